From an optimization exercise on the open Yosys and OpenROAD flow, aimed at small area and a short achievable clock period; shortcuts taken in it are not production practice. At most, simulation tests tie the RTL to the original design; equivalence was not proved. Runs are listed by start time; runs that overlapped did not see each other's results, and the first one shown may already differ from the original design. The series may have gaps, and a smaller design here may also do less where the tests do not look. No functional check of the RTL was part of runs 5 to 7, 11, 12, 14 to 16, 25 and 26. Power is estimated from default activity; no workload was simulated.

### run.sh
#!/bin/bash
# synth_recipe.tcl (not shown) runs the flow's synth.tcl, then flattens the netlist and writes it again
# the make line also repeats each setting of config.mk as NAME=value (left out here)
make -C /OpenROAD-flow-scripts/flow DESIGN_CONFIG=/design/flow/config.mk WORK_HOME=/design/flow/orfs CLKGATE_MAP_FILE= SYNTH_SCRIPT=/design/flow/synth_recipe.tcl finish
### config.mk
export PLATFORM = sky130hd
export DESIGN_NAME = dcache_dm
export DESIGN_NICKNAME = dcache_dm
export VERILOG_FILES = /design/flow/design.v
export SDC_FILE = /design/flow/constraint.sdc
export NUM_CORES = 4
export LEC_CHECK = 0
export CAP_MARGIN = 20
export CORE_MARGIN = 2
export CORE_UTILIZATION = 30
export SLEW_MARGIN = 20
### constraint.sdc
create_clock -name core_clock -period 6.5 [get_ports {CLK}]
set_input_delay 1.3000 -clock core_clock [delete_from_list [all_inputs] [get_ports {CLK}]]
set_output_delay 1.3000 -clock core_clock [all_outputs]
set_load 0.01 [all_outputs]
### design.v
module dcache_dm (
  input  logic        CLK,
  input  logic        nRST,
  input  logic        halt,
  input  logic        dmemREN,
  input  logic        dmemWEN,
  input  logic        datomic,
  input  logic [31:0] dmemaddr,
  input  logic [31:0] dmemstore,
  output logic        dhit,
  output logic [31:0] dmemload,
  output logic        dREN,
  output logic        dWEN,
  output logic [31:0] daddr,
  output logic [31:0] dstore,
  input  logic        dwait,
  input  logic [31:0] dload,
  output logic        flushed
);
  typedef enum logic [3:0] {IDLE, WB0, WB1, LD0, LD1, FLUSH, FWB0, FWB1, DONE} state_t;
  state_t      state, next_state;
  logic [7:0]  valid, dirty;
  logic [25:0] tags   [8];
  logic [31:0] words0 [8];
  logic [31:0] words1 [8];
  logic [2:0]  cnt;
  logic [25:0] req_tag;
  logic [2:0]  req_idx;
  logic        req_off;
  logic        req, is_store, hit, do_write;
  logic [31:0] atomic_result;
  logic        unused_bits;
  assign req_tag     = dmemaddr[31:6];
  assign req_idx     = dmemaddr[5:3];
  assign req_off     = dmemaddr[2];
  assign req         = dmemREN | dmemWEN;
  assign is_store    = dmemWEN;
  assign hit         = (state == IDLE) && req && valid[req_idx] && (tags[req_idx] == req_tag);
  assign unused_bits = ^{dmemaddr[1:0], datomic};
  logic [31:0] link;
  logic        link_valid;
  logic        sc_ok;
  assign sc_ok         = link_valid && (link == dmemaddr);
  assign do_write      = hit && is_store && (!datomic || sc_ok);
  assign atomic_result = {31'b0, sc_ok};
  always_ff @(posedge CLK or negedge nRST) begin
    if (!nRST) begin
      link       <= '0;
      link_valid <= 1'b0;
    end else if (hit && !is_store && datomic) begin
      link       <= dmemaddr;
      link_valid <= 1'b1;
    end else if (do_write && (dmemaddr == link)) begin
      link_valid <= 1'b0;
    end
  end
  always_ff @(posedge CLK or negedge nRST) begin
    if (!nRST) state <= IDLE;
    else       state <= next_state;
  end
  always_comb begin
    next_state = state;
    case (state)
      IDLE: begin
        if (halt)        next_state = FLUSH;
        else if (req && !hit) next_state = dirty[req_idx] ? WB0 : LD0;
      end
      WB0:  if (!dwait) next_state = WB1;
      WB1:  if (!dwait) next_state = LD0;
      LD0:  if (!dwait) next_state = LD1;
      LD1:  if (!dwait) next_state = IDLE;
      FLUSH: begin
        if (dirty[cnt])        next_state = FWB0;
        else if (cnt == 3'd7)  next_state = DONE;
      end
      FWB0: if (!dwait) next_state = FWB1;
      FWB1: if (!dwait) next_state = (cnt == 3'd7) ? DONE : FLUSH;
      DONE: next_state = DONE;
      default: next_state = IDLE;
    endcase
  end
  always_comb begin
    dhit     = hit;
    dmemload = '0;
    dREN     = 1'b0;
    dWEN     = 1'b0;
    daddr    = '0;
    dstore   = '0;
    flushed  = 1'b0;
    case (state)
      IDLE: begin
        if (hit) begin
          if (is_store) dmemload = datomic ? atomic_result : '0;
          else          dmemload = req_off ? words1[req_idx] : words0[req_idx];
        end
      end
      WB0: begin
        dWEN   = 1'b1;
        daddr  = {tags[req_idx], req_idx, 1'b0, 2'b00};
        dstore = words0[req_idx];
      end
      WB1: begin
        dWEN   = 1'b1;
        daddr  = {tags[req_idx], req_idx, 1'b1, 2'b00};
        dstore = words1[req_idx];
      end
      LD0: begin
        dREN  = 1'b1;
        daddr = {req_tag, req_idx, 1'b0, 2'b00};
      end
      LD1: begin
        dREN  = 1'b1;
        daddr = {req_tag, req_idx, 1'b1, 2'b00};
      end
      FWB0: begin
        dWEN   = 1'b1;
        daddr  = {tags[cnt], cnt, 1'b0, 2'b00};
        dstore = words0[cnt];
      end
      FWB1: begin
        dWEN   = 1'b1;
        daddr  = {tags[cnt], cnt, 1'b1, 2'b00};
        dstore = words1[cnt];
      end
      DONE:    flushed = 1'b1;
      default: ;
    endcase
  end
  always_ff @(posedge CLK or negedge nRST) begin
    if (!nRST) begin
      valid <= '0;
      dirty <= '0;
      for (int i = 0; i < 8; i++) begin
        tags[i]   <= '0;
        words0[i] <= '0;
        words1[i] <= '0;
      end
    end else begin
      case (state)
        IDLE: begin
          if (do_write) begin
            if (req_off) words1[req_idx] <= dmemstore;
            else         words0[req_idx] <= dmemstore;
            dirty[req_idx] <= 1'b1;
          end
        end
        LD0: if (!dwait) words0[req_idx] <= dload;
        LD1: begin
          if (!dwait) begin
            words1[req_idx] <= dload;
            tags[req_idx]   <= req_tag;
            valid[req_idx]  <= 1'b1;
            dirty[req_idx]  <= 1'b0;
          end
        end
        FWB1:    if (!dwait) dirty[cnt] <= 1'b0;
        default: ;
      endcase
    end
  end
  always_ff @(posedge CLK or negedge nRST) begin
    if (!nRST) begin
      cnt <= '0;
    end else if ((state == FLUSH && !dirty[cnt]) || (state == FWB1 && !dwait)) begin
      if (cnt != 3'd7) cnt <= cnt + 3'd1;
    end
  end
endmodule
==> results of run 1 <==
==> worst max-delay path by stage <==
stage	slack [ns]	start	end
floorplan	0.53	dmemaddr[3]	dmemload[10]
CTS	0.11	dmemaddr[3]	dmemload[19]
global placement	-0.17	dmemaddr[3]	dmemload[19]
global route	0.002	dmemaddr[3]	dmemload[15]
finish	0.13	dmemaddr[3]	dmemload[19]
detailed placement	-0.28	dmemaddr[3]	dmemload[19]
==> where the power goes <==
group / internal [uW] / switching (uW) / total [uW]
Sequential: 6080 / 1110 / 7190
Combinational: 3360 / 4540 / 7890
Clock: 2980 / 2190 / 5170
==> per-layer routing <==
| metal | vias up | global-route usage (%) | share of wire, % |
|---|---|---|---|
| li1 | 14200 | - | - |
| met1 | 17700 | 30.6 | 42 |
| met2 | 2222 | 32.8 | 43 |
| met3 | 378 | 5.81 | 11 |
| met4 | 6 | 7.45 | 3.3 |
| met5 | - | 0 | 0.023 |
==> state kept, by name, summed over array words and instances, names as in the netlist, named ones only <==
| name | cells |
|---|---|
| words0 | 256 |
| words1 | 256 |
| tags | 208 |
| link | 32 |
| valid | 8 |
| state | 4 |
| cnt | 3 |
| link_valid | 1 |
==> through the flow <==
step           cells  worst slack, ns  hold slack, ns  power (uW)  setup TNS, ns
6_report        5776            0.127           0.451       20300              0
5_1_grt         5774          0.00155           0.470       21000              0
4_1_cts         5774            0.111           0.454       20100              0
3_5_place_dp    5606           -0.278           0.440       14900          -7.74
3_3_place_gp    5605           -0.165           0.437       14800          -4.39
2_1_floorplan   3627            0.534           0.423       11300              0
==> timing repair <==
action                                 4_1_cts  5_1_grt
setup buffers                                9        0
pin swaps                                    5        2
setup endpoints to repair                   32       23
gates resized for setup                     10        6
endpoints found under the hold margin        0        0
==> critical path: cells and delay by family <==
kind / cells / cell delay, ns
buffers and inverters: 5 / 1.30
AO/OA/AOI/OAI: 3 / 0.50
adder cells (fa/ha/maj): 2 / 0.45
AND/OR/NAND/NOR: 5 / 1.47
==> kinds of logic (layout without fill, tap and decap cells) <==
logic type | after synthesis | after routing | synth area share [%]
flip-flops | 776 | 776 | 44.9
multiplexers | 1026 | 1026 | 28.6
other | 1 | 4 | 0.00867
XOR/XNOR | 48 | 48 | 0.972
AND/OR/NAND/NOR | 507 | 507 | 5.09
buffers and inverters | 362 | 606 | 4.39
adder cells (fa/ha/maj) | 14 | 14 | 0.405
AO/OA/AOI/OAI | 892 | 892 | 15.6
==> final cells by class <==
class | count | area [um^2]
fill | 13900 | 91900
multi-input combinational | 2489 | 22300
sequential | 776 | 19400
timing repair buffer | 418 | 4290
clock buffer | 123 | 2490
tap | 1903 | 2380
clock inverter | 36 | 485
inverter | 29 | 109
antenna | 2 | 5.00
==> layout by cell type, fill, tap and decap left out, types with 6 or more instances in the layout <==
cell type and instances:
nand4_1 16, a21oi_4 12, mux4_2 6, a22oi_1 232, ha_1 7, a221o_1 23
mux2i_1 114, clkinv_2 15, buf_4 167, o221ai_1 38, a22o_1 9, dlygate4sd2_1 9
mux2_2 639, clkbuf_8 17, mux2_4 240, a221oi_1 48, dfrtp_1 775, clkbuf_1 19
a222oi_1 147, nand2_1 196, a31oi_1 107, nor3_1 24, nand2b_1 10, inv_1 26
clkbuf_16 88, ha_4 7, nor2_4 12, mux2_1 27, o21bai_1 6, nand3_1 13
o22ai_1 11, clkdlybuf4s50_1 183, a21oi_1 115, xnor2_1 42, a2111oi_0 7, buf_12 52
o21ai_0 91, bufinv_16 7, nor2_1 193
==> reports/qor.yml, run 1 <==
outcome: "timing/DRC/antenna clean"
dpl.hpwl_mm: 103
gr-total-overflow: 0
crit_path_max_fanout: 31
hold_viol_final: 0
yosysTopAreaCell: "dfrtp_1"
ir_drop_mv: 0.315
post_drt_via_cell_ratio: 5.98
synth_top_area_share_pct: 44.9
drt_wl_total_mm: 166
synth_commonest_cells: "776 x dfrtp_1, 639 x mux2_2, 240 x mux2_4"
die_height_um: 384
ys_ff_latch: 776
grt_pass1_vias: 34400
maxSlewViolCount: 0
min_period_over_period_pct: 98.0
final_antenna_net_count: 0
port_buffers: 200
critPathMostFrequentCell: "buf_12"
cp.arrival_ns: 5.07
synth_warnings: 4
synth_edf_count: 0
fin_crit_ns: 6.37
required_ns: 5.20
p_leak_uw: 0.0223
powerDensity_nw_per_um2: 394
hold_depth: 1
core_area_um2: 143000
io_pins: 203
worst_pin_slew_ns: 1.17
cpPeakStageDelay_ns: 0.56
clock_path_buffers: 3
grt_pass1_wl_mm: 243
clkSinkCount: 776
hold_start: "valid[4]$_DFFE_PN0P_"
yosys_most_used_dff: "dfrtp_1"
cts_hold_buf: 0
dpl_cell_area_um2: 48400
drive_gt1_share_pct: 34.0
ff2ff_path_depth: 11
syn_to_final_growth_pct: 18.9
place_congestion: 0.901
cp-end-kind: "output port"
via_count: 34600
wl_per_cell_um: 28.8
netlist_area_um2: 43200
rows: 139
ys_seq_area_share_pct: 44.9
initial_core_util_pct: 30.2
syn_inst: 3626
antenna_found_initial: 6
die_w_um: 384
rrSetupSlack_ns: 2.20
grtUsageTotal_pct: 22.0
min_path_type: "reg -> reg"
final_nets: 3918
yosysUniqueCellTypes: 78
die-area_um2: 147000
grt_max_degree: 152
worstPathCellList: "dlygate4sd2_1 > inv_1 > ha_1 > ha_4 > or4_4 > buf_12 > o21ai_1 > a31oi_1 > a221oi_2 > nand4_1 > nor4_4 > nand3_2 > buf_12 > nor2_1 > clkdlybuf4s50_1"
cts_tree: "done"
hold-path-endpoint: "valid[4]$_DFFE_PN0P_"
worst_skew_pair.late_latency_ns: 0.70
r2r-start: "state[1]$_DFFE_PN0P_"
max_freq_mhz: 157
synth_area_leaders: "dfrtp_1 45%, mux2_2 17%, mux2_4 8.3%"
first_pass_iters: 9
cp-start-kind: "input pin"
fin_worst_skew_ns: 0.0435
async_reset_ff_share_pct: 100
drc: 0
critPathSlowestCell: "or4_4"
path_clk_slew_ns: 0.06
rsz0062_at_grt: "false"
yosysMostFrequentCell: "dfrtp_1"
final_util_pct: 35.9
drt_iter0_drc: 5468
htreeDepth: 3
finalSetupViolations: 0
relSlewSlack_pct: 22.1
r2r_end: "words0[4][2]$_DFFE_PN0P_"
final_area_um2: 51400
maxCapViolCount: 0
clock_tree.root_cell: "clkbuf_16"
cts_made_buffers: 87
postSynthAreaPerCell_um2: 11.9
path_class: "in -> out"
==> inputs of run 2 (changes only) <==
==> design.v (replaced) <==
module dcache_dm (
  input  logic        CLK,
  input  logic        nRST,
  input  logic        halt,
  input  logic        dmemREN,
  input  logic        dmemWEN,
  input  logic        datomic,
  input  logic [31:0] dmemaddr,
  input  logic [31:0] dmemstore,
  output logic        dhit,
  output logic [31:0] dmemload,
  output logic        dREN,
  output logic        dWEN,
  output logic [31:0] daddr,
  output logic [31:0] dstore,
  input  logic        dwait,
  input  logic [31:0] dload,
  output logic        flushed
);
  localparam logic [3:0] IDLE  = 4'd0,
                         WB0   = 4'd1,
                         WB1   = 4'd2,
                         LD0   = 4'd3,
                         LD1   = 4'd4,
                         FLUSH = 4'd5,
                         FWB0  = 4'd6,
                         FWB1  = 4'd7,
                         DONE  = 4'd8;
  logic [3:0]  state, next_state;
  logic [7:0]  valid, dirty;
  logic [25:0] tags   [8];
  logic [31:0] words0 [8];
  logic [31:0] words1 [8];
  logic [2:0]  cnt;
  logic [25:0] req_tag;
  logic [2:0]  req_idx;
  logic        req_off;
  logic        req, hit, do_write;
  assign req_tag = dmemaddr[31:6];
  assign req_idx = dmemaddr[5:3];
  assign req_off = dmemaddr[2];
  assign req     = dmemREN | dmemWEN;
  logic st_idle, st_ld0, st_ld1, st_wb1, st_fl;
  assign st_idle = (state == IDLE);
  assign st_ld0  = (state == LD0);
  assign st_ld1  = (state == LD1);
  assign st_wb1  = (state == WB1) || (state == FWB1);
  assign st_fl   = (state == FLUSH) || (state == FWB0) || (state == FWB1);
  logic [2:0]  ridx;
  logic        roff;
  logic [25:0] rtag;
  logic [31:0] rword;
  assign ridx  = st_fl ? cnt : req_idx;
  assign roff  = st_idle ? req_off : st_wb1;
  assign rtag  = tags[ridx];
  assign rword = roff ? words1[ridx] : words0[ridx];
  assign hit = st_idle && req && valid[req_idx] && (rtag == req_tag);
  logic [31:0] link;
  logic        link_valid;
  logic        link_eq, sc_ok;
  assign link_eq  = (link == dmemaddr);
  assign sc_ok    = link_valid && link_eq;
  assign do_write = hit && dmemWEN && (!datomic || sc_ok);
  always_ff @(posedge CLK or negedge nRST) begin
    if (!nRST)                              link_valid <= 1'b0;
    else if (hit && !dmemWEN && datomic)    link_valid <= 1'b1;
    else if (do_write && link_eq)           link_valid <= 1'b0;
  end
  always_ff @(posedge CLK) begin
    if (hit && !dmemWEN && datomic) link <= dmemaddr;
  end
  always_ff @(posedge CLK or negedge nRST) begin
    if (!nRST) state <= IDLE;
    else       state <= next_state;
  end
  always_comb begin
    next_state = state;
    case (state)
      IDLE: begin
        if (halt)             next_state = FLUSH;
        else if (req && !hit) next_state = dirty[req_idx] ? WB0 : LD0;
      end
      WB0:  if (!dwait) next_state = WB1;
      WB1:  if (!dwait) next_state = LD0;
      LD0:  if (!dwait) next_state = LD1;
      LD1:  if (!dwait) next_state = IDLE;
      FLUSH: begin
        if (dirty[cnt])        next_state = FWB0;
        else if (cnt == 3'd7)  next_state = DONE;
      end
      FWB0: if (!dwait) next_state = FWB1;
      FWB1: if (!dwait) next_state = (cnt == 3'd7) ? DONE : FLUSH;
      DONE: next_state = DONE;
      default: next_state = IDLE;
    endcase
  end
  assign dhit     = hit;
  assign dmemload = dmemWEN ? {31'b0, datomic & sc_ok} : rword;
  assign dstore   = rword;
  assign dREN     = st_ld0 || st_ld1;
  assign dWEN     = (state == WB0) || (state == WB1) || (state == FWB0) || (state == FWB1);
  assign daddr    = {(dREN ? req_tag : rtag), ridx, (st_wb1 || st_ld1), 2'b00};
  assign flushed  = (state == DONE);
  logic [31:0] wdata;
  logic        we0, we1, ld_done;
  assign wdata   = st_idle ? dmemstore : dload;
  assign ld_done = st_ld1 && !dwait;
  assign we0     = (do_write && !req_off) || (st_ld0 && !dwait);
  assign we1     = (do_write &&  req_off) || ld_done;
  always_ff @(posedge CLK) begin
    for (int i = 0; i < 8; i++) begin
      if (we0 && req_idx == i)     words0[i] <= wdata;
      if (we1 && req_idx == i)     words1[i] <= wdata;
      if (ld_done && req_idx == i) tags[i]   <= req_tag;
    end
  end
  always_ff @(posedge CLK or negedge nRST) begin
    if (!nRST) begin
      valid <= '0;
      dirty <= '0;
    end else begin
      for (int i = 0; i < 8; i++) begin
        if (ld_done && req_idx == i) begin
          valid[i] <= 1'b1;
          dirty[i] <= 1'b0;
        end else if (do_write && req_idx == i) begin
          dirty[i] <= 1'b1;
        end else if (state == FWB1 && !dwait && cnt == i) begin
          dirty[i] <= 1'b0;
        end
      end
    end
  end
  always_ff @(posedge CLK or negedge nRST) begin
    if (!nRST) begin
      cnt <= '0;
    end else if ((state == FLUSH && !dirty[cnt]) || (state == FWB1 && !dwait)) begin
      if (cnt != 3'd7) cnt <= cnt + 3'd1;
    end
  end
endmodule
--- a/config.mk
+++ b/config.mk
@@ -5,7 +5,8 @@
 export SDC_FILE = /design/flow/constraint.sdc
 export NUM_CORES = 4
 export LEC_CHECK = 0
+export ABC_AREA = 1
 export CAP_MARGIN = 20
 export CORE_MARGIN = 2
-export CORE_UTILIZATION = 30
+export CORE_UTILIZATION = 50
 export SLEW_MARGIN = 20
==> run 2 against run 1 <==
  * Register-to-register slack lost 0.88 ns
  * Still clean on timing, DRC and antenna
  * Critical path type unchanged
  * Global-route usage grew 6.1 points
  * Final area shrank 26%
  * Fmax grew 3.1%
==> reports/qor.yml, run 2 <==
yosysMostFrequentCell: "edfxtp_1"
path_clk_slew_ns: 0.06
cts_resized: 0
cts_tree: "done"
fillers: 4871
port_buffers: 200
yosys_most_used_dff: "edfxtp_1"
postCtsSetupBuffers: 0
worst_slack_ns: 0.316
holdWs_ns: 0.465
drt_wl_total_mm: 92.5
rsz0062_at_grt: "false"
crit_path_max_fanout: 33
hold_depth: 2
pwr-share-clk_pct: 26.3
drt_iter0_drc: 2360
max_freq_mhz: 162
postSynthAreaPerCell_um2: 12.9
cp-start-kind: "input pin"
core_area_um2: 63000
regArea_um2: 23200
clock_tree.root_cell: "clkbuf_16"
final_common_cell: "edfxtp_1"
htreeDepth: 3
die_height_um: 256
pre_cts_ws_ns: 0.370
final_nets: 2808
wl_per_cell_um: 25.6
grt_pass1_wl_mm: 137
ys_ff_latch: 776
finalSetupViolations: 0
rows: 92
hold-path-endpoint: "valid[0]$_DFFE_PN0P_"
synth_top_area_share_pct: 71.1
synth_commonest_cells: "752 x edfxtp_1, 493 x nand2_1, 190 x a22oi_1"
drc: 0
seqPwrFrac_pct: 37.0
syn_inst: 2454
async_reset_ff_share_pct: 3.09
final_antenna_net_count: 0
r2r-start: "state[1]$_DFFE_PN0P_"
io_pins: 203
ff2ff_path_depth: 21
min_path_type: "reg -> reg"
grt_pass1_vias: 20900
synth_edf_count: 752
gr-total-overflow: 0
multi_input_area_um2: 7830
grtUsageTotal_pct: 28.1
p_int_uw: 10700
die-area_um2: 65500
clkSinkCount: 776
rrSetupSlack_ns: 1.32
fin_crit_ns: 6.18
cp-end-kind: "output port"
synth_warnings: 4
relSlewSlack_pct: 30.9
maxSlewViolCount: 0
synth_area_leaders: "edfxtp_1 71%, nand2_1 5.8%, a22oi_1 4.5%"
yosysUniqueCellTypes: 48
first_pass_iters: 5
initial_core_util_pct: 50.4
ir_drop_mv: 0.371
reg_top3: "words0 x256, words1 x256, tags x208"
syn_to_final_growth_pct: 20.1
p_leak_uw: 0.0132
worst_pin_slew_ns: 1.04
drive_gt1_share_pct: 10.3
powerDensity_nw_per_um2: 439
netlist_area_um2: 31800
hold_viol_final: 0
cts_made_buffers: 81
antenna_found_initial: 1
post_drt_via_cell_ratio: 5.96
p_comb_share_pct: 36.7
required_ns: 5.20
final_cell_mix: "752 x edfxtp_1, 489 x nand2_1, 198 x clkdlybuf4s50_1"
die_w_um: 256
worst_skew_pair.late_latency_ns: 0.63
min_period_over_period_pct: 95.1
cp.arrival_ns: 4.88
cts_hold_buf: 0
ys_seq_area_share_pct: 73.0
via_count: 21500
finalSetupTns_ns: 0
switching_share_pct: 35.8
outcome: "timing/DRC/antenna clean"
fin_worst_skew_ns: 0.0291
maxCapViolCount: 0
clock_path_buffers: 3
grt_max_degree: 65
place_congestion: 0.931
hold_start: "valid[0]$_DFFE_PN0P_"
yosysTopAreaCell: "edfxtp_1"
dpl.hpwl_mm: 54.3
path_class: "in -> out"
r2r_end: "words1[0][24]$_DFFE_PP_"
p_sw_uw: 6000
-- run 2: power by group through the flow --
| stage | Combinational (uW) | Clock, uW | Sequential, uW |
|---|---|---|---|
| finish | 6150 | 4400 | 6180 |
| global route | 6650 | 4650 | 6190 |
| detailed placement | 6110 | 0 | 6290 |
| global placement | 6050 | 0 | 6280 |
| CTS | 6140 | 4450 | 6180 |
| floorplan | 3200 | 0 | 6260 |
-- run 2: cells by family after synthesis --
group                      after synthesis  share of synthesized area [%]
and+or+nand+nor                        933                           13.3
muxes                                    1                         0.0315
adders and majority gates                6                          0.236
other                                    1                         0.0118
xor gates and xnor gates                20                          0.552
buffers and inverters                  252                           3.24
AOI/OAI and AO/OA                      465                           9.58
DFF                                    776                           73.0
-- run 2: through the flow --
stage | std cells | power (uW) | util (%) | cell area [um^2]
finish | 3612 | 16700 | 60.5 | 38100
global route | 3611 | 17500 | 60.5 | 38100
CTS | 3611 | 16800 | 60.5 | 38100
detailed placement | 3462 | 12400 | 56.6 | 35600
global placement | 3457 | 12300 | 56.4 | 35500
floorplan | 2455 | 9460 | - | 31800
-- run 2: worst max path at each step --
stage | from | end | cells after the start
floorplan | dmemaddr[5] | words0[0][0]$_DFFE_PP_ | 19
global placement | dmemaddr[4] | dhit | 17
detailed placement | dmemaddr[4] | dhit | 17
CTS | dmemaddr[4] | dhit | 17
global route | dmemaddr[4] | dhit | 17
finish | dmemaddr[4] | dmemload[0] | 14
-- run 2: area by class of cell --
cell class                      count  share of cell area, %
Antenna cell                        1                0.00656
Clock buffer                      102                   5.64
Clock inverter                     47                  0.955
Inverter                          116                   1.14
Multi-Input combinational cell   1427                   20.5
Sequential cell                   776                   60.8
Tap cell                          846                   2.78
Timing Repair Buffer              297                   8.13
-- run 2: per-layer routing --
| layer | vias to the layer above | share of wire (%) | global-route usage, % |
|---|---|---|---|
| li1 | 9708 | - | - |
| met1 | 10700 | 43 | 40.7 |
| met2 | 922 | 47 | 44.4 |
| met3 | 149 | 7.9 | 4.80 |
| met4 | 0 | 2.5 | 7.59 |
| met5 | - | 0 | 0 |
-- run 2: critical path, cell delays in order --
cell and delay [ns]:
clkdlybuf4s50_1 0.65, nand2_2 0.11, o21ai_4 0.22, nand3_1 0.31
inv_2 0.31, buf_4 0.51, a22oi_1 0.22, nand4_1 0.15
a21oi_1 0.06, mux2i_1 0.15, buf_4 0.17, nand2_1 0.05
o21ai_0 0.07, clkdlybuf4s50_1 0.56
==> inputs of run 3 (changes only) <==
--- a/config.mk
+++ b/config.mk
@@ -9,4 +9,6 @@
 export CAP_MARGIN = 20
 export CORE_MARGIN = 2
 export CORE_UTILIZATION = 50
+export CTS_BUF_LIST = sky130_fd_sc_hd__clkbuf_8
+export SETUP_SLACK_MARGIN = 1.5
 export SLEW_MARGIN = 20
==> run 3 against run 2 <==
  * Area after synthesis stayed put
  * Die area stayed put
  * Highest routed layer is now met5
  * Core utilization rose by 3.7 points
  * Non-clock buffer count grew 115
  * Still clean
  * Clock skew up 0.017 ns
  * Fmax increased by 24%
  * Final area up 6.1%
  * Largest cell class unchanged
  * Via count is 7.7% higher
  * Wire length increased by 15%
  * Register-to-register slack better by 0.98 ns
  * Sequential power about the same
==> reports/qor.yml, run 3 <==
critPathSlowestCell: "clkdlybuf4s50_1"
final_common_cell: "edfxtp_1"
synth_top_area_share_pct: 71.1
relSlewSlack_pct: 22.6
p_leak_uw: 0.0146
gr-total-overflow: 0
pre_cts_ws_ns: 0.292
via_count: 23200
maxCapViolCount: 0
crit_path_max_fanout: 8
hold_viol_final: 0
io_pins: 203
fin_cells: 3818
holdWs_ns: 0.462
rows: 92
drt_iter0_drc: 2880
drive_gt1_share_pct: 19.2
die_w_um: 256
cp.arrival_ns: 3.68
port_buffers: 200
required_ns: 5.20
postSynthAreaPerCell_um2: 12.9
cpPeakStageDelay_ns: 0.61
htreeDepth: 4
wl_per_cell_um: 27.8
final_antenna_net_count: 0
ys_seq_area_share_pct: 73.0
initial_core_util_pct: 50.4
rsz0062_at_grt: "true"
cp-end-kind: "output port"
final_nets: 2980
drt_wl_total_mm: 106
netlist_area_um2: 31800
powerDensity_nw_per_um2: 439
clock_tree.root_cell: "clkbuf_8"
worstPathCellList: "nor2_4 > buf_12 > nand2_8 > nand2_4 > o21ai_4 > buf_12 > nor2_4 > buf_12 > buf_12 > nand3_1 > nand2_2 > nor2_1 > nand2_1 > nand2_1 > o21ai_0 > clkdlybuf4s50_1"
crit_family: "buffers and inverters"
synth_warnings: 4
grtUsageTotal_pct: 31.5
die_height_um: 256
min_path_type: "reg -> reg"
post_drt_via_cell_ratio: 6.07
path_clk_slew_ns: 0.05
first_pass_iters: 5
cts_tree: "done"
drc: 0
worstSetupStartpoint: "state[3]$_DFFE_PN0P_"
min_period_over_period_pct: 76.6
place_congestion: 0.911
worst_pin_slew_ns: 1.16
core_area_um2: 63000
grt_pass1_vias: 22300
fin_crit_ns: 4.98
yosys_most_used_dff: "edfxtp_1"
outcome: "timing/DRC/antenna clean"
finalSetupTns_ns: 0
r2r-start: "state[3]$_DFFE_PN0P_"
critPathMostFrequentCell: "buf_12"
die-area_um2: 65500
dp.cells: 3449
clock_path_buffers: 3
syn_inst: 2454
cts_made_buffers: 132
yosysMostFrequentCell: "edfxtp_1"
path_class: "reg -> out"
cp-start-kind: "flip-flop"
ys_ff_latch: 776
final_cell_mix: "752 x edfxtp_1, 439 x nand2_1, 187 x a22oi_1"
dpl.hpwl_mm: 55.6
clkSinkCount: 776
antenna_found_initial: 5
worst_skew_pair.late_latency_ns: 0.81
synth_commonest_cells: "752 x edfxtp_1, 493 x nand2_1, 190 x a22oi_1"
yosysUniqueCellTypes: 48
hold_start: "valid[3]$_DFFE_PN0P_"
maxSlewViolCount: 0
finalSetupViolations: 0
syn_to_final_growth_pct: 27.3
synth_edf_count: 752
worst_slack_ns: 1.52
ir_drop_mv: 0.255
synth_area_leaders: "edfxtp_1 71%, nand2_1 5.8%, a22oi_1 4.5%"
async_reset_ff_share_pct: 3.09
grt_max_degree: 55
fin_worst_skew_ns: 0.0459
cp_num_buf_inv: 5
max_freq_mhz: 201
yosysTopAreaCell: "edfxtp_1"
grt_pass1_wl_mm: 150
reg_top3: "words0 x256, words1 x256, tags x208"
-- run 3: cell counts after synthesis --
No cell type changed its count.
-- run 3: path summary, 6_finish.rpt --
| path | endpoint | slack (ns) | cells past startpoint |
|---|---|---|---|
| max | daddr[14] | 1.52 | 16 |
| min | valid[3]$_DFFE_PN0P_ | 0.46 | 2 |
| max reg2reg | words0[6][3]$_DFFE_PP_ | 2.30 | 23 |
| min reg2reg | valid[3]$_DFFE_PN0P_ | 0.46 | 2 |
| max in group asynchronous | cnt[2]$_DFFE_PN0P_ | 5.31 | 2 |
| min in group asynchronous | valid[1]$_DFFE_PN0P_ | 0.87 | 2 |
-- run 3: cells by family (layout without fill, tap and decap cells) --
family          after synthesis  count (layout)  synth area share (%)
simple gates                933             938                  13.3
flops                       776             776                  73.0
compound gates              465             466                  9.58
buf+inv                     252             761                  3.24
xor+xnor                     20              20                 0.552
fa+ha+maj                     6               6                 0.236
other cells                   1               4                0.0118
mux                           1               1                0.0315
-- run 3: worst register-to-register path, delay by kind of cell, from the launching register on --
| family | cells | cell delay [ns] |
|---|---|---|
| buffers and inverters | 7 | 1.22 |
| DFF | 1 | 0.44 |
| AOI/OAI and AO/OA | 2 | 0.44 |
| and+or+nand+nor | 14 | 1.68 |
-- run 3: cell type report --
class	count	area [um^2]
sequential	776	23200
fill	4763	22500
multi-input combinational	1433	8420
timing repair buffer	412	4960
clock buffer	139	1910
tap	846	1060
inverter	116	475
clock inverter	94	408
antenna	2	5.00
-- run 3: where the power goes --
part           internal (uW)  switching (uW)
registers               6130            69.2
clock network           1980            1990
logic                   2830            4760
-- run 3: metrics by stage --
step | util, % | cell area [um^2] | total power (uW)
final | 64.2 | 40400 | 17800
after detailed placement | 56.4 | 35500 | 12500
after CTS | 62.7 | 39500 | 17100
after global placement | 56.4 | 35500 | 12400
after global routing | 64.2 | 40400 | 18400
after floorplan | - | 31800 | 9460
-- run 3: layer usage --
layer / routed length, um / global-route usage [%] / part of all wire, % / vias to the layer above
met4: 2380 / 9.37 / 2.2 / 2
met2: 49900 / 49.6 / 47 / 1353
met5: 13 / 0 / 0.012 / -
met1: 43500 / 44.8 / 41 / 11600
li1: - / - / - / 10100
met3: 10400 / 6.00 / 9.8 / 190
-- run 3: timing repair --
item                                    4_1_cts  5_1_grt
hold buffers                                  0        0
gates cloned                                 23       11
endpoints found under the setup margin       91       78
pin swaps                                    34       38
setup buffers                                65       32
resized for setup                           241      128
==> inputs of run 4 (changes only) <==
--- a/config.mk
+++ b/config.mk
@@ -9,6 +9,5 @@
 export CAP_MARGIN = 20
 export CORE_MARGIN = 2
 export CORE_UTILIZATION = 50
-export CTS_BUF_LIST = sky130_fd_sc_hd__clkbuf_8
-export SETUP_SLACK_MARGIN = 1.5
+export CTS_BUF_LIST = sky130_fd_sc_hd__clkbuf_4
 export SLEW_MARGIN = 20
==> run 4 against run 3 <==
  * Still clean
  * Clock-buffer cell count rose by 135
  * Core utilization shrank 3.6 points
  * Register-to-register slack worse by 0.92 ns
  * Synthesized cell count unchanged
  * Global-route usage decreased by 2.8 points
  * Combinational power decreased by 19%
  * Hold slack got worse by 0.20 ns
  * Critical endpoint is now dhit
==> reports/qor.yml, run 4 <==
relSlewSlack_pct: 32.0
final_antenna_net_count: 0
port_buffers: 200
postSynthAreaPerCell_um2: 12.9
dpl.hpwl_mm: 54.3
grt_max_degree: 65
wl_per_cell_um: 24.7
path_class: "in -> out"
rows: 92
netlist_area_um2: 31800
regArea_um2: 23200
required_ns: 5.20
yosysTopAreaCell: "edfxtp_1"
io_pins: 203
outcome: "timing/DRC/antenna clean"
rrSetupSlack_ns: 1.38
clkSinkCount: 776
seqPwrFrac_pct: 37.4
reg_top3: "words0 x256, words1 x256, tags x208"
synth_area_leaders: "edfxtp_1 71%, nand2_1 5.8%, a22oi_1 4.5%"
finalSetupTns_ns: 0
cp.arrival_ns: 4.93
place_congestion: 0.931
crit_path_max_fanout: 15
syn_inst: 2454
ir_drop_mv: 0.390
yosys_most_used_dff: "edfxtp_1"
synth_commonest_cells: "752 x edfxtp_1, 493 x nand2_1, 190 x a22oi_1"
drc: 0
use_met1_pct: 40.3
antenna_found_initial: 3
clock_path_buffers: 3
rsz0062_at_grt: "false"
htreeDepth: 4
p_comb_share_pct: 37.4
syn_to_final_growth_pct: 20.2
die_w_um: 256
maxSlewViolCount: 0
via_count: 22300
powerDensity_nw_per_um2: 433
ys_ff_latch: 776
fin_crit_ns: 6.23
final_nets: 2926
maxCapViolCount: 0
synth_top_area_share_pct: 71.1
final_cell_mix: "752 x edfxtp_1, 489 x nand2_1, 274 x clkbuf_4"
post_drt_via_cell_ratio: 5.86
yosysMostFrequentCell: "edfxtp_1"
fillers: 5007
grt_pass1_vias: 21900
use_met2_pct: 44.4
async_reset_ff_share_pct: 3.09
drt_wl_total_mm: 94.0
gr-total-overflow: 0
multi_input_area_um2: 7840
min_path_type: "in -> async"
die-area_um2: 65500
die_height_um: 256
max_freq_mhz: 161
synth_warnings: 4
p_leak_uw: 0.0135
p_sw_uw: 6050
holdWs_ns: 0.266
ys_seq_area_share_pct: 73.0
first_pass_iters: 6
cts_tree: "done"
fin_worst_skew_ns: 0.0660
cp-end-kind: "output port"
grtUsageTotal_pct: 28.7
core_area_um2: 63000
pwr-share-clk_pct: 25.2
min_period_over_period_pct: 95.8
path_clk_slew_ns: 0.07
drive_gt1_share_pct: 15.9
ff2ff_path_depth: 20
worst_skew_pair.late_latency_ns: 1.04
clock_tree.root_cell: "clkbuf_4"
grt_pass1_wl_mm: 139
grt_busiest_layer: "met2"
synth_edf_count: 752
postCtsSetupBuffers: 0
r2r-start: "state[0]$_DFFE_PN0P_"
cp-start-kind: "input pin"
switching_share_pct: 36.6
cts_resized: 0
worst_pin_slew_ns: 1.02
cts_hold_buf: 0
initial_core_util_pct: 50.4
use_met3_pct: 5.76
finalSetupViolations: 0
final_common_cell: "edfxtp_1"
r2r_end: "words1[1][19]$_DFFE_PP_"
p_int_uw: 10500
hold_viol_final: 0
cts_made_buffers: 195
drt_iter0_drc: 2328
yosysUniqueCellTypes: 48
-- run 4: critical path, cell delays in order --
cell,delay [ns]
clkdlybuf4s50_1,0.57
inv_1,0.20
nand2_1,0.22
o21ai_4,0.28
nand3_1,0.17
inv_2,0.20
buf_4,0.28
nand2_1,0.08
nand2_1,0.08
nor2_1,0.04
nand2_1,0.09
nand3_1,0.07
nand2_1,0.16
nand2_1,0.07
nor2_1,0.10
nand3_1,0.11
nor2_2,0.31
clkdlybuf4s50_1,0.60
-- run 4: worst max path at each step --
| stage | startpoint | end | slack, ns |
|---|---|---|---|
| after global routing | state[0]$_DFFE_PN0P_ | dhit | 0.05 |
| after floorplan | dmemaddr[5] | words0[0][0]$_DFFE_PP_ | 1.13 |
| after detailed placement | dmemaddr[4] | dhit | 0.37 |
| after CTS | state[0]$_DFFE_PN0P_ | dhit | 0.21 |
| final | dmemaddr[4] | dhit | 0.27 |
| after global placement | dmemaddr[4] | dhit | 0.37 |
-- run 4: area by class of cell --
| cell class | count | share of cell area [%] |
|---|---|---|
| Inverter | 116 | 1.14 |
| Multi-Input combinational cell | 1428 | 20.5 |
| Clock inverter | 62 | 1.22 |
| Sequential cell | 776 | 60.7 |
| Timing Repair Buffer | 300 | 8.17 |
| Tap cell | 846 | 2.77 |
| Clock buffer | 274 | 5.39 |
| Antenna cell | 6 | 0.0393 |
-- run 4: power groups by stage --
stage	clock network [uW]	logic, uW	registers [uW]
final	4170	6180	6190
after floorplan	0	3200	6260
after CTS	4250	6140	6180
after detailed placement	0	6110	6290
after global routing	4520	6670	6190
after global placement	0	6050	6280
-- run 4: cells by family after synthesis --
family / Yosys count / share of synthesized area [%]
buffers and inverters: 252 / 3.24
AND/OR/NAND/NOR: 933 / 13.3
other: 1 / 0.0118
adder cells (fa/ha/maj): 6 / 0.236
XOR/XNOR: 20 / 0.552
AO/OA/AOI/OAI: 465 / 9.58
multiplexers: 1 / 0.0315
flip-flops: 776 / 73.0
-- run 4: through the flow --
stage | worst slack (ns) | cell area, um^2 | utilization [%] | power (uW) | cells
floorplan | 1.13 | 31800 | - | 9460 | 2455
global route | 0.0457 | 38200 | 60.6 | 17400 | 3805
finish | 0.271 | 38200 | 60.6 | 16500 | 3808
detailed placement | 0.370 | 35600 | 56.6 | 12400 | 3462
global placement | 0.374 | 35500 | 56.4 | 12300 | 3457
CTS | 0.211 | 38100 | 60.6 | 16600 | 3798
-- run 4: per-layer routing --
| metal | wire (um) | part of all wire (%) |
|---|---|---|
| met1 | 39800 | 42 |
| met2 | 43900 | 47 |
| met3 | 7870 | 8.4 |
| met4 | 2410 | 2.6 |
| met5 | 0 | 0 |
==> inputs of run 5 (changes only) <==
--- a/design.v
+++ b/design.v
@@ -99,19 +99,20 @@
   assign dstore   = rword;
   assign dREN     = st_ld0 || st_ld1;
   assign dWEN     = (state == WB0) || (state == WB1) || (state == FWB0) || (state == FWB1);
-  assign daddr    = {(dREN ? req_tag : rtag), ridx, (st_wb1 || st_ld1), 2'b00};
+  assign daddr    = {rtag, ridx, (st_wb1 || st_ld1), 2'b00};
   assign flushed  = (state == DONE);
   logic [31:0] wdata;
-  logic        we0, we1, ld_done;
+  logic        we0, we1, ld_done, tag_we;
   assign wdata   = st_idle ? dmemstore : dload;
   assign ld_done = st_ld1 && !dwait;
   assign we0     = (do_write && !req_off) || (st_ld0 && !dwait);
   assign we1     = (do_write &&  req_off) || ld_done;
+  assign tag_we  = (st_idle && req && !dirty[req_idx]) || (state == WB1 && !dwait);
   always_ff @(posedge CLK) begin
     for (int i = 0; i < 8; i++) begin
       if (we0 && req_idx == i)     words0[i] <= wdata;
       if (we1 && req_idx == i)     words1[i] <= wdata;
-      if (ld_done && req_idx == i) tags[i]   <= req_tag;
+      if (tag_we && req_idx == i)  tags[i]   <= req_tag;
     end
   end
   always_ff @(posedge CLK or negedge nRST) begin
--- a/config.mk
+++ b/config.mk
@@ -9,5 +9,7 @@
 export CAP_MARGIN = 20
 export CORE_MARGIN = 2
 export CORE_UTILIZATION = 50
-export CTS_BUF_LIST = sky130_fd_sc_hd__clkbuf_4
+export CTS_CLUSTER_DIAMETER = 80
+export CTS_CLUSTER_SIZE = 30
+export SETUP_SLACK_MARGIN = 2.0
 export SLEW_MARGIN = 20
==> run 5 against run 4 <==
  * Critical endpoint unchanged
  * Still clean on timing, DRC and antenna
  * Critical path type unchanged
  * Cell count shrank 4.3%
  * Largest cell class unchanged
  * Worst setup slack gained 1.4 ns
  * Core utilization grew 4.5 points
  * Global-route usage grew 1.5 points
  * Via count grew 0.62%
  * Highest routed layer unchanged
==> reports/qor.yml, run 5 <==
syn_inst: 2382
final_util_pct: 65.1
yosys_most_used_dff: "edfxtp_1"
powerDensity_nw_per_um2: 415
worst_skew_pair.late_latency_ns: 0.62
yosysUniqueCellTypes: 48
async_reset_ff_share_pct: 3.09
drc: 0
pwr-share-clk_pct: 16.7
required_ns: 5.20
clock_tree.root_cell: "clkbuf_16"
synth_edf_count: 752
synth_top_area_share_pct: 71.8
gr-total-overflow: 0
io_pins: 203
cts_made_buffers: 37
synth_warnings: 4
grtUsageTotal_pct: 30.1
outcome: "timing/DRC/antenna clean"
crit_family: "simple AND/OR/NAND/NOR gates"
grt_pass1_vias: 21300
grt_pass1_wl_mm: 142
p_comb_share_pct: 45.9
cts_tree: "done"
fin_cells: 3643
postSynthAreaPerCell_um2: 13.2
hold_viol_final: 0
cpPeakStageDelay_ns: 0.48
min_path_type: "reg -> reg"
syn_to_final_growth_pct: 28.2
path_clk_slew_ns: 0.10
rows: 91
cp-end-kind: "output port"
fillers: 4434
critPathSlowestCell: "buf_2"
dpl.hpwl_mm: 50.7
p_sw_uw: 6410
maxCapViolCount: 0
via_count: 22400
wl_per_cell_um: 27.6
final_common_cell: "edfxtp_1"
crit_path_max_fanout: 18
worst_pin_slew_ns: 0.951
reg_top3: "words0 x256, words1 x256, tags x208"
p_int_uw: 10300
insertedDiodeCount: 0
die_height_um: 255
path_class: "in -> out"
finalSetupViolations: 0
place_congestion: 0.853
core_area_um2: 61900
finalSetupTns_ns: 0
ys_seq_area_share_pct: 73.7
seqPwrFrac_pct: 37.4
p_leak_uw: 0.0145
maxSlewViolCount: 0
cts_hold_buf: 0
die-area_um2: 64900
synth_commonest_cells: "752 x edfxtp_1, 436 x nand2_1, 196 x nand4_1"
clkSinkCount: 776
drt_iter0_drc: 2912
netlist_area_um2: 31500
ys_ff_latch: 776
switching_share_pct: 38.3
rsz0062_at_grt: "true"
fin_crit_ns: 4.78
drive_gt1_share_pct: 24.7
first_pass_iters: 6
final_cell_mix: "752 x edfxtp_1, 392 x nand2_1, 196 x nand4_1"
min_period_over_period_pct: 73.6
cp_num_buf_inv: 5
cp.arrival_ns: 3.48
clock_path_buffers: 3
synth_area_leaders: "edfxtp_1 72%, nand2_1 5.2%, a22oi_1 4.4%"
die_w_um: 255
max_freq_mhz: 209
grt_max_degree: 45
drt_wl_total_mm: 101
antenna_found_initial: 0
post_drt_via_cell_ratio: 6.16
port_buffers: 200
yosysTopAreaCell: "edfxtp_1"
final_nets: 2897
cp-start-kind: "input pin"
ir_drop_mv: 0.298
fin_worst_skew_ns: 0.0332
initial_core_util_pct: 50.8
worstPathCellList: "buf_2 > nor2_1 > inv_1 > nand3_1 > nor2_1 > nand2_1 > inv_1 > nand2_1 > nor2_4 > nand3_2 > buf_6 > nor2_4 > buf_6"
relSlewSlack_pct: 36.2
dp.cells: 3385
final_antenna_net_count: 0
yosysMostFrequentCell: "edfxtp_1"
htreeDepth: 2
==> run 5: changes by cell type in the layout (fill, tap and decap cells not counted), sizes merged, moves of 18 or more <==
cell           delta
clkdlybuf4s50   -107
nor2             +18
a21oi            +41
buf             +249
nand2            -48
inv              +20
clkinv           -36
o21ai            -80
clkbuf          -216
==> run 5: logic make-up (layout without fill, tap and decap cells) <==
| kind of cell | Yosys count | in the layout | share of synthesized area (%) |
|---|---|---|---|
| and+or+nand+nor | 885 | 891 | 13.0 |
| xor gates and xnor gates | 19 | 19 | 0.529 |
| buffers and inverters | 269 | 685 | 3.49 |
| DFF | 776 | 776 | 73.7 |
| AOI/OAI and AO/OA | 426 | 427 | 9.08 |
| adders and majority gates | 6 | 6 | 0.239 |
| other | 1 | 2 | 0.0119 |
==> run 5: worst reg2reg max path: cells and delay by family (launching register included) <==
| family | cells | cell delay, ns |
|---|---|---|
| and+or+nand+nor | 7 | 1.09 |
| DFF | 1 | 0.39 |
| buffers and inverters | 22 | 2.63 |
==> run 5: power by group through the flow <==
stage | Sequential (uW) | Combinational [uW] | Clock, uW
4_1_cts | 6270 | 7010 | 2810
3_3_place_gp | 6370 | 5770 | 0
2_1_floorplan | 6340 | 3090 | 0
3_5_place_dp | 6370 | 5830 | 0
5_1_grt | 6290 | 8120 | 2970
6_report | 6270 | 7680 | 2800
==> run 5: final cells by class <==
type / instances / area [um^2] / share of cell area (%)
repair inverters: 1 / 16.3 / 0.0403
flip-flops and latches: 776 / 23200 / 57.5
repair buffers: 491 / 5780 / 14.3
multi-input cells: 1345 / 8520 / 21.1
inverters: 136 / 594 / 1.47
clock buffers: 39 / 933 / 2.31
clock inverters: 18 / 251 / 0.624
well taps: 837 / 1050 / 2.60
==> run 5: path summary, 6_finish.rpt <==
path / start / cells after the start / to / slack [ns]
min in group asynchronous: nRST / 1 / dirty[4]$_DFFE_PN0P_ / 0.69
min reg2reg: valid[7]$_DFFE_PN0P_ / 2 / valid[7]$_DFFE_PN0P_ / 0.49
min: valid[7]$_DFFE_PN0P_ / 2 / valid[7]$_DFFE_PN0P_ / 0.49
max reg2reg: link[15]$_DFFE_PP_ / 29 / link_valid$_DFFE_PN0P_ / 2.31
max in group asynchronous: nRST / 1 / cnt[0]$_DFFE_PN0P_ / 5.37
max: dmemWEN / 13 / dhit / 1.72
==> run 5: layer usage <==
| metal | GRT usage (%) | up-vias | share of wire [%] |
|---|---|---|---|
| li1 | - | 9736 | - |
| met1 | 43.8 | 11200 | 40 |
| met2 | 48.8 | 1317 | 48 |
| met3 | 3.96 | 148 | 9.7 |
| met4 | 7.08 | 0 | 2.2 |
| met5 | 0 | - | 0 |
==> run 5: timing repair <==
item / 4_1_cts / 5_1_grt
hold endpoints to repair: 0 / 0
setup endpoints to repair: 641 / 86
cloned: 35 / 10
setup buffers: 101 / 54
pin swaps: 125 / 149
gates resized for setup: 559 / 205
==> run 5: metrics by stage <==
stage	hold WS [ns]	worst slack [ns]	power, uW	area [um^2]
3_3_place_gp	0.443	0.521	12100	35200
6_report	0.486	1.72	16800	40300
4_1_cts	0.482	1.78	16100	39000
2_1_floorplan	0.427	1.80	9430	31500
5_1_grt	0.513	1.63	17400	40300
3_5_place_dp	0.455	0.427	12200	35200
==> inputs of run 6 (changes only) <==
--- a/config.mk
+++ b/config.mk
@@ -11,5 +11,5 @@
 export CORE_UTILIZATION = 50
 export CTS_CLUSTER_DIAMETER = 80
 export CTS_CLUSTER_SIZE = 30
-export SETUP_SLACK_MARGIN = 2.0
+export SETUP_SLACK_MARGIN = 2.5
 export SLEW_MARGIN = 20
==> run 6 against run 5 <==
  * Global-route usage up 0.76 points
  * Final area rose by 4.0%
  * Worst setup slack got worse by 0.089 ns
  * Area after synthesis unchanged
  * Clock power about the same
  * Cell count grew 2.3%
  * First-iteration DRC count up 9.0%
  * Combinational power up 3.1%
  * Hold slack got worse by 0.0039 ns
  * Sequential share of layout area fell by 2.2 points
  * Critical endpoint is now dmemload[0]
  * Largest cell class unchanged
==> reports/qor.yml, run 6 <==
outcome: "timing/DRC/antenna clean"
cp-start-kind: "input pin"
place_congestion: 0.851
finalSetupTns_ns: 0
postSynthAreaPerCell_um2: 13.2
crit_path_max_fanout: 6
gr-total-overflow: 0
cp-end-kind: "output port"
p_sw_uw: 6460
drc: 0
switching_share_pct: 38.0
seqPwrFrac_pct: 36.8
rrSetupSlack_ns: 2.18
htreeDepth: 2
ys_seq_area_share_pct: 73.7
worst_skew_pair.late_latency_ns: 0.61
r2r-start: "state[1]$_DFFE_PN0P_"
powerDensity_nw_per_um2: 405
hold_viol_final: 0
die_height_um: 255
yosysTopAreaCell: "edfxtp_1"
worst_slack_ns: 1.63
final_cell_mix: "752 x edfxtp_1, 377 x nand2_1, 196 x nand4_1"
finalSetupViolations: 0
cp.arrival_ns: 3.57
rsz0062_at_grt: "true"
grt_max_degree: 45
core_area_um2: 61900
antenna_found_initial: 0
p_comb_share_pct: 46.6
async_reset_ff_share_pct: 3.09
required_ns: 5.20
initial_core_util_pct: 50.8
yosysUniqueCellTypes: 48
syn_inst: 2382
relSlewSlack_pct: 28.3
post_drt_via_cell_ratio: 6.25
first_pass_iters: 6
min_period_over_period_pct: 74.9
p_int_uw: 10500
path_class: "in -> out"
worst_pin_slew_ns: 1.08
hold_depth: 1
reg_top3: "words0 x256, words1 x256, tags x208"
io_pins: 203
ys_ff_latch: 776
die_w_um: 255
drt_wl_total_mm: 111
ir_drop_mv: 0.269
p_leak_uw: 0.0151
dpl.hpwl_mm: 50.3
synth_area_leaders: "edfxtp_1 72%, nand2_1 5.2%, a22oi_1 4.4%"
fin_crit_ns: 4.87
via_count: 23300
r2r_end: "words0[2][5]$_DFFE_PP_"
netlist_area_um2: 31500
synth_commonest_cells: "752 x edfxtp_1, 436 x nand2_1, 196 x nand4_1"
grt_pass1_vias: 21600
drt_iter0_drc: 3173
grtUsageTotal_pct: 30.9
pwr-share-clk_pct: 16.6
die-area_um2: 64900
grt_pass1_wl_mm: 145
min_path_type: "reg -> reg"
clkSinkCount: 776
rows: 91
yosys_most_used_dff: "edfxtp_1"
fin_worst_skew_ns: 0.0362
maxSlewViolCount: 0
synth_top_area_share_pct: 71.8
clock_path_buffers: 3
cts_made_buffers: 36
hold_start: "valid[0]$_DFFE_PN0P_"
synth_warnings: 4
hold-path-endpoint: "valid[0]$_DFFE_PN0P_"
ff2ff_path_depth: 28
maxCapViolCount: 0
clock_tree.root_cell: "clkbuf_16"
wl_per_cell_um: 29.8
port_buffers: 200
syn_to_final_growth_pct: 33.4
pre_cts_ws_ns: 0.155
final_antenna_net_count: 0
cts_tree: "done"
yosysMostFrequentCell: "edfxtp_1"
final_nets: 2979
path_clk_slew_ns: 0.10
drive_gt1_share_pct: 28.9
final_common_cell: "edfxtp_1"
synth_edf_count: 752
max_freq_mhz: 205
## run 6: power groups by stage
stage | Sequential, uW | Clock (uW) | Combinational, uW
after floorplan | 6340 | 0 | 3280
after global placement | 6360 | 0 | 5850
after detailed placement | 6370 | 0 | 5910
after CTS | 6250 | 2810 | 7110
after global routing | 6270 | 2980 | 8350
final | 6260 | 2820 | 7920
## run 6: how the worst max path moves through the flow
stage / start / to / slack, ns / cells after the start
floorplan: dmemaddr[5] / dhit / 2.19 / 20
global placement: dmemaddr[5] / dhit / 0.18 / 17
detailed placement: dmemaddr[5] / dhit / 0.15 / 17
CTS: state[2]$_DFFE_PN0P_ / dhit / 1.68 / 23
global route: state[1]$_DFFE_PN0P_ / dhit / 1.52 / 22
finish: dmemaddr[3] / dmemload[0] / 1.63 / 19
## run 6: logic make-up (layout without fill, tap and decap cells)
| group | count (synthesis) | count (layout) | synth area share, % |
|---|---|---|---|
| AND/OR/NAND/NOR | 885 | 887 | 13.0 |
| flip-flops | 776 | 776 | 73.7 |
| AO/OA/AOI/OAI | 426 | 427 | 9.08 |
| buffers and inverters | 269 | 771 | 3.49 |
| XOR/XNOR | 19 | 19 | 0.529 |
| adder cells (fa/ha/maj) | 6 | 6 | 0.239 |
| other | 1 | 3 | 0.0119 |
## run 6: routing by layer
metal | part of all wire, % | wire [um] | GRT usage, % | up-vias
li1 | - | - | - | 9919
met1 | 38 | 41900 | 43.2 | 11600
met2 | 48 | 53200 | 51.6 | 1528
met3 | 10 | 11300 | 3.80 | 263
met4 | 4.2 | 4720 | 8.59 | 0
met5 | 0 | 0 | 0 | -
## run 6: timing repair
| action | CTS | global route |
|---|---|---|
| cloned | 39 | 43 |
| hold buffers | 0 | 0 |
| gates resized for setup | 476 | 349 |
| pin swaps | 69 | 134 |
| setup buffers | 119 | 93 |
| setup endpoints to repair | 651 | 642 |
## run 6: area by class of cell
| cell class | instances | area (um^2) |
|---|---|---|
| diodes | 1 | 2.50 |
| clock buffers | 40 | 937 |
| clock inverters | 16 | 225 |
| fillers | 4339 | 20000 |
| inverters | 136 | 591 |
| multi-input cells | 1341 | 8560 |
| flip-flops and latches | 776 | 23200 |
| well taps | 837 | 1050 |
| repair buffers | 579 | 7400 |
## run 6: critical path, stage by stage
cell and delay [ns]:
buf_8 0.10, inv_8 0.04, nand2_4 0.07, o21ai_4 0.06, buf_12 0.14, buf_12 0.12, buf_6 0.11, nand3_4 0.12
buf_12 0.12, inv_8 0.04, buf_6 0.13, buf_16 0.15, buf_12 0.13, a221o_1 0.33, o221ai_2 0.18, o21ai_4 0.14
nand2_1 0.08, o21ai_1 0.07, buf_2 0.14
## run 6: stage by stage
step,area [um^2],cells,utilization (%),hold slack (ns),total power (uW)
global placement,35400,3375,57.1,0.448,12200
finish,41900,3726,67.7,0.482,17000
detailed placement,35400,3375,57.1,0.451,12300
global route,41900,3725,67.7,0.489,17600
CTS,39400,3589,63.6,0.471,16200
floorplan,32000,2383,-,0.427,9620
==> inputs of run 7 (changes only) <==
==> flow/run.sh (new file) <==
#!/bin/bash
# Standard layout, with the ports buffered by buf_4 cells instead of the default buffer.
set -e
cp standard.sh standard_sh_copy.log
export BUFFER_PORTS_ARGS="-buffer_cell sky130_fd_sc_hd__buf_4"
bash standard.sh > standard_flow.log 2>&1
==> standard.sh (new file) <==
#!/bin/bash
# synth_recipe.tcl (not shown) runs the flow's synth.tcl, then flattens the netlist and writes it again
# the make line also repeats each setting of config.mk as NAME=value (left out here)
make -C /OpenROAD-flow-scripts/flow DESIGN_CONFIG=/design/flow/config.mk WORK_HOME=/design/flow/orfs CLKGATE_MAP_FILE= SYNTH_SCRIPT=/design/flow/synth_recipe.tcl "${@:-finish}"
--- a/config.mk
+++ b/config.mk
@@ -11,5 +11,5 @@
 export CORE_UTILIZATION = 50
 export CTS_CLUSTER_DIAMETER = 80
 export CTS_CLUSTER_SIZE = 30
-export SETUP_SLACK_MARGIN = 2.5
+export SETUP_SLACK_MARGIN = 2.0
 export SLEW_MARGIN = 20
removed: run.sh
==> run 7 against run 6 <==
  * Final area decreased by 6.6%
  * Critical path type unchanged
  * Critical endpoint is now dmemload[7]
  * Highest routed layer unchanged
  * Global-route usage increased by 0.11 points
  * Still clean on timing, DRC and antenna
  * Wire length decreased by 7.8%
  * Core utilization decreased by 4.5 points
  * Clock skew decreased by 0.0066 ns
  * Cell count decreased by 3.9%
  * Via count decreased by 4.4%
  * Combinational power decreased by 5.6%
  * Critical path depth decreased by 1
  * Die area unchanged
==> reports/qor.yml, run 7 <==
port_buffers: 200
io_pins: 203
wl_per_cell_um: 28.6
worst_pin_slew_ns: 1.17
die_height_um: 255
rsz0062_at_grt: "true"
critPathMostFrequentCell: "buf_12"
antenna_found_initial: 1
ir_drop_mv: 0.427
yosys_most_used_dff: "edfxtp_1"
drt_iter0_drc: 2523
cp-start-kind: "input pin"
cts_hold_buf: 0
clkSinkCount: 776
yosysTopAreaCell: "edfxtp_1"
cp.arrival_ns: 3.55
grt_pass1_wl_mm: 146
maxSlewViolCount: 0
final_antenna_net_count: 0
critPathSlowestCell: "nor3_4"
powerDensity_nw_per_um2: 422
drive_gt1_share_pct: 26.0
cts_made_buffers: 37
clock_tree.root_cell: "clkbuf_16"
finalSetupTns_ns: 0
ys_ff_latch: 776
reg_top3: "words0 x256, words1 x256, tags x208"
p_total_uw: 16500
hold_viol_final: 0
rows: 91
yosysUniqueCellTypes: 48
via_count: 22300
cp-end-kind: "output port"
htreeDepth: 2
postSynthAreaPerCell_um2: 13.2
outcome: "timing/DRC/antenna clean"
async_reset_ff_share_pct: 3.09
path_class: "in -> out"
gr-total-overflow: 0
ys_seq_area_share_pct: 73.7
cpPeakStageDelay_ns: 0.22
crit_path_max_fanout: 8
fillers: 4628
synth_top_area_share_pct: 71.8
worstSetupStartpoint: "dmemaddr[3]"
path_clk_slew_ns: 0.09
synth_edf_count: 752
netlist_area_um2: 31500
drc: 0
finalSetupViolations: 0
worst_skew_pair.late_latency_ns: 0.60
die_w_um: 255
final_common_cell: "edfxtp_1"
synth_commonest_cells: "752 x edfxtp_1, 436 x nand2_1, 196 x nand4_1"
fin_worst_skew_ns: 0.0297
cts_tree: "done"
drt_wl_total_mm: 102
insertedDiodeCount: 0
fin_crit_ns: 4.85
required_ns: 5.20
min_period_over_period_pct: 74.6
synth_warnings: 4
relSlewSlack_pct: 22.0
min_path_type: "reg -> reg"
synth_area_leaders: "edfxtp_1 72%, nand2_1 5.2%, a22oi_1 4.4%"
core_area_um2: 61900
clock_path_buffers: 3
grtUsageTotal_pct: 31.0
dpl.hpwl_mm: 53.2
r2r-start: "state[3]$_DFFE_PN0P_"
initial_core_util_pct: 50.8
grt_pass1_vias: 21000
p_leak_uw: 0.0140
die-area_um2: 64900
syn_to_final_growth_pct: 24.6
holdWs_ns: 0.479
hold_start: "valid[3]$_DFFE_PN0P_"
worstPathCellList: "buf_8 > inv_6 > nand2_4 > o21ai_4 > buf_12 > buf_8 > buf_12 > nor3_4 > buf_12 > buf_12 > buf_12 > buf_8 > buf_16 > a21oi_2 > nand4_1 > o211ai_1 > a21oi_1 > buf_4"
grt_max_degree: 53
yosysMostFrequentCell: "edfxtp_1"
syn_inst: 2382
post_drt_via_cell_ratio: 6.22
place_congestion: 0.892
max_freq_mhz: 206
final_nets: 2835
maxCapViolCount: 0
first_pass_iters: 5
final_cell_mix: "752 x edfxtp_1, 410 x nand2_1, 289 x buf_4"
-- run 7: changes by cell type in the layout (fill, tap and decap cells not counted), sizes merged, moves of 4 or more --
cell	change
buf	+15
clkbuf	-58
clkdlybuf4s15	-6
clkdlybuf4s50	-79
clkinvlp	-4
dlygate4sd2	-10
dlymetal6s2s	-13
inv	+7
-- run 7: cells by family (layout without fill, tap and decap cells) --
| logic type | Yosys count | after routing | synth area share [%] |
|---|---|---|---|
| other | 1 | 2 | 0.0119 |
| XOR/XNOR | 19 | 19 | 0.529 |
| buffers and inverters | 269 | 626 | 3.49 |
| flip-flops | 776 | 776 | 73.7 |
| AO/OA/AOI/OAI | 426 | 426 | 9.08 |
| adder cells (fa/ha/maj) | 6 | 6 | 0.239 |
| AND/OR/NAND/NOR | 885 | 888 | 13.0 |
-- run 7: where the power goes --
group          total (uW)  switching (uW)  internal (uW)
combinational        7480            4630           2840
clock                2800            1650           1160
sequential           6270            79.9           6190
-- run 7: through the flow --
step / cells / instance area, um^2 / setup slack, ns / util [%]
floorplan: 2383 / 31500 / 1.80 / -
global placement: 3365 / 34500 / 0.802 / 55.7
detailed placement: 3365 / 34500 / 0.849 / 55.7
CTS: 3535 / 38400 / 1.72 / 62.1
global route: 3580 / 39200 / 1.54 / 63.3
finish: 3580 / 39200 / 1.65 / 63.3
-- run 7: layout make-up --
type                    count  area (um^2)  share of cell area [%]
flip-flops and latches    776        23200                    59.2
multi-input cells        1341         8280                    21.1
repair buffers            433         4900                    12.5
well taps                 837         1050                    2.67
clock buffers              37          926                    2.36
inverters                 136          589                    1.50
clock inverters            19          246                   0.629
repair inverters            1         8.76                  0.0224
-- run 7: final timing paths --
path                                            to  slack, ns  cells past startpoint
setup / recovery                       dmemload[7]       1.65                     18
hold / removal                valid[3]$_DFFE_PN0P_       0.48                      2
setup reg to reg           words0[1][10]$_DFFE_PP_       2.06                     28
hold reg to reg               valid[3]$_DFFE_PN0P_       0.48                      2
max in group asynchronous       cnt[0]$_DFFE_PN0P_       5.62                      1
min in group asynchronous     dirty[1]$_DFFE_PN0P_       0.60                      1
-- run 7: routing by layer --
layer | GRT usage [%] | part of all wire (%) | vias to the layer above
met4 | 7.13 | 2.4 | 0
li1 | - | - | 9621
met1 | 45.7 | 40 | 11200
met5 | 0 | 0 | -
met2 | 49.5 | 48 | 1326
met3 | 4.33 | 9.9 | 151
-- run 7: timing repair --
item,in CTS,in global routing
pin swaps,120,65
gates resized for setup,278,63
cloned,33,5
endpoints found under the setup margin,635,539
setup buffers,81,40
-- run 7: critical path: cells and delay by family --
family / cells / cell delay [ns]
buffers and inverters: 11 / 1.36
AO/OA/AOI/OAI: 4 / 0.50
AND/OR/NAND/NOR: 3 / 0.37
==> inputs of run 8 (changes only) <==
==> design.v (replaced) <==
module dcache_dm (
  input  logic        CLK,
  input  logic        nRST,
  input  logic        halt,
  input  logic        dmemREN,
  input  logic        dmemWEN,
  input  logic        datomic,
  input  logic [31:0] dmemaddr,
  input  logic [31:0] dmemstore,
  output logic        dhit,
  output logic [31:0] dmemload,
  output logic        dREN,
  output logic        dWEN,
  output logic [31:0] daddr,
  output logic [31:0] dstore,
  input  logic        dwait,
  input  logic [31:0] dload,
  output logic        flushed
);
  logic s_idle, s_wb0, s_wb1, s_ld0, s_ld1, s_flush, s_fwb0, s_fwb1, s_done, s_fl;
  logic [7:0]  valid, dirty;
  logic [25:0] tags   [8];
  logic [31:0] words0 [8];
  logic [31:0] words1 [8];
  logic [2:0]  cnt;
  logic [25:0] req_tag;
  logic [2:0]  req_idx;
  logic        req_off;
  logic        req, hit, miss, do_write;
  assign req_tag = dmemaddr[31:6];
  assign req_idx = dmemaddr[5:3];
  assign req_off = dmemaddr[2];
  assign req     = dmemREN | dmemWEN;
  logic [2:0]  ridx;
  logic        roff;
  logic [25:0] rtag;
  logic [31:0] rword;
  assign ridx  = s_fl ? cnt : req_idx;
  assign roff  = s_idle ? req_off : (s_wb1 | s_fwb1);
  assign rtag  = tags[ridx];
  assign rword = roff ? words1[ridx] : words0[ridx];
  assign hit  = s_idle && req && valid[req_idx] && (rtag == req_tag);
  assign miss = s_idle && req && !hit && !halt;
  logic [31:0] link;
  logic        link_valid;
  logic        link_eq, sc_ok;
  assign link_eq  = (link == dmemaddr);
  assign sc_ok    = link_valid && link_eq;
  assign do_write = hit && dmemWEN && (!datomic || sc_ok);
  always_ff @(posedge CLK or negedge nRST) begin
    if (!nRST)                              link_valid <= 1'b0;
    else if (hit && !dmemWEN && datomic)    link_valid <= 1'b1;
    else if (do_write && link_eq)           link_valid <= 1'b0;
  end
  always_ff @(posedge CLK) begin
    if (hit && !dmemWEN && datomic) link <= dmemaddr;
  end
  logic fl_last, fl_clean;
  assign fl_last  = (cnt == 3'd7);
  assign fl_clean = !dirty[cnt];
  always_ff @(posedge CLK or negedge nRST) begin
    if (!nRST) begin
      s_idle  <= 1'b1;
      s_wb0   <= 1'b0;
      s_wb1   <= 1'b0;
      s_ld0   <= 1'b0;
      s_ld1   <= 1'b0;
      s_flush <= 1'b0;
      s_fwb0  <= 1'b0;
      s_fwb1  <= 1'b0;
      s_done  <= 1'b0;
      s_fl    <= 1'b0;
    end else begin
      s_idle  <= s_idle ? (!halt && !miss) : (s_ld1 && !dwait);
      s_wb0   <= (miss && dirty[req_idx]) || (s_wb0 && dwait);
      s_wb1   <= (s_wb0 && !dwait) || (s_wb1 && dwait);
      s_ld0   <= (miss && !dirty[req_idx]) || (s_wb1 && !dwait) || (s_ld0 && dwait);
      s_ld1   <= (s_ld0 && !dwait) || (s_ld1 && dwait);
      s_flush <= (s_idle && halt) || (s_flush && fl_clean && !fl_last) ||
                 (s_fwb1 && !dwait && !fl_last);
      s_fwb0  <= (s_flush && !fl_clean) || (s_fwb0 && dwait);
      s_fwb1  <= (s_fwb0 && !dwait) || (s_fwb1 && dwait);
      s_done  <= s_done || (s_flush && fl_clean && fl_last) || (s_fwb1 && !dwait && fl_last);
      s_fl    <= (s_idle && halt) || (s_flush && !(fl_clean && fl_last)) || s_fwb0 ||
                 (s_fwb1 && !(!dwait && fl_last));
    end
  end
  assign dhit     = hit;
  assign dmemload = dmemWEN ? {31'b0, datomic & sc_ok} : rword;
  assign dstore   = rword;
  assign dREN     = s_ld0 | s_ld1;
  assign dWEN     = s_wb0 | s_wb1 | s_fwb0 | s_fwb1;
  assign daddr    = {rtag, ridx, (s_wb1 | s_ld1 | s_fwb1), 2'b00};
  assign flushed  = s_done;
  logic [31:0] wdata;
  logic        we0, we1, ld_done, tag_we;
  assign wdata   = s_idle ? dmemstore : dload;
  assign ld_done = s_ld1 && !dwait;
  assign we0     = (do_write && !req_off) || (s_ld0 && !dwait);
  assign we1     = (do_write &&  req_off) || ld_done;
  assign tag_we  = (s_idle && req && !dirty[req_idx]) || (s_wb1 && !dwait);
  always_ff @(posedge CLK) begin
    for (int i = 0; i < 8; i++) begin
      if (we0 && req_idx == i)    words0[i] <= wdata;
      if (we1 && req_idx == i)    words1[i] <= wdata;
      if (tag_we && req_idx == i) tags[i]   <= req_tag;
    end
  end
  always_ff @(posedge CLK or negedge nRST) begin
    if (!nRST) begin
      valid <= '0;
      dirty <= '0;
    end else begin
      for (int i = 0; i < 8; i++) begin
        if (ld_done && req_idx == i) begin
          valid[i] <= 1'b1;
          dirty[i] <= 1'b0;
        end else if (do_write && req_idx == i) begin
          dirty[i] <= 1'b1;
        end else if (s_fwb1 && !dwait && cnt == i) begin
          dirty[i] <= 1'b0;
        end
      end
    end
  end
  always_ff @(posedge CLK or negedge nRST) begin
    if (!nRST) begin
      cnt <= '0;
    end else if ((s_flush && fl_clean) || (s_fwb1 && !dwait)) begin
      if (!fl_last) cnt <= cnt + 3'd1;
    end
  end
endmodule
==> flow/run.sh (replaced) <==
#!/bin/bash
# Standard layout, with the ports buffered by buf_4 cells instead of the default buffer.
set -e
export BUFFER_PORTS_ARGS="-buffer_cell sky130_fd_sc_hd__buf_4"
bash standard.sh > standard_flow.log 2>&1
--- a/config.mk
+++ b/config.mk
@@ -8,8 +8,9 @@
 export ABC_AREA = 1
 export CAP_MARGIN = 20
 export CORE_MARGIN = 2
-export CORE_UTILIZATION = 50
+export CORE_UTILIZATION = 70
 export CTS_CLUSTER_DIAMETER = 80
 export CTS_CLUSTER_SIZE = 30
+export PLACE_DENSITY = 0.8
 export SETUP_SLACK_MARGIN = 2.0
 export SLEW_MARGIN = 20
==> run 8 against run 7 <==
  * Sequential power shrank 9.7%
  * Wire length rose by 1.5%
  * Critical path type unchanged
  * Still clean on timing, DRC and antenna
  * First-iteration DRC count grew 78%
==> reports/qor.yml, run 8 <==
final_antenna_net_count: 0
synth_warnings: 4
clock_path_buffers: 3
drt_wl_total_mm: 104
hold_viol_final: 0
synth_top_area_share_pct: 71.6
syn_inst: 2350
finalSetupViolations: 0
place_congestion: 0.924
clock_tree.root_cell: "clkbuf_16"
clkSinkCount: 782
relSlewSlack_pct: 20.1
io_pins: 203
final_common_cell: "edfxtp_1"
async_reset_ff_share_pct: 3.84
maxCapViolCount: 0
cp-start-kind: "input pin"
required_ns: 5.20
ir_drop_mv: 0.264
synth_area_leaders: "edfxtp_1 72%, nand2_1 4.8%, a22oi_1 4.3%"
grt_pass1_wl_mm: 135
reg_top3: "words0 x256, words1 x256, tags x208"
insertedDiodeCount: 0
yosysTopAreaCell: "edfxtp_1"
yosysMostFrequentCell: "edfxtp_1"
wl_per_cell_um: 31.9
post_drt_via_cell_ratio: 7.35
die_w_um: 216
min_path_type: "reg -> reg"
min_period_over_period_pct: 77.2
yosysUniqueCellTypes: 49
use_met2_pct: 64.4
crit_path_max_fanout: 7
die-area_um2: 46800
ys_seq_area_share_pct: 73.9
path_class: "in -> out"
fillers: 1838
cp.arrival_ns: 3.72
synth_commonest_cells: "752 x edfxtp_1, 407 x nand2_1, 181 x a22oi_1"
postSynthAreaPerCell_um2: 13.4
final_nets: 2760
final_util_pct: 86.4
antenna_found_initial: 0
grt_pass1_vias: 22400
drt_iter0_drc: 4503
syn_to_final_growth_pct: 21.4
outcome: "timing/DRC/antenna clean"
rsz0062_at_grt: "true"
via_count: 24000
cp-end-kind: "output port"
ys_ff_latch: 782
first_pass_iters: 11
die_height_um: 216
initial_core_util_pct: 71.2
path_clk_slew_ns: 0.09
fin_crit_ns: 5.02
grt_max_degree: 45
cts_made_buffers: 34
gr-total-overflow: 0
final_cell_mix: "752 x edfxtp_1, 371 x nand2_1, 266 x buf_4"
finalSetupTns_ns: 0
grtUsageTotal_pct: 39.4
fin_worst_skew_ns: 0.0400
drc: 0
cts_hold_buf: 0
synth_edf_count: 752
rows: 77
netlist_area_um2: 31600
maxSlewViolCount: 0
use_met3_pct: 7.52
grt_busiest_layer: "met2"
htreeDepth: 2
max_freq_mhz: 199
powerDensity_nw_per_um2: 342
use_met1_pct: 49.6
core_area_um2: 44300
drive_gt1_share_pct: 26.2
dpl.hpwl_mm: 45.1
worst_skew_pair.late_latency_ns: 0.62
cts_tree: "done"
port_buffers: 200
p_leak_uw: 0.0137
worst_pin_slew_ns: 1.20
yosys_most_used_dff: "edfxtp_1"
[run 8: changes by cell type in the layout (fill, tap and decap cells not counted), sizes merged, moves of 9 or more]
cell    delta
nor2      -11
clkbuf     +9
nand2     -30
buf       -48
o21ai     +23
nand4     -29
[run 8: worst max-delay path, stage by stage]
cell and delay (ns):
buf_12 0.12, nand2_8 0.07, nand2_8 0.11, nor2_4 0.17, buf_6 0.12, buf_12 0.11, nand2_8 0.08, buf_4 0.19
or2_1 0.25, nand3_1 0.12, nand2_2 0.08, nor2_4 0.27, nand2_2 0.11, inv_2 0.09, nand3_4 0.12, nor2_4 0.23
buf_6 0.14
[run 8: path summary, 6_finish.rpt]
path | from | cells after the start | slack [ns] | endpoint
min in group asynchronous | nRST | 1 | 0.61 | dirty[4]$_DFFE_PN0P_
hold / removal | s_done$_DFF_PN0_ | 1 | 0.47 | s_done$_DFF_PN0_
setup / recovery | dmemaddr[5] | 17 | 1.48 | dhit
setup reg to reg | cnt[1]$_DFFE_PN0P_ | 18 | 1.76 | words0[6][8]$_DFFE_PP_
hold reg to reg | s_done$_DFF_PN0_ | 1 | 0.47 | s_done$_DFF_PN0_
max in group asynchronous | nRST | 1 | 5.56 | s_fl$_DFF_PN0_
[run 8: kinds of logic after synthesis]
kind of cell	share of synthesized area [%]
muxes	0.0317
other	0.0119
xor gates and xnor gates	0.666
and+or+nand+nor	12.0
buffers and inverters	3.73
adders and majority gates	0.238
DFF	73.9
AOI/OAI and AO/OA	9.42
[run 8: per-layer routing]
layer,up-vias,share of wire [%]
met4,0,8.4
met5,-,0
met2,2619,47
li1,9358,-
met1,11300,30
met3,639,15
[run 8: cell type report]
class | instances | area, um^2 | area share [%]
inverter | 136 | 611 | 1.59
multi-input combinational | 1303 | 8150 | 21.3
clock inverter | 14 | 209 | 0.546
clock buffer | 38 | 930 | 2.43
timing repair inverter | 4 | 45.0 | 0.118
timing repair buffer | 390 | 4280 | 11.2
sequential | 782 | 23300 | 60.9
tap | 592 | 741 | 1.93
[run 8: stage by stage]
stage          worst slack [ns]  cells  cell area, um^2  hold slack, ns  total power [uW]
2_1_floorplan              1.50   2351            31600           0.427              7590
6_report                   1.48   3259            38300           0.475             13100
5_1_grt                    1.48   3259            38300           0.482             13400
4_1_cts                    1.92   3211            36800           0.477             12200
3_3_place_gp              0.787   3069            33800           0.445              8820
3_5_place_dp              0.690   3069            33800           0.453              8880
[run 8: report_power, final]
part / total (uW) / leakage, uW / internal (uW) / switching [uW]
combinational: 4640 / 0.00597 / 1880 / 2760
sequential: 5660 / 0.00714 / 5610 / 48.7
clock: 2810 / 0.000559 / 1230 / 1590
[run 8: repair_timing]
item	CTS	global route
gates cloned	18	17
pin swaps	61	113
resized for setup	193	204
endpoints found under the setup margin	620	578
setup buffers	72	31
==> inputs of run 9 (changes only) <==
--- a/config.mk
+++ b/config.mk
@@ -8,9 +8,9 @@
 export ABC_AREA = 1
 export CAP_MARGIN = 20
 export CORE_MARGIN = 2
-export CORE_UTILIZATION = 70
+export CORE_UTILIZATION = 85
 export CTS_CLUSTER_DIAMETER = 80
 export CTS_CLUSTER_SIZE = 30
-export PLACE_DENSITY = 0.8
+export PLACE_DENSITY = 0.92
 export SETUP_SLACK_MARGIN = 2.0
 export SLEW_MARGIN = 20
==> run 9 against run 8 <==
  * The flow now stops in 4_1_cts
  * Area after synthesis did not move
  * Synthesized cell count did not move
==> reports/qor.yml, run 9 <==
outcome: "did not finish"
stop_stage: "4_1_cts"
tool.error: "[ERROR DPL-0038] Utilization greater than 100%, impossible to legalize"
cts_made_buffers: 34
synth_commonest_cells: "752 x edfxtp_1, 407 x nand2_1, 181 x a22oi_1"
clkSinkCount: 782
yosysUniqueCellTypes: 49
ys_ff_latch: 782
dpl.hpwl_mm: 49.0
initial_core_util_pct: 86.2
htreeDepth: 2
yosysTopAreaCell: "edfxtp_1"
netlist_area_um2: 31600
synth_top_area_share_pct: 71.6
synth_edf_count: 752
yosys_most_used_dff: "edfxtp_1"
die_height_um: 197
dpl_cell_area_um2: 33700
postSynthAreaPerCell_um2: 13.4
async_reset_ff_share_pct: 3.84
postCtsSetupBuffers: 59
io_pins: 203
clock_tree.root_cell: "clkbuf_16"
clock_path_buffers: 3
rows: 70
syn_inst: 2350
synth_warnings: 4
place_congestion: 0.936
cts_resized: 211
cts_hold_buf: 0
synth_area_leaders: "edfxtp_1 72%, nand2_1 4.8%, a22oi_1 4.3%"
ys_seq_area_share_pct: 73.9
port_buffers: 200
pre_cts_ws_ns: 0.643
yosysMostFrequentCell: "edfxtp_1"
die_w_um: 197
## run 9: how the worst max path moves through the flow
stage	start	endpoint	slack, ns
after detailed placement	dmemaddr[3]	words1[0][30]$_DFFE_PP_	0.64
after global placement	dmemaddr[3]	dmemload[11]	0.91
after floorplan	dmemaddr[3]	words0[0][0]$_DFFE_PP_	1.50
## run 9: power by group through the flow
stage	sequential, uW	clock, uW	combinational (uW)
after detailed placement	5760	0	3180
after global placement	5760	0	3020
after floorplan	5740	0	1840
## run 9: through the flow
step                      cells  hold WS (ns)
after floorplan            2351         0.427
after global placement     2942         0.441
after detailed placement   2942         0.449
## run 9: cell families after synthesis
group,share of synthesized area [%]
and+or+nand+nor,12.0
DFF,73.9
AOI/OAI and AO/OA,9.42
buffers and inverters,3.73
xor gates and xnor gates,0.666
adders and majority gates,0.238
other,0.0119
muxes,0.0317
==> inputs of run 10 (changes only) <==
==> flow/run.sh (replaced) <==
#!/bin/bash
# Standard layout, with the ports buffered by buf_4 cells instead of the default buffer
# and no dummy loads in the clock tree.
set -e
export BUFFER_PORTS_ARGS="-buffer_cell sky130_fd_sc_hd__buf_4"
export CTS_ARGS="-sink_clustering_enable -repair_clock_nets -sink_clustering_size 30 -sink_clustering_max_diameter 80 -dont_use_dummy_load"
bash standard.sh > standard_flow.log 2>&1
--- a/config.mk
+++ b/config.mk
@@ -8,9 +8,8 @@
 export ABC_AREA = 1
 export CAP_MARGIN = 20
 export CORE_MARGIN = 2
-export CORE_UTILIZATION = 85
+export CORE_UTILIZATION = 60
 export CTS_CLUSTER_DIAMETER = 80
 export CTS_CLUSTER_SIZE = 30
-export PLACE_DENSITY = 0.92
-export SETUP_SLACK_MARGIN = 2.0
+export SETUP_SLACK_MARGIN = 1.5
 export SLEW_MARGIN = 20
==> run 10 against run 9 <==
  * Now clean on timing, DRC and antenna
  * Area after synthesis stayed put
  * Synthesized cell count stayed put
==> reports/qor.yml, run 10 <==
wl_met3_mm: 7.00
drive_gt1_share_pct: 16.0
final_util_pct: 67.5
reg_top3: "words0 x256, words1 x256, tags x208"
worstPathCellList: "buf_4 > inv_1 > nand2_4 > nand2_8 > buf_4 > nand2_1 > a21oi_1 > nor2_1 > nand2_1 > nand2_1 > nand2_1 > nand2_1 > nor2_1 > nand2_1 > inv_1 > nand3_1 > nor2_4 > buf_4"
grt_max_degree: 65
fin_crit_ns: 4.96
worst_slack_ns: 1.54
grtUsageTotal_pct: 31.2
outcome: "timing/DRC/antenna clean"
antenna_found_initial: 1
min_path_type: "reg -> reg"
required_ns: 5.20
crit_path_max_fanout: 12
multi_input_area_um2: 7350
routed-wl-met2_mm: 41.2
finalSetupTns_ns: 0
fin_cells: 3219
synth_area_leaders: "edfxtp_1 72%, nand2_1 4.8%, a22oi_1 4.3%"
path_clk_slew_ns: 0.08
p_sw_uw: 3640
regArea_um2: 23300
p_leak_uw: 0.0125
r2r-start: "cnt[1]$_DFFE_PN0P_"
io_pins: 203
wl_met1_mm: 33.8
yosys_most_used_dff: "edfxtp_1"
synth_commonest_cells: "752 x edfxtp_1, 407 x nand2_1, 181 x a22oi_1"
core_area_um2: 52200
gr-total-overflow: 0
synth_edf_count: 752
post_drt_via_cell_ratio: 6.30
cp.arrival_ns: 3.66
yosysTopAreaCell: "edfxtp_1"
hold_viol_final: 0
rsz0062_at_grt: "true"
clock_tree.root_cell: "clkbuf_16"
finalSetupViolations: 0
ir_drop_mv: 0.337
drc: 0
dp.cells: 3170
max_freq_mhz: 202
ys_seq_area_share_pct: 73.9
final_cell_mix: "752 x edfxtp_1, 405 x nand2_1, 260 x buf_4"
yosysMostFrequentCell: "edfxtp_1"
r2r_end: "words1[0][26]$_DFFE_PP_"
drt_iter0_drc: 2364
fin_worst_skew_ns: 0.0373
worst_skew_pair.late_latency_ns: 0.60
hold-path-endpoint: "s_done$_DFF_PN0_"
holdWs_ns: 0.460
cts_tree: "done"
clkSinkCount: 782
final_nets: 2641
dpl.hpwl_mm: 46.6
p_int_uw: 7840
htreeDepth: 2
die_w_um: 233
cpPeakStageDelay_ns: 0.23
powerDensity_nw_per_um2: 326
ff2ff_path_depth: 20
rrSetupSlack_ns: 1.95
cp-end-kind: "output port"
rows: 84
switching_share_pct: 31.7
yosysUniqueCellTypes: 49
pre_cts_ws_ns: 1.03
seqPwrFrac_pct: 49.2
hold_start: "s_done$_DFF_PN0_"
cp_num_buf_inv: 5
maxSlewViolCount: 0
crit_family: "simple AND/OR/NAND/NOR gates"
place_congestion: 0.863
syn_to_final_growth_pct: 11.7
die_height_um: 233
min_period_over_period_pct: 76.3
via_count: 20300
critPathSlowestCell: "buf_4"
synth_warnings: 4
worstSetupStartpoint: "dmemaddr[4]"
synth_top_area_share_pct: 71.6
initial_core_util_pct: 60.4
pwr-share-clk_pct: 21.7
grt_pass1_wl_mm: 124
drt_wl_total_mm: 84.7
async_reset_ff_share_pct: 3.84
clock_path_buffers: 3
first_pass_iters: 6
die-area_um2: 54400
cp-start-kind: "input pin"
p_comb_share_pct: 29.1
postSynthAreaPerCell_um2: 13.4
hold_depth: 1
relSlewSlack_pct: 29.5
maxCapViolCount: 0
fillers: 3752
top_layer_used: "met4"
syn_inst: 2350
critPathMostFrequentCell: "nand2_1"
wl_per_cell_um: 26.3
port_buffers: 200
final_common_cell: "edfxtp_1"
path_class: "in -> out"
worst_pin_slew_ns: 1.05
cts_made_buffers: 37
ys_ff_latch: 782
netlist_area_um2: 31600
final_antenna_net_count: 0
grt_pass1_vias: 19600
[run 10: kinds of logic after synthesis]
| logic type | synth area share, % |
|---|---|
| AOI/OAI and AO/OA | 9.42 |
| xor gates and xnor gates | 0.666 |
| adders and majority gates | 0.238 |
| buffers and inverters | 3.73 |
| DFF | 73.9 |
| muxes | 0.0317 |
| other | 0.0119 |
| and+or+nand+nor | 12.0 |
[run 10: stage by stage]
stage	area (um^2)	power, uW
floorplan	31600	7590
global placement	34100	8960
detailed placement	34100	8990
CTS	35100	11400
global route	35200	12000
finish	35200	11500
[run 10: what timing repair did]
| item | CTS | global route |
|---|---|---|
| gates cloned | 1 | 1 |
| pin swaps | 1 | 3 |
| setup buffers | 1 | 8 |
| setup endpoints to repair | 64 | 37 |
| resized for setup | 15 | 13 |
| hold buffers | 0 | 0 |
[run 10: worst max-delay path by stage]
stage,endpoint,depth (start not counted)
6_report,dhit,18
5_1_grt,dhit,19
4_1_cts,dmemload[4],12
3_5_place_dp,dmemload[29],12
3_3_place_gp,words1[0][22]$_DFFE_PP_,20
2_1_floorplan,words0[0][0]$_DFFE_PP_,18
[run 10: power by group through the flow]
stage               sequential [uW]  combinational (uW)  clock [uW]
floorplan                      5740                1840           0
global placement               5760                3200           0
detailed placement             5760                3220           0
CTS                            5650                3270        2520
global route                   5660                3610        2690
finish                         5650                3330        2490
[run 10: per-layer routing]
metal	vias to the layer above	global-route usage [%]
met5	-	0
met4	0	9.85
met3	135	4.14
met2	1037	51.2
met1	10000	43.7
li1	9081	-
[run 10: layout make-up]
cell class                 count  share of cell area, %
sequential                   782                   66.2
multi-input combinational   1301                   20.8
timing repair buffer         274                   6.34
clock buffer                  37                   2.63
tap                          688                   2.44
inverter                     136                   1.52
antenna                        1                0.00710
[run 10: worst reg2reg max path, stage by stage, from the launching register on]
cell	delay (ns)
dfrtp_1	0.46
inv_1	0.21
nand2_2	0.24
nand2_8	0.21
buf_4	0.24
nand2_1	0.12
a21oi_1	0.19
nor2_1	0.08
nand2_1	0.08
nand2_1	0.07
nand2_1	0.06
nand2_1	0.04
nor2_1	0.13
nand2_1	0.10
inv_1	0.06
nand3_1	0.22
nor2_4	0.22
buf_4	0.19
nand3_2	0.35
a21oi_4	0.24
buf_4	0.63
==> inputs of run 11 (changes only) <==
--- a/design.v
+++ b/design.v
@@ -22,7 +22,6 @@
   logic [25:0] tags   [8];
   logic [31:0] words0 [8];
   logic [31:0] words1 [8];
-  logic [2:0]  cnt;
   logic [25:0] req_tag;
   logic [2:0]  req_idx;
   logic        req_off;
@@ -31,14 +30,22 @@
   assign req_idx = dmemaddr[5:3];
   assign req_off = dmemaddr[2];
   assign req     = dmemREN | dmemWEN;
-  logic [2:0]  ridx;
+  logic [7:0]  fsel, rsel;
+  logic [2:0]  cnt;
   logic        roff;
   logic [25:0] rtag;
   logic [31:0] rword;
-  assign ridx  = s_fl ? cnt : req_idx;
-  assign roff  = s_idle ? req_off : (s_wb1 | s_fwb1);
-  assign rtag  = tags[ridx];
-  assign rword = roff ? words1[ridx] : words0[ridx];
+  always_comb begin
+    rtag  = '0;
+    rword = '0;
+    for (int i = 0; i < 8; i++) begin
+      rsel[i] = fsel[i] | (!s_fl && req_idx == i);
+      rtag    = rtag  | ({26{rsel[i]}} & tags[i]);
+      rword   = rword | ({32{rsel[i] && !roff}} & words0[i]) | ({32{rsel[i] && roff}} & words1[i]);
+    end
+  end
+  assign cnt  = {|fsel[7:4], |{fsel[7:6], fsel[3:2]}, |{fsel[7], fsel[5], fsel[3], fsel[1]}};
+  assign roff = s_idle ? req_off : (s_wb1 | s_fwb1);
   assign hit  = s_idle && req && valid[req_idx] && (rtag == req_tag);
   assign miss = s_idle && req && !hit && !halt;
   logic [31:0] link;
@@ -56,8 +63,8 @@
     if (hit && !dmemWEN && datomic) link <= dmemaddr;
   end
   logic fl_last, fl_clean;
-  assign fl_last  = (cnt == 3'd7);
-  assign fl_clean = !dirty[cnt];
+  assign fl_last  = fsel[7];
+  assign fl_clean = !(|(dirty & fsel));
   always_ff @(posedge CLK or negedge nRST) begin
     if (!nRST) begin
       s_idle  <= 1'b1;
@@ -90,7 +97,7 @@
   assign dstore   = rword;
   assign dREN     = s_ld0 | s_ld1;
   assign dWEN     = s_wb0 | s_wb1 | s_fwb0 | s_fwb1;
-  assign daddr    = {rtag, ridx, (s_wb1 | s_ld1 | s_fwb1), 2'b00};
+  assign daddr    = {rtag, (s_fl ? cnt : req_idx), (s_wb1 | s_ld1 | s_fwb1), 2'b00};
   assign flushed  = s_done;
   logic [31:0] wdata;
   logic        we0, we1, ld_done, tag_we;
@@ -117,7 +124,7 @@
           dirty[i] <= 1'b0;
         end else if (do_write && req_idx == i) begin
           dirty[i] <= 1'b1;
-        end else if (s_fwb1 && !dwait && cnt == i) begin
+        end else if (s_fwb1 && !dwait && fsel[i]) begin
           dirty[i] <= 1'b0;
         end
       end
@@ -125,9 +132,11 @@
   end
   always_ff @(posedge CLK or negedge nRST) begin
     if (!nRST) begin
-      cnt <= '0;
+      fsel <= '0;
+    end else if (s_idle && halt) begin
+      fsel <= 8'd1;
     end else if ((s_flush && fl_clean) || (s_fwb1 && !dwait)) begin
-      if (!fl_last) cnt <= cnt + 3'd1;
+      fsel <= {fsel[6:0], 1'b0};
     end
   end
 endmodule
--- a/config.mk
+++ b/config.mk
@@ -11,5 +11,5 @@
 export CORE_UTILIZATION = 60
 export CTS_CLUSTER_DIAMETER = 80
 export CTS_CLUSTER_SIZE = 30
-export SETUP_SLACK_MARGIN = 1.5
+export SETUP_SLACK_MARGIN = 2.0
 export SLEW_MARGIN = 20
==> run 11 against run 10 <==
  * Still clean
  * Fmax grew 6.5%
  * Sequential cell count grew 5
  * Worst setup slack gained 0.30 ns
  * Hold slack gained 0.011 ns
  * Clock power shrank 3%
  * Die area shrank 1.9%
  * Clock-buffer cell count shrank 2
  * Largest cell class unchanged
  * Highest routed layer is now met5
==> reports/qor.yml, run 11 <==
critPathSlowestCell: "a2111oi_2"
ys_ff_latch: 787
outcome: "timing/DRC/antenna clean"
synth_warnings: 4
path_clk_slew_ns: 0.07
cts_tree: "done"
powerDensity_nw_per_um2: 362
post_drt_via_cell_ratio: 6.02
rsz0062_at_grt: "true"
worstPathCellList: "buf_12 > inv_4 > nand4_1 > nand2_4 > buf_4 > nand2_1 > bufinv_16 > nand2_1 > nand4_1 > a2111oi_2 > buf_4 > a21oi_1 > buf_4"
die-area_um2: 53400
insertedDiodeCount: 0
dpl_cell_area_um2: 33700
via_count: 20500
first_pass_iters: 5
wl_met3_mm: 6.71
gr-total-overflow: 0
min_period_over_period_pct: 71.6
required_ns: 5.20
yosysMostFrequentCell: "nand2_1"
drive_gt1_share_pct: 24.5
yosysTopAreaCell: "edfxtp_1"
die_height_um: 231
synth_area_leaders: "edfxtp_1 73%, nand2_1 9.3%, dfrtp_1 2.7%"
ir_drop_mv: 0.309
routed-wl-met2_mm: 44.6
fin_cells: 3404
reg_top3: "words0 x256, words1 x256, tags x208"
crit_family: "buffers and inverters"
clock_tree.root_cell: "clkbuf_16"
cts_made_buffers: 35
place_congestion: 0.836
relSlewSlack_pct: 31.7
grtUsageTotal_pct: 32.9
final_common_cell: "edfxtp_1"
grt_max_degree: 36
final_area_um2: 37700
port_buffers: 200
final_nets: 2829
cts_hold_buf: 0
clock_path_buffers: 3
p_leak_uw: 0.0140
drt_iter0_drc: 2216
top_layer_used: "met5"
final_cell_mix: "752 x edfxtp_1, 720 x nand2_1, 281 x buf_4"
cp.arrival_ns: 3.35
finalSetupTns_ns: 0
antenna_found_initial: 1
cpPeakStageDelay_ns: 0.34
final_antenna_net_count: 0
hold_viol_final: 0
io_pins: 203
synth_top_area_share_pct: 73.0
worst_slack_ns: 1.85
fin_crit_ns: 4.65
finalSetupViolations: 0
clkSinkCount: 787
syn_to_final_growth_pct: 21.9
worst_pin_slew_ns: 1.02
fin_worst_skew_ns: 0.0619
final_util_pct: 73.7
htreeDepth: 2
dp.cells: 3234
crit_path_max_fanout: 28
initial_core_util_pct: 60.4
synth_edf_count: 752
core_area_um2: 51200
cp-end-kind: "output port"
pre_cts_ws_ns: 0.877
yosysUniqueCellTypes: 42
drt_wl_total_mm: 88.1
ys_seq_area_share_pct: 75.8
drc: 0
async_reset_ff_share_pct: 4.45
maxCapViolCount: 0
wl_met1_mm: 34.2
path_class: "in -> out"
grt_pass1_vias: 19700
wl_per_cell_um: 25.9
min_path_type: "reg -> reg"
die_w_um: 231
postSynthAreaPerCell_um2: 13.0
netlist_area_um2: 30900
worst_skew_pair.late_latency_ns: 0.59
synth_commonest_cells: "763 x nand2_1, 752 x edfxtp_1, 142 x inv_1"
cp-start-kind: "input pin"
grt_pass1_wl_mm: 127
max_freq_mhz: 215
syn_inst: 2372
critPathMostFrequentCell: "buf_4"
rows: 83
cp_num_buf_inv: 6
yosys_most_used_dff: "edfxtp_1"
maxSlewViolCount: 0
dpl.hpwl_mm: 49.1
[run 11: worst paths after layout]
| path | start | endpoint | slack (ns) | depth (start not counted) |
|---|---|---|---|---|
| max | dmemaddr[4] | dmemload[17] | 1.85 | 13 |
| min | valid[7]$_DFFE_PN0P_ | valid[7]$_DFFE_PN0P_ | 0.47 | 1 |
| max reg2reg | fsel[7]$_DFFE_PN0P_ | words1[0][11]$_DFFE_PP_ | 2.28 | 19 |
| min reg2reg | valid[7]$_DFFE_PN0P_ | valid[7]$_DFFE_PN0P_ | 0.47 | 1 |
| max in group asynchronous | nRST | s_idle$_DFF_PN1_ | 5.48 | 1 |
| min in group asynchronous | nRST | dirty[6]$_DFFE_PN0P_ | 0.67 | 1 |
[run 11: metrics by stage]
step,hold WS (ns),total power (uW)
after floorplan,0.427,7860
after global placement,0.454,9720
after detailed placement,0.454,9760
after CTS,0.474,13300
after global routing,0.486,14200
final,0.472,13700
[run 11: per-layer routing]
metal  up-vias  global-route usage [%]
met1     10200                    44.3
met4         2                    10.0
met5         -                       0
li1       9146                       -
met3       132                    4.11
met2       970                    56.7
[run 11: kinds of logic (layout without fill, tap and decap cells)]
group,Yosys count,in the layout,share of synthesized area (%)
compound gates,267,267,6.44
other cells,1,2,0.0121
xor+xnor,28,28,0.792
flops,787,787,75.8
buf+inv,237,587,3.09
simple gates,1052,1053,13.9
[run 11: area by class of cell]
type / instances / area, um^2
timing repair buffer: 402 / 4100
sequential: 787 / 23500
multi-input combinational: 1350 / 7760
inverter: 148 / 672
tap: 680 / 851
clock buffer: 35 / 876
timing repair inverter: 2 / 15.0
fill: 3300 / 13500
[run 11: power breakdown]
group	switching, uW	internal, uW
registers	32.9	5640
clock network	1440	974
logic	3040	2520
total	4520	9140
[run 11: timing repair]
action | 4_1_cts | 5_1_grt
gates resized for setup | 290 | 105
pin swaps | 71 | 73
endpoints found under the setup margin | 545 | 420
setup buffers | 96 | 23
gates cloned | 15 | 1
==> inputs of run 12 (changes only) <==
--- a/design.v
+++ b/design.v
@@ -31,17 +31,20 @@
   assign req_off = dmemaddr[2];
   assign req     = dmemREN | dmemWEN;
   logic [7:0]  fsel, rsel;
+  logic        wsel_en;
   logic [2:0]  cnt;
   logic        roff;
   logic [25:0] rtag;
   logic [31:0] rword;
+  assign wsel_en = !(s_idle && dmemWEN);
   always_comb begin
     rtag  = '0;
     rword = '0;
     for (int i = 0; i < 8; i++) begin
       rsel[i] = fsel[i] | (!s_fl && req_idx == i);
       rtag    = rtag  | ({26{rsel[i]}} & tags[i]);
-      rword   = rword | ({32{rsel[i] && !roff}} & words0[i]) | ({32{rsel[i] && roff}} & words1[i]);
+      rword   = rword | ({32{rsel[i] && wsel_en && !roff}} & words0[i]) |
+                        ({32{rsel[i] && wsel_en &&  roff}} & words1[i]);
     end
   end
   assign cnt  = {|fsel[7:4], |{fsel[7:6], fsel[3:2]}, |{fsel[7], fsel[5], fsel[3], fsel[1]}};
@@ -93,7 +96,7 @@
     end
   end
   assign dhit     = hit;
-  assign dmemload = dmemWEN ? {31'b0, datomic & sc_ok} : rword;
+  assign dmemload = {rword[31:1], rword[0] | (dmemWEN & datomic & sc_ok)};
   assign dstore   = rword;
   assign dREN     = s_ld0 | s_ld1;
   assign dWEN     = s_wb0 | s_wb1 | s_fwb0 | s_fwb1;
==> run 12 against run 11 <==
  * Fmax fell by 0.74%
  * Cell count fell by 1.1%
  * Final area fell by 0.67%
  * Non-clock buffer count did not move
  * Critical path type unchanged
  * Register-to-register slack improved by 0.05 ns
  * Highest routed layer is now met4
==> reports/qor.yml, run 12 <==
outcome: "timing/DRC/antenna clean"
grtUsageTotal_pct: 33.0
port_buffers: 200
drt_iter0_drc: 2451
yosysUniqueCellTypes: 42
dp.cells: 3182
cts_made_buffers: 37
p_sw_uw: 4390
cp-start-kind: "input pin"
final_nets: 2792
cts_tree: "done"
use_met1_pct: 44.0
p_int_uw: 8850
via_count: 20200
clock_tree.root_cell: "clkbuf_16"
finalSetupTns_ns: 0
rrSetupSlack_ns: 2.33
first_pass_iters: 5
synth_area_leaders: "edfxtp_1 73%, nand2_1 7.6%, dfrtp_1 2.7%"
grt_pass1_vias: 19900
clkSinkCount: 787
ys_ff_latch: 787
yosys_most_used_dff: "edfxtp_1"
drc: 0
yosysTopAreaCell: "edfxtp_1"
grt_pass1_wl_mm: 128
dpl.hpwl_mm: 45.1
post_drt_via_cell_ratio: 6.01
p_leak_uw: 0.0139
min_period_over_period_pct: 72.1
insertedDiodeCount: 0
pwr-share-clk_pct: 18.8
path_clk_slew_ns: 0.08
final_common_cell: "edfxtp_1"
synth_edf_count: 752
core_area_um2: 51200
drt_wl_total_mm: 87.2
fin_crit_ns: 4.69
required_ns: 5.20
maxCapViolCount: 0
cp-end-kind: "output port"
path_class: "in -> out"
rows: 83
drive_gt1_share_pct: 23.8
p_comb_share_pct: 38.3
wl_per_cell_um: 25.9
powerDensity_nw_per_um2: 353
relSlewSlack_pct: 36.3
io_pins: 203
maxSlewViolCount: 0
ys_seq_area_share_pct: 75.7
grt_busiest_layer: "met2"
hold_depth: 2
final_antenna_net_count: 0
worst_skew_pair.late_latency_ns: 0.61
reg_top3: "words0 x256, words1 x256, tags x208"
syn_to_final_growth_pct: 20.9
yosysMostFrequentCell: "edfxtp_1"
die-area_um2: 53500
async_reset_ff_share_pct: 4.45
htreeDepth: 2
place_congestion: 0.874
fin_worst_skew_ns: 0.0527
finalSetupViolations: 0
max_freq_mhz: 213
antenna_found_initial: 0
use_met2_pct: 56.4
synth_commonest_cells: "752 x edfxtp_1, 627 x nand2_1, 198 x inv_1"
fin_cells: 3367
netlist_area_um2: 31000
gr-total-overflow: 0
postSynthAreaPerCell_um2: 13.2
synth_warnings: 4
synth_top_area_share_pct: 72.8
clock_path_buffers: 3
worst_pin_slew_ns: 0.949
min_path_type: "reg -> reg"
rsz0062_at_grt: "true"
fillers: 3314
grt_max_degree: 36
seqPwrFrac_pct: 42.9
die_height_um: 231
die_w_um: 231
initial_core_util_pct: 60.6
cp.arrival_ns: 3.39
switching_share_pct: 33.1
crit_path_max_fanout: 5
hold_viol_final: 0
cts_hold_buf: 0
ir_drop_mv: 0.365
final_cell_mix: "752 x edfxtp_1, 610 x nand2_1, 304 x buf_4"
ff2ff_path_depth: 17
syn_inst: 2350
use_met3_pct: 4.23
## run 12: cell types whose count changed in the layout (fill, tap and decap cells not counted), sizes merged, moves of 8 or more
cell,before,now
xnor2,14,29
a22o,80,41
nor4,11,1
inv,133,193
a32o,16,0
o22ai,8,35
nand2,769,643
o21ai,36,44
a21oi,48,59
xor2,14,3
o2111a,0,8
a221oi,53,88
nor2,128,147
## run 12: stage by stage
step	instance area [um^2]	setup WS [ns]	power (uW)	hold WS, ns	util (%)
2_1_floorplan	31000	1.39	8080	0.427	-
3_3_place_gp	33500	0.958	9750	0.453	65.5
3_5_place_dp	33500	0.824	9770	0.458	65.5
4_1_cts	36800	1.83	13000	0.477	72.0
5_1_grt	37500	1.75	13700	0.496	73.2
6_report	37500	1.81	13200	0.482	73.2
## run 12: path summary, 6_finish.rpt
| kind | endpoint | startpoint |
|---|---|---|
| worst max register to register | words0[1][18]$_DFFE_PP_ | fsel[7]$_DFFE_PN0P_ |
| min in group asynchronous | dirty[7]$_DFFE_PN0P_ | nRST |
| worst max-delay path | dhit | dmemaddr[5] |
| max in group asynchronous | fsel[2]$_DFFE_PN0P_ | nRST |
| worst min register to register | link_valid$_DFFE_PN0P_ | link_valid$_DFFE_PN0P_ |
| worst min-delay path | link_valid$_DFFE_PN0P_ | link_valid$_DFFE_PN0P_ |
## run 12: cell families after synthesis
group                  after synthesis  synth area share [%]
XOR/XNOR                            32                 0.904
flip-flops                         787                  75.7
AO/OA/AOI/OAI                      292                  6.73
other                                1                0.0121
AND/OR/NAND/NOR                    924                  12.2
buffers and inverters              314                  4.43
## run 12: layout make-up
cell class / count / area (um^2) / area share, %
Sequential cell: 787 / 23500 / 62.6
Multi-Input combinational cell: 1257 / 7420 / 19.8
Timing Repair Buffer: 402 / 3980 / 10.6
Clock buffer: 37 / 926 / 2.47
Tap cell: 680 / 851 / 2.27
Inverter: 202 / 828 / 2.21
Timing Repair inverter: 2 / 15.0 / 0.0401
## run 12: critical path, stage by stage
cell,delay (ns)
buf_12,0.09
clkinvlp_4,0.12
buf_6,0.15
nand3_4,0.09
nand2_8,0.09
buf_4,0.20
buf_4,0.13
nand2_1,0.05
nand2_1,0.06
nor2_2,0.14
nand3b_1,0.12
nand2_1,0.10
nand2_1,0.07
nor2_2,0.17
nand3_2,0.15
nor2_4,0.20
buf_6,0.13
## run 12: power by group through the flow
stage / clock, uW / combinational (uW) / sequential, uW
floorplan: 0 / 2310 / 5780
global placement: 0 / 3960 / 5790
detailed placement: 0 / 3990 / 5790
CTS: 2510 / 4860 / 5680
global route: 2670 / 5390 / 5680
finish: 2490 / 5070 / 5680
## run 12: routing by layer
metal / part of all wire (%) / vias to the layer above / wire length, um
met4: 3.4 / 0 / 3010
met5: 0 / - / 0
met3: 8.0 / 154 / 6950
met2: 50 / 985 / 43900
li1: - / 8999 / -
met1: 38 / 10100 / 33400
## run 12: repair_timing
action / in CTS / in global routing
gates resized for setup: 208 / 94
cloned: 22 / 2
setup buffers: 104 / 20
setup endpoints to repair: 579 / 567
pin swaps: 74 / 57
==> inputs of run 13 (changes only) <==
==> design.v: back to that of run 8 <==
==> flow/run.sh (replaced) <==
#!/bin/bash
# Standard layout, with the ports buffered by buf_2 cells instead of the default buffer
# and no dummy loads in the clock tree.
set -e
export BUFFER_PORTS_ARGS="-buffer_cell sky130_fd_sc_hd__buf_2"
export CTS_ARGS="-sink_clustering_enable -repair_clock_nets -sink_clustering_size 30 -sink_clustering_max_diameter 80 -dont_use_dummy_load"
bash standard.sh > standard_flow.log 2>&1
==> run 13 against run 12 <==
  * Total power fell by 7.2%
  * Global-route usage grew 0.43 points
  * Core utilization is 1.6 points lower
  * Clock skew fell by 0.011 ns
  * Combinational power shrank 19%
  * Via count is 5.7% higher
  * Wire length up 7.4%
  * Critical path type unchanged
  * Clock-buffer cell count unchanged
  * Area after synthesis is 1.8% higher
  * Sequential power hardly changed
  * Worst setup slack improved by 0.0068 ns
  * Largest cell class unchanged
  * Critical path depth is the same
==> reports/qor.yml, run 13 <==
cp.arrival_ns: 3.38
drive_gt1_share_pct: 24.2
wl_met1_mm: 35.7
final_antenna_net_count: 0
via_count: 21400
wl_per_cell_um: 28.1
fin_worst_skew_ns: 0.0418
worst_skew_pair.late_latency_ns: 0.60
switching_share_pct: 32.9
drt_wl_total_mm: 93.6
top_layer_used: "met4"
path_class: "in -> out"
grt_pass1_vias: 19900
first_pass_iters: 5
syn_to_final_growth_pct: 18.6
final_util_pct: 71.7
antenna_found_initial: 1
min_period_over_period_pct: 72.0
cts_tree: "done"
reg_top3: "words0 x256, words1 x256, tags x208"
die-area_um2: 54400
yosysMostFrequentCell: "edfxtp_1"
pwr-share-clk_pct: 20.4
die_height_um: 233
maxCapViolCount: 0
dpl.hpwl_mm: 47.5
initial_core_util_pct: 60.4
cp-end-kind: "output port"
hold_viol_final: 0
min_path_type: "reg -> reg"
place_congestion: 0.873
finalSetupViolations: 0
p_total_uw: 12300
post_drt_via_cell_ratio: 6.42
synth_top_area_share_pct: 71.6
synth_area_leaders: "edfxtp_1 72%, nand2_1 4.8%, a22oi_1 4.3%"
crit_path_max_fanout: 6
die_w_um: 233
rsz0062_at_grt: "true"
routed-wl-met2_mm: 46.2
synth_warnings: 4
core_area_um2: 52200
postSynthAreaPerCell_um2: 13.4
final_nets: 2756
ys_seq_area_share_pct: 73.9
ir_drop_mv: 0.277
netlist_area_um2: 31600
p_sw_uw: 4040
multi_input_area_um2: 8040
p_int_uw: 8240
clock_path_buffers: 3
rows: 84
drc: 0
p_leak_uw: 0.0133
grt_max_degree: 68
gr-total-overflow: 0
grt_pass1_wl_mm: 131
fillers: 3472
holdWs_ns: 0.459
port_buffers: 200
relSlewSlack_pct: 26.2
clock_tree.root_cell: "clkbuf_16"
final_cell_mix: "752 x edfxtp_1, 370 x nand2_1, 194 x buf_2"
max_freq_mhz: 214
htreeDepth: 2
maxSlewViolCount: 0
required_ns: 5.20
yosysTopAreaCell: "edfxtp_1"
cp-start-kind: "input pin"
regArea_um2: 23300
cts_made_buffers: 37
powerDensity_nw_per_um2: 328
synth_edf_count: 752
synth_commonest_cells: "752 x edfxtp_1, 407 x nand2_1, 181 x a22oi_1"
io_pins: 203
p_comb_share_pct: 33.6
fin_crit_ns: 4.68
async_reset_ff_share_pct: 3.84
syn_inst: 2350
seqPwrFrac_pct: 46.0
path_clk_slew_ns: 0.08
yosysUniqueCellTypes: 49
clkSinkCount: 782
grtUsageTotal_pct: 33.5
drt_iter0_drc: 2529
ys_ff_latch: 782
wl_met3_mm: 7.89
outcome: "timing/DRC/antenna clean"
final_common_cell: "edfxtp_1"
worst_pin_slew_ns: 1.10
finalSetupTns_ns: 0
yosys_most_used_dff: "edfxtp_1"
==> run 13: cell count changes in the layout (fill, tap and decap cells not counted), sizes merged, moves of 25 or more <==
cell / delta
o22ai: -34
o211ai: +53
nand4: +116
or2: +25
nand2: -225
a22oi: +177
buf: -28
a21oi: +69
inv: -56
a221oi: -83
a22o: -33
==> run 13: final cells by class <==
| type | instances | area share, % |
|---|---|---|
| antenna | 1 | 0.00669 |
| clock buffer | 37 | 2.47 |
| timing repair buffer | 379 | 9.58 |
| multi-input combinational | 1305 | 21.5 |
| tap | 688 | 2.30 |
| sequential | 782 | 62.3 |
| timing repair inverter | 6 | 0.167 |
| inverter | 136 | 1.65 |
==> run 13: worst max-delay path, cell delays in order <==
cell and delay (ns):
buf_12 0.12, inv_8 0.06, nand2_8 0.06, nand2_8 0.10
buf_12 0.17, buf_12 0.12, nand2_8 0.09, buf_6 0.15
or2_4 0.22, nand3b_1 0.14, nand2_1 0.08, nor2_1 0.14
nand2_1 0.09, nor2_2 0.13, nand2_2 0.08, nor2_4 0.18
buf_6 0.14
==> run 13: stage by stage <==
| step | worst slack, ns | std cells | cell area, um^2 |
|---|---|---|---|
| after detailed placement | 0.732 | 3170 | 33600 |
| after global placement | 0.768 | 3170 | 33600 |
| final | 1.82 | 3334 | 37400 |
| after floorplan | 1.50 | 2351 | 31600 |
| after global routing | 1.78 | 3334 | 37400 |
| after CTS | 1.92 | 3292 | 36500 |
==> run 13: worst paths after layout <==
path	start	endpoint	slack, ns	cells after the start
setup reg to reg	cnt[1]$_DFFE_PN0P_	words1[1][14]$_DFFE_PP_	2.20	20
min in group asynchronous	nRST	dirty[7]$_DFFE_PN0P_	0.76	1
max in group asynchronous	nRST	s_fl$_DFF_PN0_	5.26	1
hold / removal	valid[7]$_DFFE_PN0P_	valid[7]$_DFFE_PN0P_	0.46	2
setup / recovery	dmemaddr[4]	dhit	1.82	17
hold reg to reg	valid[7]$_DFFE_PN0P_	valid[7]$_DFFE_PN0P_	0.46	2
==> run 13: what timing repair did <==
action / 4_1_cts / 5_1_grt
hold endpoints to repair: 0 / 0
endpoints found under the setup margin: 617 / 537
setup buffers: 64 / 26
gates resized for setup: 201 / 114
gates cloned: 21 / 15
pin swaps: 73 / 70
hold buffers: 0 / 0
==> run 13: cells by family (layout without fill, tap and decap cells) <==
logic type	count (synthesis)	after routing	synth area share (%)
XOR/XNOR	24	24	0.666
other	1	3	0.0119
AO/OA/AOI/OAI	449	449	9.42
multiplexers	1	1	0.0317
AND/OR/NAND/NOR	818	823	12.0
flip-flops	782	782	73.9
adder cells (fa/ha/maj)	6	6	0.238
buffers and inverters	269	558	3.73
==> run 13: power by group through the flow <==
stage | clock, uW | combinational (uW) | sequential (uW)
floorplan | 0 | 1840 | 5740
detailed placement | 0 | 2990 | 5760
global route | 2680 | 4380 | 5660
CTS | 2530 | 3730 | 5650
finish | 2500 | 4130 | 5650
global placement | 0 | 2960 | 5760
==> run 13: metal layers <==
metal,vias up,global-route usage (%)
li1,9346,-
met1,10700,45.7
met2,1182,56.1
met3,202,4.21
met4,0,11.4
met5,-,0
==> inputs of run 14 (changes only) <==
==> design.v: back to that of run 11 <==
==> flow/run.sh (replaced) <==
#!/bin/bash
# Standard layout, with the ports buffered by buf_4 cells instead of the default buffer
# and no dummy loads in the clock tree.
set -e
export BUFFER_PORTS_ARGS="-buffer_cell sky130_fd_sc_hd__buf_4"
export CTS_ARGS="-sink_clustering_enable -repair_clock_nets -sink_clustering_size 30 -sink_clustering_max_diameter 80 -dont_use_dummy_load"
bash standard.sh > standard_flow.log 2>&1
--- a/config.mk
+++ b/config.mk
@@ -6,10 +6,10 @@
 export NUM_CORES = 4
 export LEC_CHECK = 0
 export ABC_AREA = 1
-export CAP_MARGIN = 20
+export CAP_MARGIN = 5
 export CORE_MARGIN = 2
 export CORE_UTILIZATION = 60
 export CTS_CLUSTER_DIAMETER = 80
 export CTS_CLUSTER_SIZE = 30
 export SETUP_SLACK_MARGIN = 2.0
-export SLEW_MARGIN = 20
+export SLEW_MARGIN = 5
==> run 14 against run 13 <==
  * Still clean on timing, DRC and antenna
  * Clock power decreased by 3%
  * Die area fell by 1.9%
  * Combinational power grew 35%
  * First-iteration DRC count decreased by 12%
  * Clock skew rose by 0.020 ns
  * Non-clock buffer count rose by 23
  * Global-route usage shrank 0.52 points
  * Sequential cell count up 5
  * Wire length is 5.9% lower
  * Hold slack better by 0.013 ns
  * Via count decreased by 4.2%
  * Worst setup slack better by 0.028 ns
  * Critical path type unchanged
  * Largest cell class unchanged
  * Highest routed layer is now met5
==> reports/qor.yml, run 14 <==
clock_path_buffers: 3
clock_tree.root_cell: "clkbuf_16"
initial_core_util_pct: 60.4
min_period_over_period_pct: 71.6
relSlewSlack_pct: 31.7
hold-path-endpoint: "valid[7]$_DFFE_PN0P_"
cts_made_buffers: 35
critPathSlowestCell: "a2111oi_2"
rows: 83
core_area_um2: 51200
ff2ff_path_depth: 19
r2r-start: "fsel[7]$_DFFE_PN0P_"
final_common_cell: "edfxtp_1"
final_antenna_net_count: 0
crit_path_max_fanout: 28
critPathMostFrequentCell: "buf_4"
min_path_type: "reg -> reg"
antenna_found_initial: 1
syn_inst: 2372
drive_gt1_share_pct: 24.5
gr-total-overflow: 0
worst_slack_ns: 1.85
cp.arrival_ns: 3.35
switching_share_pct: 33.1
fillers: 3300
hold_viol_final: 0
synth_top_area_share_pct: 73.0
wl_per_cell_um: 25.9
p_sw_uw: 4520
cp_num_buf_inv: 6
grt_pass1_wl_mm: 127
synth_commonest_cells: "763 x nand2_1, 752 x edfxtp_1, 142 x inv_1"
htreeDepth: 2
worst_pin_slew_ns: 1.02
rsz0062_at_grt: "true"
post_drt_via_cell_ratio: 6.02
cp-end-kind: "output port"
path_class: "in -> out"
p_int_uw: 9140
netlist_area_um2: 30900
ys_ff_latch: 787
die_w_um: 231
maxSlewViolCount: 0
regArea_um2: 23500
async_reset_ff_share_pct: 4.45
final_cell_mix: "752 x edfxtp_1, 720 x nand2_1, 281 x buf_4"
powerDensity_nw_per_um2: 362
fin_crit_ns: 4.65
first_pass_iters: 5
clkSinkCount: 787
p_comb_share_pct: 40.7
ys_seq_area_share_pct: 75.8
seqPwrFrac_pct: 41.6
yosysMostFrequentCell: "nand2_1"
finalSetupViolations: 0
worst_skew_pair.late_latency_ns: 0.59
path_clk_slew_ns: 0.07
via_count: 20500
grt_max_degree: 36
outcome: "timing/DRC/antenna clean"
worstPathCellList: "buf_12 > inv_4 > nand4_1 > nand2_4 > buf_4 > nand2_1 > bufinv_16 > nand2_1 > nand4_1 > a2111oi_2 > buf_4 > a21oi_1 > buf_4"
ir_drop_mv: 0.309
r2r_end: "words1[0][11]$_DFFE_PP_"
finalSetupTns_ns: 0
postSynthAreaPerCell_um2: 13.0
cp-start-kind: "input pin"
pwr-share-clk_pct: 17.7
yosysTopAreaCell: "edfxtp_1"
drt_iter0_drc: 2216
die_height_um: 231
final_nets: 2829
hold_depth: 1
yosys_most_used_dff: "edfxtp_1"
syn_to_final_growth_pct: 21.9
synth_area_leaders: "edfxtp_1 73%, nand2_1 9.3%, dfrtp_1 2.7%"
drt_wl_total_mm: 88.1
insertedDiodeCount: 0
yosysUniqueCellTypes: 42
drc: 0
die-area_um2: 53400
dpl.hpwl_mm: 49.1
cts_tree: "done"
fin_worst_skew_ns: 0.0619
synth_edf_count: 752
cpPeakStageDelay_ns: 0.34
port_buffers: 200
grt_pass1_vias: 19700
p_leak_uw: 0.0140
maxCapViolCount: 0
reg_top3: "words0 x256, words1 x256, tags x208"
max_freq_mhz: 215
grtUsageTotal_pct: 32.9
crit_family: "buffers and inverters"
multi_input_area_um2: 7760
io_pins: 203
place_congestion: 0.836
pre_cts_ws_ns: 0.877
rrSetupSlack_ns: 2.28
hold_start: "valid[7]$_DFFE_PN0P_"
synth_warnings: 4
required_ns: 5.20
-- run 14: changes by cell type after synthesis, sizes merged, moves of 48 or more --
cell    previous run  this run
a221oi             5        53
nand2            413       768
nand4            169        52
o211ai            53         0
a21oi            128        48
a22o               8        80
a22oi            181         3
-- run 14: power by group through the flow --
stage,sequential [uW],clock [uW],combinational [uW]
finish,5680,2420,5560
CTS,5670,2430,5160
global route,5680,2580,5900
global placement,5790,0,3940
detailed placement,5790,0,3980
floorplan,5780,0,2080
-- run 14: cell families after synthesis --
family	Yosys count	synth area share, %
other	1	0.0121
buffers and inverters	237	3.09
AO/OA/AOI/OAI	267	6.44
flip-flops	787	75.8
XOR/XNOR	28	0.792
AND/OR/NAND/NOR	1052	13.9
-- run 14: worst max-delay path by stage --
stage / slack (ns) / start / cells after the start / to
floorplan: 1.42 / dmemaddr[3] / 19 / words0[0][0]$_DFFE_PP_
global placement: 0.93 / dmemaddr[4] / 13 / dmemload[0]
detailed placement: 0.88 / dmemaddr[4] / 13 / dmemload[9]
CTS: 1.85 / dmemaddr[4] / 20 / dhit
global route: 1.76 / dmemaddr[4] / 20 / dhit
finish: 1.85 / dmemaddr[4] / 13 / dmemload[17]
-- run 14: cell type report --
cell class / instances / share of cell area, %
clock buffer: 35 / 2.32
sequential: 787 / 62.2
tap: 680 / 2.25
inverter: 148 / 1.78
timing repair inverter: 2 / 0.0398
multi-input combinational: 1350 / 20.6
timing repair buffer: 402 / 10.9
-- run 14: what timing repair did --
action,4_1_cts,5_1_grt
setup buffers,96,23
endpoints found under the setup margin,545,420
pin swaps,71,73
gates resized for setup,290,105
hold buffers,0,0
cloned,15,1
-- run 14: per-layer routing --
layer  part of all wire, %  vias to the layer above  global-route usage [%]
li1                      -                     9146                       -
met4                   3.0                        2                    10.0
met3                   7.6                      132                    4.11
met2                    51                      970                    56.7
met5                 0.012                        -                       0
met1                    39                    10200                    44.3
-- run 14: per-stage QoR --
stage               std cells  total power [uW]  utilization [%]  hold slack [ns]  cell area, um^2
global route             3404             14200             73.7            0.486            37700
global placement         3234              9720             65.8            0.454            33700
finish                   3404             13700             73.7            0.472            37700
detailed placement       3234              9760             65.8            0.454            33700
floorplan                2373              7860                -            0.427            30900
CTS                      3380             13300             72.5            0.474            37100
==> inputs of run 15 (changes only) <==
--- a/config.mk
+++ b/config.mk
@@ -5,11 +5,11 @@
 export SDC_FILE = /design/flow/constraint.sdc
 export NUM_CORES = 4
 export LEC_CHECK = 0
-export ABC_AREA = 1
-export CAP_MARGIN = 5
+export ABC_AREA = 0
+export CAP_MARGIN = 20
 export CORE_MARGIN = 2
 export CORE_UTILIZATION = 60
 export CTS_CLUSTER_DIAMETER = 80
 export CTS_CLUSTER_SIZE = 30
 export SETUP_SLACK_MARGIN = 2.0
-export SLEW_MARGIN = 5
+export SLEW_MARGIN = 20
==> run 15 against run 14 <==
  * Still clean
  * Clock-buffer cell count up 1
  * Largest power group is now combinational cells
  * Critical path depth shrank 1
  * Largest cell class unchanged
  * Hold slack improved by 0.0054 ns
==> reports/qor.yml, run 15 <==
syn_to_final_growth_pct: 20.3
pre_cts_ws_ns: 0.824
crit_path_max_fanout: 15
switching_share_pct: 37.1
rsz0062_at_grt: "true"
postSynthAreaPerCell_um2: 15.3
maxSlewViolCount: 0
dpl.hpwl_mm: 53.2
drc: 0
clock_tree.root_cell: "clkbuf_16"
drive_gt1_share_pct: 28.6
drt_iter0_drc: 3733
die-area_um2: 53600
die_w_um: 232
io_pins: 203
cp.arrival_ns: 3.64
max_freq_mhz: 202
worst_pin_slew_ns: 1.10
finalSetupTns_ns: 0
wl_per_cell_um: 33.0
p_comb_share_pct: 48.5
final_common_cell: "edfxtp_1"
yosysMostFrequentCell: "edfxtp_1"
drt_wl_total_mm: 99.5
synth_top_area_share_pct: 72.7
ys_seq_area_share_pct: 75.5
core_area_um2: 51300
grt_pass1_wl_mm: 139
worstPathCellList: "buf_16 > nor4bb_4 > buf_6 > o21ai_0 > nand4_1 > or3_1 > nand4_1 > nor4_4 > nand4_1 > buf_6 > inv_6 > buf_6"
powerDensity_nw_per_um2: 448
regArea_um2: 23500
min_period_over_period_pct: 76.0
p_leak_uw: 0.0125
rows: 83
outcome: "timing/DRC/antenna clean"
finalSetupViolations: 0
syn_inst: 2032
path_class: "in -> out"
relSlewSlack_pct: 26.6
multi_input_area_um2: 8050
seqPwrFrac_pct: 36.7
place_congestion: 0.894
path_clk_slew_ns: 0.06
die_height_um: 232
port_buffers: 200
grtUsageTotal_pct: 36.6
synth_commonest_cells: "752 x edfxtp_1, 237 x o21ai_0, 120 x nand2_1"
clkSinkCount: 787
clock_path_buffers: 3
cp-end-kind: "output port"
final_cell_mix: "752 x edfxtp_1, 274 x buf_4, 195 x o21ai_0"
min_path_type: "reg -> reg"
synth_area_leaders: "edfxtp_1 73%, o21ai_0 3.8%, dfrtp_1 2.7%"
fin_crit_ns: 4.94
worst_slack_ns: 1.56
final_nets: 2435
yosysTopAreaCell: "edfxtp_1"
p_total_uw: 16800
crit_family: "simple AND/OR/NAND/NOR gates"
synth_edf_count: 752
dpl_cell_area_um2: 33900
rrSetupSlack_ns: 2.17
async_reset_ff_share_pct: 4.45
post_drt_via_cell_ratio: 7.08
reg_top3: "words0 x256, words1 x256, tags x208"
cts_tree: "done"
yosysUniqueCellTypes: 66
gr-total-overflow: 0
critPathSlowestCell: "nor4_4"
fin_worst_skew_ns: 0.0830
grt_max_degree: 36
initial_core_util_pct: 60.6
p_int_uw: 10500
via_count: 21300
cp_num_buf_inv: 5
htreeDepth: 2
synth_warnings: 4
required_ns: 5.20
pwr-share-clk_pct: 14.7
first_pass_iters: 8
maxCapViolCount: 0
cts_hold_buf: 0
netlist_area_um2: 31100
hold_viol_final: 0
ir_drop_mv: 0.422
fillers: 3294
cpPeakStageDelay_ns: 0.37
worst_skew_pair.late_latency_ns: 0.61
final_area_um2: 37400
p_sw_uw: 6220
yosys_most_used_dff: "edfxtp_1"
grt_pass1_vias: 20100
final_antenna_net_count: 0
antenna_found_initial: 3
cts_made_buffers: 36
ys_ff_latch: 787
cp-start-kind: "input pin"
-- run 15: changes by cell type after synthesis, moves of 28 or more --
cell,delta
nand4_1,+34
o21ai_0,+201
a222oi_1,+52
a22oi_1,+82
nand2_1,-643
or2_2,+28
inv_1,-115
clkbuf_1,+49
nor2_1,-63
mux2_2,+34
a22o_1,-65
-- run 15: power by group through the flow --
| stage | Sequential, uW | Clock [uW] | Combinational (uW) |
|---|---|---|---|
| floorplan | 6140 | 0 | 3470 |
| global placement | 6240 | 0 | 6230 |
| detailed placement | 6240 | 0 | 6290 |
| CTS | 6140 | 2470 | 7260 |
| global route | 6160 | 2640 | 8500 |
| finish | 6160 | 2470 | 8130 |
-- run 15: cells by family after synthesis --
group / Yosys count / share of synthesized area (%)
DFF: 787 / 75.5
AOI/OAI and AO/OA: 539 / 11.4
and+or+nand+nor: 455 / 7.91
buffers and inverters: 155 / 1.96
muxes: 62 / 2.29
xor gates and xnor gates: 33 / 0.930
other: 1 / 0.0121
-- run 15: final cells by class --
cell class                      instances  area share [%]
Timing Repair Buffer                  385            10.8
Clock buffer                           36            2.41
Tap cell                              680            2.28
Sequential cell                       787            62.7
Multi-Input combinational cell       1095            21.5
Inverter                               27           0.284
Antenna cell                            1         0.00669
-- run 15: worst paths after layout --
check                                     startpoint                      end  depth (start not counted)
worst max register to register   fsel[1]$_DFFE_PN0P_  words0[3][14]$_DFFE_PP_                         11
worst max-delay path                     dmemaddr[3]                     dhit                         12
worst min-delay path            valid[2]$_DFFE_PN0P_     valid[2]$_DFFE_PN0P_                          1
min in group asynchronous                       nRST     dirty[7]$_DFFE_PN0P_                          1
max in group asynchronous                       nRST         s_idle$_DFF_PN1_                          1
worst min register to register  valid[2]$_DFFE_PN0P_     valid[2]$_DFFE_PN0P_                          1
-- run 15: what timing repair did --
action / in CTS / in global routing
endpoints found under the setup margin: 578 / 483
setup buffers: 53 / 35
gates resized for setup: 166 / 139
pin swaps: 60 / 91
gates cloned: 21 / 7
-- run 15: layer usage --
metal | vias to the layer above | share of wire [%] | GRT usage [%]
met5 | - | 0.0080 | 0
met4 | 2 | 3.2 | 11.1
met3 | 209 | 13 | 8.92
met2 | 1655 | 46 | 55.1
met1 | 10700 | 38 | 53.6
li1 | 8709 | - | -
-- run 15: worst register-to-register path, stage by stage (launching register included) --
cell	delay (ns)
dfrtp_1	0.86
buf_4	0.46
o21ai_0	0.17
nand4_1	0.22
or3_1	0.18
buf_4	0.10
nand4_1	0.09
nor4_1	0.47
nand4_2	0.15
buf_4	0.33
o31ai_4	0.26
buf_4	0.57
-- run 15: per-stage QoR --
step / hold slack (ns) / std cells / util (%)
floorplan: 0.434 / 2033 / -
global placement: 0.454 / 2858 / 66.1
detailed placement: 0.451 / 2858 / 66.1
CTS: 0.473 / 2968 / 71.0
global route: 0.497 / 3011 / 72.9
finish: 0.477 / 3011 / 72.9
==> inputs of run 16 (changes only) <==
==> flow/run.sh (replaced) <==
#!/bin/bash
# Standard layout, with the ports buffered by buf_1 cells instead of the default buffer
# and no dummy loads in the clock tree.
set -e
export BUFFER_PORTS_ARGS="-buffer_cell sky130_fd_sc_hd__buf_1"
export CTS_ARGS="-sink_clustering_enable -repair_clock_nets -sink_clustering_size 30 -sink_clustering_max_diameter 80 -dont_use_dummy_load"
bash standard.sh > standard_flow.log 2>&1
--- a/config.mk
+++ b/config.mk
@@ -5,7 +5,7 @@
 export SDC_FILE = /design/flow/constraint.sdc
 export NUM_CORES = 4
 export LEC_CHECK = 0
-export ABC_AREA = 0
+export ABC_AREA = 1
 export CAP_MARGIN = 20
 export CORE_MARGIN = 2
 export CORE_UTILIZATION = 60
==> run 16 against run 15 <==
  * Largest cell class unchanged
  * Worst setup slack better by 0.29 ns
  * Sequential share of layout area is 0.72 points lower
  * Critical endpoint is now dmemload[17]
  * Non-clock buffer count is 50 higher
  * Core utilization is 0.98 points higher
==> reports/qor.yml, run 16 <==
worstPathCellList: "buf_8 > nand2_4 > o21ai_4 > buf_6 > nand2_1 > bufinv_16 > buf_4 > nand2_1 > nand4_1 > a2111oi_4 > buf_4 > a21oi_1 > buf_2"
worst_pin_slew_ns: 1.07
path_clk_slew_ns: 0.05
ys_ff_latch: 787
dpl_cell_area_um2: 33200
synth_warnings: 4
reg_top3: "words0 x256, words1 x256, tags x208"
dp.cells: 3237
relSlewSlack_pct: 28.2
ys_seq_area_share_pct: 75.8
netlist_area_um2: 30900
maxCapViolCount: 0
die_height_um: 231
p_leak_uw: 0.0137
io_pins: 203
fin_worst_skew_ns: 0.0602
finalSetupTns_ns: 0
cts_tree: "done"
clock_path_buffers: 3
grt_max_degree: 36
rsz0062_at_grt: "true"
critPathSlowestCell: "a2111oi_4"
dpl.hpwl_mm: 49.5
cp-end-kind: "output port"
die-area_um2: 53400
via_count: 20900
min_period_over_period_pct: 71.6
crit_path_max_fanout: 21
multi_input_area_um2: 8080
rrSetupSlack_ns: 2.47
maxSlewViolCount: 0
grtUsageTotal_pct: 33.8
yosysUniqueCellTypes: 42
regArea_um2: 23500
final_common_cell: "edfxtp_1"
required_ns: 5.20
async_reset_ff_share_pct: 4.45
synth_area_leaders: "edfxtp_1 73%, nand2_1 9.3%, dfrtp_1 2.7%"
final_cell_mix: "752 x edfxtp_1, 698 x nand2_1, 135 x buf_1"
initial_core_util_pct: 60.4
wl_per_cell_um: 26.6
drt_wl_total_mm: 91.7
pre_cts_ws_ns: 0.764
yosysMostFrequentCell: "nand2_1"
ir_drop_mv: 0.288
worst_slack_ns: 1.85
hold_viol_final: 0
finalSetupViolations: 0
path_class: "in -> out"
place_congestion: 0.870
gr-total-overflow: 0
final_nets: 2866
postSynthAreaPerCell_um2: 13.0
drc: 0
final_antenna_net_count: 0
min_path_type: "reg -> reg"
clock_tree.root_cell: "clkbuf_16"
synth_commonest_cells: "763 x nand2_1, 752 x edfxtp_1, 142 x inv_1"
syn_to_final_growth_pct: 22.2
cts_made_buffers: 36
p_total_uw: 13600
synth_top_area_share_pct: 73.0
powerDensity_nw_per_um2: 359
syn_inst: 2372
worst_skew_pair.late_latency_ns: 0.60
final_area_um2: 37800
fin_crit_ns: 4.65
post_drt_via_cell_ratio: 6.07
core_area_um2: 51200
rows: 83
grt_pass1_wl_mm: 130
die_w_um: 231
grt_pass1_vias: 19900
synth_edf_count: 752
fillers: 3307
max_freq_mhz: 215
drt_iter0_drc: 2674
cp-start-kind: "input pin"
fin_cells: 3442
port_buffers: 200
htreeDepth: 2
first_pass_iters: 5
yosys_most_used_dff: "edfxtp_1"
antenna_found_initial: 1
clkSinkCount: 787
cp.arrival_ns: 3.35
drive_gt1_share_pct: 21.6
cpPeakStageDelay_ns: 0.33
outcome: "timing/DRC/antenna clean"
yosysTopAreaCell: "edfxtp_1"
-- run 16: worst max-delay path, delay by kind of cell --
family,cells,cell delay (ns)
compound gates,3,0.46
simple gates,4,0.44
buf+inv,6,1.12
-- run 16: cells by family (layout without fill, tap and decap cells) --
group | count (synthesis) | after routing | share of synthesized area, %
AO/OA/AOI/OAI | 267 | 267 | 6.44
XOR/XNOR | 28 | 28 | 0.792
buffers and inverters | 237 | 623 | 3.09
flip-flops | 787 | 787 | 75.8
other | 1 | 3 | 0.0121
AND/OR/NAND/NOR | 1052 | 1054 | 13.9
-- run 16: timing repair --
| action | CTS | global route |
|---|---|---|
| hold buffers | 0 | 0 |
| gates cloned | 15 | 8 |
| setup buffers | 116 | 29 |
| resized for setup | 341 | 181 |
| pin swaps | 93 | 88 |
| setup endpoints to repair | 635 | 74 |
-- run 16: layout make-up --
class,count,share of cell area (%)
diodes,1,0.00662
clock buffers,36,2.38
inverters,148,1.81
multi-input cells,1351,21.4
flip-flops and latches,787,62.0
well taps,680,2.25
repair buffers,435,10.1
repair inverters,4,0.0893
-- run 16: layer usage --
layer  wire length (um)  share of wire (%)  vias up  GRT usage [%]
met5                  0                  0        -              0
met4               3370                3.7        0           13.5
met3               7870                8.6      167           4.76
met2              45900                 50     1129           56.3
met1              34500                 38    10400           45.6
li1                   -                  -     9215              -
-- run 16: final timing paths --
check / startpoint / end / cells past startpoint
max in group asynchronous: nRST / valid[4]$_DFFE_PN0P_ / 1
worst max-delay path: dmemaddr[2] / dmemload[17] / 13
worst max register to register: s_fl$_DFF_PN0_ / words0[1][5]$_DFFE_PP_ / 19
worst min register to register: valid[4]$_DFFE_PN0P_ / valid[4]$_DFFE_PN0P_ / 1
min in group asynchronous: nRST / dirty[2]$_DFFE_PN0P_ / 1
worst min-delay path: valid[4]$_DFFE_PN0P_ / valid[4]$_DFFE_PN0P_ / 1
-- run 16: per-stage QoR --
step / util (%) / hold WS [ns]
final: 73.9 / 0.465
after global routing: 73.9 / 0.475
after CTS: 71.9 / 0.468
after detailed placement: 64.8 / 0.455
after global placement: 64.8 / 0.451
after floorplan: - / 0.427
-- run 16: power breakdown --
part | leakage, uW | internal [uW] | switching [uW]
clock network | 0.000444 | 1000 | 1460
registers | 0.00722 | 5640 | 34.5
logic | 0.00607 | 2250 | 3190
==> inputs of run 17 (changes only) <==
==> design.v: back to that of run 8 <==
==> flow/run.sh (replaced) <==
#!/bin/bash
# Standard layout, with the ports buffered by buf_4 cells instead of the default buffer
# and no dummy loads in the clock tree.
set -e
export BUFFER_PORTS_ARGS="-buffer_cell sky130_fd_sc_hd__buf_4"
export CTS_ARGS="-sink_clustering_enable -repair_clock_nets -sink_clustering_size 30 -sink_clustering_max_diameter 80 -dont_use_dummy_load"
bash standard.sh > standard_flow.log 2>&1
==> run 17 against run 16 <==
  * Still clean
  * Hold slack got worse by 0.0048 ns
  * Fmax increased by 0.26%
  * Sequential share of layout area is 0.62 points higher
  * Critical path type unchanged
  * Largest cell class unchanged
==> reports/qor.yml, run 17 <==
hold-path-endpoint: "s_done$_DFF_PN0_"
fin_cells: 3294
crit_family: "simple AND/OR/NAND/NOR gates"
rows: 84
place_congestion: 0.863
netlist_area_um2: 31600
finalSetupTns_ns: 0
min_period_over_period_pct: 71.4
die-area_um2: 54400
initial_core_util_pct: 60.4
yosys_most_used_dff: "edfxtp_1"
drive_gt1_share_pct: 22.7
htreeDepth: 2
critPathMostFrequentCell: "nand2_1"
maxSlewViolCount: 0
antenna_found_initial: 1
postSynthAreaPerCell_um2: 13.4
cp-end-kind: "output port"
post_drt_via_cell_ratio: 6.43
critPathSlowestCell: "nor2_4"
cts_hold_buf: 0
r2r_end: "words1[4][22]$_DFFE_PP_"
insertedDiodeCount: 0
cts_tree: "done"
final_common_cell: "edfxtp_1"
path_class: "in -> out"
final_util_pct: 71.3
cp-start-kind: "input pin"
r2r-start: "s_fl$_DFF_PN0_"
grt_max_degree: 47
die_w_um: 233
synth_top_area_share_pct: 71.6
yosysTopAreaCell: "edfxtp_1"
dp.cells: 3170
yosysUniqueCellTypes: 49
final_cell_mix: "752 x edfxtp_1, 377 x nand2_1, 266 x buf_4"
async_reset_ff_share_pct: 3.84
required_ns: 5.20
drt_wl_total_mm: 92.4
reg_top3: "words0 x256, words1 x256, tags x208"
final_nets: 2717
worst_pin_slew_ns: 1.06
dpl.hpwl_mm: 46.6
wl_per_cell_um: 28.1
io_pins: 203
syn_inst: 2350
ff2ff_path_depth: 20
first_pass_iters: 6
hold_start: "s_done$_DFF_PN0_"
cp.arrival_ns: 3.34
outcome: "timing/DRC/antenna clean"
min_path_type: "reg -> reg"
gr-total-overflow: 0
fin_crit_ns: 4.64
path_clk_slew_ns: 0.08
drt_iter0_drc: 2761
p_total_uw: 12200
hold_viol_final: 0
max_freq_mhz: 215
cpPeakStageDelay_ns: 0.18
powerDensity_nw_per_um2: 328
cts_made_buffers: 37
hold_depth: 1
synth_area_leaders: "edfxtp_1 72%, nand2_1 4.8%, a22oi_1 4.3%"
yosysMostFrequentCell: "edfxtp_1"
clkSinkCount: 782
ys_ff_latch: 782
die_height_um: 233
fin_worst_skew_ns: 0.0404
grt_pass1_vias: 20100
port_buffers: 200
synth_warnings: 4
relSlewSlack_pct: 29.1
synth_edf_count: 752
ir_drop_mv: 0.347
final_area_um2: 37300
grtUsageTotal_pct: 33.6
worstPathCellList: "buf_12 > nand2_8 > nand2_8 > nor2_4 > buf_12 > nand2_8 > nand2_1 > nor2_1 > nand2_1 > nand2_1 > nand2_1 > nand2_1 > nor2_1 > nand2_1 > inv_2 > nand3_4 > nor2_4 > buf_6"
syn_to_final_growth_pct: 18.0
crit_path_max_fanout: 9
maxCapViolCount: 0
dpl_cell_area_um2: 34100
grt_pass1_wl_mm: 132
drc: 0
clock_path_buffers: 3
rsz0062_at_grt: "true"
synth_commonest_cells: "752 x edfxtp_1, 407 x nand2_1, 181 x a22oi_1"
worst_skew_pair.late_latency_ns: 0.60
cp_num_buf_inv: 4
final_antenna_net_count: 0
finalSetupViolations: 0
via_count: 21200
ys_seq_area_share_pct: 73.9
rrSetupSlack_ns: 2.22
core_area_um2: 52200
clock_tree.root_cell: "clkbuf_16"
p_leak_uw: 0.0132
-- run 17: metal layers --
layer  track usage, %  share of wire (%)  vias to the layer above
met3             4.59                9.4                      174
li1                 -                  -                     9263
met5                0              0.014                        -
met4             13.0                4.0                        2
met1             46.1                 38                    10500
met2             55.1                 48                     1235
-- run 17: worst reg2reg max path, stage by stage, from the launching register on --
cell and delay [ns]:
dfrtp_2 0.52, nand2_2 0.29, nand2_8 0.15, nor2_4 0.17
buf_12 0.16, nand2_8 0.14, nand2_1 0.11, nor2_1 0.05
nand2_1 0.07, nand2_1 0.08, nand2_1 0.14, nand2_1 0.08
nor2_1 0.09, nand2_1 0.09, inv_2 0.08, nand3_4 0.12
nor2_4 0.18, buf_4 0.19, nand3_2 0.35, a21oi_4 0.24
buf_4 0.58
-- run 17: cell families (layout without fill, tap and decap cells) --
| family | count (synthesis) | in the layout | synth area share, % |
|---|---|---|---|
| compound gates | 449 | 449 | 9.42 |
| xor+xnor | 24 | 24 | 0.666 |
| fa+ha+maj | 6 | 6 | 0.238 |
| buf+inv | 269 | 518 | 3.73 |
| flops | 782 | 782 | 73.9 |
| mux | 1 | 1 | 0.0317 |
| other cells | 1 | 2 | 0.0119 |
| simple gates | 818 | 824 | 12.0 |
-- run 17: worst max path at each step --
stage	from	end	depth (start not counted)
3_5_place_dp	dmemaddr[4]	dmemload[29]	12
6_report	dmemaddr[3]	dhit	18
3_3_place_gp	dmemaddr[4]	words1[0][22]$_DFFE_PP_	20
4_1_cts	dmemaddr[3]	dhit	19
2_1_floorplan	dmemaddr[3]	words0[0][0]$_DFFE_PP_	18
5_1_grt	dmemaddr[4]	dhit	18
-- run 17: per-stage QoR --
stage	worst slack (ns)	hold slack, ns
2_1_floorplan	1.50	0.427
6_report	1.86	0.460
3_5_place_dp	1.03	0.446
5_1_grt	1.83	0.479
4_1_cts	1.90	0.465
3_3_place_gp	1.06	0.446
-- run 17: area by class of cell --
class	count	area, um^2
repair buffers	343	3470
flip-flops and latches	782	23300
well taps	688	861
multi-input cells	1306	8000
inverters	136	631
repair inverters	2	27.5
clock buffers	37	926
fillers	3504	15000
-- run 17: power by group --
group,internal (uW),switching (uW)
registers,5610,48.5
clock network,1030,1480
logic,1600,2470
-- run 17: what timing repair did --
action                                  in CTS  in global routing
resized for setup                          131                144
pin swaps                                   19                 88
setup buffers                               29                 29
endpoints found under the setup margin     577                467
cloned                                      21                  8
==> inputs of run 18 (changes only) <==
--- a/config.mk
+++ b/config.mk
@@ -11,5 +11,6 @@
 export CORE_UTILIZATION = 60
 export CTS_CLUSTER_DIAMETER = 80
 export CTS_CLUSTER_SIZE = 30
+export PLACE_DENSITY = 0.75
 export SETUP_SLACK_MARGIN = 2.0
 export SLEW_MARGIN = 20
==> run 18 against run 17 <==
  * Non-clock buffer count up 35
  * Still clean
  * Largest power group unchanged
  * Worst setup slack got worse by 0.066 ns
  * Hold slack better by 0.026 ns
  * Core utilization increased by 1.2 points
==> reports/qor.yml, run 18 <==
yosysUniqueCellTypes: 49
final_cell_mix: "752 x edfxtp_1, 371 x nand2_1, 277 x buf_4"
min_path_type: "reg -> reg"
finalSetupTns_ns: 0
p_total_uw: 12500
syn_inst: 2350
async_reset_ff_share_pct: 3.84
post_drt_via_cell_ratio: 6.70
drive_gt1_share_pct: 23.8
yosys_most_used_dff: "edfxtp_1"
finalSetupViolations: 0
worstSetupStartpoint: "dmemaddr[3]"
grt_pass1_wl_mm: 134
maxSlewViolCount: 0
synth_warnings: 4
powerDensity_nw_per_um2: 329
p_sw_uw: 4070
rsz0062_at_grt: "true"
cts_hold_buf: 0
dpl.hpwl_mm: 47.8
switching_share_pct: 32.7
drt_iter0_drc: 3643
final_common_cell: "edfxtp_1"
final_util_pct: 72.5
hold_start: "valid[1]$_DFFE_PN0P_"
fin_worst_skew_ns: 0.0432
cts_tree: "done"
grt_pass1_vias: 21100
reg_top3: "words0 x256, words1 x256, tags x208"
hold-path-endpoint: "valid[1]$_DFFE_PN0P_"
p_leak_uw: 0.0135
via_count: 22300
antenna_found_initial: 1
yosysMostFrequentCell: "edfxtp_1"
relSlewSlack_pct: 31.8
grtUsageTotal_pct: 34.0
final_antenna_net_count: 0
first_pass_iters: 8
drt_wl_total_mm: 94.6
fillers: 3120
maxCapViolCount: 0
path_class: "in -> out"
insertedDiodeCount: 0
io_pins: 203
p_comb_share_pct: 35.2
rrSetupSlack_ns: 2.13
max_freq_mhz: 212
synth_area_leaders: "edfxtp_1 72%, nand2_1 4.8%, a22oi_1 4.3%"
postSynthAreaPerCell_um2: 13.4
clock_path_buffers: 3
ys_seq_area_share_pct: 73.9
min_period_over_period_pct: 72.4
die_w_um: 233
cp.arrival_ns: 3.41
clock_tree.root_cell: "clkbuf_16"
outcome: "timing/DRC/antenna clean"
required_ns: 5.20
syn_to_final_growth_pct: 20.0
synth_top_area_share_pct: 71.6
worst_pin_slew_ns: 1.02
core_area_um2: 52200
drc: 0
die-area_um2: 54400
cp-start-kind: "input pin"
r2r_end: "words0[3][7]$_DFFE_PP_"
seqPwrFrac_pct: 45.4
initial_core_util_pct: 60.4
ff2ff_path_depth: 19
ir_drop_mv: 0.231
wl_per_cell_um: 28.4
hold_viol_final: 0
cts_made_buffers: 35
synth_edf_count: 752
grt_max_degree: 68
crit_path_max_fanout: 8
netlist_area_um2: 31600
place_congestion: 0.847
p_int_uw: 8380
worst_skew_pair.late_latency_ns: 0.59
htreeDepth: 2
final_nets: 2753
ys_ff_latch: 782
r2r-start: "cnt[2]$_DFFE_PN0P_"
rows: 84
hold_depth: 1
pwr-share-clk_pct: 19.4
port_buffers: 200
synth_commonest_cells: "752 x edfxtp_1, 407 x nand2_1, 181 x a22oi_1"
yosysTopAreaCell: "edfxtp_1"
fin_crit_ns: 4.71
gr-total-overflow: 0
clkSinkCount: 782
die_height_um: 233
cp-end-kind: "output port"
path_clk_slew_ns: 0.08
-- run 18: cell count changes in the layout (fill, tap and decap cells not counted), sizes merged, moves of 3 or more --
| cell | previous run | this run |
|---|---|---|
| buf | 333 | 366 |
| bufbuf | 2 | 6 |
| inv | 131 | 140 |
| clkbuf | 44 | 41 |
| clkinv | 7 | 1 |
-- run 18: final cells by class --
| cell class | count | area [um^2] | share of cell area [%] |
|---|---|---|---|
| tap | 688 | 861 | 2.27 |
| sequential | 782 | 23300 | 61.6 |
| multi-input combinational | 1305 | 7960 | 21.0 |
| clock buffer | 35 | 876 | 2.31 |
| timing repair buffer | 378 | 4150 | 11.0 |
| timing repair inverter | 6 | 52.6 | 0.139 |
| inverter | 136 | 634 | 1.67 |
-- run 18: critical path, cell delays in order --
cell and delay, ns:
buf_12 0.12, nand2_8 0.06, nand2_8 0.09, nor2_4 0.15
buf_6 0.15, buf_12 0.14, nand2_8 0.10, buf_4 0.16
or2_4 0.22, nand3_1 0.08, nand2_1 0.07, nor2_1 0.08
nand2_1 0.11, nor2_1 0.12, nand2_1 0.09, nor2_4 0.19
buf_6 0.15
-- run 18: worst max path at each step --
stage / slack [ns] / to / cells after the start
2_1_floorplan: 1.50 / words0[0][0]$_DFFE_PP_ / 18
3_3_place_gp: 0.82 / dmemload[11] / 11
3_5_place_dp: 0.81 / dmemload[11] / 11
4_1_cts: 1.90 / dhit / 19
5_1_grt: 1.72 / dhit / 17
6_report: 1.79 / dhit / 17
-- run 18: logic make-up (layout without fill, tap and decap cells) --
family / count (synthesis) / count (layout) / synth area share [%]
buf+inv: 269 / 555 / 3.73
flops: 782 / 782 / 73.9
mux: 1 / 1 / 0.0317
xor+xnor: 24 / 24 / 0.666
simple gates: 818 / 823 / 12.0
compound gates: 449 / 449 / 9.42
fa+ha+maj: 6 / 6 / 0.238
other cells: 1 / 2 / 0.0119
-- run 18: power by group through the flow --
stage | Sequential (uW) | Clock (uW) | Combinational, uW
after floorplan | 5740 | 0 | 1840
after global placement | 5760 | 0 | 3100
after detailed placement | 5760 | 0 | 3150
after CTS | 5650 | 2410 | 4020
after global routing | 5660 | 2560 | 4610
final | 5660 | 2410 | 4380
-- run 18: repair_timing --
item	in CTS	in global routing
setup buffers	70	27
setup endpoints to repair	587	499
gates cloned	31	7
pin swaps	66	79
resized for setup	213	100
-- run 18: stage by stage --
step | cells | cell area, um^2 | hold WS, ns | setup WS (ns)
after floorplan | 2351 | 31600 | 0.427 | 1.50
after global placement | 3160 | 34100 | 0.452 | 0.823
after detailed placement | 3160 | 34100 | 0.456 | 0.812
after CTS | 3296 | 37200 | 0.485 | 1.90
after global routing | 3330 | 37900 | 0.498 | 1.72
final | 3330 | 37900 | 0.486 | 1.79
-- run 18: per-layer routing --
layer,up-vias,global-route usage (%),wire length (um)
met5,-,0,0
met4,0,11.9,3420
met3,270,7.42,12800
met2,1851,51.9,43700
met1,10800,48.9,34700
li1,9338,-,-
==> inputs of run 19 (changes only) <==
--- a/config.mk
+++ b/config.mk
@@ -8,9 +8,8 @@
 export ABC_AREA = 1
 export CAP_MARGIN = 20
 export CORE_MARGIN = 2
-export CORE_UTILIZATION = 60
+export CORE_UTILIZATION = 65
 export CTS_CLUSTER_DIAMETER = 80
 export CTS_CLUSTER_SIZE = 30
-export PLACE_DENSITY = 0.75
 export SETUP_SLACK_MARGIN = 2.0
 export SLEW_MARGIN = 20
==> run 19 against run 18 <==
  * Critical path depth is 2 higher
  * Cell count shrank 2.8%
  * Core utilization grew 5.2 points
  * Via count decreased by 3.6%
  * Synthesized cell count did not move
  * Still clean
  * Hold slack worse by 0.023 ns
  * Critical path type unchanged
  * Final area fell by 1.8%
==> reports/qor.yml, run 19 <==
maxCapViolCount: 0
synth_warnings: 4
final_common_cell: "edfxtp_1"
top_layer_used: "met5"
netlist_area_um2: 31600
synth_area_leaders: "edfxtp_1 72%, nand2_1 4.8%, a22oi_1 4.3%"
die-area_um2: 50300
relSlewSlack_pct: 31.7
ys_ff_latch: 782
drive_gt1_share_pct: 22.6
yosysMostFrequentCell: "edfxtp_1"
io_pins: 203
fin_worst_skew_ns: 0.0447
gr-total-overflow: 0
min_period_over_period_pct: 71.6
clkSinkCount: 782
final_antenna_net_count: 0
cts_tree: "done"
grt_pass1_vias: 20500
min_path_type: "reg -> reg"
first_pass_iters: 5
yosysTopAreaCell: "edfxtp_1"
hold_viol_final: 0
worst_pin_slew_ns: 1.03
multi_input_area_um2: 7880
dp.cells: 3097
p_total_uw: 12300
rsz0062_at_grt: "true"
via_count: 21500
maxSlewViolCount: 0
worst_skew_pair.late_latency_ns: 0.59
core_area_um2: 47800
cp.arrival_ns: 3.35
async_reset_ff_share_pct: 3.84
path_class: "in -> out"
cts_made_buffers: 36
finalSetupViolations: 0
synth_commonest_cells: "752 x edfxtp_1, 407 x nand2_1, 181 x a22oi_1"
finalSetupTns_ns: 0
p_sw_uw: 3960
yosysUniqueCellTypes: 49
switching_share_pct: 32.3
cp-end-kind: "output port"
rows: 80
clock_tree.root_cell: "clkbuf_16"
powerDensity_nw_per_um2: 329
cp-start-kind: "input pin"
outcome: "timing/DRC/antenna clean"
ir_drop_mv: 0.377
wl_per_cell_um: 27.9
synth_edf_count: 752
routed-wl-met2_mm: 44.9
htreeDepth: 2
drt_iter0_drc: 2868
fillers: 2844
synth_top_area_share_pct: 71.6
p_comb_share_pct: 34.0
drc: 0
initial_core_util_pct: 66.0
p_int_uw: 8300
p_leak_uw: 0.0132
clock_path_buffers: 3
fin_cells: 3237
required_ns: 5.20
postSynthAreaPerCell_um2: 13.4
drt_wl_total_mm: 90.2
max_freq_mhz: 215
wl_met3_mm: 8.77
seqPwrFrac_pct: 46.2
reg_top3: "words0 x256, words1 x256, tags x208"
pwr-share-clk_pct: 19.8
fin_crit_ns: 4.65
regArea_um2: 23300
ys_seq_area_share_pct: 73.9
final_nets: 2733
grtUsageTotal_pct: 35.2
post_drt_via_cell_ratio: 6.64
dpl.hpwl_mm: 45.8
yosys_most_used_dff: "edfxtp_1"
wl_met1_mm: 32.9
syn_inst: 2350
final_cell_mix: "752 x edfxtp_1, 383 x nand2_1, 276 x buf_4"
grt_max_degree: 49
place_congestion: 0.860
insertedDiodeCount: 0
grt_pass1_wl_mm: 129
antenna_found_initial: 2
syn_to_final_growth_pct: 17.9
path_clk_slew_ns: 0.09
cts_hold_buf: 0
holdWs_ns: 0.464
die_w_um: 224
crit_path_max_fanout: 8
port_buffers: 200
die_height_um: 224
## run 19: cell count changes in the layout (fill, tap and decap cells not counted), sizes merged
| cell | before | now |
|---|---|---|
| clkinv | 1 | 4 |
| bufbuf | 6 | 5 |
| inv | 140 | 131 |
| nand2 | 418 | 420 |
| buf | 366 | 350 |
| bufinv | 0 | 1 |
## run 19: kinds of logic after synthesis
logic type      Yosys count  share of synthesized area, %
xor+xnor                 24                         0.666
other cells               1                        0.0119
buf+inv                 269                          3.73
compound gates          449                          9.42
flops                   782                          73.9
fa+ha+maj                 6                         0.238
mux                       1                        0.0317
simple gates            818                          12.0
## run 19: final timing paths
path / slack (ns) / startpoint / depth (start not counted) / end
setup / recovery: 1.85 / dmemaddr[4] / 19 / dhit
hold / removal: 0.46 / valid[7]$_DFFE_PN0P_ / 2 / valid[7]$_DFFE_PN0P_
setup reg to reg: 2.12 / cnt[0]$_DFFE_PN0P_ / 22 / words1[3][25]$_DFFE_PP_
hold reg to reg: 0.46 / valid[7]$_DFFE_PN0P_ / 2 / valid[7]$_DFFE_PN0P_
max in group asynchronous: 5.52 / nRST / 1 / cnt[2]$_DFFE_PN0P_
min in group asynchronous: 0.65 / nRST / 1 / dirty[7]$_DFFE_PN0P_
## run 19: per-stage QoR
step                instance area, um^2  worst slack, ns  utilization (%)
finish                            37200             1.85             77.7
floorplan                         31600             1.50                -
global placement                  33900            0.993             70.9
CTS                               36600             1.91             76.5
detailed placement                33900            0.901             70.9
global route                      37200             1.79             77.7
## run 19: final cells by class
class / count / share of cell area [%]
repair buffers: 360 / 9.93
repair inverters: 1 / 0.0235
flip-flops and latches: 782 / 62.7
inverters: 136 / 1.63
multi-input cells: 1307 / 21.2
clock buffers: 36 / 2.42
well taps: 615 / 2.07
## run 19: routing by layer
metal  vias up  GRT usage (%)
met5         -              0
met4         2           13.5
met3       215           5.15
met2      1347           59.4
met1     10600           46.9
li1       9293              -
## run 19: power groups by stage
stage               Sequential [uW]  Combinational, uW  Clock, uW
CTS                            5650               3900       2430
detailed placement             5760               3180          0
floorplan                      5740               1840          0
global placement               5760               3130          0
finish                         5660               4170       2430
global route                   5660               4390       2570
## run 19: worst max-delay path: stages
cell and delay (ns):
buf_8 0.12, inv_6 0.06, nand2_4 0.06, nand2_8 0.08, buf_12 0.17, buf_6 0.12, nand3_4 0.13, nor2_4 0.16
nor2_1 0.05, nand2_1 0.13, nand2_2 0.09, nand2_2 0.07, nand2_2 0.06, nor2_2 0.10, nand2_1 0.12, nor2_2 0.14
nand2_2 0.07, nor2_4 0.15, buf_6 0.14
## run 19: what timing repair did
| item | CTS | global route |
|---|---|---|
| setup endpoints to repair | 635 | 474 |
| pin swaps | 46 | 63 |
| resized for setup | 167 | 92 |
| setup buffers | 63 | 12 |
| endpoints found under the hold margin | 0 | 0 |
| cloned | 22 | 7 |
==> inputs of run 20 (changes only) <==
--- a/config.mk
+++ b/config.mk
@@ -8,7 +8,7 @@
 export ABC_AREA = 1
 export CAP_MARGIN = 20
 export CORE_MARGIN = 2
-export CORE_UTILIZATION = 65
+export CORE_UTILIZATION = 55
 export CTS_CLUSTER_DIAMETER = 80
 export CTS_CLUSTER_SIZE = 30
 export SETUP_SLACK_MARGIN = 2.0
==> run 20 against run 19 <==
  * Register-to-register slack improved by 0.04 ns
  * Largest cell class unchanged
  * Critical path depth rose by 2
  * Wire length rose by 6.5%
  * Fmax fell by 0.60%
  * Combinational power rose by 6.0%
  * Area after synthesis did not move
  * Critical endpoint unchanged
==> reports/qor.yml, run 20 <==
fin_crit_ns: 4.68
cpPeakStageDelay_ns: 0.19
place_congestion: 0.862
grt_max_degree: 64
async_reset_ff_share_pct: 3.84
clock_tree.root_cell: "clkbuf_16"
outcome: "timing/DRC/antenna clean"
reg_top3: "words0 x256, words1 x256, tags x208"
die_w_um: 244
die-area_um2: 59300
cp-end-kind: "output port"
grtUsageTotal_pct: 31.4
final_common_cell: "edfxtp_1"
relSlewSlack_pct: 28.0
cts_made_buffers: 37
postSynthAreaPerCell_um2: 13.4
final_antenna_net_count: 0
wl_met1_mm: 37.4
io_pins: 203
routed-wl-met2_mm: 47.7
top_layer_used: "met5"
synth_edf_count: 752
cts_hold_buf: 0
first_pass_iters: 6
grt_pass1_vias: 20300
cp-start-kind: "input pin"
final_cell_mix: "752 x edfxtp_1, 376 x nand2_1, 293 x buf_4"
rows: 87
htreeDepth: 2
cts_tree: "done"
max_freq_mhz: 214
grt_pass1_wl_mm: 136
core_area_um2: 56600
yosysMostFrequentCell: "edfxtp_1"
regArea_um2: 23300
required_ns: 5.20
crit_family: "simple AND/OR/NAND/NOR gates"
finalSetupViolations: 0
antenna_found_initial: 1
drive_gt1_share_pct: 23.5
finalSetupTns_ns: 0
rsz0062_at_grt: "true"
wl_per_cell_um: 28.1
die_height_um: 244
critPathMostFrequentCell: "nand2_1"
multi_input_area_um2: 7880
clkSinkCount: 782
yosysUniqueCellTypes: 49
fillers: 4087
fin_worst_skew_ns: 0.0384
via_count: 21300
drc: 0
final_util_pct: 67.1
powerDensity_nw_per_um2: 332
worst_pin_slew_ns: 1.08
wl_met3_mm: 7.94
syn_to_final_growth_pct: 20.3
drt_iter0_drc: 2386
maxCapViolCount: 0
min_path_type: "reg -> reg"
post_drt_via_cell_ratio: 6.24
netlist_area_um2: 31600
initial_core_util_pct: 55.8
dpl.hpwl_mm: 48.7
path_class: "in -> out"
synth_warnings: 4
p_leak_uw: 0.0135
final_nets: 2769
gr-total-overflow: 0
worst_skew_pair.late_latency_ns: 0.61
cp.arrival_ns: 3.38
drt_wl_total_mm: 96.1
worstPathCellList: "buf_12 > inv_12 > nand2_8 > nand2_8 > buf_8 > buf_12 > clkbuf_16 > nand4_1 > nand2_1 > nor2_1 > nand2_1 > nand2_1 > nand2_2 > nand2_1 > nor2_1 > nand2_1 > inv_2 > nand3_4 > nor2_4 > buf_8 > buf_6"
synth_commonest_cells: "752 x edfxtp_1, 407 x nand2_1, 181 x a22oi_1"
clock_path_buffers: 3
path_clk_slew_ns: 0.08
yosysTopAreaCell: "edfxtp_1"
min_period_over_period_pct: 72.0
synth_area_leaders: "edfxtp_1 72%, nand2_1 4.8%, a22oi_1 4.3%"
hold_viol_final: 0
yosys_most_used_dff: "edfxtp_1"
ir_drop_mv: 0.279
maxSlewViolCount: 0
port_buffers: 200
synth_top_area_share_pct: 71.6
syn_inst: 2350
crit_path_max_fanout: 6
ys_ff_latch: 782
cp_num_buf_inv: 8
critPathSlowestCell: "nor2_4"
ys_seq_area_share_pct: 73.9
insertedDiodeCount: 0
run 20: stage by stage:
step	instance area [um^2]	worst slack, ns	hold slack (ns)	total power [uW]	std cells
detailed placement	34200	0.928	0.451	9030	3239
floorplan	31600	1.50	0.427	7590	2351
CTS	37200	1.86	0.473	12300	3380
finish	38000	1.82	0.468	12600	3414
global placement	34200	1.00	0.445	9010	3239
global route	38000	1.74	0.487	13000	3414
run 20: worst paths after layout:
kind	startpoint	to	slack, ns	depth (start not counted)
max	dmemaddr[5]	dhit	1.82	21
min	valid[3]$_DFFE_PN0P_	valid[3]$_DFFE_PN0P_	0.47	2
max reg2reg	s_fl$_DFF_PN0_	words1[1][5]$_DFFE_PP_	2.16	21
min reg2reg	valid[3]$_DFFE_PN0P_	valid[3]$_DFFE_PN0P_	0.47	2
max in group asynchronous	nRST	s_idle$_DFF_PN1_	5.55	1
min in group asynchronous	nRST	cnt[0]$_DFFE_PN0P_	0.63	1
run 20: metal layers:
layer | up-vias | GRT usage (%)
li1 | 9370 | -
met3 | 170 | 4.26
met1 | 10700 | 43.3
met2 | 1099 | 52.6
met5 | - | 0
met4 | 2 | 9.54
run 20: worst min-delay path: stages (launching register included):
cell     delay [ns]
dfrtp_1        0.33
inv_1          0.05
o21ai_0        0.06
run 20: power breakdown:
| group | switching [uW] | internal, uW |
|---|---|---|
| Combinational | 2560 | 1860 |
| Clock | 1490 | 1030 |
| Sequential | 45.5 | 5610 |
| Total | 4100 | 8490 |
run 20: logic make-up (layout without fill, tap and decap cells):
logic type | after synthesis | in the layout | synth area share [%]
AO/OA/AOI/OAI | 449 | 449 | 9.42
XOR/XNOR | 24 | 24 | 0.666
buffers and inverters | 269 | 570 | 3.73
multiplexers | 1 | 1 | 0.0317
other | 1 | 2 | 0.0119
AND/OR/NAND/NOR | 818 | 824 | 12.0
flip-flops | 782 | 782 | 73.9
adder cells (fa/ha/maj) | 6 | 6 | 0.238
run 20: timing repair:
action                                  in CTS  in global routing
gates cloned                                29                  6
gates resized for setup                    193                 87
pin swaps                                   53                 61
setup buffers                               75                 28
endpoints found under the setup margin     588                272
run 20: cell type report:
cell class,instances,area share (%)
inverters,136,1.57
flip-flops and latches,782,61.5
multi-input cells,1306,20.8
repair inverters,2,0.0429
well taps,756,2.49
clock buffers,37,2.44
repair buffers,395,11.2
==> inputs of run 21 (changes only) <==
--- a/config.mk
+++ b/config.mk
@@ -8,8 +8,8 @@
 export ABC_AREA = 1
 export CAP_MARGIN = 20
 export CORE_MARGIN = 2
-export CORE_UTILIZATION = 55
+export CORE_UTILIZATION = 60
 export CTS_CLUSTER_DIAMETER = 80
 export CTS_CLUSTER_SIZE = 30
-export SETUP_SLACK_MARGIN = 2.0
+export SETUP_SLACK_MARGIN = 2.2
 export SLEW_MARGIN = 20
==> run 21 against run 20 <==
  * Sequential power is essentially flat
  * Worst setup slack better by 0.0024 ns
  * Wire length is 0.97% higher
  * Clock-buffer cell count unchanged
  * Fmax hardly changed
  * Register-to-register slack gained 0.21 ns
  * Die area is 8.2% lower
  * Final area increased by 3.8%
  * Clock skew is 0.0052 ns higher
  * Cell count down 1.1%
  * Critical endpoint unchanged
  * Largest power group unchanged
==> reports/qor.yml, run 21 <==
outcome: "timing/DRC/antenna clean"
drive_gt1_share_pct: 28.1
max_freq_mhz: 214
place_congestion: 0.897
worstPathCellList: "buf_12 > nand2_8 > nand2_8 > nor2_4 > buf_12 > buf_12 > nand2_8 > or2_1 > nand3b_1 > nand2_1 > nor2_1 > nand2_1 > inv_2 > nand3_4 > nor2_4 > buf_6"
hold_viol_final: 0
p_sw_uw: 4190
cp.arrival_ns: 3.38
drc: 0
drt_wl_total_mm: 97.0
crit_path_max_fanout: 8
switching_share_pct: 32.4
grt_pass1_vias: 21100
gr-total-overflow: 0
post_drt_via_cell_ratio: 6.47
path_clk_slew_ns: 0.07
cp-start-kind: "input pin"
ir_drop_mv: 0.236
relSlewSlack_pct: 33.9
die_w_um: 233
final_nets: 2799
maxCapViolCount: 0
cp-end-kind: "output port"
worst_slack_ns: 1.82
r2r_end: "words0[0][25]$_DFFE_PP_"
yosysMostFrequentCell: "edfxtp_1"
core_area_um2: 52200
maxSlewViolCount: 0
hold_depth: 1
fin_crit_ns: 4.68
cp_num_buf_inv: 5
critPathSlowestCell: "or2_1"
p_leak_uw: 0.0140
p_comb_share_pct: 37.0
initial_core_util_pct: 60.4
final_antenna_net_count: 0
rrSetupSlack_ns: 2.37
min_path_type: "reg -> reg"
synth_edf_count: 752
grt_pass1_wl_mm: 140
p_int_uw: 8740
yosysUniqueCellTypes: 49
postSynthAreaPerCell_um2: 13.4
hold_start: "s_done$_DFF_PN0_"
final_area_um2: 39400
drt_iter0_drc: 2706
io_pins: 203
seqPwrFrac_pct: 43.8
synth_warnings: 4
cpPeakStageDelay_ns: 0.27
htreeDepth: 2
grt_max_degree: 47
finalSetupTns_ns: 0
r2r-start: "s_fl$_DFF_PN0_"
yosysTopAreaCell: "edfxtp_1"
dpl.hpwl_mm: 46.6
rows: 84
reg_top3: "words0 x256, words1 x256, tags x208"
die_height_um: 233
worst_pin_slew_ns: 0.991
required_ns: 5.20
pwr-share-clk_pct: 19.2
via_count: 21800
crit_family: "simple AND/OR/NAND/NOR gates"
wl_per_cell_um: 28.7
fin_worst_skew_ns: 0.0437
die-area_um2: 54400
cts_made_buffers: 37
hold-path-endpoint: "s_done$_DFF_PN0_"
syn_inst: 2350
worst_skew_pair.late_latency_ns: 0.60
async_reset_ff_share_pct: 3.84
antenna_found_initial: 1
fin_cells: 3377
netlist_area_um2: 31600
final_common_cell: "edfxtp_1"
port_buffers: 200
path_class: "in -> out"
synth_top_area_share_pct: 71.6
grtUsageTotal_pct: 35.8
cts_tree: "done"
ff2ff_path_depth: 18
clkSinkCount: 782
ys_ff_latch: 782
final_cell_mix: "752 x edfxtp_1, 379 x nand2_1, 250 x buf_4"
syn_to_final_growth_pct: 24.8
min_period_over_period_pct: 72.0
clock_tree.root_cell: "clkbuf_16"
finalSetupViolations: 0
synth_area_leaders: "edfxtp_1 72%, nand2_1 4.8%, a22oi_1 4.3%"
powerDensity_nw_per_um2: 328
ys_seq_area_share_pct: 73.9
synth_commonest_cells: "752 x edfxtp_1, 407 x nand2_1, 181 x a22oi_1"
rsz0062_at_grt: "true"
clock_path_buffers: 3
p_total_uw: 12900
dp.cells: 3164
yosys_most_used_dff: "edfxtp_1"
pre_cts_ws_ns: 0.697
first_pass_iters: 5
dpl_cell_area_um2: 34100
==> run 21: cell counts after synthesis <==
Identical to the previous run, type by type.
==> run 21: repair_timing <==
action	in CTS	in global routing
hold buffers	0	0
pin swaps	136	101
endpoints found under the hold margin	0	0
endpoints found under the setup margin	635	577
resized for setup	365	85
setup buffers	108	18
gates cloned	46	3
==> run 21: worst max path at each step <==
| stage | start | endpoint | slack (ns) | depth (start not counted) |
|---|---|---|---|---|
| 2_1_floorplan | dmemaddr[3] | words0[0][0]$_DFFE_PP_ | 2.03 | 18 |
| 3_3_place_gp | dmemaddr[4] | words1[0][22]$_DFFE_PP_ | 0.75 | 20 |
| 3_5_place_dp | dmemaddr[4] | words1[5][25]$_DFFE_PP_ | 0.70 | 20 |
| 4_1_cts | dmemWEN | dhit | 1.95 | 12 |
| 5_1_grt | dmemaddr[3] | dhit | 1.77 | 17 |
| 6_report | dmemaddr[3] | dhit | 1.82 | 16 |
==> run 21: cell type report <==
class	count	area [um^2]
repair inverters	2	17.5
flip-flops and latches	782	23300
repair buffers	427	5200
clock buffers	37	926
diodes	1	2.50
well taps	688	861
multi-input cells	1304	8420
fillers	3166	12900
inverters	136	621
==> run 21: logic make-up after synthesis <==
kind of cell	after synthesis	share of synthesized area, %
AND/OR/NAND/NOR	818	12.0
flip-flops	782	73.9
AO/OA/AOI/OAI	449	9.42
buffers and inverters	269	3.73
XOR/XNOR	24	0.666
adder cells (fa/ha/maj)	6	0.238
other	1	0.0119
multiplexers	1	0.0317
==> run 21: power by group through the flow <==
stage                     logic (uW)  clock network (uW)  registers (uW)
after global placement          3160                   0            5760
after CTS                       4530                2490            5650
after detailed placement        3190                   0            5760
after global routing            5040                2650            5660
final                           4780                2490            5650
after floorplan                 1860                   0            5740
==> run 21: per-layer routing <==
metal	up-vias	wire length (um)	GRT usage, %	part of all wire (%)
li1	9450	-	-	-
met1	10900	36100	47.7	37
met2	1290	47000	58.9	48
met3	237	9420	5.98	9.7
met4	0	4540	15.0	4.7
met5	-	0	0	0
==> run 21: metrics by stage <==
| step | hold WS [ns] | util (%) |
|---|---|---|
| 2_1_floorplan | 0.427 | - |
| 3_3_place_gp | 0.442 | 65.2 |
| 3_5_place_dp | 0.454 | 65.2 |
| 4_1_cts | 0.472 | 74.3 |
| 5_1_grt | 0.487 | 75.4 |
| 6_report | 0.469 | 75.4 |
==> inputs of run 22 (changes only) <==
--- a/config.mk
+++ b/config.mk
@@ -11,5 +11,5 @@
 export CORE_UTILIZATION = 60
 export CTS_CLUSTER_DIAMETER = 80
 export CTS_CLUSTER_SIZE = 30
-export SETUP_SLACK_MARGIN = 2.2
+export SETUP_SLACK_MARGIN = 1.9
 export SLEW_MARGIN = 20
==> run 22 against run 21 <==
  * Core utilization is 5.7 points lower
  * Combinational power is about 20% lower
  * Area after synthesis stayed put
  * Via count is 4.6% lower
  * First-iteration DRC count is 1.2% lower
  * Still clean
  * Largest cell class unchanged
  * Final area is 7.6% lower
  * Register-to-register slack worse by 0.25 ns
  * Clock power hardly changed
  * Die area stayed put
  * Sequential cell count stayed put
  * Total power is 7.4% lower
  * Non-clock buffer count is 117 lower
==> reports/qor.yml, run 22 <==
die_height_um: 233
core_area_um2: 52200
crit_family: "simple AND/OR/NAND/NOR gates"
synth_area_leaders: "edfxtp_1 72%, nand2_1 4.8%, a22oi_1 4.3%"
drc: 0
drt_iter0_drc: 2673
grt_pass1_wl_mm: 130
path_class: "in -> out"
synth_commonest_cells: "752 x edfxtp_1, 407 x nand2_1, 181 x a22oi_1"
initial_core_util_pct: 60.4
dpl_cell_area_um2: 34100
yosysUniqueCellTypes: 49
cts_hold_buf: 0
synth_top_area_share_pct: 71.6
worst_pin_slew_ns: 1.06
p_leak_uw: 0.0129
ys_seq_area_share_pct: 73.9
syn_inst: 2350
yosysMostFrequentCell: "edfxtp_1"
netlist_area_um2: 31600
max_freq_mhz: 215
syn_to_final_growth_pct: 15.3
antenna_found_initial: 2
hold_viol_final: 0
min_period_over_period_pct: 71.6
r2r-start: "s_fl$_DFF_PN0_"
regArea_um2: 23300
ir_drop_mv: 0.347
place_congestion: 0.863
die-area_um2: 54400
final_nets: 2684
worst_skew_pair.late_latency_ns: 0.61
drt_wl_total_mm: 90.0
hold_start: "s_done$_DFF_PN0_"
cp.arrival_ns: 3.35
cp-start-kind: "input pin"
wl_per_cell_um: 27.6
finalSetupViolations: 0
outcome: "timing/DRC/antenna clean"
via_count: 20800
final_common_cell: "edfxtp_1"
grtUsageTotal_pct: 33.0
crit_path_max_fanout: 8
fin_worst_skew_ns: 0.0458
cts_tree: "done"
required_ns: 5.20
cpPeakStageDelay_ns: 0.19
ys_ff_latch: 782
gr-total-overflow: 0
clock_tree.root_cell: "clkbuf_16"
insertedDiodeCount: 0
critPathSlowestCell: "nor2_4"
worst_slack_ns: 1.85
relSlewSlack_pct: 28.7
first_pass_iters: 6
yosysTopAreaCell: "edfxtp_1"
maxSlewViolCount: 0
async_reset_ff_share_pct: 3.84
worstSetupStartpoint: "dmemaddr[5]"
io_pins: 203
yosys_most_used_dff: "edfxtp_1"
multi_input_area_um2: 7700
clock_path_buffers: 3
powerDensity_nw_per_um2: 329
fillers: 3614
critPathMostFrequentCell: "nand2_1"
drive_gt1_share_pct: 19.5
final_antenna_net_count: 0
reg_top3: "words0 x256, words1 x256, tags x208"
path_clk_slew_ns: 0.08
clkSinkCount: 782
final_area_um2: 36400
postSynthAreaPerCell_um2: 13.4
fin_crit_ns: 4.65
min_path_type: "reg -> reg"
final_cell_mix: "752 x edfxtp_1, 385 x nand2_1, 262 x buf_4"
rsz0062_at_grt: "true"
grt_max_degree: 47
htreeDepth: 2
rows: 84
cts_made_buffers: 37
die_w_um: 233
pre_cts_ws_ns: 1.03
synth_warnings: 4
port_buffers: 200
cp_num_buf_inv: 5
post_drt_via_cell_ratio: 6.39
dpl.hpwl_mm: 46.6
maxCapViolCount: 0
cp-end-kind: "output port"
synth_edf_count: 752
finalSetupTns_ns: 0
worstPathCellList: "buf_8 > nand2_8 > nand2_8 > nor2_4 > buf_12 > clkbuf_16 > o21ai_1 > nand2_1 > nor2_1 > nand2_1 > nand2_1 > nand2_1 > nand2_1 > nor2_1 > nand2_1 > inv_2 > nand3_4 > nor2_4 > buf_6"
grt_pass1_vias: 20100
[run 22: cell count changes in the layout (fill, tap and decap cells not counted), sizes merged]
cell / before / now
nand2: 417 / 419
diode: 1 / 0
buf: 421 / 301
bufinv: 0 / 1
bufbuf: 2 / 6
inv: 135 / 134
clkbuf: 41 / 40
[run 22: worst register-to-register path, delay by kind of cell, from the launching register on]
kind	cells	cell delay, ns
buffers and inverters	5	1.21
DFF	1	0.51
AOI/OAI and AO/OA	2	0.30
and+or+nand+nor	14	1.97
[run 22: final cells by class]
type                    count  share of cell area [%]
flip-flops and latches    782                    64.1
multi-input cells        1306                    21.2
clock buffers              37                    2.54
repair inverters            2                  0.0550
well taps                 688                    2.37
inverters                 136                    1.67
repair buffers            310                    8.05
[run 22: through the flow]
| step | hold WS [ns] | power, uW | util, % | std cells |
|---|---|---|---|---|
| after floorplan | 0.427 | 7590 | - | 2351 |
| after global placement | 0.446 | 8960 | 65.2 | 3170 |
| after detailed placement | 0.446 | 8990 | 65.2 | 3170 |
| after CTS | 0.465 | 11800 | 68.9 | 3245 |
| after global routing | 0.478 | 12400 | 69.7 | 3261 |
| final | 0.460 | 12000 | 69.7 | 3261 |
[run 22: per-layer routing]
metal / up-vias / routed length (um) / global-route usage, %
li1: 9183 / - / -
met4: 4 / 3530 / 12.3
met3: 176 / 7610 / 4.46
met2: 1112 / 43900 / 54.0
met5: - / 38 / 0
met1: 10400 / 34900 / 45.8
[run 22: kinds of logic (layout without fill, tap and decap cells)]
family,after synthesis,count (layout),share of synthesized area [%]
flops,782,782,73.9
compound gates,449,449,9.42
buf+inv,269,485,3.73
xor+xnor,24,24,0.666
fa+ha+maj,6,6,0.238
mux,1,1,0.0317
simple gates,818,824,12.0
other cells,1,2,0.0119
[run 22: what timing repair did]
| item | in CTS | in global routing |
|---|---|---|
| endpoints found under the setup margin | 577 | 324 |
| resized for setup | 103 | 68 |
| setup buffers | 24 | 11 |
| cloned | 14 | 5 |
| endpoints found under the hold margin | 0 | 0 |
| pin swaps | 13 | 35 |
[run 22: where the power goes]
group	total, uW	internal (uW)	switching [uW]
combinational	3820	1470	2350
clock	2500	1030	1470
sequential	5650	5610	46.2
total	12000	8100	3870
[run 22: final timing paths]
kind | to | slack (ns) | cells past startpoint
worst max-delay path | dhit | 1.85 | 19
worst max register to register | words1[2][19]$_DFFE_PP_ | 2.12 | 21
min in group asynchronous | cnt[2]$_DFFE_PN0P_ | 0.65 | 1
worst min register to register | s_done$_DFF_PN0_ | 0.46 | 1
max in group asynchronous | s_idle$_DFF_PN1_ | 5.52 | 1
worst min-delay path | s_done$_DFF_PN0_ | 0.46 | 1
==> inputs of run 23 (changes only) <==
--- a/config.mk
+++ b/config.mk
@@ -11,5 +11,5 @@
 export CORE_UTILIZATION = 60
 export CTS_CLUSTER_DIAMETER = 80
 export CTS_CLUSTER_SIZE = 30
-export SETUP_SLACK_MARGIN = 1.9
+export SETUP_SLACK_MARGIN = 1.7
 export SLEW_MARGIN = 20
==> run 23 against run 22 <==
  * Core utilization decreased by 1.2 points
  * Via count decreased by 1.4%
  * Cell count is 0.77% lower
  * Largest power group unchanged
  * Hold slack better by 0.00095 ns
  * Final area shrank 1.7%
  * First-iteration DRC count decreased by 5.3%
  * Critical path type unchanged
==> reports/qor.yml, run 23 <==
relSlewSlack_pct: 28.2
finalSetupTns_ns: 0
p_total_uw: 11700
p_int_uw: 7960
postSynthAreaPerCell_um2: 13.4
ys_seq_area_share_pct: 73.9
finalSetupViolations: 0
drt_iter0_drc: 2532
post_drt_via_cell_ratio: 6.35
insertedDiodeCount: 0
core_area_um2: 52200
seqPwrFrac_pct: 48.2
max_freq_mhz: 207
wl_met1_mm: 34.8
p_leak_uw: 0.0127
final_nets: 2659
drive_gt1_share_pct: 17.0
synth_comb_area_leader: "simple AND/OR/NAND/NOR gates"
path_class: "in -> out"
yosysMostFrequentCell: "edfxtp_1"
fin_crit_ns: 4.84
rows: 84
clock_tree.root_cell: "clkbuf_16"
hold_depth: 1
cp-start-kind: "input pin"
cpPeakStageDelay_ns: 0.20
first_pass_iters: 5
top_layer_used: "met5"
wl_met3_mm: 7.41
yosysTopAreaCell: "edfxtp_1"
maxCapViolCount: 0
synth_compound_area_share_pct: 9.42
fillers: 3689
drc: 0
r2r-start: "cnt[1]$_DFFE_PN0P_"
hold_start: "s_done$_DFF_PN0_"
synth_edf_count: 752
cp.arrival_ns: 3.54
switching_share_pct: 32.0
grt_pass1_vias: 19700
r2r_end: "words1[0][22]$_DFFE_PP_"
netlist_area_um2: 31600
via_count: 20600
cp_num_buf_inv: 4
gr-total-overflow: 0
worst_pin_slew_ns: 1.07
cts_made_buffers: 37
die_height_um: 233
routed-wl-met2_mm: 43.1
syn_to_final_growth_pct: 13.3
rsz0062_at_grt: "true"
synth_commonest_cells: "752 x edfxtp_1, 407 x nand2_1, 181 x a22oi_1"
grtUsageTotal_pct: 32.0
critPathMostFrequentCell: "nand2_1"
worst_skew_pair.late_latency_ns: 0.60
fin_cells: 3236
outcome: "timing/DRC/antenna clean"
rrSetupSlack_ns: 2.07
io_pins: 203
final_antenna_net_count: 0
port_buffers: 200
ir_drop_mv: 0.339
synth-simple-area-share_pct: 12.0
die_w_um: 233
synth_adder_area_share_pct: 0.238
htreeDepth: 2
fin_worst_skew_ns: 0.0396
synth_top_area_share_pct: 71.6
clkSinkCount: 782
cts_tree: "done"
grt_pass1_wl_mm: 126
synth_warnings: 4
crit_path_max_fanout: 16
pwr-share-clk_pct: 21.3
initial_core_util_pct: 60.4
yosysUniqueCellTypes: 49
hold_viol_final: 0
final_common_cell: "edfxtp_1"
ff2ff_path_depth: 20
cp-end-kind: "output port"
dp.cells: 3170
final_area_um2: 35700
maxSlewViolCount: 0
powerDensity_nw_per_um2: 328
ys_ff_latch: 782
wl_per_cell_um: 27.2
grt_max_degree: 65
path_clk_slew_ns: 0.08
required_ns: 5.20
antenna_found_initial: 2
async_reset_ff_share_pct: 3.84
die-area_um2: 54400
min_period_over_period_pct: 74.5
place_congestion: 0.863
worstPathCellList: "buf_4 > nand2_1 > nand2_4 > nor2_4 > buf_4 > nand2_8 > nand2_1 > nor2_1 > nand2_1 > nand2_1 > nand2_1 > nand2_1 > nor2_1 > nand2_1 > inv_1 > nand3_2 > nor2_4 > buf_4"
synthMuxAreaShare_pct: 0.0317
holdWs_ns: 0.461
min_path_type: "reg -> reg"
dpl_cell_area_um2: 34100
hold-path-endpoint: "s_done$_DFF_PN0_"
clock_path_buffers: 3
crit_family: "simple AND/OR/NAND/NOR gates"
drt_wl_total_mm: 88.1
final_cell_mix: "752 x edfxtp_1, 403 x nand2_1, 256 x buf_4"
syn_inst: 2350
reg_top3: "words0 x256, words1 x256, tags x208"
p_sw_uw: 3750
synth_xor_area_share_pct: 0.666
synth_area_leaders: "edfxtp_1 72%, nand2_1 4.8%, a22oi_1 4.3%"
dpl.hpwl_mm: 46.6
yosys_most_used_dff: "edfxtp_1"
p_comb_share_pct: 30.4
critPathSlowestCell: "nor2_4"
run 23: cell types whose count changed in the layout (fill, tap and decap cells not counted), moves of 4 or more:
cell	before	now
nand3_1	35	39
buf_4	262	256
nand2_2	19	4
inv_8	4	0
nand3_4	7	3
nand2_1	385	403
nand2_8	10	3
o21ai_1	12	4
o21ai_0	41	52
nor2_1	119	130
buf_8	9	4
buf_12	10	6
nor2_2	18	8
run 23: routing by layer:
layer,track usage [%],vias up
met5,0,-
met4,10.3,4
met3,4.36,143
met2,52.6,1064
met1,44.6,10200
li1,-,9131
run 23: per-stage QoR:
stage	setup slack, ns	utilization (%)
floorplan	1.50	-
global placement	1.06	65.2
detailed placement	1.03	65.2
CTS	1.67	67.7
global route	1.59	68.4
finish	1.66	68.4
run 23: power by group through the flow:
stage          clock network (uW)  registers [uW]  logic, uW
2_1_floorplan                   0            5740       1840
3_5_place_dp                    0            5760       3220
3_3_place_gp                    0            5760       3200
6_report                     2500            5650       3560
4_1_cts                      2520            5650       3390
5_1_grt                      2690            5660       3830
run 23: area by class of cell:
type / count / area (um^2) / share of cell area [%]
flip-flops and latches: 782 / 23300 / 65.3
multi-input cells: 1302 / 7420 / 20.7
repair buffers: 291 / 2630 / 7.36
clock buffers: 37 / 926 / 2.59
well taps: 688 / 861 / 2.41
inverters: 136 / 576 / 1.61
run 23: how the worst max path moves through the flow:
stage,startpoint,to,slack [ns],cells after the start
after detailed placement,dmemaddr[4],dmemload[29],1.03,12
after floorplan,dmemaddr[3],words0[0][0]$_DFFE_PP_,1.50,18
final,dmemaddr[5],dhit,1.66,18
after global routing,dmemaddr[5],dhit,1.59,19
after global placement,dmemaddr[4],words1[0][22]$_DFFE_PP_,1.06,20
after CTS,dmemaddr[3],dmemload[29],1.67,12
run 23: kinds of logic (layout without fill, tap and decap cells):
kind of cell,after synthesis,after routing
simple gates,818,820
other cells,1,2
compound gates,449,449
fa+ha+maj,6,6
buf+inv,269,464
flops,782,782
mux,1,1
xor+xnor,24,24
run 23: what timing repair did:
action / CTS / global route
pin swaps: 6 / 8
gates cloned: 6 / 5
resized for setup: 33 / 43
hold buffers: 0 / 0
setup endpoints to repair: 247 / 297
setup buffers: 8 / 10
==> inputs of run 24 (changes only) <==
--- a/config.mk
+++ b/config.mk
@@ -11,5 +11,5 @@
 export CORE_UTILIZATION = 60
 export CTS_CLUSTER_DIAMETER = 80
 export CTS_CLUSTER_SIZE = 30
-export SETUP_SLACK_MARGIN = 1.7
+export SETUP_SLACK_MARGIN = 1.8
 export SLEW_MARGIN = 20
==> run 24 against run 23 <==
  * Still clean on timing, DRC and antenna
  * Register-to-register slack gained 0.04 ns
  * Clock skew grew 0.0014 ns
  * Non-clock buffer count grew 9
  * Clock-buffer cell count is the same
  * Fmax grew 4.1%
==> reports/qor.yml, run 24 <==
ff2ff_path_depth: 20
cpPeakStageDelay_ns: 0.18
cts_made_buffers: 37
drt_iter0_drc: 2560
die-area_um2: 54400
cp.arrival_ns: 3.35
r2r-start: "s_fl$_DFF_PN0_"
io_pins: 203
ys_ff_latch: 782
max_freq_mhz: 215
hold_viol_final: 0
antenna_found_initial: 1
maxSlewViolCount: 0
fin_crit_ns: 4.65
finalSetupTns_ns: 0
async_reset_ff_share_pct: 3.84
initial_core_util_pct: 60.4
synth_commonest_cells: "752 x edfxtp_1, 407 x nand2_1, 181 x a22oi_1"
reg_top3: "words0 x256, words1 x256, tags x208"
crit_family: "simple AND/OR/NAND/NOR gates"
worstPathCellList: "buf_6 > nand2_8 > nand2_8 > nor2_4 > buf_12 > nand2_8 > nand2_1 > nor2_1 > nand2_1 > nand2_1 > nand2_1 > nand2_1 > nor2_1 > nand2_1 > inv_1 > nand3_4 > nor2_4 > buf_6"
yosys_most_used_dff: "edfxtp_1"
clkSinkCount: 782
final_cell_mix: "752 x edfxtp_1, 392 x nand2_1, 259 x buf_4"
drt_wl_total_mm: 88.9
cp_num_buf_inv: 4
worst_pin_slew_ns: 1.04
grt_pass1_wl_mm: 129
wl_per_cell_um: 27.4
core_area_um2: 52200
die_w_um: 233
path_clk_slew_ns: 0.08
relSlewSlack_pct: 30.4
critPathSlowestCell: "nor2_4"
path_class: "in -> out"
fillers: 3653
cp-end-kind: "output port"
synth_top_area_share_pct: 71.6
maxCapViolCount: 0
min_path_type: "reg -> reg"
yosysUniqueCellTypes: 49
hold_depth: 1
die_height_um: 233
drive_gt1_share_pct: 18.3
rsz0062_at_grt: "true"
postSynthAreaPerCell_um2: 13.4
r2r_end: "words1[0][26]$_DFFE_PP_"
powerDensity_nw_per_um2: 328
syn_to_final_growth_pct: 14.2
netlist_area_um2: 31600
grt_pass1_vias: 19900
worst_skew_pair.late_latency_ns: 0.60
clock_path_buffers: 3
fin_cells: 3249
rrSetupSlack_ns: 2.11
min_period_over_period_pct: 71.5
htreeDepth: 2
place_congestion: 0.863
p_total_uw: 11800
hold_start: "s_done$_DFF_PN0_"
hold-path-endpoint: "s_done$_DFF_PN0_"
cp-start-kind: "input pin"
p_leak_uw: 0.0128
finalSetupViolations: 0
synth_area_leaders: "edfxtp_1 72%, nand2_1 4.8%, a22oi_1 4.3%"
cts_tree: "done"
final_antenna_net_count: 0
fin_worst_skew_ns: 0.0410
syn_inst: 2350
dpl.hpwl_mm: 46.6
outcome: "timing/DRC/antenna clean"
final_common_cell: "edfxtp_1"
dp.cells: 3170
ys_seq_area_share_pct: 73.9
yosysMostFrequentCell: "edfxtp_1"
critPathMostFrequentCell: "nand2_1"
gr-total-overflow: 0
ir_drop_mv: 0.343
clock_tree.root_cell: "clkbuf_16"
grt_max_degree: 47
port_buffers: 200
grtUsageTotal_pct: 32.8
post_drt_via_cell_ratio: 6.40
drc: 0
first_pass_iters: 6
holdWs_ns: 0.461
via_count: 20800
final_nets: 2671
required_ns: 5.20
rows: 84
crit_path_max_fanout: 16
yosysTopAreaCell: "edfxtp_1"
synth_warnings: 4
synth_edf_count: 752
==> run 24: report_power, final <==
group          switching [uW]  internal, uW
logic                    2280          1390
clock network            1480          1030
registers                45.3          5610
total                    3800          8030
==> run 24: logic make-up after synthesis <==
| logic type | Yosys count | synth area share (%) |
|---|---|---|
| buffers and inverters | 269 | 3.73 |
| other | 1 | 0.0119 |
| AOI/OAI and AO/OA | 449 | 9.42 |
| xor gates and xnor gates | 24 | 0.666 |
| adders and majority gates | 6 | 0.238 |
| muxes | 1 | 0.0317 |
| DFF | 782 | 73.9 |
| and+or+nand+nor | 818 | 12.0 |
==> run 24: worst max-delay path by stage <==
| stage | from | end | slack [ns] | cells past startpoint |
|---|---|---|---|---|
| 5_1_grt | s_fl$_DFF_PN0_ | dhit | 1.75 | 17 |
| 3_3_place_gp | dmemaddr[4] | words1[0][22]$_DFFE_PP_ | 1.06 | 20 |
| 3_5_place_dp | dmemaddr[4] | dmemload[29] | 1.03 | 12 |
| 2_1_floorplan | dmemaddr[3] | words0[0][0]$_DFFE_PP_ | 1.50 | 18 |
| 4_1_cts | dmemaddr[3] | dhit | 1.81 | 18 |
| 6_report | dmemaddr[3] | dhit | 1.85 | 18 |
==> run 24: final cells by class <==
class | count | area, um^2 | share of cell area [%]
Clock buffer | 37 | 926 | 2.57
Sequential cell | 782 | 23300 | 64.7
Antenna cell | 1 | 2.50 | 0.00694
Tap cell | 688 | 861 | 2.39
Timing Repair Buffer | 300 | 2770 | 7.67
Inverter | 136 | 591 | 1.64
Multi-Input combinational cell | 1305 | 7560 | 21.0
==> run 24: worst reg2reg max path, delay by kind of cell (launching register included) <==
family / cells / cell delay [ns]
buffers and inverters: 4 / 1.07
and+or+nand+nor: 15 / 2.19
AOI/OAI and AO/OA: 1 / 0.24
DFF: 1 / 0.50
==> run 24: timing repair <==
item,4_1_cts,5_1_grt
gates resized for setup,70,48
endpoints found under the setup margin,577,82
pin swaps,10,17
setup buffers,23,4
cloned,12,2
hold buffers,0,0
==> run 24: stage by stage <==
stage | utilization [%] | setup slack [ns] | cell area, um^2
final | 69.0 | 1.85 | 36000
after global routing | 69.0 | 1.75 | 36000
after CTS | 68.5 | 1.81 | 35800
after detailed placement | 65.2 | 1.03 | 34100
after global placement | 65.2 | 1.06 | 34100
after floorplan | - | 1.50 | 31600
==> run 24: metal layers <==
| metal | wire, um | up-vias | track usage [%] |
|---|---|---|---|
| li1 | - | 9172 | - |
| met1 | 34600 | 10300 | 45.7 |
| met2 | 43400 | 1131 | 53.9 |
| met3 | 7700 | 156 | 4.32 |
| met4 | 3230 | 0 | 11.3 |
| met5 | 0 | - | 0 |
==> inputs of run 25 (changes only) <==
==> design.v: back to that of run 11 <==
==> run 25 against run 24 <==
  * First-iteration DRC count shrank 12%
  * Synthesized cell count grew 0.94%
  * Clock power shrank 4%
  * Critical path type unchanged
  * Critical endpoint unchanged
  * Still clean
  * Clock-buffer cell count shrank 2
  * Clock skew grew 0.014 ns
  * Wire length shrank 3.0%
==> reports/qor.yml, run 25 <==
drt_wl_total_mm: 86.2
postSynthAreaPerCell_um2: 13.0
cts_made_buffers: 35
r2r-start: "s_fl$_DFF_PN0_"
worstSetupStartpoint: "dmemaddr[4]"
synth_edf_count: 752
grt_pass1_vias: 19200
cts_tree: "done"
first_pass_iters: 5
yosys_most_used_dff: "edfxtp_1"
clock_tree.root_cell: "clkbuf_16"
p_leak_uw: 0.0136
drive_gt1_share_pct: 21.5
htreeDepth: 2
yosysMostFrequentCell: "nand2_1"
via_count: 20300
pre_cts_ws_ns: 0.877
yosysTopAreaCell: "edfxtp_1"
initial_core_util_pct: 60.4
finalSetupTns_ns: 0
final_cell_mix: "752 x edfxtp_1, 737 x nand2_1, 298 x buf_4"
seqPwrFrac_pct: 43.4
worst_pin_slew_ns: 1.02
grt_max_degree: 36
cp-end-kind: "output port"
cp.arrival_ns: 3.40
antenna_found_initial: 1
grtUsageTotal_pct: 32.2
fillers: 3436
clock_path_buffers: 3
ys_ff_latch: 787
die_w_um: 231
worst_skew_pair.late_latency_ns: 0.59
rsz0062_at_grt: "true"
fin_crit_ns: 4.70
post_drt_via_cell_ratio: 6.02
synthMuxAreaShare_pct: 0
p_int_uw: 8750
pwr-share-clk_pct: 18.4
synth_xor_area_share_pct: 0.792
final_common_cell: "edfxtp_1"
drc: 0
final_nets: 2794
synth_compound_area_share_pct: 6.44
maxCapViolCount: 0
powerDensity_nw_per_um2: 356
core_area_um2: 51200
gr-total-overflow: 0
p_comb_share_pct: 38.2
syn_to_final_growth_pct: 18.8
ys_seq_area_share_pct: 75.8
clkSinkCount: 787
rows: 83
p_sw_uw: 4330
switching_share_pct: 33.1
crit_path_max_fanout: 11
die_height_um: 231
path_clk_slew_ns: 0.07
place_congestion: 0.836
cts_hold_buf: 0
maxSlewViolCount: 0
synth-simple-area-share_pct: 13.9
synth_warnings: 4
reg_top3: "words0 x256, words1 x256, tags x208"
cp-start-kind: "input pin"
hold_start: "valid[7]$_DFFE_PN0P_"
die-area_um2: 53400
wl_per_cell_um: 25.6
outcome: "timing/DRC/antenna clean"
io_pins: 203
required_ns: 5.20
hold_viol_final: 0
synth_commonest_cells: "763 x nand2_1, 752 x edfxtp_1, 142 x inv_1"
max_freq_mhz: 213
ir_drop_mv: 0.309
path_class: "in -> out"
finalSetupViolations: 0
synth_top_area_share_pct: 73.0
relSlewSlack_pct: 31.7
min_period_over_period_pct: 72.3
dpl.hpwl_mm: 49.1
drt_iter0_drc: 2247
port_buffers: 200
async_reset_ff_share_pct: 4.45
syn_inst: 2372
worst_slack_ns: 1.80
netlist_area_um2: 30900
synth_adder_area_share_pct: 0
synth_comb_area_leader: "simple AND/OR/NAND/NOR gates"
synth_area_leaders: "edfxtp_1 73%, nand2_1 9.3%, dfrtp_1 2.7%"
insertedDiodeCount: 0
yosysUniqueCellTypes: 42
min_path_type: "reg -> reg"
grt_pass1_wl_mm: 125
fin_worst_skew_ns: 0.0553
final_antenna_net_count: 0
==> run 25: metrics by stage <==
step | total power (uW) | hold WS, ns | cells | cell area (um^2) | utilization [%]
floorplan | 7860 | 0.427 | 2373 | 30900 | -
global placement | 9720 | 0.454 | 3234 | 33700 | 65.8
detailed placement | 9760 | 0.454 | 3234 | 33700 | 65.8
CTS | 12800 | 0.474 | 3343 | 36100 | 70.6
global route | 13600 | 0.486 | 3369 | 36800 | 71.8
finish | 13100 | 0.471 | 3369 | 36800 | 71.8
==> run 25: repair_timing <==
| action | CTS | global route |
|---|---|---|
| resized for setup | 175 | 80 |
| pin swaps | 24 | 23 |
| endpoints found under the hold margin | 0 | 0 |
| setup endpoints to repair | 524 | 71 |
| setup buffers | 64 | 25 |
| gates cloned | 10 | 1 |
==> run 25: critical path: stages <==
cell,delay [ns]
buf_8,0.13
inv_2,0.09
nor2_4,0.06
nand3_2,0.12
nand2_8,0.12
buf_8,0.18
nand2_1,0.06
nand2_1,0.04
nor2_1,0.19
nand2_2,0.13
nand2_1,0.08
nand2_1,0.06
nor2_1,0.11
nand2_1,0.07
nor2_2,0.16
nand2_2,0.09
nor2_4,0.16
buf_8,0.13
buf_4,0.11
==> run 25: final timing paths <==
| check | to | slack (ns) | cells past startpoint |
|---|---|---|---|
| worst max-delay path | dhit | 1.80 | 19 |
| worst min-delay path | valid[7]$_DFFE_PN0P_ | 0.47 | 1 |
| worst max register to register | words1[0][11]$_DFFE_PP_ | 2.20 | 20 |
| worst min register to register | valid[7]$_DFFE_PN0P_ | 0.47 | 1 |
| max in group asynchronous | s_idle$_DFF_PN1_ | 5.47 | 1 |
| min in group asynchronous | dirty[6]$_DFFE_PN0P_ | 0.68 | 1 |
==> run 25: layout make-up <==
type	instances	area (um^2)	area share, %
Multi-Input combinational cell	1350	7450	20.3
Inverter	148	626	1.70
Clock buffer	35	876	2.38
Timing Repair Buffer	367	3470	9.45
Sequential cell	787	23500	63.8
Tap cell	680	851	2.32
Timing Repair inverter	2	15.0	0.0409
==> run 25: power groups by stage <==
stage | clock (uW) | sequential [uW] | combinational (uW)
floorplan | 0 | 5780 | 2080
global placement | 0 | 5790 | 3940
detailed placement | 0 | 5790 | 3980
CTS | 2430 | 5670 | 4710
global route | 2580 | 5680 | 5340
finish | 2410 | 5680 | 5000
==> run 25: kinds of logic (layout without fill, tap and decap cells) <==
family / Yosys count / in the layout
buffers and inverters: 237 / 552
flip-flops: 787 / 787
AND/OR/NAND/NOR: 1052 / 1053
XOR/XNOR: 28 / 28
other: 1 / 2
AO/OA/AOI/OAI: 267 / 267
==> run 25: per-layer routing <==
layer | wire, um | vias up | GRT usage, % | part of all wire (%)
met2 | 43300 | 963 | 55.2 | 50
met4 | 2610 | 2 | 9.35 | 3.0
met1 | 33200 | 10100 | 43.8 | 38
li1 | - | 9063 | - | -
met3 | 7130 | 147 | 4.06 | 8.3
met5 | 12 | - | 0 | 0.014
==> inputs of run 26 (changes only) <==
--- a/design.v
+++ b/design.v
@@ -31,17 +31,20 @@
   assign req_off = dmemaddr[2];
   assign req     = dmemREN | dmemWEN;
   logic [7:0]  fsel, rsel;
+  logic        wsel_en;
   logic [2:0]  cnt;
   logic        roff;
   logic [25:0] rtag;
   logic [31:0] rword;
+  assign wsel_en = !(s_idle && dmemWEN);
   always_comb begin
     rtag  = '0;
     rword = '0;
     for (int i = 0; i < 8; i++) begin
       rsel[i] = fsel[i] | (!s_fl && req_idx == i);
       rtag    = rtag  | ({26{rsel[i]}} & tags[i]);
-      rword   = rword | ({32{rsel[i] && !roff}} & words0[i]) | ({32{rsel[i] && roff}} & words1[i]);
+      rword   = rword | ({32{rsel[i] && wsel_en && !roff}} & words0[i]) |
+                        ({32{rsel[i] && wsel_en &&  roff}} & words1[i]);
     end
   end
   assign cnt  = {|fsel[7:4], |{fsel[7:6], fsel[3:2]}, |{fsel[7], fsel[5], fsel[3], fsel[1]}};
@@ -93,7 +96,7 @@
     end
   end
   assign dhit     = hit;
-  assign dmemload = dmemWEN ? {31'b0, datomic & sc_ok} : rword;
+  assign dmemload = {rword[31:1], rword[0] | (dmemWEN & datomic & sc_ok)};
   assign dstore   = rword;
   assign dREN     = s_ld0 | s_ld1;
   assign dWEN     = s_wb0 | s_wb1 | s_fwb0 | s_fwb1;
==> run 26 against run 25 <==
  * Still clean
  * Largest power group unchanged
  * Critical path type unchanged
  * Combinational power decreased by 7.4%
  * Sequential power is essentially flat
  * Largest cell class unchanged
  * Core utilization fell by 0.74 points
  * Critical endpoint is now dmemload[29]
==> reports/qor.yml, run 26 <==
rows: 83
via_count: 19700
final_common_cell: "edfxtp_1"
cp-end-kind: "output port"
worst_slack_ns: 1.79
synth_compound_area_share_pct: 6.73
worstSetupStartpoint: "dmemaddr[4]"
initial_core_util_pct: 60.6
outcome: "timing/DRC/antenna clean"
wl_per_cell_um: 25.0
maxCapViolCount: 0
drt_iter0_drc: 2291
place_congestion: 0.874
io_pins: 203
grt_max_degree: 36
r2r_end: "words1[7][18]$_DFFE_PP_"
synth_xor_area_share_pct: 0.904
postSynthAreaPerCell_um2: 13.2
rsz0062_at_grt: "true"
dpl.hpwl_mm: 44.1
fillers: 3383
clock_tree.root_cell: "clkbuf_16"
p_leak_uw: 0.0134
p_total_uw: 12800
ir_drop_mv: 0.252
fin_crit_ns: 4.71
synth_top_area_share_pct: 72.8
synth_commonest_cells: "752 x edfxtp_1, 627 x nand2_1, 198 x inv_1"
port_buffers: 200
worst_skew_pair.late_latency_ns: 0.59
synth_adder_area_share_pct: 0
die_w_um: 231
clkSinkCount: 787
maxSlewViolCount: 0
finalSetupTns_ns: 0
synth_area_leaders: "edfxtp_1 73%, nand2_1 7.6%, dfrtp_1 2.7%"
finalSetupViolations: 0
first_pass_iters: 6
grt_pass1_vias: 18800
cts_made_buffers: 36
die_height_um: 231
fin_worst_skew_ns: 0.0437
final_antenna_net_count: 0
pre_cts_ws_ns: 0.862
ys_seq_area_share_pct: 75.7
path_clk_slew_ns: 0.06
grt_pass1_wl_mm: 118
post_drt_via_cell_ratio: 5.97
synth_edf_count: 752
syn_inst: 2350
die-area_um2: 53500
holdWs_ns: 0.477
insertedDiodeCount: 0
reg_top3: "words0 x256, words1 x256, tags x208"
clock_path_buffers: 3
synth_comb_area_leader: "simple AND/OR/NAND/NOR gates"
cts_tree: "done"
hold_viol_final: 0
gr-total-overflow: 0
antenna_found_initial: 0
async_reset_ff_share_pct: 4.45
min_period_over_period_pct: 72.4
worst_pin_slew_ns: 1.05
syn_to_final_growth_pct: 17.3
yosysTopAreaCell: "edfxtp_1"
synthMuxAreaShare_pct: 0
netlist_area_um2: 31000
synth-simple-area-share_pct: 12.2
drc: 0
powerDensity_nw_per_um2: 351
cts_hold_buf: 0
drt_wl_total_mm: 82.4
endpoint: "dmemload[29]"
yosysUniqueCellTypes: 42
path_class: "in -> out"
cp.arrival_ns: 3.41
r2r-start: "fsel[1]$_DFFE_PN0P_"
rrSetupSlack_ns: 2.21
cp-start-kind: "input pin"
relSlewSlack_pct: 29.7
synth_warnings: 4
yosysMostFrequentCell: "edfxtp_1"
yosys_most_used_dff: "edfxtp_1"
ff2ff_path_depth: 16
required_ns: 5.20
crit_path_max_fanout: 7
max_freq_mhz: 212
ys_ff_latch: 787
final_cell_mix: "752 x edfxtp_1, 602 x nand2_1, 286 x buf_4"
htreeDepth: 2
core_area_um2: 51200
min_path_type: "reg -> reg"
grtUsageTotal_pct: 30.2
final_nets: 2726
drive_gt1_share_pct: 21.7
-- run 26: changes by cell type after synthesis, sizes merged, moves of 10 or more --
cell    before  now
a21oi       48   59
a221oi      53   88
a22o        80   41
a32o        16    0
buf         38   64
inv        146  199
nand2      768  636
nor2       128  147
nor4        11    1
o22ai        8   35
xnor2       14   29
xor2        14    3
-- run 26: cell families (layout without fill, tap and decap cells) --
family / after synthesis / in the layout
buffers and inverters: 314 / 576
xor gates and xnor gates: 32 / 32
DFF: 787 / 787
AOI/OAI and AO/OA: 292 / 292
and+or+nand+nor: 924 / 932
other: 1 / 2
-- run 26: cell type report --
class,instances,area [um^2],area share [%]
Sequential cell,787,23500,64.5
Inverter,202,792,2.18
Multi-Input combinational cell,1258,7290,20.0
Tap cell,680,851,2.34
Timing Repair Buffer,338,3080,8.47
Clock buffer,36,901,2.48
-- run 26: power breakdown --
group          internal, uW  switching, uW  leakage, uW
sequential             5640           34.5      0.00722
combinational          1910           2720      0.00572
clock                  1000           1440     0.000444
-- run 26: timing repair --
action	4_1_cts	5_1_grt
pin swaps	22	48
endpoints found under the setup margin	566	534
resized for setup	90	142
setup buffers	39	33
cloned	8	7
-- run 26: metrics by stage --
step	std cells	area [um^2]	util (%)
finish	3301	36400	71.0
global route	3301	36400	71.0
detailed placement	3178	33500	65.4
floorplan	2351	31000	-
CTS	3261	35400	69.1
global placement	3178	33500	65.4
-- run 26: per-layer routing --
metal | track usage, % | vias to the layer above | share of wire, %
met2 | 52.2 | 860 | 51
met1 | 39.6 | 9800 | 39
met5 | 0 | - | 0
met4 | 10.2 | 0 | 3.4
li1 | - | 8869 | -
met3 | 4.29 | 164 | 7.0
-- run 26: worst min-delay path by stage --
stage,startpoint,to,slack (ns),cells after the start
global route,link_valid$_DFFE_PN0P_,link_valid$_DFFE_PN0P_,0.51,2
floorplan,valid[3]$_DFFE_PN0P_,valid[3]$_DFFE_PN0P_,0.43,2
finish,link_valid$_DFFE_PN0P_,link_valid$_DFFE_PN0P_,0.48,2
global placement,valid[3]$_DFFE_PN0P_,valid[3]$_DFFE_PN0P_,0.45,2
detailed placement,link_valid$_DFFE_PN0P_,link_valid$_DFFE_PN0P_,0.46,2
CTS,link_valid$_DFFE_PN0P_,link_valid$_DFFE_PN0P_,0.47,2
-- run 26: critical path: stages --
cell and delay [ns]:
buf_8 0.12, inv_2 0.07, nor2_4 0.21, nand3_4 0.15, nand2_8 0.15, clkinvlp_4 0.15
nor3_4 0.25, clkbuf_16 0.19, clkinvlp_4 0.16, buf_6 0.19, nor2_2 0.10, a221oi_2 0.05
nand4_1 0.15, buf_4 0.15
==> inputs of run 27 (changes only) <==
==> design.v: back to that of run 8 <==
==> flow/run.sh (replaced) <==
#!/bin/bash
# Standard layout, with the ports buffered by buf_4 cells instead of the default buffer
# and no dummy loads in the clock tree.
set -e
export BUFFER_PORTS_ARGS="-buffer_cell sky130_fd_sc_hd__buf_4"
export CTS_ARGS="-sink_clustering_enable -repair_clock_nets -sink_clustering_size 20 -sink_clustering_max_diameter 60 -buf_list sky130_fd_sc_hd__clkbuf_8 -dont_use_dummy_load"
bash standard.sh > standard_flow.log 2>&1
--- a/config.mk
+++ b/config.mk
@@ -9,7 +9,8 @@
 export CAP_MARGIN = 20
 export CORE_MARGIN = 2
 export CORE_UTILIZATION = 60
-export CTS_CLUSTER_DIAMETER = 80
-export CTS_CLUSTER_SIZE = 30
+export CTS_BUF_LIST = sky130_fd_sc_hd__clkbuf_8
+export CTS_CLUSTER_DIAMETER = 60
+export CTS_CLUSTER_SIZE = 20
 export SETUP_SLACK_MARGIN = 1.8
 export SLEW_MARGIN = 20
==> run 27 against run 26 <==
  * Still clean on timing, DRC and antenna
  * Sequential cell count shrank 5
  * Sequential power hardly changed
  * Clock skew is 0.028 ns higher
  * Via count increased by 5.6%
  * Fmax rose by 0.75%
  * Synthesized cell count did not move
  * Final area down 1.8%
  * Non-clock buffer count fell by 47
  * Critical endpoint is now dhit
==> reports/qor.yml, run 27 <==
die_height_um: 233
grtUsageTotal_pct: 32.8
path_clk_slew_ns: 0.08
cp-end-kind: "output port"
yosys_most_used_dff: "edfxtp_1"
synth_warnings: 4
io_pins: 203
final_cell_mix: "752 x edfxtp_1, 394 x nand2_1, 254 x buf_4"
wl_per_cell_um: 27.4
rsz0062_at_grt: "true"
maxCapViolCount: 0
async_reset_ff_share_pct: 3.84
cts_hold_buf: 0
powerDensity_nw_per_um2: 321
r2r_end: "words1[0][14]$_DFFE_PP_"
syn_inst: 2350
grt_pass1_vias: 20100
cp.arrival_ns: 3.37
clkSinkCount: 782
via_count: 20800
hold_viol_final: 0
relSlewSlack_pct: 29.7
finalSetupViolations: 0
p_leak_uw: 0.0126
grt_max_degree: 47
insertedDiodeCount: 0
synthMuxAreaShare_pct: 0.0317
die_w_um: 233
synth_compound_area_share_pct: 9.42
yosysTopAreaCell: "edfxtp_1"
maxSlewViolCount: 0
worst_pin_slew_ns: 1.05
cts_tree: "done"
worst_skew_pair.late_latency_ns: 0.72
synth_comb_area_leader: "simple AND/OR/NAND/NOR gates"
outcome: "timing/DRC/antenna clean"
dpl.hpwl_mm: 46.6
reg_top3: "words0 x256, words1 x256, tags x208"
yosysMostFrequentCell: "edfxtp_1"
fin_worst_skew_ns: 0.0716
clock_tree.root_cell: "clkbuf_8"
final_nets: 2677
synth_edf_count: 752
synth-simple-area-share_pct: 12.0
ff2ff_path_depth: 20
rrSetupSlack_ns: 2.24
drc: 0
antenna_found_initial: 1
min_period_over_period_pct: 71.9
yosysUniqueCellTypes: 49
path_class: "in -> out"
initial_core_util_pct: 60.4
crit_path_max_fanout: 27
critPathSlowestCell: "buf_6"
htreeDepth: 2
r2r-start: "s_fl$_DFF_PN0_"
min_path_type: "reg -> reg"
max_freq_mhz: 214
core_area_um2: 52200
drive_gt1_share_pct: 18.4
final_common_cell: "edfxtp_1"
synth_adder_area_share_pct: 0.238
worstPathCellList: "buf_4 > nand2_1 > nand2_4 > buf_6 > nand4_1 > nand2_1 > nor2_1 > nand2_1 > nand2_1 > nand2_1 > nand2_1 > nor2_1 > nand2_1 > inv_1 > nand3_4 > nor2_4 > buf_4"
cts_made_buffers: 52
syn_to_final_growth_pct: 13.1
die-area_um2: 54400
p_total_uw: 11500
synth_top_area_share_pct: 71.6
cp-start-kind: "input pin"
netlist_area_um2: 31600
drt_wl_total_mm: 89.1
grt_pass1_wl_mm: 129
post_drt_via_cell_ratio: 6.39
rows: 84
critPathMostFrequentCell: "nand2_1"
fin_crit_ns: 4.67
ys_ff_latch: 782
ys_seq_area_share_pct: 73.9
hold_start: "s_done$_DFF_PN0_"
hold-path-endpoint: "s_done$_DFF_PN0_"
postSynthAreaPerCell_um2: 13.4
synth_commonest_cells: "752 x edfxtp_1, 407 x nand2_1, 181 x a22oi_1"
synth_area_leaders: "edfxtp_1 72%, nand2_1 4.8%, a22oi_1 4.3%"
hold_depth: 1
final_antenna_net_count: 0
gr-total-overflow: 0
required_ns: 5.20
drt_iter0_drc: 2417
fillers: 3706
port_buffers: 200
place_congestion: 0.863
clock_path_buffers: 3
ir_drop_mv: 0.243
first_pass_iters: 5
synth_xor_area_share_pct: 0.666
finalSetupTns_ns: 0
cpPeakStageDelay_ns: 0.28
==> run 27: worst max-delay path, delay by kind of cell <==
kind	cells	cell delay, ns
buffers and inverters	4	0.68
and+or+nand+nor	13	1.35
==> run 27: what timing repair did <==
item                                    CTS  global route
setup buffers                            18             1
resized for setup                        71            42
gates cloned                             11             2
endpoints found under the setup margin  130            39
pin swaps                                10             7
==> run 27: routing by layer <==
layer,GRT usage [%],up-vias,wire [um]
li1,-,9157,-
met1,45.0,10300,34900
met2,53.6,1132,43300
met3,5.14,173,7700
met4,12.4,2,3240
met5,0,-,12
==> run 27: logic make-up (layout without fill, tap and decap cells) <==
family,Yosys count,count (layout)
adder cells (fa/ha/maj),6,6
XOR/XNOR,24,24
multiplexers,1,1
other,1,2
AND/OR/NAND/NOR,818,822
flip-flops,782,782
buffers and inverters,269,480
AO/OA/AOI/OAI,449,449
==> run 27: worst max-delay path by stage <==
stage                               to      startpoint  slack, ns  depth (start not counted)
2_1_floorplan   words0[0][0]$_DFFE_PP_     dmemaddr[3]       1.50                         18
3_3_place_gp   words1[0][22]$_DFFE_PP_     dmemaddr[4]       1.06                         20
3_5_place_dp              dmemload[29]     dmemaddr[4]       1.03                         12
4_1_cts                           dhit  s_fl$_DFF_PN0_       1.81                         18
5_1_grt                           dhit     dmemaddr[4]       1.73                         18
6_report                          dhit     dmemaddr[4]       1.83                         17
==> run 27: cell type report <==
cell class / instances / area [um^2] / share of cell area, %
multi-input cells: 1304 / 7550 / 21.1
repair inverters: 1 / 8.76 / 0.0245
well taps: 688 / 861 / 2.41
flip-flops and latches: 782 / 23300 / 65.4
clock buffers: 52 / 716 / 2.00
inverters: 136 / 586 / 1.64
repair buffers: 291 / 2650 / 7.41
==> run 27: metrics by stage <==
| stage | instances | hold WS [ns] | area [um^2] | utilization (%) | setup WS [ns] |
|---|---|---|---|---|---|
| 2_1_floorplan | 2351 | 0.427 | 31600 | - | 1.50 |
| 3_3_place_gp | 3170 | 0.446 | 34100 | 65.2 | 1.06 |
| 3_5_place_dp | 3170 | 0.446 | 34100 | 65.2 | 1.03 |
| 4_1_cts | 3251 | 0.468 | 35500 | 68.0 | 1.81 |
| 5_1_grt | 3254 | 0.482 | 35700 | 68.4 | 1.73 |
| 6_report | 3254 | 0.460 | 35700 | 68.4 | 1.83 |
==> run 27: report_power, final <==
part / internal (uW) / switching [uW] / total, uW / leakage, uW
clock: 718 / 1460 / 2180 / 0.000374
sequential: 5610 / 46.7 / 5650 / 0.00714
combinational: 1360 / 2280 / 3630 / 0.00511
==> inputs of run 28 (changes only) <==
==> flow/run.sh (replaced) <==
#!/bin/bash
# Standard layout, with the ports buffered by buf_4 cells instead of the default buffer
# and no dummy loads in the clock tree.
set -e
export BUFFER_PORTS_ARGS="-buffer_cell sky130_fd_sc_hd__buf_4"
export CTS_ARGS="-sink_clustering_enable -repair_clock_nets -sink_clustering_size 30 -sink_clustering_max_diameter 80 -dont_use_dummy_load"
bash standard.sh > standard_flow.log 2>&1
--- a/config.mk
+++ b/config.mk
@@ -8,9 +8,8 @@
 export ABC_AREA = 1
 export CAP_MARGIN = 20
 export CORE_MARGIN = 2
-export CORE_UTILIZATION = 60
-export CTS_BUF_LIST = sky130_fd_sc_hd__clkbuf_8
-export CTS_CLUSTER_DIAMETER = 60
-export CTS_CLUSTER_SIZE = 20
+export CORE_UTILIZATION = 65
+export CTS_CLUSTER_DIAMETER = 80
+export CTS_CLUSTER_SIZE = 30
 export SETUP_SLACK_MARGIN = 1.8
 export SLEW_MARGIN = 20
==> run 28 against run 27 <==
  * Still clean on timing, DRC and antenna
  * Clock power rose by 11%
  * Hold slack better by 0.0061 ns
  * Sequential share of layout area is 0.82 points lower
  * Worst setup slack improved by 0.0014 ns
  * Register-to-register slack lost 0.02 ns
  * Sequential cell count is the same
  * First-iteration DRC count is 11% higher
  * Total power grew 3.3%
  * Critical endpoint unchanged
==> reports/qor.yml, run 28 <==
worst_skew_pair.late_latency_ns: 0.59
max_freq_mhz: 214
post_drt_via_cell_ratio: 6.59
synth_edf_count: 752
yosysUniqueCellTypes: 49
hold_viol_final: 0
grt_pass1_wl_mm: 124
antenna_found_initial: 2
ys_seq_area_share_pct: 73.9
cp.arrival_ns: 3.37
yosysMostFrequentCell: "edfxtp_1"
p_leak_uw: 0.0129
syn_inst: 2350
final_area_um2: 36200
first_pass_iters: 5
htreeDepth: 2
path_class: "in -> out"
synth_top_area_share_pct: 71.6
required_ns: 5.20
worst_pin_slew_ns: 1.03
die_w_um: 224
r2r-start: "s_fl$_DFF_PN0_"
clock_path_buffers: 3
min_period_over_period_pct: 71.9
die_height_um: 224
yosys_most_used_dff: "edfxtp_1"
drc: 0
ir_drop_mv: 0.355
dpl_cell_area_um2: 33900
rsz0062_at_grt: "true"
async_reset_ff_share_pct: 3.84
min_path_type: "reg -> reg"
yosysTopAreaCell: "edfxtp_1"
drt_iter0_drc: 2681
path_clk_slew_ns: 0.09
synth_warnings: 4
hold_start: "valid[7]$_DFFE_PN0P_"
cp-start-kind: "input pin"
holdWs_ns: 0.466
clkSinkCount: 782
place_congestion: 0.860
synth_area_leaders: "edfxtp_1 72%, nand2_1 4.8%, a22oi_1 4.3%"
via_count: 21000
crit_path_max_fanout: 16
port_buffers: 200
finalSetupViolations: 0
grt_max_degree: 49
drt_wl_total_mm: 86.9
dpl.hpwl_mm: 45.8
final_antenna_net_count: 0
io_pins: 203
drive_gt1_share_pct: 18.9
die-area_um2: 50300
postSynthAreaPerCell_um2: 13.4
grtUsageTotal_pct: 33.9
fin_worst_skew_ns: 0.0436
powerDensity_nw_per_um2: 328
relSlewSlack_pct: 31.6
fin_crit_ns: 4.67
worstSetupStartpoint: "dmemaddr[3]"
reg_top3: "words0 x256, words1 x256, tags x208"
core_area_um2: 47800
initial_core_util_pct: 66.0
p_total_uw: 11800
grt_pass1_vias: 19900
maxSlewViolCount: 0
final_nets: 2686
final_cell_mix: "752 x edfxtp_1, 392 x nand2_1, 266 x buf_4"
gr-total-overflow: 0
rows: 80
cts_made_buffers: 36
maxCapViolCount: 0
netlist_area_um2: 31600
synth_commonest_cells: "752 x edfxtp_1, 407 x nand2_1, 181 x a22oi_1"
cts_tree: "done"
outcome: "timing/DRC/antenna clean"
cp-end-kind: "output port"
finalSetupTns_ns: 0
ys_ff_latch: 782
final_common_cell: "edfxtp_1"
syn_to_final_growth_pct: 14.6
wl_per_cell_um: 27.2
clock_tree.root_cell: "clkbuf_16"
[run 28: cell types whose count changed in the layout (fill, tap and decap cells not counted), sizes merged]
cell | before | now
diode | 0 | 2
nand2 | 417 | 419
clkinvlp | 0 | 1
buf | 285 | 307
clkbuf | 53 | 39
inv | 134 | 130
clkinv | 2 | 4
[run 28: kinds of logic (layout without fill, tap and decap cells)]
kind of cell | count (synthesis) | in the layout | share of synthesized area [%]
AO/OA/AOI/OAI | 449 | 449 | 9.42
other | 1 | 4 | 0.0119
multiplexers | 1 | 1 | 0.0317
adder cells (fa/ha/maj) | 6 | 6 | 0.238
buffers and inverters | 269 | 487 | 3.73
flip-flops | 782 | 782 | 73.9
XOR/XNOR | 24 | 24 | 0.666
AND/OR/NAND/NOR | 818 | 824 | 12.0
[run 28: worst paths after layout]
check	end	slack (ns)	depth (start not counted)
hold / removal	valid[7]$_DFFE_PN0P_	0.47	2
max in group asynchronous	s_fl$_DFF_PN0_	5.52	1
min in group asynchronous	dirty[7]$_DFFE_PN0P_	0.65	1
hold reg to reg	valid[7]$_DFFE_PN0P_	0.47	2
setup / recovery	dhit	1.83	17
setup reg to reg	words1[5][22]$_DFFE_PP_	2.22	19
[run 28: report_power, final]
group / internal [uW] / switching (uW) / total [uW]
logic: 1450 / 2320 / 3770
clock network: 1000 / 1420 / 2420
registers: 5610 / 48.1 / 5650
[run 28: timing repair]
item | 4_1_cts | 5_1_grt
endpoints found under the setup margin | 577 | 40
cloned | 12 | 4
hold buffers | 0 | 0
gates resized for setup | 95 | 58
hold endpoints to repair | 0 | 0
setup buffers | 22 | 19
pin swaps | 10 | 20
[run 28: worst max-delay path: stages]
cell and delay, ns:
buf_6 0.13, o21ai_4 0.15, buf_12 0.16, buf_4 0.27
nand4_1 0.12, nand2_1 0.10, nor2_1 0.05, nand2_1 0.08
nand2_1 0.08, nand2_1 0.08, nand2_1 0.05, nor2_1 0.13
nand2_1 0.08, inv_1 0.08, nand3_2 0.14, nor2_4 0.20
buf_6 0.15
[run 28: final cells by class]
| class | count | area, um^2 |
|---|---|---|
| clock buffers | 36 | 901 |
| multi-input cells | 1306 | 7610 |
| flip-flops and latches | 782 | 23300 |
| well taps | 615 | 769 |
| repair buffers | 315 | 2960 |
| diodes | 2 | 5.00 |
| fillers | 3007 | 11700 |
| inverters | 136 | 568 |
[run 28: routing by layer]
layer	vias up	wire length (um)	track usage (%)	share of wire, %
met2	1215	43000	57.4	50
met3	180	8010	4.43	9.2
met4	0	3320	11.5	3.8
met1	10400	32500	46.1	37
met5	-	0	0	0
li1	9198	-	-	-
[run 28: stage by stage]
step / setup WS [ns] / util, % / cells
6_report: 1.83 / 75.6 / 3192
5_1_grt: 1.79 / 75.6 / 3190
4_1_cts: 1.80 / 74.7 / 3167
3_5_place_dp: 0.901 / 70.9 / 3097
3_3_place_gp: 0.993 / 70.9 / 3097
2_1_floorplan: 1.50 / - / 2351
==> inputs of run 29 (changes only) <==
==> flow/run.sh (replaced) <==
#!/bin/bash
# Standard layout, with the ports buffered by buf_4 cells instead of the default buffer
# and no dummy loads in the clock tree.
set -e
export BUFFER_PORTS_ARGS="-buffer_cell sky130_fd_sc_hd__buf_4"
export CTS_ARGS="-sink_clustering_enable -repair_clock_nets -sink_clustering_size 16 -sink_clustering_max_diameter 50 -buf_list sky130_fd_sc_hd__clkbuf_8 -dont_use_dummy_load"
bash standard.sh > standard_flow.log 2>&1
--- a/config.mk
+++ b/config.mk
@@ -8,8 +8,9 @@
 export ABC_AREA = 1
 export CAP_MARGIN = 20
 export CORE_MARGIN = 2
-export CORE_UTILIZATION = 65
-export CTS_CLUSTER_DIAMETER = 80
-export CTS_CLUSTER_SIZE = 30
+export CORE_UTILIZATION = 60
+export CTS_BUF_LIST = sky130_fd_sc_hd__clkbuf_8
+export CTS_CLUSTER_DIAMETER = 50
+export CTS_CLUSTER_SIZE = 16
 export SETUP_SLACK_MARGIN = 1.8
 export SLEW_MARGIN = 20
==> run 29 against run 28 <==
  * Non-clock buffer count is 15 lower
  * Total power is 0.25% higher
  * Sequential share of layout area hardly changed
  * Cell count is 2.9% higher
  * Critical path depth is 2 lower
  * Sequential power hardly changed
  * Fmax is 1.4% lower
  * Area after synthesis stayed put
  * Register-to-register slack worse by 0.04 ns
  * Combinational power is 2% lower
  * Hold slack worse by 0.0097 ns
  * Clock skew is 0.040 ns higher
  * Critical path type unchanged
==> reports/qor.yml, run 29 <==
ys_ff_latch: 782
worstSetupStartpoint: "dmemaddr[4]"
htreeDepth: 3
outcome: "timing/DRC/antenna clean"
hold_viol_final: 0
synth_warnings: 4
p_total_uw: 11900
port_buffers: 200
pre_cts_ws_ns: 1.03
synth_top_area_share_pct: 71.6
required_ns: 5.20
worst_pin_slew_ns: 1.07
cts_tree: "done"
synth_area_leaders: "edfxtp_1 72%, nand2_1 4.8%, a22oi_1 4.3%"
post_drt_via_cell_ratio: 6.41
die-area_um2: 54400
grt_pass1_wl_mm: 130
min_period_over_period_pct: 72.9
core_area_um2: 52200
postSynthAreaPerCell_um2: 13.4
critPathSlowestCell: "or2_1"
cp-start-kind: "input pin"
ff2ff_path_depth: 17
cp-end-kind: "output port"
drive_gt1_share_pct: 19.3
final_common_cell: "edfxtp_1"
cts_made_buffers: 74
min_path_type: "reg -> reg"
yosysMostFrequentCell: "edfxtp_1"
final_util_pct: 69.2
first_pass_iters: 8
async_reset_ff_share_pct: 3.84
reg_top3: "words0 x256, words1 x256, tags x208"
die_w_um: 233
final_nets: 2708
antenna_found_initial: 1
fin_worst_skew_ns: 0.0835
hold_depth: 1
hold_start: "s_done$_DFF_PN0_"
holdWs_ns: 0.457
ys_seq_area_share_pct: 73.9
rrSetupSlack_ns: 2.18
r2r-start: "cnt[1]$_DFFE_PN0P_"
yosysUniqueCellTypes: 49
relSlewSlack_pct: 27.9
die_height_um: 233
crit_family: "simple AND/OR/NAND/NOR gates"
drc: 0
maxCapViolCount: 0
ir_drop_mv: 0.245
powerDensity_nw_per_um2: 328
dpl.hpwl_mm: 46.6
drt_wl_total_mm: 89.6
cpPeakStageDelay_ns: 0.28
yosys_most_used_dff: "edfxtp_1"
rsz0062_at_grt: "true"
netlist_area_um2: 31600
wl_per_cell_um: 27.3
final_antenna_net_count: 0
clkSinkCount: 782
place_congestion: 0.863
rows: 84
crit_path_max_fanout: 16
yosysTopAreaCell: "edfxtp_1"
critPathMostFrequentCell: "nand2_8"
cts_hold_buf: 0
path_clk_slew_ns: 0.06
worst_skew_pair.late_latency_ns: 0.69
clock_tree.root_cell: "clkbuf_8"
worstPathCellList: "buf_4 > inv_4 > nand2_8 > nand2_8 > buf_4 > nand2_8 > or2_1 > nand3b_1 > nand2_1 > nor2_1 > nand2_1 > inv_1 > nand3_4 > nor2_4 > buf_6"
synth_edf_count: 752
finalSetupTns_ns: 0
via_count: 21100
initial_core_util_pct: 60.4
finalSetupViolations: 0
worst_slack_ns: 1.76
clock_path_buffers: 3
io_pins: 203
endpoint: "dhit"
cp.arrival_ns: 3.44
path_class: "in -> out"
syn_to_final_growth_pct: 14.6
worst-path-stages: 15
grtUsageTotal_pct: 33.2
fin_crit_ns: 4.74
final_cell_mix: "752 x edfxtp_1, 398 x nand2_1, 262 x buf_4"
gr-total-overflow: 0
p_leak_uw: 0.0128
drt_iter0_drc: 2425
syn_inst: 2350
synth_commonest_cells: "752 x edfxtp_1, 407 x nand2_1, 181 x a22oi_1"
max_freq_mhz: 211
grt_pass1_vias: 20400
grt_max_degree: 47
cp_num_buf_inv: 5
r2r_end: "words1[0][21]$_DFFE_PP_"
maxSlewViolCount: 0
[run 29: cell counts after synthesis]
No cell type changed its count.
[run 29: report_power, final]
| group | internal [uW] | switching [uW] | total, uW |
|---|---|---|---|
| sequential | 5610 | 47.4 | 5660 |
| combinational | 1390 | 2290 | 3680 |
| clock | 1020 | 1520 | 2530 |
[run 29: stage by stage]
| step | area [um^2] | std cells |
|---|---|---|
| after global placement | 34100 | 3170 |
| final | 36200 | 3286 |
| after global routing | 36200 | 3285 |
| after CTS | 35900 | 3277 |
| after detailed placement | 34100 | 3170 |
| after floorplan | 31600 | 2351 |
[run 29: final cells by class]
class	instances	area, um^2
antenna	1	2.50
clock buffer	74	1020
fill	3645	16100
inverter	136	593
multi-input combinational	1305	7590
sequential	782	23300
tap	688	861
timing repair buffer	300	2750
[run 29: kinds of logic after synthesis]
kind of cell / share of synthesized area [%]
xor+xnor: 0.666
compound gates: 9.42
other cells: 0.0119
buf+inv: 3.73
flops: 73.9
mux: 0.0317
simple gates: 12.0
fa+ha+maj: 0.238
[run 29: how the worst min path moves through the flow]
stage | to | slack, ns
after global placement | s_done$_DFF_PN0_ | 0.45
after detailed placement | s_done$_DFF_PN0_ | 0.45
after floorplan | valid[7]$_DFFE_PN0P_ | 0.43
final | s_done$_DFF_PN0_ | 0.46
after CTS | s_done$_DFF_PN0_ | 0.46
after global routing | s_done$_DFF_PN0_ | 0.47
[run 29: worst register-to-register path, delay by kind of cell (launching register included)]
kind	cells	cell delay [ns]
simple gates	11	1.95
buf+inv	5	1.26
flops	1	0.47
compound gates	1	0.24
[run 29: layer usage]
layer,track usage (%),up-vias,wire (um)
met5,0,-,0
met4,14.1,0,3390
met3,5.14,177,8100
met2,53.9,1199,43500
met1,45.2,10500,34700
li1,-,9222,-
[run 29: what timing repair did]
item                       CTS  global route
resized for setup           81            44
gates cloned                13             1
setup buffers               20             7
setup endpoints to repair  460            47
pin swaps                   13             7
==> inputs of run 30 (changes only) <==
==> flow/run.sh (replaced) <==
#!/bin/bash
# Standard layout, with the ports buffered by buf_4 cells instead of the default buffer
# and no dummy loads in the clock tree.
set -e
export BUFFER_PORTS_ARGS="-buffer_cell sky130_fd_sc_hd__buf_4"
export CTS_ARGS="-sink_clustering_enable -repair_clock_nets -sink_clustering_size 24 -sink_clustering_max_diameter 70 -buf_list {sky130_fd_sc_hd__clkbuf_8 sky130_fd_sc_hd__clkbuf_16} -dont_use_dummy_load"
bash standard.sh > standard_flow.log 2>&1
--- a/config.mk
+++ b/config.mk
@@ -10,7 +10,7 @@
 export CORE_MARGIN = 2
 export CORE_UTILIZATION = 60
 export CTS_BUF_LIST = sky130_fd_sc_hd__clkbuf_8
-export CTS_CLUSTER_DIAMETER = 50
-export CTS_CLUSTER_SIZE = 16
+export CTS_CLUSTER_DIAMETER = 60
+export CTS_CLUSTER_SIZE = 20
 export SETUP_SLACK_MARGIN = 1.8
 export SLEW_MARGIN = 20
==> run 30 against run 29 <==
  * Cell count down 1.1%
  * Largest power group unchanged
  * Critical path depth fell by 2
  * Via count down 1.0%
  * Synthesized cell count stayed put
  * Wire length fell by 1.2%
  * Final area decreased by 0.23%
  * Hold slack got worse by 0.0038 ns
==> reports/qor.yml, run 30 <==
min_period_over_period_pct: 72.0
hold_viol_final: 0
via_count: 20800
fin_worst_skew_ns: 0.0438
grt_pass1_vias: 20000
grt_max_degree: 47
critPathSlowestCell: "a21oi_2"
required_ns: 5.20
yosysUniqueCellTypes: 49
drc: 0
clkSinkCount: 782
io_pins: 203
post_drt_via_cell_ratio: 6.41
ir_drop_mv: 0.244
worst_skew_pair.late_latency_ns: 0.61
cp-start-kind: "input pin"
ys_ff_latch: 782
grtUsageTotal_pct: 32.7
final_antenna_net_count: 0
netlist_area_um2: 31600
drt_wl_total_mm: 88.6
cts_tree: "done"
final_common_cell: "edfxtp_1"
fin_crit_ns: 4.68
cp-end-kind: "output port"
dpl.hpwl_mm: 46.6
postSynthAreaPerCell_um2: 13.4
core_area_um2: 52200
yosysTopAreaCell: "edfxtp_1"
reg_top3: "words0 x256, words1 x256, tags x208"
cpPeakStageDelay_ns: 0.31
worstPathCellList: "buf_6 > inv_4 > nand2_2 > nand2_8 > buf_4 > nand3_4 > inv_6 > buf_16 > a22oi_1 > nand4_1 > o211ai_1 > a21oi_2 > buf_4"
synth_area_leaders: "edfxtp_1 72%, nand2_1 4.8%, a22oi_1 4.3%"
critPathMostFrequentCell: "buf_4"
async_reset_ff_share_pct: 3.84
synth_warnings: 4
final_cell_mix: "752 x edfxtp_1, 394 x nand2_1, 258 x buf_4"
rsz0062_at_grt: "true"
min_path_type: "reg -> reg"
path_class: "in -> out"
worst_pin_slew_ns: 1.03
maxCapViolCount: 0
synth_top_area_share_pct: 71.6
max_freq_mhz: 214
synth_edf_count: 752
clock_path_buffers: 3
syn_inst: 2350
crit_path_max_fanout: 31
place_congestion: 0.863
p_leak_uw: 0.0128
insertedDiodeCount: 0
powerDensity_nw_per_um2: 332
holdWs_ns: 0.453
rows: 84
initial_core_util_pct: 60.4
finalSetupTns_ns: 0
drt_iter0_drc: 2365
syn_to_final_growth_pct: 14.3
clock_tree.root_cell: "clkbuf_16"
antenna_found_initial: 1
gr-total-overflow: 0
yosys_most_used_dff: "edfxtp_1"
finalSetupViolations: 0
cts_hold_buf: 0
p_total_uw: 12000
maxSlewViolCount: 0
final_nets: 2672
yosysMostFrequentCell: "edfxtp_1"
die-area_um2: 54400
first_pass_iters: 6
outcome: "timing/DRC/antenna clean"
cts_made_buffers: 43
ys_seq_area_share_pct: 73.9
cp.arrival_ns: 3.38
wl_per_cell_um: 27.3
drive_gt1_share_pct: 18.3
die_height_um: 233
relSlewSlack_pct: 30.6
die_w_um: 233
path_clk_slew_ns: 0.05
grt_pass1_wl_mm: 129
htreeDepth: 2
port_buffers: 200
synth_commonest_cells: "752 x edfxtp_1, 407 x nand2_1, 181 x a22oi_1"
==> run 30: cell count changes in the layout (fill, tap and decap cells not counted), moves of 4 or more <==
cell       change
buf_4          -4
buf_6          +6
buf_8          -5
clkbuf_16     +43
clkbuf_8      -74
nand2_1        -4
nand2_2        +5
nand2_8        -4
==> run 30: cell families (layout without fill, tap and decap cells) <==
group                    after synthesis  count (layout)  synth area share (%)
buffers and inverters                269             474                  3.73
AND/OR/NAND/NOR                      818             823                  12.0
flip-flops                           782             782                  73.9
multiplexers                           1               1                0.0317
other                                  1               2                0.0119
XOR/XNOR                              24              24                 0.666
AO/OA/AOI/OAI                        449             449                  9.42
adder cells (fa/ha/maj)                6               6                 0.238
==> run 30: worst max-delay path: cells and delay by family <==
family | cells | cell delay, ns
buffers and inverters | 6 | 0.97
AO/OA/AOI/OAI | 3 | 0.58
AND/OR/NAND/NOR | 4 | 0.50
==> run 30: what timing repair did <==
| item | 4_1_cts | 5_1_grt |
|---|---|---|
| pin swaps | 11 | 11 |
| setup buffers | 23 | 1 |
| gates resized for setup | 71 | 42 |
| setup endpoints to repair | 573 | 59 |
| gates cloned | 11 | 1 |
==> run 30: where the power goes <==
part,internal [uW],switching [uW],total [uW],leakage (uW)
Sequential,5610,44.9,5650,0.00714
Clock,1180,1510,2690,0.000530
Combinational,1360,2270,3630,0.00510
Total,8150,3820,12000,0.0128
==> run 30: final timing paths <==
kind / startpoint / end / slack (ns) / cells past startpoint
hold reg to reg: s_done$_DFF_PN0_ / s_done$_DFF_PN0_ / 0.45 / 1
setup reg to reg: cnt[0]$_DFFE_PN0P_ / words1[0][3]$_DFFE_PP_ / 2.14 / 19
setup / recovery: dmemaddr[5] / dmemload[5] / 1.82 / 13
max in group asynchronous: nRST / s_idle$_DFF_PN1_ / 5.53 / 1
min in group asynchronous: nRST / cnt[0]$_DFFE_PN0P_ / 0.63 / 1
hold / removal: s_done$_DFF_PN0_ / s_done$_DFF_PN0_ / 0.45 / 1
==> run 30: area by class of cell <==
cell class,instances,area [um^2]
fillers,3640,16200
inverters,136,582
clock buffers,43,1080
flip-flops and latches,782,23300
repair buffers,295,2660
multi-input cells,1305,7550
well taps,688,861
==> run 30: metal layers <==
| metal | track usage (%) | wire length (um) | vias to the layer above |
|---|---|---|---|
| li1 | - | - | 9168 |
| met1 | 45.3 | 34400 | 10300 |
| met2 | 54.0 | 43100 | 1163 |
| met3 | 4.08 | 7800 | 168 |
| met4 | 11.4 | 3270 | 2 |
| met5 | 0 | 12 | - |
==> run 30: through the flow <==
step,cell area [um^2],std cells,utilization [%],setup slack (ns)
5_1_grt,36100,3249,69.1,1.77
3_3_place_gp,34100,3170,65.2,1.06
3_5_place_dp,34100,3170,65.2,1.03
2_1_floorplan,31600,2351,-,1.50
6_report,36100,3249,69.1,1.82
4_1_cts,35900,3247,68.8,1.80
==> inputs of run 31 (changes only) <==
==> flow/run.sh (replaced) <==
#!/bin/bash
# Standard layout, with the ports buffered by buf_4 cells instead of the default buffer
# and no dummy loads in the clock tree.
set -e
export BUFFER_PORTS_ARGS="-buffer_cell sky130_fd_sc_hd__buf_4"
export CTS_ARGS="-sink_clustering_enable -repair_clock_nets -sink_clustering_size 30 -sink_clustering_max_diameter 80 -dont_use_dummy_load"
bash standard.sh > standard_flow.log 2>&1
--- a/config.mk
+++ b/config.mk
@@ -9,8 +9,8 @@
 export CAP_MARGIN = 20
 export CORE_MARGIN = 2
 export CORE_UTILIZATION = 60
-export CTS_BUF_LIST = sky130_fd_sc_hd__clkbuf_8
-export CTS_CLUSTER_DIAMETER = 60
-export CTS_CLUSTER_SIZE = 20
+export CTS_CLUSTER_DIAMETER = 80
+export CTS_CLUSTER_SIZE = 30
+export GPL_ROUTABILITY_DRIVEN = 0
 export SETUP_SLACK_MARGIN = 1.8
 export SLEW_MARGIN = 20
==> run 31 against run 30 <==
  * Still clean on timing, DRC and antenna
  * Die area did not move
  * Sequential share of layout area barely moved
  * Via count fell by 0.23%
  * Largest cell class unchanged
==> reports/qor.yml, run 31 <==
worst_skew_pair.late_latency_ns: 0.60
p_sw_uw: 3800
p_leak_uw: 0.0128
final_cell_mix: "752 x edfxtp_1, 392 x nand2_1, 259 x buf_4"
clkSinkCount: 782
cts_hold_buf: 0
synth_compound_area_share_pct: 9.42
yosys_most_used_dff: "edfxtp_1"
relSlewSlack_pct: 30.4
cp-start-kind: "input pin"
cp-end-kind: "output port"
drc: 0
synth-simple-area-share_pct: 12.0
crit_path_max_fanout: 16
die_height_um: 233
drt_wl_total_mm: 88.9
htreeDepth: 2
min_period_over_period_pct: 71.5
fillers: 3653
ys_ff_latch: 782
outcome: "timing/DRC/antenna clean"
rsz0062_at_grt: "true"
grt_max_degree: 47
yosysTopAreaCell: "edfxtp_1"
final_util_pct: 69.0
wl_per_cell_um: 27.4
required_ns: 5.20
synth_warnings: 4
p_comb_share_pct: 31.1
postSynthAreaPerCell_um2: 13.4
clock_tree.root_cell: "clkbuf_16"
initial_core_util_pct: 60.4
synth_top_area_share_pct: 71.6
grt_pass1_vias: 19900
cts_tree: "done"
hold_viol_final: 0
top_layer_used: "met4"
syn_to_final_growth_pct: 14.2
synth_xor_area_share_pct: 0.666
switching_share_pct: 32.2
final_nets: 2671
rows: 84
synth_edf_count: 752
routed-wl-met2_mm: 43.4
die_w_um: 233
yosysUniqueCellTypes: 49
drive_gt1_share_pct: 18.3
fin_crit_ns: 4.65
die-area_um2: 54400
cp.arrival_ns: 3.35
drt_iter0_drc: 2560
reg_top3: "words0 x256, words1 x256, tags x208"
finalSetupViolations: 0
netlist_area_um2: 31600
p_int_uw: 8030
gr-total-overflow: 0
final_antenna_net_count: 0
antenna_found_initial: 1
wl_met3_mm: 7.70
core_area_um2: 52200
dpl.hpwl_mm: 46.6
maxSlewViolCount: 0
grt_pass1_wl_mm: 129
synth_area_leaders: "edfxtp_1 72%, nand2_1 4.8%, a22oi_1 4.3%"
path_class: "in -> out"
synth_adder_area_share_pct: 0.238
ir_drop_mv: 0.343
clock_path_buffers: 3
min_path_type: "reg -> reg"
syn_inst: 2350
async_reset_ff_share_pct: 3.84
worst_pin_slew_ns: 1.04
post_drt_via_cell_ratio: 6.40
yosysMostFrequentCell: "edfxtp_1"
cts_made_buffers: 37
synth_comb_area_leader: "simple AND/OR/NAND/NOR gates"
wl_met1_mm: 34.6
powerDensity_nw_per_um2: 328
grtUsageTotal_pct: 32.8
max_freq_mhz: 215
via_count: 20800
synth_commonest_cells: "752 x edfxtp_1, 407 x nand2_1, 181 x a22oi_1"
path_clk_slew_ns: 0.08
io_pins: 203
first_pass_iters: 6
pwr-share-clk_pct: 21.2
maxCapViolCount: 0
ys_seq_area_share_pct: 73.9
finalSetupTns_ns: 0
synthMuxAreaShare_pct: 0.0317
fin_worst_skew_ns: 0.0410
final_common_cell: "edfxtp_1"
seqPwrFrac_pct: 47.8
port_buffers: 200
[run 31: cell counts after synthesis]
Identical to the previous run, type by type.
[run 31: metrics by stage]
stage | cells | total power (uW) | setup WS, ns | instance area (um^2) | hold WS (ns)
4_1_cts | 3242 | 11700 | 1.81 | 35800 | 0.465
3_5_place_dp | 3170 | 8990 | 1.03 | 34100 | 0.446
3_3_place_gp | 3170 | 8960 | 1.06 | 34100 | 0.446
6_report | 3249 | 11800 | 1.85 | 36000 | 0.461
5_1_grt | 3248 | 12300 | 1.75 | 36000 | 0.479
2_1_floorplan | 2351 | 7590 | 1.50 | 31600 | 0.427
[run 31: final timing paths]
check,from,cells past startpoint,to,slack (ns)
worst max-delay path,dmemaddr[3],18,dhit,1.85
min in group asynchronous,nRST,1,s_fwb0$_DFF_PN0_,0.64
max in group asynchronous,nRST,1,s_idle$_DFF_PN1_,5.53
worst min register to register,s_done$_DFF_PN0_,1,s_done$_DFF_PN0_,0.46
worst max register to register,s_fl$_DFF_PN0_,20,words1[0][26]$_DFFE_PP_,2.11
worst min-delay path,s_done$_DFF_PN0_,1,s_done$_DFF_PN0_,0.46
[run 31: logic make-up after synthesis]
kind of cell             count (synthesis)
XOR/XNOR                                24
multiplexers                             1
AND/OR/NAND/NOR                        818
other                                    1
AO/OA/AOI/OAI                          449
flip-flops                             782
buffers and inverters                  269
adder cells (fa/ha/maj)                  6
[run 31: routing by layer]
layer | track usage, % | up-vias
met3 | 4.32 | 156
met2 | 53.9 | 1131
li1 | - | 9172
met5 | 0 | -
met1 | 45.7 | 10300
met4 | 11.3 | 0
[run 31: timing repair]
action | CTS | global route
pin swaps | 10 | 17
cloned | 12 | 2
setup buffers | 23 | 4
gates resized for setup | 70 | 48
endpoints found under the hold margin | 0 | 0
setup endpoints to repair | 577 | 82
[run 31: critical path, cell delays in order]
cell and delay, ns:
buf_6 0.13, nand2_8 0.09, nand2_8 0.10, nor2_4 0.17, buf_12 0.15, nand2_8 0.15
nand2_1 0.11, nor2_1 0.05, nand2_1 0.07, nand2_1 0.08, nand2_1 0.13, nand2_1 0.07
nor2_1 0.09, nand2_1 0.08, inv_1 0.10, nand3_4 0.13, nor2_4 0.18, buf_6 0.13
[run 31: power by group through the flow]
| stage | clock, uW | combinational, uW | sequential, uW |
|---|---|---|---|
| finish | 2500 | 3680 | 5650 |
| global route | 2690 | 3940 | 5660 |
| CTS | 2520 | 3550 | 5650 |
| detailed placement | 0 | 3220 | 5760 |
| global placement | 0 | 3200 | 5760 |
| floorplan | 0 | 1840 | 5740 |
[run 31: cell type report]
cell class / instances / area, um^2 / area share [%]
Antenna cell: 1 / 2.50 / 0.00694
Tap cell: 688 / 861 / 2.39
Inverter: 136 / 591 / 1.64
Timing Repair Buffer: 300 / 2770 / 7.67
Multi-Input combinational cell: 1305 / 7560 / 21.0
Sequential cell: 782 / 23300 / 64.7
Clock buffer: 37 / 926 / 2.57
==> inputs of run 32 (changes only) <==
==> flow/run.sh (replaced) <==
#!/bin/bash
# Standard layout, with the ports buffered by buf_4 cells instead of the default buffer
# and no dummy loads in the clock tree.
set -e
export BUFFER_PORTS_ARGS="-buffer_cell sky130_fd_sc_hd__buf_4"
export CTS_ARGS="-sink_clustering_enable -repair_clock_nets -sink_clustering_size 20 -sink_clustering_max_diameter 60 -buf_list sky130_fd_sc_hd__clkbuf_8 -dont_use_dummy_load"
bash standard.sh > standard_flow.log 2>&1
--- a/config.mk
+++ b/config.mk
@@ -9,8 +9,8 @@
 export CAP_MARGIN = 20
 export CORE_MARGIN = 2
 export CORE_UTILIZATION = 60
-export CTS_CLUSTER_DIAMETER = 80
-export CTS_CLUSTER_SIZE = 30
-export GPL_ROUTABILITY_DRIVEN = 0
-export SETUP_SLACK_MARGIN = 1.8
+export CTS_BUF_LIST = sky130_fd_sc_hd__clkbuf_8
+export CTS_CLUSTER_DIAMETER = 60
+export CTS_CLUSTER_SIZE = 20
+export SETUP_SLACK_MARGIN = 1.85
 export SLEW_MARGIN = 20
==> run 32 against run 31 <==
  * First-iteration DRC count fell by 0.27%
  * Synthesized cell count did not move
  * Worst setup slack got worse by 0.030 ns
  * Register-to-register slack improved by 0.08 ns
  * Die area did not move
  * Non-clock buffer count rose by 19
  * Critical path depth fell by 4
  * Sequential share of layout area fell by 0.38 points
  * Combinational power rose by 4%
  * Area after synthesis did not move
  * Via count rose by 0.92%
  * Critical path type unchanged
  * Critical endpoint unchanged
  * Largest cell class unchanged
==> reports/qor.yml, run 32 <==
wl_per_cell_um: 27.5
path_clk_slew_ns: 0.08
gr-total-overflow: 0
cp.arrival_ns: 3.38
synth_warnings: 4
rows: 84
worst_skew_pair.late_latency_ns: 0.72
clock_path_buffers: 3
final_nets: 2707
clkSinkCount: 782
rsz0062_at_grt: "true"
core_area_um2: 52200
grt_pass1_vias: 20100
final_cell_mix: "752 x edfxtp_1, 386 x nand2_1, 267 x buf_4"
min_period_over_period_pct: 72.0
cts_tree: "done"
htreeDepth: 2
p_int_uw: 7800
drc: 0
clock_tree.root_cell: "clkbuf_8"
yosysUniqueCellTypes: 49
final_area_um2: 36300
finalSetupViolations: 0
io_pins: 203
postSynthAreaPerCell_um2: 13.4
yosys_most_used_dff: "edfxtp_1"
p_sw_uw: 3860
wl_met3_mm: 8.26
maxCapViolCount: 0
port_buffers: 200
yosysTopAreaCell: "edfxtp_1"
insertedDiodeCount: 0
cts_hold_buf: 0
final_antenna_net_count: 0
die_height_um: 233
grt_max_degree: 47
reg_top3: "words0 x256, words1 x256, tags x208"
p_total_uw: 11700
path_class: "in -> out"
ir_drop_mv: 0.242
grtUsageTotal_pct: 32.9
yosysMostFrequentCell: "edfxtp_1"
drt_wl_total_mm: 90.4
syn_inst: 2350
antenna_found_initial: 1
place_congestion: 0.863
maxSlewViolCount: 0
finalSetupTns_ns: 0
required_ns: 5.20
syn_to_final_growth_pct: 14.9
synth_top_area_share_pct: 71.6
die_w_um: 233
drt_iter0_drc: 2553
initial_core_util_pct: 60.4
hold_viol_final: 0
final_common_cell: "edfxtp_1"
outcome: "timing/DRC/antenna clean"
dpl.hpwl_mm: 46.6
p_comb_share_pct: 32.8
first_pass_iters: 6
ys_seq_area_share_pct: 73.9
regArea_um2: 23300
synth_commonest_cells: "752 x edfxtp_1, 407 x nand2_1, 181 x a22oi_1"
seqPwrFrac_pct: 48.5
cp-start-kind: "input pin"
cpPeakStageDelay_ns: 0.33
synth_area_leaders: "edfxtp_1 72%, nand2_1 4.8%, a22oi_1 4.3%"
top_layer_used: "met5"
via_count: 21000
dpl_cell_area_um2: 34100
relSlewSlack_pct: 30.7
die-area_um2: 54400
fin_worst_skew_ns: 0.0767
fin_crit_ns: 4.68
powerDensity_nw_per_um2: 322
holdWs_ns: 0.460
multi_input_area_um2: 7680
async_reset_ff_share_pct: 3.84
fillers: 3631
switching_share_pct: 33.1
grt_pass1_wl_mm: 129
routed-wl-met2_mm: 43.9
crit_path_max_fanout: 8
final_util_pct: 69.4
netlist_area_um2: 31600
max_freq_mhz: 214
cp-end-kind: "output port"
cts_made_buffers: 52
post_drt_via_cell_ratio: 6.39
p_leak_uw: 0.0128
worstPathCellList: "buf_12 > inv_1 > nor2_1 > nand2_1 > o2111ai_1 > o21ai_0 > nor2_1 > nand2_1 > nor2_1 > nand2_1 > inv_2 > nand3_4 > nor2_4 > buf_6"
drive_gt1_share_pct: 20.1
critPathSlowestCell: "nor2_1"
ys_ff_latch: 782
min_path_type: "reg -> reg"
pwr-share-clk_pct: 18.7
worst_pin_slew_ns: 1.03
wl_met1_mm: 34.7
synth_edf_count: 752
[run 32: cell count changes in the layout (fill, tap and decap cells not counted), moves of 6 or more]
cell,delta
clkbuf_16,-35
nand2_1,-6
buf_12,+9
clkbuf_8,+53
buf_4,+8
[run 32: layout make-up]
| class | count | share of cell area, % |
|---|---|---|
| multi-input combinational | 1306 | 21.2 |
| clock buffer | 52 | 1.97 |
| timing repair inverter | 1 | 0.0242 |
| inverter | 136 | 1.67 |
| timing repair buffer | 319 | 8.40 |
| sequential | 782 | 64.4 |
| tap | 688 | 2.37 |
[run 32: worst paths after layout]
path | startpoint | end | slack, ns | depth (start not counted)
setup / recovery | dmemaddr[3] | dhit | 1.82 | 14
hold / removal | s_done$_DFF_PN0_ | s_done$_DFF_PN0_ | 0.46 | 1
setup reg to reg | s_fl$_DFF_PN0_ | words1[0][14]$_DFFE_PP_ | 2.19 | 17
hold reg to reg | s_done$_DFF_PN0_ | s_done$_DFF_PN0_ | 0.46 | 1
max in group asynchronous | nRST | s_idle$_DFF_PN1_ | 5.62 | 1
min in group asynchronous | nRST | s_done$_DFF_PN0_ | 0.56 | 1
[run 32: what timing repair did]
item	in CTS	in global routing
setup endpoints to repair	343	46
gates resized for setup	83	91
pin swaps	13	31
gates cloned	12	7
setup buffers	19	24
[run 32: per-stage QoR]
stage / instances / worst slack (ns)
after floorplan: 2351 / 1.50
after global placement: 3170 / 1.06
after detailed placement: 3170 / 1.03
after CTS: 3253 / 1.84
after global routing: 3284 / 1.76
final: 3284 / 1.82
[run 32: power groups by stage]
stage	logic, uW	clock network, uW	registers [uW]
floorplan	1840	0	5740
CTS	3570	2200	5650
global placement	3200	0	5760
global route	4090	2380	5660
detailed placement	3220	0	5760
finish	3830	2180	5650
[run 32: worst max-delay path, delay by kind of cell]
family          cells  cell delay (ns)
compound gates      2             0.21
buf+inv             4             0.39
simple gates        8             1.45
[run 32: cells by family after synthesis]
kind of cell | count (synthesis) | share of synthesized area [%]
and+or+nand+nor | 818 | 12.0
adders and majority gates | 6 | 0.238
muxes | 1 | 0.0317
DFF | 782 | 73.9
xor gates and xnor gates | 24 | 0.666
other | 1 | 0.0119
AOI/OAI and AO/OA | 449 | 9.42
buffers and inverters | 269 | 3.73
[run 32: layer usage]
| layer | track usage, % | vias up |
|---|---|---|
| li1 | - | 9219 |
| met1 | 45.0 | 10300 |
| met2 | 54.0 | 1238 |
| met3 | 5.13 | 195 |
| met4 | 12.4 | 2 |
| met5 | 0 | - |

[afterwards: timing with drivers on the ports]
The results above use ideal ports. As a check the final layouts listed here were re-extracted and re-timed, cells and wires unchanged.
Step 1 (the two cells are an assumption about what drives the block):
set clk [get_ports {CLK}]
set_driving_cell -lib_cell sky130_fd_sc_hd__clkbuf_16 $clk
set_driving_cell -lib_cell sky130_fd_sc_hd__buf_2 [delete_from_list [all_inputs] $clk]
Step 2 adds t to the input delays and takes it off the output delays; t is the mean of the earliest and latest rising clock arrival at the registers after step 1. Input paths then give back, and output paths get back, about the clock's delay inside the block.
Slacks: no drivers / after step 1 / after step 2; pairs: no drivers / after step 1.
run | shift t [ns] | setup WS [ns] | hold WS [ns] | worst setup path after step 2 | worst data-port slew with drivers (ns)
run 1 | 0.739 | 0.127 / 0.072 / 0.072 | 0.451 / 0.451 / 0.451 | input to output | 0.08
run 2 | 0.682 | 0.316 / 0.290 / 0.290 | 0.465 / 0.465 / 0.465 | input to output | 0.05
run 3 | 0.849 | 1.519 / 1.454 / 1.547 | 0.462 / 0.462 / 0.462 | input to register | 0.15
run 4 | 1.072 | 0.271 / 0.248 / 0.248 | 0.266 / 0.223 / 0.461 | input to output | 0.04
run 5 | 0.663 | 1.719 / 1.685 / 1.133 | 0.486 / 0.486 / 0.486 | input to register | 0.07
run 6 | 0.658 | 1.630 / 1.570 / 1.510 | 0.482 / 0.482 / 0.482 | input to register | 0.08
run 7 | 0.651 | 1.649 / 1.580 / 1.391 | 0.479 / 0.479 / 0.479 | input to register | 0.08
run 8 | 0.660 | 1.482 / 1.400 / 1.034 | 0.475 / 0.475 / 0.475 | input to register | 0.14
run 10 | 0.640 | 1.544 / 1.522 / 1.168 | 0.460 / 0.460 / 0.460 | input to register | 0.09
run 11 | 0.628 | 1.846 / 1.757 / 1.448 | 0.472 / 0.472 / 0.472 | input to register | 0.11
run 12 | 0.643 | 1.811 / 1.751 / 1.448 | 0.482 / 0.482 / 0.482 | input to register | 0.06
run 13 | 0.634 | 1.818 / 1.770 / 1.528 | 0.459 / 0.459 / 0.459 | input to register | 0.08
run 14 | 0.628 | 1.846 / 1.757 / 1.448 | 0.472 / 0.472 / 0.472 | input to register | 0.11
run 15 | 0.625 | 1.558 / 1.368 / 1.368 | 0.477 / 0.477 / 0.477 | input to output | 0.23
run 16 | 0.629 | 1.847 / 1.809 / 1.588 | 0.465 / 0.465 / 0.465 | input to register | 0.10
run 17 | 0.641 | 1.859 / 1.796 / 1.467 | 0.460 / 0.460 / 0.460 | input to register | 0.08
run 18 | 0.631 | 1.793 / 1.716 / 1.428 | 0.486 / 0.486 / 0.486 | input to register | 0.11
run 19 | 0.624 | 1.848 / 1.768 / 1.415 | 0.464 / 0.464 / 0.464 | input to register | 0.12
run 20 | 0.647 | 1.820 / 1.761 / 1.426 | 0.468 / 0.468 / 0.468 | input to register | 0.10
run 21 | 0.642 | 1.822 / 1.769 / 1.627 | 0.469 / 0.469 / 0.469 | input to register | 0.12
run 22 | 0.644 | 1.849 / 1.804 / 1.471 | 0.460 / 0.460 / 0.460 | input to register | 0.09
run 23 | 0.640 | 1.658 / 1.637 / 1.285 | 0.461 / 0.461 / 0.461 | input to register | 0.08
run 24 | 0.643 | 1.851 / 1.815 / 1.319 | 0.461 / 0.461 / 0.461 | input to register | 0.09
run 25 | 0.624 | 1.800 / 1.756 / 1.443 | 0.471 / 0.471 / 0.471 | input to register | 0.08
run 26 | 0.638 | 1.792 / 1.742 / 1.261 | 0.477 / 0.477 / 0.477 | input to register | 0.06
run 27 | 0.734 | 1.827 / 1.802 / 1.243 | 0.460 / 0.460 / 0.460 | input to register | 0.08
run 28 | 0.624 | 1.828 / 1.795 / 1.531 | 0.466 / 0.466 / 0.466 | input to register | 0.12
run 29 | 0.705 | 1.762 / 1.740 / 1.279 | 0.457 / 0.457 / 0.457 | input to register | 0.08
run 30 | 0.650 | 1.822 / 1.790 / 1.248 | 0.453 / 0.453 / 0.453 | input to register | 0.08
run 31 | 0.643 | 1.851 / 1.815 / 1.319 | 0.461 / 0.461 / 0.461 | input to register | 0.09
run 32 | 0.732 | 1.821 / 1.759 / 1.335 | 0.460 / 0.460 / 0.460 | input to register | 0.09
After both steps setup and hold are still met in every run listed. For run 5, which loses most, drivers alone change the setup slack by -0.034 ns; drivers and shift together by -0.586 ns.
